What follows belongs to an exercise in optimizing a design on an open flow for small area, a short achievable clock period and few clock cycles; a production flow would make more cautious choices. The RTL was checked by simulation tests, not by an equivalence proof against the original design. Order is by start time. A run may have started before the one above it ended, and the first run may already hold edits. The series may have gaps, and a smaller design here may also do less where the tests do not look. Power figures rest on the tool's default switching activity, not on a simulated workload.

==> config.mk <==
export PLATFORM = sky130hd
export DESIGN_NAME = sha256_byte_stream_hasher
export DESIGN_NICKNAME = sha256_byte_stream_hasher
export VERILOG_FILES = /design/flow/design.v
export SDC_FILE = /design/flow/constraint.sdc
export NUM_CORES = 4
export LEC_CHECK = 0
export CAP_MARGIN = 20
export CORE_MARGIN = 2
export CORE_UTILIZATION = 40
export SLEW_MARGIN = 20
==> constraint.sdc <==
create_clock -name core_clock -period 10.5 [get_ports {clk}]
set_input_delay 2.1000 -clock core_clock [delete_from_list [all_inputs] [get_ports {clk}]]
set_output_delay 2.1000 -clock core_clock [all_outputs]
set_load 0.01 [all_outputs]
==> design.v <==
package sha256_pkg;
	localparam int unsigned BlockBytes = 64;
	localparam int unsigned Rounds     = 64;
	localparam int unsigned QueueDepth = 4;
	localparam logic [7:0]  PadMark    = 8'h80;
	localparam logic [5:0]  LengthOfs  = 6'd56;
	typedef logic [31:0] word_t;
	typedef struct packed {
		logic [7:0] data;
		logic       has_byte;
		logic       eom;
	} cmd_t;
	typedef struct packed {
		logic [7:0] message_byte;
		logic       has_byte;
		logic       end_of_message;
	} in_item_t;
	typedef struct packed {
		logic [31:0] digest_word;
		logic [2:0]  word_index;
		logic        last_word;
	} out_item_t;
	localparam logic [255:0] InitHashFlat = {
		32'h6a09e667, 32'hbb67ae85, 32'h3c6ef372, 32'ha54ff53a,
		32'h510e527f, 32'h9b05688c, 32'h1f83d9ab, 32'h5be0cd19
	};
	localparam logic [2047:0] RoundKFlat = {
		32'h428a2f98, 32'h71374491, 32'hb5c0fbcf, 32'he9b5dba5,
		32'h3956c25b, 32'h59f111f1, 32'h923f82a4, 32'hab1c5ed5,
		32'hd807aa98, 32'h12835b01, 32'h243185be, 32'h550c7dc3,
		32'h72be5d74, 32'h80deb1fe, 32'h9bdc06a7, 32'hc19bf174,
		32'he49b69c1, 32'hefbe4786, 32'h0fc19dc6, 32'h240ca1cc,
		32'h2de92c6f, 32'h4a7484aa, 32'h5cb0a9dc, 32'h76f988da,
		32'h983e5152, 32'ha831c66d, 32'hb00327c8, 32'hbf597fc7,
		32'hc6e00bf3, 32'hd5a79147, 32'h06ca6351, 32'h14292967,
		32'h27b70a85, 32'h2e1b2138, 32'h4d2c6dfc, 32'h53380d13,
		32'h650a7354, 32'h766a0abb, 32'h81c2c92e, 32'h92722c85,
		32'ha2bfe8a1, 32'ha81a664b, 32'hc24b8b70, 32'hc76c51a3,
		32'hd192e819, 32'hd6990624, 32'hf40e3585, 32'h106aa070,
		32'h19a4c116, 32'h1e376c08, 32'h2748774c, 32'h34b0bcb5,
		32'h391c0cb3, 32'h4ed8aa4a, 32'h5b9cca4f, 32'h682e6ff3,
		32'h748f82ee, 32'h78a5636f, 32'h84c87814, 32'h8cc70208,
		32'h90befffa, 32'ha4506ceb, 32'hbef9a3f7, 32'hc67178f2
	};
	function automatic word_t init_hash(input logic [2:0] i);
		init_hash = InitHashFlat[{~i, 5'd0} +: 32];
	endfunction
	function automatic word_t round_k(input logic [5:0] r);
		round_k = RoundKFlat[{~r, 5'd0} +: 32];
	endfunction
	function automatic word_t rotr(input word_t x, input int unsigned n);
		rotr = (x >> n) | (x << (32 - n));
	endfunction
	function automatic word_t big_sigma0(input word_t x);
		big_sigma0 = rotr(x, 2) ^ rotr(x, 13) ^ rotr(x, 22);
	endfunction
	function automatic word_t big_sigma1(input word_t x);
		big_sigma1 = rotr(x, 6) ^ rotr(x, 11) ^ rotr(x, 25);
	endfunction
	function automatic word_t small_sigma0(input word_t x);
		small_sigma0 = rotr(x, 7) ^ rotr(x, 18) ^ (x >> 3);
	endfunction
	function automatic word_t small_sigma1(input word_t x);
		small_sigma1 = rotr(x, 17) ^ rotr(x, 19) ^ (x >> 10);
	endfunction
endpackage
module sha256_front #(
	parameter int unsigned DEPTH = sha256_pkg::QueueDepth
) (
	input  logic                clk,
	input  logic                arst_n,
	input  logic                in_valid,
	output logic                in_ready,
	input  logic [7:0]          in_byte,
	input  logic                in_has_byte,
	input  logic                in_eom,
	output logic                cmd_valid,
	input  logic                cmd_ready,
	output logic [7:0]          cmd_data,
	output logic                cmd_has_byte,
	output logic                cmd_eom
);
	localparam int unsigned AW = (DEPTH > 1) ? $clog2(DEPTH) : 1;
	localparam logic [AW:0]   Full = DEPTH;
	localparam logic [AW-1:0] Last = DEPTH - 1;
	logic [9:0] mem_q [DEPTH];  
	logic [AW-1:0] wr_ptr_q, rd_ptr_q;
	logic [AW:0]   count_q;
	logic push, pop, useful;
	assign useful    = in_has_byte | in_eom;
	assign in_ready  = (count_q != Full);
	assign push      = in_valid & in_ready & useful;
	assign cmd_valid = (count_q != '0);
	assign pop       = cmd_valid & cmd_ready;
	assign {cmd_data, cmd_has_byte, cmd_eom} = mem_q[rd_ptr_q];
	always_ff @(posedge clk) begin
		if (push) begin
			mem_q[wr_ptr_q] <= {in_byte, in_has_byte, in_eom};
		end
	end
	always_ff @(posedge clk or negedge arst_n) begin
		if (!arst_n) begin
			wr_ptr_q <= '0;
			rd_ptr_q <= '0;
			count_q  <= '0;
		end else begin
			if (push) wr_ptr_q <= (wr_ptr_q == Last) ? '0 : wr_ptr_q + 1'b1;
			if (pop) rd_ptr_q <= (rd_ptr_q == Last) ? '0 : rd_ptr_q + 1'b1;
			count_q <= count_q + {{AW{1'b0}}, push} - {{AW{1'b0}}, pop};
		end
	end
endmodule
module sha256_core (
	input  logic                 clk,
	input  logic                 arst_n,
	input  logic                 cmd_valid,
	output logic                 cmd_ready,
	input  logic [7:0]           cmd_data,
	input  logic                 cmd_has_byte,
	input  logic                 cmd_eom,
	output logic                 out_valid,
	input  logic                 out_ready,
	output logic [31:0]          out_word,
	output logic [2:0]           out_index,
	output logic                 out_last
);
	typedef enum logic [2:0] {
		ST_ACCEPT, ST_PAD, ST_LOAD, ST_ROUND, ST_FINAL, ST_EMIT
	} state_t;
	state_t state_q;
	logic [31:0] buf_q [16];  
	logic [5:0]  byte_cnt_q;
	logic [63:0] bit_cnt_q;
	sha256_pkg::word_t hash_q [8];
	sha256_pkg::word_t w_q [16];
	sha256_pkg::word_t v_q [8];
	logic [5:0]  round_q;
	logic [3:0]  ld_q;       
	logic        eom_q;      
	logic        len_done_q;  
	logic        mark_done_q;
	logic [2:0]  emit_q;
	logic        out_valid_q;
	sha256_pkg::word_t wt, t1, t2, a, e, s0w, s1w;
	always_comb begin
		a  = v_q[0];
		e  = v_q[4];
		s1w = sha256_pkg::small_sigma1(w_q[14]);
		s0w = sha256_pkg::small_sigma0(w_q[1]);
		wt = (round_q < 6'd16) ? w_q[0] : (s1w + w_q[9] + s0w + w_q[0]);
		t1 = v_q[7] + sha256_pkg::big_sigma1(e) + ((e & v_q[5]) ^ (~e & v_q[6]))
			+ sha256_pkg::round_k(round_q) + wt;
		t2 = sha256_pkg::big_sigma0(a) + ((a & v_q[1]) ^ (a & v_q[2]) ^ (v_q[1] & v_q[2]));
	end
	assign cmd_ready = (state_q == ST_ACCEPT) && !eom_q;
	assign out_valid = out_valid_q;
	assign out_word  = hash_q[emit_q];
	assign out_index = emit_q;
	assign out_last  = (emit_q == 3'd7);
	always_ff @(posedge clk or negedge arst_n) begin
		if (!arst_n) begin
			state_q     <= ST_ACCEPT;
			byte_cnt_q  <= '0;
			bit_cnt_q   <= '0;
			round_q     <= '0;
			ld_q        <= '0;
			eom_q       <= 1'b0;
			len_done_q  <= 1'b0;
			mark_done_q <= 1'b0;
			emit_q      <= '0;
			out_valid_q <= 1'b0;
			for (int i = 0; i < 8; i++) hash_q[i] <= sha256_pkg::init_hash(3'(i));
		end else begin
			unique case (state_q)
				ST_ACCEPT: begin
					if (cmd_valid) begin
						if (cmd_has_byte) begin
							buf_q[byte_cnt_q[5:2]][{~byte_cnt_q[1:0], 3'd0} +: 8] <= cmd_data;
							byte_cnt_q <= byte_cnt_q + 1'b1;
							bit_cnt_q  <= bit_cnt_q + 64'd8;
						end
						eom_q <= cmd_eom;
						if (cmd_has_byte && byte_cnt_q == 6'd63) begin
							state_q <= ST_LOAD;
							ld_q    <= '0;
						end else if (cmd_eom) begin
							state_q <= ST_PAD;
						end
					end
				end
				ST_PAD: begin
					if (!mark_done_q) begin
						buf_q[byte_cnt_q[5:2]][{~byte_cnt_q[1:0], 3'd0} +: 8] <=
							sha256_pkg::PadMark;
						mark_done_q <= 1'b1;
						if (byte_cnt_q < sha256_pkg::LengthOfs) len_done_q <= 1'b1;
					end else if (byte_cnt_q >= sha256_pkg::LengthOfs && len_done_q) begin
						buf_q[byte_cnt_q[5:2]][{~byte_cnt_q[1:0], 3'd0} +: 8] <=
							bit_cnt_q[{3'd7 - byte_cnt_q[2:0], 3'd0} +: 8];
					end else begin
						buf_q[byte_cnt_q[5:2]][{~byte_cnt_q[1:0], 3'd0} +: 8] <= 8'h00;
					end
					if (byte_cnt_q == 6'd63) begin
						state_q <= ST_LOAD;
						ld_q    <= '0;
					end
					byte_cnt_q <= byte_cnt_q + 1'b1;
				end
				ST_LOAD: begin
					w_q[ld_q] <= buf_q[ld_q];
					if (ld_q == 4'd15) begin
						state_q <= ST_ROUND;
						round_q <= '0;
						for (int i = 0; i < 8; i++) v_q[i] <= hash_q[i];
					end
					ld_q <= ld_q + 1'b1;
				end
				ST_ROUND: begin
					for (int i = 0; i < 15; i++) w_q[i] <= w_q[i+1];
					w_q[15] <= wt;
					v_q[7] <= v_q[6];
					v_q[6] <= v_q[5];
					v_q[5] <= e;
					v_q[4] <= v_q[3] + t1;
					v_q[3] <= v_q[2];
					v_q[2] <= v_q[1];
					v_q[1] <= a;
					v_q[0] <= t1 + t2;
					round_q <= round_q + 1'b1;
					if (round_q == 6'd63) state_q <= ST_FINAL;
				end
				ST_FINAL: begin
					for (int i = 0; i < 8; i++) hash_q[i] <= hash_q[i] + v_q[i];
					byte_cnt_q <= '0;
					if (!eom_q) begin
						state_q <= ST_ACCEPT;
					end else if (len_done_q) begin
						state_q     <= ST_EMIT;
						emit_q      <= '0;
						out_valid_q <= 1'b1;
					end else begin
						state_q    <= ST_PAD;
						len_done_q <= 1'b1;
					end
				end
				ST_EMIT: begin
					if (out_ready) begin
						emit_q <= emit_q + 1'b1;
						if (emit_q == 3'd7) begin
							out_valid_q <= 1'b0;
							state_q     <= ST_ACCEPT;
							eom_q       <= 1'b0;
							len_done_q  <= 1'b0;
							bit_cnt_q   <= '0;
							mark_done_q <= 1'b0;
							for (int i = 0; i < 8; i++) hash_q[i] <= sha256_pkg::init_hash(3'(i));
						end
					end
				end
				default: state_q <= ST_ACCEPT;
			endcase
		end
	end
endmodule
module sha256_byte_stream_hasher (
	input  logic        clk,
	input  logic        arst_n,
	input  logic        in_valid,
	output logic        in_ready,
	input  logic [7:0]  in_message_byte,
	input  logic        in_has_byte,
	input  logic        in_end_of_message,
	output logic        out_valid,
	input  logic        out_ready,
	output logic [31:0] out_digest_word,
	output logic [2:0]  out_word_index,
	output logic        out_last_word
);
	localparam int unsigned QUEUE_DEPTH = sha256_pkg::QueueDepth;
	logic             cmd_valid, cmd_ready;
	logic [7:0]       cmd_data;
	logic             cmd_has_byte, cmd_eom;
	sha256_front #(.DEPTH(QUEUE_DEPTH)) u_front (
		.clk, .arst_n,
		.in_valid     (in_valid),
		.in_ready     (in_ready),
		.in_byte      (in_message_byte),
		.in_has_byte  (in_has_byte),
		.in_eom       (in_end_of_message),
		.cmd_valid, .cmd_ready, .cmd_data, .cmd_has_byte, .cmd_eom
	);
	sha256_core u_core (
		.clk, .arst_n,
		.cmd_valid, .cmd_ready, .cmd_data, .cmd_has_byte, .cmd_eom,
		.out_valid (out_valid),
		.out_ready (out_ready),
		.out_word  (out_digest_word),
		.out_index (out_word_index),
		.out_last  (out_last_word)
	);
endmodule
==> run.sh <==
#!/bin/bash
# synth_recipe.tcl (not shown) runs the flow's synth.tcl, then flattens the netlist and writes it again
# the make line also repeats each setting of config.mk as NAME=value (left out here)
make -C /OpenROAD-flow-scripts/flow DESIGN_CONFIG=/design/flow/config.mk WORK_HOME=/design/flow/orfs CLKGATE_MAP_FILE= SYNTH_SCRIPT=/design/flow/synth_recipe.tcl finish
==> results of run 1 <==
logic make-up (layout without fill, tap and decap cells):
family / count (synthesis) / after routing / synth area share (%)
AOI/OAI and AO/OA: 3007 / 3007 / 19.6
and+or+nand+nor: 2130 / 2130 / 9.32
DFF: 1670 / 1670 / 49.0
buffers and inverters: 1421 / 1448 / 5.39
adders and majority gates: 631 / 631 / 9.40
xor gates and xnor gates: 623 / 623 / 5.51
muxes: 128 / 128 / 1.75
other: 0 / 4 / 0
through the flow:
step | TNS [ns] | setup slack, ns | utilization, % | instances | instance area (um^2)
after floorplan | 0 | 0.392 | - | 9610 | 99100
after detailed placement | 0 | 0.419 | 42.1 | 12610 | 104000
final | 0 | 0.512 | 44.6 | 12953 | 110000
after global placement | 0 | 0.482 | 42.1 | 12609 | 104000
after global routing | -0.0210 | -0.0210 | 44.6 | 12951 | 110000
after CTS | 0 | 0.321 | 44.5 | 12944 | 110000
per-layer routing:
| layer | GRT usage, % | routed length [um] |
|---|---|---|
| met5 | 0.502 | 201 |
| met3 | 4.02 | 26200 |
| met4 | 9.97 | 13200 |
| met1 | 36.6 | 144000 |
| met2 | 40.7 | 151000 |
cell type report:
class	count	area (um^2)	share of cell area (%)
flip-flops and latches	1670	48600	44.3
multi-input cells	6519	45600	41.6
clock buffers	221	4750	4.33
well taps	3312	4140	3.78
inverters	867	3250	2.97
repair buffers	247	2140	1.95
clock inverters	113	1210	1.10
diodes	4	10.0	0.00913
worst max-delay path: cells and delay by family (launching register included):
family | cells | cell delay [ns]
adders and majority gates | 7 | 2.87
buffers and inverters | 4 | 0.31
AOI/OAI and AO/OA | 19 | 4.18
DFF | 1 | 0.44
xor gates and xnor gates | 6 | 1.03
and+or+nand+nor | 5 | 0.81
timing repair:
item | in CTS | in global routing
setup buffers | 0 | 3
endpoints found under the setup margin | 0 | 8
resized for setup | 0 | 10
synthesized netlist by cell type, types with 50 or more instances:
master	n
sky130_fd_sc_hd__nand4_1	61
sky130_fd_sc_hd__edfxtp_1	1320
sky130_fd_sc_hd__a21o_1	698
sky130_fd_sc_hd__clkbuf_1	487
sky130_fd_sc_hd__a22o_1	51
sky130_fd_sc_hd__inv_1	867
sky130_fd_sc_hd__nand2b_1	69
sky130_fd_sc_hd__dfstp_2	136
sky130_fd_sc_hd__o21a_1	59
sky130_fd_sc_hd__o21bai_1	54
sky130_fd_sc_hd__xnor2_1	365
sky130_fd_sc_hd__a21oi_1	509
sky130_fd_sc_hd__fa_1	196
sky130_fd_sc_hd__o21ai_0	962
sky130_fd_sc_hd__xor2_1	258
sky130_fd_sc_hd__nor2_1	452
sky130_fd_sc_hd__buf_1	65
sky130_fd_sc_hd__a22oi_1	171
sky130_fd_sc_hd__nand2_1	1118
sky130_fd_sc_hd__mux2_2	71
sky130_fd_sc_hd__ha_1	416
sky130_fd_sc_hd__dfrtp_1	214
sky130_fd_sc_hd__nand3_1	124
sky130_fd_sc_hd__a221oi_1	50
sky130_fd_sc_hd__nor3_1	79
sequential cells by signal, summed over array words and instances, names as in the netlist, 2 cells and up:
signal / count
u_front.rd_ptr_q: 2
u_core.ld_q: 4
u_core.byte_cnt_q: 6
u_core.emit_q: 3
u_core.buf_q: 512
u_front.count_q: 3
u_core.hash_q: 256
u_core.bit_cnt_q: 61
u_core.v_q: 256
u_front.wr_ptr_q: 2
u_core.state_q: 3
u_core.round_q: 6
u_front.mem_q: 40
u_core.w_q: 512
how the worst min path moves through the flow:
| stage | slack [ns] | endpoint | cells after the start | from |
|---|---|---|---|---|
| after floorplan | 0.46 | u_core.bit_cnt_q[8] | 1 | u_core.bit_cnt_q[8] |
| after global placement | 0.50 | u_core.w_q[3][0] | 1 | u_core.w_q[4][0] |
| after detailed placement | 0.50 | u_core.w_q[2][26] | 1 | u_core.w_q[3][26] |
| after CTS | 0.49 | u_core.w_q[14][29] | 1 | u_core.w_q[15][29] |
| after global routing | 0.52 | u_core.w_q[4][31] | 1 | u_core.w_q[5][31] |
| final | 0.49 | u_core.w_q[14][29] | 1 | u_core.w_q[15][29] |
==> notes.md, run 1 <==
The area enclosed by the die boundary is 0.252 mm^2, and the setup slack of the worst register-to-register path is 0.51 ns. The commonest non-fill, non-tap cell in the layout is sky130_fd_sc_hd__edfxtp_1. Violation count after the first detailed-route iteration: 9252. For the finished layout, the period the worst path requires is 9.99 ns. Entering global routing, the biggest net connects 238 pins. Slowest library cell on the worst path: sky130_fd_sc_hd__o311ai_1.

Along the worst path, the maximum fanout reaches 6. Dividing the detail-routed wire length by the instance count gives 25.8 um. By startpoint and endpoint, the worst setup path is classified as reg2reg. The H-tree generated during clock tree synthesis spans 4 levels. Leaving out fill and tap cells, the most frequent cells in the layout are 1320 x sky130_fd_sc_hd__edfxtp_1, 1115 x sky130_fd_sc_hd__nand2_1, 951 x sky130_fd_sc_hd__o21ai_0. For the worst slew slack as a fraction of its limit, the log shows 9.05%. The tightest hold path in the finished design has a slack of 0.492 ns.

The type of the tightest min-delay check was reg2reg. The worst setup path is launched from a flop. In the routed layout, each cell is associated on average with a via count of 5.84. For the worst setup path, the data arrival time is 10.57 ns. The kind of capture point of the worst setup path was a flop. For the final worst clock skew, the log shows 0.0708 ns.

The starting utilization of the core area was 40.3%; the remaining number of nets flagged by the antenna check after routing was 0. At the end of routability-driven placement, the weighted congestion stood at 0.968. For the final-layout fill cell count, the log shows 23083. The top-level I/O count was 52.

The cell that appears most often on the critical path is sky130_fd_sc_hd__a21oi_1. The share of flip-flops with an asynchronous set or reset after synthesis works out to 21.0%. The register area share after synthesis is 49.0%, and the synthesis warning total is 6. Once detailed placement completed, the half-perimeter wirelength came to 225000 um.

The number of max-slew violations in the final report is 0. The number of antenna violations at the first check in global routing is 8, and the upper clock frequency limit is 100 MHz. In this run the tool buffered the top-level ports with 51 buffer cells.

After clock tree synthesis, the clock-pin slew on the worst setup and hold paths is 0.06 ns. The endpoint identified for the worst register-to-register timing path is u_core.v_q[0][31]. Global routing finished with a remaining overflow of 0. Cells with a size suffix above 1 make up 8.90% of the layout.

The run finished with no timing, DRC or antenna violations. Root buffer selected by CTS: sky130_fd_sc_hd__clkbuf_16. Yosys mapped a number of flops with a built-in enable equal to 1320. sky130_fd_sc_hd__edfxtp_1 takes more of the synthesized area than any other cell. The placeable core region was 0.246 mm^2. The fraction of the cycle the final worst path needs is 95.1%. Synthesis produced 9610 cells. The beginning of the worst register-to-register path was u_core.w_q[14][18]. The netlist uses 96 different library cells. TritonCTS built the clock tree. The via count of the first global-routing pass is 72829. The largest single stage delay on the critical path is 0.61 ns.

For the worst-skew pair, the clock arrives at the later sink with an insertion delay of 0.91 ns. Summed over its instances, the top area cell type makes up 40.0% of the synthesized netlist area. Following the worst setup path forward leads to its endpoint at u_core.v_q[0][31]. For this run, design rule violations remaining after detail routing come to 0. At the end of the flow, the number of nets in the layout was 10111. For the final routed wirelength across all metal layers, the log shows 335000 um. The number of endpoints with negative hold slack in the final report was 0; the data required time of the critical path was 11.08 ns. The number of nets handed over by synthesis was 10236.

In this run the core area contains 182 standard-cell rows. The first global-routing pass estimated 492000 um of wire. Synthesized area: 0.0991 mm^2. For the global-route usage over all layers, the log shows 26.1%.

The area overhead of the layout relative to synthesis is 10.7%, and the via count is 75622. No sink is reached through more buffers than the 3 on the longest clock path. In the synthesized netlist the dominant register cell turns out to be sky130_fd_sc_hd__edfxtp_1. The vertical die dimension came out at 502 um. Buffers inserted to repair hold after CTS numbered 0. The mean instance size in the synthesized netlist works out to 10.3 um^2. The number of cells on the worst reg-to-reg path is 41. The first detailed-routing pass took 6 iterations. The most critical setup path has its startpoint at u_core.w_q[14][18]. CTS saw 1670 sinks.

The count of max-cap constraint violations was 0; the floorplan die width was 502 um. The number of setup violations in the final report is 0. The total CTS buffers was 180. By area the synthesized netlist is led by sky130_fd_sc_hd__edfxtp_1 40%, sky130_fd_sc_hd__dfrtp_1 5.4%, sky130_fd_sc_hd__a21o_1 5.3%. The slew at the pin closest to its max-slew limit works out to 1.36 ns. After synthesis the netlist holds a flip-flop and latch count of 1670.
Testbench counts, summed over its fixed seeds: cycles 43,154.
Power of run 1 is left out: the tool's default activity adds up to more than one toggle a clock period on the data nets, which glitch-free logic cannot reach.
==> run 2, diff against run 1 <==
==> design.v (replaced) <==
package sha256_pkg;
	localparam int unsigned BlockBytes = 64;
	localparam int unsigned Rounds     = 64;
	localparam int unsigned QueueDepth = 4;
	localparam logic [7:0]  PadMark    = 8'h80;
	localparam logic [5:0]  LengthOfs  = 6'd56;
	typedef logic [31:0] word_t;
	typedef struct packed {
		logic [7:0] data;
		logic       has_byte;
		logic       eom;
	} cmd_t;
	typedef struct packed {
		logic [7:0] message_byte;
		logic       has_byte;
		logic       end_of_message;
	} in_item_t;
	typedef struct packed {
		logic [31:0] digest_word;
		logic [2:0]  word_index;
		logic        last_word;
	} out_item_t;
	localparam logic [255:0] InitHashFlat = {
		32'h6a09e667, 32'hbb67ae85, 32'h3c6ef372, 32'ha54ff53a,
		32'h510e527f, 32'h9b05688c, 32'h1f83d9ab, 32'h5be0cd19
	};
	localparam logic [2047:0] RoundKFlat = {
		32'h428a2f98, 32'h71374491, 32'hb5c0fbcf, 32'he9b5dba5,
		32'h3956c25b, 32'h59f111f1, 32'h923f82a4, 32'hab1c5ed5,
		32'hd807aa98, 32'h12835b01, 32'h243185be, 32'h550c7dc3,
		32'h72be5d74, 32'h80deb1fe, 32'h9bdc06a7, 32'hc19bf174,
		32'he49b69c1, 32'hefbe4786, 32'h0fc19dc6, 32'h240ca1cc,
		32'h2de92c6f, 32'h4a7484aa, 32'h5cb0a9dc, 32'h76f988da,
		32'h983e5152, 32'ha831c66d, 32'hb00327c8, 32'hbf597fc7,
		32'hc6e00bf3, 32'hd5a79147, 32'h06ca6351, 32'h14292967,
		32'h27b70a85, 32'h2e1b2138, 32'h4d2c6dfc, 32'h53380d13,
		32'h650a7354, 32'h766a0abb, 32'h81c2c92e, 32'h92722c85,
		32'ha2bfe8a1, 32'ha81a664b, 32'hc24b8b70, 32'hc76c51a3,
		32'hd192e819, 32'hd6990624, 32'hf40e3585, 32'h106aa070,
		32'h19a4c116, 32'h1e376c08, 32'h2748774c, 32'h34b0bcb5,
		32'h391c0cb3, 32'h4ed8aa4a, 32'h5b9cca4f, 32'h682e6ff3,
		32'h748f82ee, 32'h78a5636f, 32'h84c87814, 32'h8cc70208,
		32'h90befffa, 32'ha4506ceb, 32'hbef9a3f7, 32'hc67178f2
	};
	function automatic word_t init_hash(input logic [2:0] i);
		init_hash = InitHashFlat[{~i, 5'd0} +: 32];
	endfunction
	function automatic word_t round_k(input logic [5:0] r);
		round_k = RoundKFlat[{~r, 5'd0} +: 32];
	endfunction
	function automatic word_t rotr(input word_t x, input int unsigned n);
		rotr = (x >> n) | (x << (32 - n));
	endfunction
	function automatic word_t big_sigma0(input word_t x);
		big_sigma0 = rotr(x, 2) ^ rotr(x, 13) ^ rotr(x, 22);
	endfunction
	function automatic word_t big_sigma1(input word_t x);
		big_sigma1 = rotr(x, 6) ^ rotr(x, 11) ^ rotr(x, 25);
	endfunction
	function automatic word_t small_sigma0(input word_t x);
		small_sigma0 = rotr(x, 7) ^ rotr(x, 18) ^ (x >> 3);
	endfunction
	function automatic word_t small_sigma1(input word_t x);
		small_sigma1 = rotr(x, 17) ^ rotr(x, 19) ^ (x >> 10);
	endfunction
endpackage
module sha256_front (
	input  logic        clk,
	input  logic        arst_n,
	input  logic        in_valid,
	output logic        in_ready,
	input  logic [7:0]  in_byte,
	input  logic        in_has_byte,
	input  logic        in_eom,
	output logic        blk_ready,
	output logic        blk_first,   
	output logic        blk_last,    
	input  logic        launch,
	output logic        rd_active,
	output logic [31:0] rd_word
);
	logic [31:0] mem_q [16];          
	logic [5:0]  wpos_q;
	logic        cl_valid_q;
	logic [6:0]  cl_pos_q;            
	logic        cl_mark_q, cl_len_q, cl_first_q, cl_last_q;
	logic        cl_follow_q;         
	logic        cl_fmark_q;          
	logic [5:0]  lenlo_q;             
	logic        lenz_q;              
	logic        msg_first_q;
	logic [54:0] blk_cnt_q;           
	logic [3:0]  rd_t_q;
	logic        rd_active_q;
	logic [6:0]  rd_pos_q;
	logic        rd_mark_q, rd_len_q;
	logic [5:0]  rd_lenlo_q;
	logic        rd_lenz_q;
	logic        take, byte_we, full;
	logic [6:0]  p7;
	assign in_ready  = !cl_valid_q;
	assign take      = in_valid && !cl_valid_q;
	assign byte_we   = take && in_has_byte;
	assign full      = byte_we && (wpos_q == 6'd63);
	assign p7        = {1'b0, wpos_q} + {6'd0, in_has_byte};
	assign blk_ready = cl_valid_q;
	assign blk_first = cl_first_q;
	assign blk_last  = cl_last_q;
	assign rd_active = rd_active_q;
	always_ff @(posedge clk) begin
		if (byte_we) mem_q[wpos_q[5:2]][{~wpos_q[1:0], 3'd0} +: 8] <= in_byte;
	end
	always_ff @(posedge clk or negedge arst_n) begin
		if (!arst_n) begin
			wpos_q      <= '0;
			cl_valid_q  <= 1'b0;
			cl_pos_q    <= '0;
			cl_mark_q   <= 1'b0;
			cl_len_q    <= 1'b0;
			cl_first_q  <= 1'b0;
			cl_last_q   <= 1'b0;
			cl_follow_q <= 1'b0;
			cl_fmark_q  <= 1'b0;
			lenlo_q     <= '0;
			lenz_q      <= 1'b0;
			msg_first_q <= 1'b1;
			blk_cnt_q   <= '0;
			rd_t_q      <= '0;
			rd_active_q <= 1'b0;
			rd_pos_q    <= '0;
			rd_mark_q   <= 1'b0;
			rd_len_q    <= 1'b0;
			rd_lenlo_q  <= '0;
			rd_lenz_q   <= 1'b0;
		end else begin
			if (rd_active_q) begin
				rd_t_q <= rd_t_q + 1'b1;
				if (rd_t_q == 4'd15) rd_active_q <= 1'b0;
			end
			if (launch) begin
				rd_active_q <= 1'b1;
				rd_t_q      <= '0;
				rd_pos_q    <= cl_pos_q;
				rd_mark_q   <= cl_mark_q;
				rd_len_q    <= cl_len_q;
				rd_lenlo_q  <= lenlo_q;
				rd_lenz_q   <= lenz_q;
				if (cl_follow_q) begin
					cl_pos_q    <= '0;
					cl_mark_q   <= cl_fmark_q;
					cl_len_q    <= 1'b1;
					cl_first_q  <= 1'b0;
					cl_last_q   <= 1'b1;
					cl_follow_q <= 1'b0;
				end else begin
					cl_valid_q  <= 1'b0;
				end
			end else if (take) begin
				if (byte_we) wpos_q <= wpos_q + 1'b1;
				if (full) blk_cnt_q <= msg_first_q ? 55'd1 : blk_cnt_q + 1'b1;
				if (in_eom) begin
					cl_valid_q  <= 1'b1;
					cl_first_q  <= msg_first_q;
					msg_first_q <= 1'b1;
					wpos_q      <= '0;
					if (full) begin
						cl_pos_q    <= 7'd64;
						cl_mark_q   <= 1'b0;
						cl_len_q    <= 1'b0;
						cl_last_q   <= 1'b0;
						cl_follow_q <= 1'b1;
						cl_fmark_q  <= 1'b1;
						lenlo_q     <= '0;
						lenz_q      <= 1'b0;
					end else if (p7 >= 7'd56) begin
						cl_pos_q    <= p7;
						cl_mark_q   <= 1'b1;
						cl_len_q    <= 1'b0;
						cl_last_q   <= 1'b0;
						cl_follow_q <= 1'b1;
						cl_fmark_q  <= 1'b0;
						lenlo_q     <= p7[5:0];
						lenz_q      <= msg_first_q;
					end else begin
						cl_pos_q    <= p7;
						cl_mark_q   <= 1'b1;
						cl_len_q    <= 1'b1;
						cl_last_q   <= 1'b1;
						cl_follow_q <= 1'b0;
						lenlo_q     <= p7[5:0];
						lenz_q      <= msg_first_q;
					end
				end else if (full) begin
					cl_valid_q  <= 1'b1;
					cl_first_q  <= msg_first_q;
					msg_first_q <= 1'b0;
					cl_pos_q    <= 7'd64;
					cl_mark_q   <= 1'b0;
					cl_len_q    <= 1'b0;
					cl_last_q   <= 1'b0;
					cl_follow_q <= 1'b0;
				end
			end
		end
	end
	logic [31:0] m;
	logic [63:0] len_bits;
	logic [5:0]  idx;
	always_comb begin
		m        = mem_q[rd_t_q];
		len_bits = {rd_lenz_q ? 55'd0 : blk_cnt_q, rd_lenlo_q, 3'd0};
		for (int j = 0; j < 4; j++) begin
			idx = {rd_t_q, 2'(j)};
			if ({1'b0, idx} < rd_pos_q)
				rd_word[31 - 8*j -: 8] = m[31 - 8*j -: 8];
			else if ({1'b0, idx} == rd_pos_q && rd_mark_q)
				rd_word[31 - 8*j -: 8] = sha256_pkg::PadMark;
			else
				rd_word[31 - 8*j -: 8] = 8'h00;
		end
		if (rd_len_q && rd_t_q == 4'd14) rd_word = len_bits[63:32];
		if (rd_len_q && rd_t_q == 4'd15) rd_word = len_bits[31:0];
	end
endmodule
module sha256_core (
	input  logic        clk,
	input  logic        arst_n,
	input  logic        blk_ready,
	input  logic        blk_first,
	input  logic        blk_last,
	output logic        launch,
	input  logic        rd_active,
	input  logic [31:0] rd_word,
	output logic        out_valid,
	input  logic        out_ready,
	output logic [31:0] out_word,
	output logic [2:0]  out_index,
	output logic        out_last
);
	sha256_pkg::word_t a_q, b_q, c_q, d_q, e_q, f_q, g_q, h_q;
	sha256_pkg::word_t w_q [16];            
	sha256_pkg::word_t q_q;                 
	sha256_pkg::word_t ha_q [4];            
	sha256_pkg::word_t he_q [4];            
	logic        in_round_q;
	logic [5:0]  rn_q;
	logic [1:0]  ph_q;
	logic        mode_fin_q, mode_init_q;
	logic        fin_pend_q;
	logic        go_q;
	logic        nx_first_q, nx_last_q, cur_first_q, cur_last_q;
	logic        out_valid_q;
	logic [2:0]  oidx_q;
	function automatic sha256_pkg::word_t csa_s(input sha256_pkg::word_t x, input sha256_pkg::word_t y, input sha256_pkg::word_t z);
		csa_s = x ^ y ^ z;
	endfunction
	function automatic sha256_pkg::word_t csa_c(input sha256_pkg::word_t x, input sha256_pkg::word_t y, input sha256_pkg::word_t z);
		csa_c = ((x & y) | (x & z) | (y & z)) << 1;
	endfunction
	sha256_pkg::word_t s1, ch, s0, mj;
	sha256_pkg::word_t p1s, p1c, p2s, p2c, p3s, p3c, e1s, e1c, e2s, e2c;
	sha256_pkg::word_t a_new, e_new;
	always_comb begin
		s1  = sha256_pkg::big_sigma1(e_q);
		ch  = (e_q & f_q) ^ (~e_q & g_q);
		s0  = sha256_pkg::big_sigma0(a_q);
		mj  = (a_q & b_q) ^ (a_q & c_q) ^ (b_q & c_q);
		p1s = csa_s(q_q, ch, mj);
		p1c = csa_c(q_q, ch, mj);
		p2s = csa_s(p1s, p1c, s1);
		p2c = csa_c(p1s, p1c, s1);
		p3s = csa_s(p2s, p2c, s0);
		p3c = csa_c(p2s, p2c, s0);
		a_new = p3s + p3c;
		e1s = csa_s(q_q, ch, d_q);
		e1c = csa_c(q_q, ch, d_q);
		e2s = csa_s(e1s, e1c, s1);
		e2c = csa_c(e1s, e1c, s1);
		e_new = e2s + e2c;
	end
	sha256_pkg::word_t sch, sch1s, sch1c, sch2s, sch2c, w_in;
	sha256_pkg::word_t qa_s, qa_c, q_new;
	logic [5:0] kidx;
	always_comb begin
		sch1s = csa_s(sha256_pkg::small_sigma1(w_q[14]), w_q[9], sha256_pkg::small_sigma0(w_q[1]));
		sch1c = csa_c(sha256_pkg::small_sigma1(w_q[14]), w_q[9], sha256_pkg::small_sigma0(w_q[1]));
		sch2s = csa_s(sch1s, sch1c, w_q[0]);
		sch2c = csa_c(sch1s, sch1c, w_q[0]);
		sch   = sch2s + sch2c;
		w_in  = rd_active ? rd_word : sch;
		kidx  = in_round_q ? rn_q + 6'd1 : 6'd0;
		qa_s  = csa_s(g_q, sha256_pkg::round_k(kidx), w_q[15]);
		qa_c  = csa_c(g_q, sha256_pkg::round_k(kidx), w_q[15]);
		q_new = qa_s + qa_c;
	end
	sha256_pkg::word_t iv_a, iv_e, xa, xe, sum_a, sum_e;
	logic  iv_sel;
	always_comb begin
		iv_a   = sha256_pkg::init_hash({1'b0, ~ph_q});       
		iv_e   = sha256_pkg::init_hash({1'b1, ~ph_q});       
		xa     = !mode_fin_q ? '0 : (cur_first_q ? iv_a : ha_q[0]);
		xe     = !mode_fin_q ? '0 : (cur_first_q ? iv_e : he_q[0]);
		sum_a  = xa + d_q;
		sum_e  = xe + h_q;
		iv_sel = mode_init_q || (mode_fin_q && cur_last_q);
	end
	always_ff @(posedge clk) begin
		for (int i = 0; i < 15; i++) w_q[i] <= w_q[i+1];
		w_q[15] <= w_in;
		q_q <= q_new;
		a_q <= in_round_q ? a_new : (iv_sel ? iv_a : sum_a);
		b_q <= a_q;
		c_q <= b_q;
		d_q <= c_q;
		e_q <= in_round_q ? e_new : (iv_sel ? iv_e : sum_e);
		f_q <= e_q;
		g_q <= f_q;
		h_q <= g_q;
		if (!in_round_q && mode_fin_q) begin
			for (int i = 0; i < 3; i++) begin
				ha_q[i] <= ha_q[i+1];
				he_q[i] <= he_q[i+1];
			end
			ha_q[3] <= sum_a;
			he_q[3] <= sum_e;
		end
	end
	logic loop_end, fin_pend_nx;
	assign launch   = !in_round_q && ph_q == 2'd1 && blk_ready && !go_q &&
		(mode_fin_q || mode_init_q || !fin_pend_q);
	assign loop_end = !in_round_q && ph_q == 2'd3;
	assign fin_pend_nx = fin_pend_q && !mode_fin_q;
	always_ff @(posedge clk or negedge arst_n) begin
		if (!arst_n) begin
			in_round_q  <= 1'b0;
			rn_q        <= '0;
			ph_q        <= '0;
			mode_fin_q  <= 1'b0;
			mode_init_q <= 1'b1;
			fin_pend_q  <= 1'b0;
			go_q        <= 1'b0;
			nx_first_q  <= 1'b0;
			nx_last_q   <= 1'b0;
			cur_first_q <= 1'b0;
			cur_last_q  <= 1'b0;
			out_valid_q <= 1'b0;
			oidx_q      <= '0;
		end else begin
			if (out_valid_q && out_ready) begin
				oidx_q <= oidx_q + 1'b1;
				if (oidx_q == 3'd7) out_valid_q <= 1'b0;
			end
			if (launch) begin
				go_q       <= 1'b1;
				nx_first_q <= blk_first;
				nx_last_q  <= blk_last;
			end
			if (in_round_q) begin
				rn_q <= rn_q + 1'b1;
				if (rn_q == 6'd63) begin
					in_round_q  <= 1'b0;
					ph_q        <= '0;
					fin_pend_q  <= 1'b1;
					mode_fin_q  <= !out_valid_q;
					mode_init_q <= 1'b0;
				end
			end else begin
				ph_q <= ph_q + 1'b1;
				if (loop_end) begin
					if (mode_fin_q && cur_last_q) begin
						out_valid_q <= 1'b1;
						oidx_q      <= '0;
					end
					fin_pend_q  <= fin_pend_nx;
					mode_fin_q  <= fin_pend_nx && !out_valid_q;
					mode_init_q <= 1'b0;
					if (go_q) begin
						go_q        <= 1'b0;
						in_round_q  <= 1'b1;
						rn_q        <= '0;
						cur_first_q <= nx_first_q;
						cur_last_q  <= nx_last_q;
					end
				end
			end
		end
	end
	assign out_valid = out_valid_q;
	assign out_index = oidx_q;
	assign out_last  = (oidx_q == 3'd7);
	always_comb begin
		unique case (oidx_q)
			3'd0: out_word = ha_q[3];
			3'd1: out_word = ha_q[2];
			3'd2: out_word = ha_q[1];
			3'd3: out_word = ha_q[0];
			3'd4: out_word = he_q[3];
			3'd5: out_word = he_q[2];
			3'd6: out_word = he_q[1];
			default: out_word = he_q[0];
		endcase
	end
endmodule
module sha256_byte_stream_hasher (
	input  logic        clk,
	input  logic        arst_n,
	input  logic        in_valid,
	output logic        in_ready,
	input  logic [7:0]  in_message_byte,
	input  logic        in_has_byte,
	input  logic        in_end_of_message,
	output logic        out_valid,
	input  logic        out_ready,
	output logic [31:0] out_digest_word,
	output logic [2:0]  out_word_index,
	output logic        out_last_word
);
	logic        blk_ready, blk_first, blk_last, launch, rd_active;
	logic [31:0] rd_word;
	sha256_front u_front (
		.clk, .arst_n,
		.in_valid    (in_valid),
		.in_ready    (in_ready),
		.in_byte     (in_message_byte),
		.in_has_byte (in_has_byte),
		.in_eom      (in_end_of_message),
		.blk_ready, .blk_first, .blk_last, .launch, .rd_active, .rd_word
	);
	sha256_core u_core (
		.clk, .arst_n,
		.blk_ready, .blk_first, .blk_last, .launch, .rd_active, .rd_word,
		.out_valid (out_valid),
		.out_ready (out_ready),
		.out_word  (out_digest_word),
		.out_index (out_word_index),
		.out_last  (out_last_word)
	);
endmodule
==> notes.md, run 2 <==
The distinct cell type count after synthesis is 84, and the number of gates resized after CTS is 0. The slowest library cell on the worst path was sky130_fd_sc_hd__a2111oi_0. The most critical setup path has its endpoint at u_core.q_q[31]. Once detailed placement completed, the half-perimeter wirelength came to 155000 um. The number of max-slew violations in the final report was 0; the complex-gate fraction of the synthesized area was 10.5%. Once the clock tree was built, the setup fixing pass inserted 0 buffers. The core region is 0.185 mm^2. The most used standard cell by instance count after synthesis was sky130_fd_sc_hd__dfxtp_1.

Counting every net in the synthesized netlist gives 6356. The mapped netlist covers 0.0741 mm^2. Most used cell along the critical path: sky130_fd_sc_hd__o21ai_0. Summing the areas of all fa, ha and maj instances in the mapped netlist gives 11.0% of the synthesized area.

The area share of the leading cell type in the synthesized netlist is 31.1%, and the final setup TNS is 0 ns. Along the worst path, the maximum fanout reaches 16. The Yosys step of the flow raised 5 warnings. At the end of routability-driven placement, the weighted congestion stood at 0.954. The share of the synthesized netlist area taken by xor and xnor gates is 5.49%, and the register area share after synthesis is 56.9%. Counting the buffers created by CTS gives 175.

The startpoint identified for the worst register-to-register timing path is u_core.rn_q[1]. The first routing iteration left 4855 violations. The number of hold buffers added after CTS was 0. Number of setup violations in the final report: 0. By area the synthesized netlist is led by sky130_fd_sc_hd__edfxtp_1 31%, sky130_fd_sc_hd__dfxtp_1 22%, sky130_fd_sc_hd__fa_1 6.8%.

The final worst clock skew was 0.0493 ns. The fraction of layout instances using a drive strength above 1 came out at 9.47%. In this run the register-to-register setup slack is 2.49 ns. The first global-routing pass estimated 312000 um of wire.

The number of nets in the finished design came out at 6413. The number of cell instances on the worst register-to-register path came out at 25. Across the run, the number of max-cap violations was 0. After layout, the worst path uses 76.3% of the clock period. The main combinational cell family by area after synthesis is adder cells.

Final hold analysis gives a worst-case slack of 0.300 ns. Entering global routing, the biggest net connects 214 pins. Global routing consumed, over all layers together, 22.4% of the routing resources. The top cell family by delay on the critical path was compound AO/OA/AOI/OAI gates. The number of antenna violations at the first check in global routing was 4. The detailed-route DRC error count was 0. The starting utilization of the core area is 40.1%, and the via count normalized by instance count is 5.45. The average instance in the mapped netlist occupies 12.6 um^2. The level count of the clock H-tree came out at 4. Arrival time reported for the critical path endpoint: 8.74 ns. The number of gates on the worst path with buffers counted is 25. The most common flop cell mapped by yosys is sky130_fd_sc_hd__dfxtp_1. The die is 434 um tall. The launching instance or port of the critical path was u_core.rn_q[1]. The most area-hungry cell type in the Yosys netlist is sky130_fd_sc_hd__edfxtp_1.

The largest single stage delay on the critical path is 0.85 ns. The count of buffers added on input and output ports is 51. The multiplexer fraction of the synthesized cell area is 5.80%, and the combined buffer and inverter count along the critical path is 4. After detailed routing, the average wire length per cell comes to 24.8 um. In this run, synthesis produced a sequential element count of 1691. The multi-input combinational cells in the finished layout cover a total of 0.0297 mm^2. The synthesized netlist devotes 7.14% of its cell area to simple gates. Leaving out fill and tap cells, the most frequent cell in the layout is sky130_fd_sc_hd__dfxtp_1. The floorplan step defined a die boundary enclosing 0.189 mm^2.

The via count of the first global-routing pass is 46035. The launching element type of the critical path is a flop. CTS saw 1691 sinks. The flow ran to the end and the layout has no timing, DRC or antenna violations. The worst setup path is captured at a flop.

Kind of critical path: reg2reg. The top-level I/O count is 52. The logs give 0 for the number of endpoints with negative hold slack in the final report and 11.22 ns for the data required time of the critical path. Headroom to the max-slew limit came out at 23.4%. Of all flip-flops after synthesis, the portion carrying an async set or reset was 7.27%. The routed design could run at a clock period as short as 8.01 ns. Setup repair after global routing left no endpoint under its margin. The routed layout has 46596 vias. The clock transition at the registers of the reported paths works out to 0.06 ns. In the layout the commonest cells are 800 x sky130_fd_sc_hd__dfxtp_1, 768 x sky130_fd_sc_hd__edfxtp_1, 402 x sky130_fd_sc_hd__nor2_1. The root buffer selected by CTS was sky130_fd_sc_hd__clkbuf_16. The area growth from synthesis to layout is 12.3%. At the pin with the least slew margin, the transition time is 1.14 ns.

By count the netlist is led by 800 x sky130_fd_sc_hd__dfxtp_1, 768 x sky130_fd_sc_hd__edfxtp_1, 408 x sky130_fd_sc_hd__nor2_1, 398 x sky130_fd_sc_hd__inv_1, 395 x sky130_fd_sc_hd__a21oi_1. The synthesized design contains 768 enable-type register cells. The number of cells produced by synthesis came out at 5866. Remaining number of nets flagged by the antenna check after routing: 0. The min-delay analysis places its worst path in the category reg2reg. The tools report the first-pass detailed-route iteration total as 7. After global routing the overflow that remains totals 0. For this run, the top clock speed supported by timing is 125 MHz. The floorplan has 158 rows.

The final layout contains routed wiring with a total length of 212000 um. In this run the critical register-to-register path is captured at u_core.q_q[31]. The tools report the area used by sequential logic in the layout as 0.0422 mm^2. The longest clock path from root to sink contains 3 buffers.

For the worst-skew pair, the clock arrives at the later sink with an insertion delay of 0.84 ns. The die is 434 um wide. TritonCTS built the clock tree. Fill cells in the final layout number 16722.
run 2: cells by family after synthesis:
family	Yosys count
flip-flops	1691
AO/OA/AOI/OAI	1207
AND/OR/NAND/NOR	1145
buffers and inverters	630
adder cells (fa/ha/maj)	506
XOR/XNOR	465
multiplexers	222
run 2: layout make-up:
class                   instances  area share [%]
diodes                          1         0.00301
clock buffers                 230            5.83
clock inverters                93            1.15
inverters                     400            1.80
multi-input cells            3545            35.6
flip-flops and latches       1691            50.7
well taps                    2480            3.73
repair buffers                110            1.19
run 2: worst min path at each step:
| stage | start | endpoint | slack, ns | cells past startpoint |
|---|---|---|---|---|
| after global routing | u_core.w_q[2][4] | u_core.w_q[1][4] | 0.30 | 0 |
| after global placement | u_core.w_q[8][16] | u_core.w_q[7][16] | 0.31 | 0 |
| final | u_core.w_q[2][4] | u_core.w_q[1][4] | 0.30 | 0 |
| after CTS | u_core.w_q[2][4] | u_core.w_q[1][4] | 0.29 | 0 |
| after floorplan | u_core.w_q[11][0] | u_core.w_q[10][0] | 0.31 | 0 |
| after detailed placement | u_core.w_q[11][12] | u_core.w_q[10][12] | 0.31 | 0 |
run 2: per-stage QoR:
| stage | cell area (um^2) | std cells | utilization, % | worst slack [ns] |
|---|---|---|---|---|
| after floorplan | 74100 | 5866 | - | 2.18 |
| after global placement | 77400 | 8225 | 41.9 | 2.74 |
| after detailed placement | 77400 | 8225 | 41.9 | 2.70 |
| after CTS | 83200 | 8548 | 45.0 | 2.62 |
| after global routing | 83300 | 8549 | 45.0 | 1.88 |
| final | 83300 | 8550 | 45.0 | 2.49 |
run 2: worst register-to-register path, cell delays in order, from the launching register on:
cell	delay [ns]
sky130_fd_sc_hd__dfrtp_1	0.41
sky130_fd_sc_hd__ha_1	0.63
sky130_fd_sc_hd__inv_1	0.16
sky130_fd_sc_hd__nor2_1	0.66
sky130_fd_sc_hd__buf_4	0.31
sky130_fd_sc_hd__ha_1	0.75
sky130_fd_sc_hd__nand2_1	0.25
sky130_fd_sc_hd__a31oi_1	0.29
sky130_fd_sc_hd__o21ai_0	0.12
sky130_fd_sc_hd__nand4_1	0.11
sky130_fd_sc_hd__o21ai_0	0.19
sky130_fd_sc_hd__fa_1	0.48
sky130_fd_sc_hd__inv_1	0.07
sky130_fd_sc_hd__ha_1	0.19
sky130_fd_sc_hd__inv_1	0.07
sky130_fd_sc_hd__fa_1	0.46
sky130_fd_sc_hd__nor2b_1	0.16
sky130_fd_sc_hd__o31ai_1	0.14
sky130_fd_sc_hd__a2111oi_0	0.86
sky130_fd_sc_hd__o211ai_1	0.26
sky130_fd_sc_hd__o211ai_1	0.31
sky130_fd_sc_hd__a41oi_1	0.24
sky130_fd_sc_hd__o21ai_0	0.30
sky130_fd_sc_hd__a21oi_1	0.14
sky130_fd_sc_hd__o21ai_0	0.23
sky130_fd_sc_hd__xnor2_1	0.14
run 2: per-layer routing:
layer	part of all wire [%]	GRT usage, %	vias to the layer above
met1	44	30.9	23486
met3	6.0	3.58	311
met4	3.6	7.93	2
met5	0.0038	0	-
li1	-	-	21207
met2	47	36.0	1590
Testbench counts for the RTL of run 2, summed over its fixed seeds: cycles 20,364.
Power of run 2 is left out for the same reason.
==> run 3, diff against run 2 <==
--- a/design.v
+++ b/design.v
@@ -114,92 +114,81 @@
 		if (!arst_n) begin
 			wpos_q      <= '0;
 			cl_valid_q  <= 1'b0;
-			cl_pos_q    <= '0;
-			cl_mark_q   <= 1'b0;
-			cl_len_q    <= 1'b0;
-			cl_first_q  <= 1'b0;
-			cl_last_q   <= 1'b0;
-			cl_follow_q <= 1'b0;
-			cl_fmark_q  <= 1'b0;
-			lenlo_q     <= '0;
-			lenz_q      <= 1'b0;
 			msg_first_q <= 1'b1;
-			blk_cnt_q   <= '0;
-			rd_t_q      <= '0;
 			rd_active_q <= 1'b0;
-			rd_pos_q    <= '0;
-			rd_mark_q   <= 1'b0;
-			rd_len_q    <= 1'b0;
-			rd_lenlo_q  <= '0;
-			rd_lenz_q   <= 1'b0;
 		end else begin
-			if (rd_active_q) begin
-				rd_t_q <= rd_t_q + 1'b1;
-				if (rd_t_q == 4'd15) rd_active_q <= 1'b0;
-			end
+			if (rd_active_q && rd_t_q == 4'd15) rd_active_q <= 1'b0;
 			if (launch) begin
 				rd_active_q <= 1'b1;
-				rd_t_q      <= '0;
-				rd_pos_q    <= cl_pos_q;
-				rd_mark_q   <= cl_mark_q;
-				rd_len_q    <= cl_len_q;
-				rd_lenlo_q  <= lenlo_q;
-				rd_lenz_q   <= lenz_q;
-				if (cl_follow_q) begin
-					cl_pos_q    <= '0;
-					cl_mark_q   <= cl_fmark_q;
-					cl_len_q    <= 1'b1;
-					cl_first_q  <= 1'b0;
-					cl_last_q   <= 1'b1;
-					cl_follow_q <= 1'b0;
-				end else begin
-					cl_valid_q  <= 1'b0;
-				end
+				if (!cl_follow_q) cl_valid_q <= 1'b0;
 			end else if (take) begin
 				if (byte_we) wpos_q <= wpos_q + 1'b1;
-				if (full) blk_cnt_q <= msg_first_q ? 55'd1 : blk_cnt_q + 1'b1;
 				if (in_eom) begin
 					cl_valid_q  <= 1'b1;
-					cl_first_q  <= msg_first_q;
 					msg_first_q <= 1'b1;
 					wpos_q      <= '0;
-					if (full) begin
-						cl_pos_q    <= 7'd64;
-						cl_mark_q   <= 1'b0;
-						cl_len_q    <= 1'b0;
-						cl_last_q   <= 1'b0;
-						cl_follow_q <= 1'b1;
-						cl_fmark_q  <= 1'b1;
-						lenlo_q     <= '0;
-						lenz_q      <= 1'b0;
-					end else if (p7 >= 7'd56) begin
-						cl_pos_q    <= p7;
-						cl_mark_q   <= 1'b1;
-						cl_len_q    <= 1'b0;
-						cl_last_q   <= 1'b0;
-						cl_follow_q <= 1'b1;
-						cl_fmark_q  <= 1'b0;
-						lenlo_q     <= p7[5:0];
-						lenz_q      <= msg_first_q;
-					end else begin
-						cl_pos_q    <= p7;
-						cl_mark_q   <= 1'b1;
-						cl_len_q    <= 1'b1;
-						cl_last_q   <= 1'b1;
-						cl_follow_q <= 1'b0;
-						lenlo_q     <= p7[5:0];
-						lenz_q      <= msg_first_q;
-					end
 				end else if (full) begin
 					cl_valid_q  <= 1'b1;
-					cl_first_q  <= msg_first_q;
 					msg_first_q <= 1'b0;
+				end
+			end
+		end
+	end
+	always_ff @(posedge clk) begin
+		rd_t_q <= rd_t_q + 1'b1;
+		if (launch) begin
+			rd_t_q      <= '0;
+			rd_pos_q    <= cl_pos_q;
+			rd_mark_q   <= cl_mark_q;
+			rd_len_q    <= cl_len_q;
+			rd_lenlo_q  <= lenlo_q;
+			rd_lenz_q   <= lenz_q;
+			if (cl_follow_q) begin
+				cl_pos_q    <= '0;
+				cl_mark_q   <= cl_fmark_q;
+				cl_len_q    <= 1'b1;
+				cl_first_q  <= 1'b0;
+				cl_last_q   <= 1'b1;
+				cl_follow_q <= 1'b0;
+			end
+		end else if (take) begin
+			if (full) blk_cnt_q <= msg_first_q ? 55'd1 : blk_cnt_q + 1'b1;
+			if (in_eom) begin
+				cl_first_q  <= msg_first_q;
+				if (full) begin
 					cl_pos_q    <= 7'd64;
 					cl_mark_q   <= 1'b0;
 					cl_len_q    <= 1'b0;
 					cl_last_q   <= 1'b0;
+					cl_follow_q <= 1'b1;
+					cl_fmark_q  <= 1'b1;
+					lenlo_q     <= '0;
+					lenz_q      <= 1'b0;
+				end else if (p7 >= 7'd56) begin
+					cl_pos_q    <= p7;
+					cl_mark_q   <= 1'b1;
+					cl_len_q    <= 1'b0;
+					cl_last_q   <= 1'b0;
+					cl_follow_q <= 1'b1;
+					cl_fmark_q  <= 1'b0;
+					lenlo_q     <= p7[5:0];
+					lenz_q      <= msg_first_q;
+				end else begin
+					cl_pos_q    <= p7;
+					cl_mark_q   <= 1'b1;
+					cl_len_q    <= 1'b1;
+					cl_last_q   <= 1'b1;
 					cl_follow_q <= 1'b0;
+					lenlo_q     <= p7[5:0];
+					lenz_q      <= msg_first_q;
 				end
+			end else if (full) begin
+				cl_first_q  <= msg_first_q;
+				cl_pos_q    <= 7'd64;
+				cl_mark_q   <= 1'b0;
+				cl_len_q    <= 1'b0;
+				cl_last_q   <= 1'b0;
+				cl_follow_q <= 1'b0;
 			end
 		end
 	end
@@ -237,99 +226,113 @@
 	output logic [2:0]  out_index,
 	output logic        out_last
 );
-	sha256_pkg::word_t a_q, b_q, c_q, d_q, e_q, f_q, g_q, h_q;
-	sha256_pkg::word_t w_q [16];            
-	sha256_pkg::word_t q_q;                 
-	sha256_pkg::word_t ha_q [4];            
-	sha256_pkg::word_t he_q [4];            
+	typedef logic [31:0] word_t;
+	word_t a_q, b_q, c_q, d_q, e_q, f_q, g_q, h_q;
+	word_t w_q [16];            
+	word_t q_q;                 
+	word_t k_q;                 
+	logic [5:0] kc_q;           
+	word_t ha_q [4];            
+	word_t he_q [4];            
+	word_t out_q;
 	logic        in_round_q;
 	logic [5:0]  rn_q;
-	logic [1:0]  ph_q;
+	logic [1:0]  ph_q;          
 	logic        mode_fin_q, mode_init_q;
 	logic        fin_pend_q;
 	logic        go_q;
 	logic        nx_first_q, nx_last_q, cur_first_q, cur_last_q;
-	logic        out_valid_q;
+	logic        out_valid_q, ovp_q;
 	logic [2:0]  oidx_q;
-	function automatic sha256_pkg::word_t csa_s(input sha256_pkg::word_t x, input sha256_pkg::word_t y, input sha256_pkg::word_t z);
+	logic [1:0]  osel_q;        
+	function automatic word_t csa_s(input word_t x, input word_t y, input word_t z);
 		csa_s = x ^ y ^ z;
 	endfunction
-	function automatic sha256_pkg::word_t csa_c(input sha256_pkg::word_t x, input sha256_pkg::word_t y, input sha256_pkg::word_t z);
+	function automatic word_t csa_c(input word_t x, input word_t y, input word_t z);
 		csa_c = ((x & y) | (x & z) | (y & z)) << 1;
 	endfunction
-	sha256_pkg::word_t s1, ch, s0, mj;
-	sha256_pkg::word_t p1s, p1c, p2s, p2c, p3s, p3c, e1s, e1c, e2s, e2c;
-	sha256_pkg::word_t a_new, e_new;
+	logic  rnd, fin, iv_sel;
+	word_t s1, ch, s0, mj, qa, qe, xa, xe, iv_a, iv_e;
+	word_t p1s, p1c, p2s, p2c, p3s, p3c, e1s, e1c, e2s, e2c;
+	word_t t_a, t_e;
 	always_comb begin
-		s1  = sha256_pkg::big_sigma1(e_q);
-		ch  = (e_q & f_q) ^ (~e_q & g_q);
-		s0  = sha256_pkg::big_sigma0(a_q);
-		mj  = (a_q & b_q) ^ (a_q & c_q) ^ (b_q & c_q);
-		p1s = csa_s(q_q, ch, mj);
-		p1c = csa_c(q_q, ch, mj);
+		rnd    = in_round_q;
+		fin    = !in_round_q && mode_fin_q;
+		iv_sel = !in_round_q && (mode_init_q || (mode_fin_q && cur_last_q));
+		iv_a   = sha256_pkg::init_hash({1'b0, ~ph_q});       
+		iv_e   = sha256_pkg::init_hash({1'b1, ~ph_q});       
+		xa     = !fin ? '0 : (cur_first_q ? iv_a : ha_q[0]);
+		xe     = !fin ? '0 : (cur_first_q ? iv_e : he_q[0]);
+		s1  = rnd ? sha256_pkg::big_sigma1(e_q) : '0;
+		ch  = rnd ? ((e_q & f_q) ^ (~e_q & g_q)) : '0;
+		s0  = rnd ? sha256_pkg::big_sigma0(a_q) : '0;
+		mj  = rnd ? ((a_q & b_q) ^ (a_q & c_q) ^ (b_q & c_q)) : h_q;
+		qa  = rnd ? q_q : xe;
+		qe  = rnd ? q_q : xa;
+		p1s = csa_s(qa, ch, mj);
+		p1c = csa_c(qa, ch, mj);
 		p2s = csa_s(p1s, p1c, s1);
 		p2c = csa_c(p1s, p1c, s1);
 		p3s = csa_s(p2s, p2c, s0);
 		p3c = csa_c(p2s, p2c, s0);
-		a_new = p3s + p3c;
-		e1s = csa_s(q_q, ch, d_q);
-		e1c = csa_c(q_q, ch, d_q);
+		t_a = p3s + p3c;
+		e1s = csa_s(qe, ch, d_q);
+		e1c = csa_c(qe, ch, d_q);
 		e2s = csa_s(e1s, e1c, s1);
 		e2c = csa_c(e1s, e1c, s1);
-		e_new = e2s + e2c;
+		t_e = e2s + e2c;
 	end
-	sha256_pkg::word_t sch, sch1s, sch1c, sch2s, sch2c, w_in;
-	sha256_pkg::word_t qa_s, qa_c, q_new;
-	logic [5:0] kidx;
+	word_t sch1s, sch1c, sch2s, sch2c, qa_s, qa_c;
+	word_t w_in, q_new;
 	always_comb begin
 		sch1s = csa_s(sha256_pkg::small_sigma1(w_q[14]), w_q[9], sha256_pkg::small_sigma0(w_q[1]));
 		sch1c = csa_c(sha256_pkg::small_sigma1(w_q[14]), w_q[9], sha256_pkg::small_sigma0(w_q[1]));
 		sch2s = csa_s(sch1s, sch1c, w_q[0]);
 		sch2c = csa_c(sch1s, sch1c, w_q[0]);
-		sch   = sch2s + sch2c;
-		w_in  = rd_active ? rd_word : sch;
-		kidx  = in_round_q ? rn_q + 6'd1 : 6'd0;
-		qa_s  = csa_s(g_q, sha256_pkg::round_k(kidx), w_q[15]);
-		qa_c  = csa_c(g_q, sha256_pkg::round_k(kidx), w_q[15]);
+		w_in  = rd_active ? rd_word : (sch2s + sch2c);
+		qa_s  = csa_s(g_q, k_q, w_q[15]);
+		qa_c  = csa_c(g_q, k_q, w_q[15]);
 		q_new = qa_s + qa_c;
 	end
-	sha256_pkg::word_t iv_a, iv_e, xa, xe, sum_a, sum_e;
-	logic  iv_sel;
+	logic       hs;
+	logic [2:0] oidx_n;
+	logic [1:0] opos;
+	word_t      out_n;
 	always_comb begin
-		iv_a   = sha256_pkg::init_hash({1'b0, ~ph_q});       
-		iv_e   = sha256_pkg::init_hash({1'b1, ~ph_q});       
-		xa     = !mode_fin_q ? '0 : (cur_first_q ? iv_a : ha_q[0]);
-		xe     = !mode_fin_q ? '0 : (cur_first_q ? iv_e : he_q[0]);
-		sum_a  = xa + d_q;
-		sum_e  = xe + h_q;
-		iv_sel = mode_init_q || (mode_fin_q && cur_last_q);
+		hs     = out_valid_q && out_ready;
+		oidx_n = oidx_q + {2'd0, hs};
+		opos   = osel_q - {1'b0, hs};       
+		out_n  = oidx_n[2] ? he_q[opos] : ha_q[opos];
 	end
 	always_ff @(posedge clk) begin
 		for (int i = 0; i < 15; i++) w_q[i] <= w_q[i+1];
 		w_q[15] <= w_in;
-		q_q <= q_new;
-		a_q <= in_round_q ? a_new : (iv_sel ? iv_a : sum_a);
+		q_q  <= q_new;
+		k_q  <= sha256_pkg::round_k(kc_q);
+		kc_q <= (!in_round_q && ph_q == 2'd1) ? 6'd0 : kc_q + 1'b1;
+		a_q <= rnd ? t_a : (iv_sel ? iv_a : t_e);
 		b_q <= a_q;
 		c_q <= b_q;
 		d_q <= c_q;
-		e_q <= in_round_q ? e_new : (iv_sel ? iv_e : sum_e);
+		e_q <= rnd ? t_e : (iv_sel ? iv_e : t_a);
 		f_q <= e_q;
 		g_q <= f_q;
 		h_q <= g_q;
-		if (!in_round_q && mode_fin_q) begin
-			for (int i = 0; i < 3; i++) begin
-				ha_q[i] <= ha_q[i+1];
-				he_q[i] <= he_q[i+1];
-			end
-			ha_q[3] <= sum_a;
-			he_q[3] <= sum_e;
+		for (int i = 0; i < 3; i++) begin
+			ha_q[i] <= ha_q[i+1];
+			he_q[i] <= he_q[i+1];
 		end
+		ha_q[3] <= fin ? t_e : ha_q[0];
+		he_q[3] <= fin ? t_a : he_q[0];
+		out_q <= out_n;
 	end
-	logic loop_end, fin_pend_nx;
-	assign launch   = !in_round_q && ph_q == 2'd1 && blk_ready && !go_q &&
+	logic loop_end, fin_pend_nx, out_busy, fin_done;
+	assign launch      = !in_round_q && ph_q == 2'd1 && blk_ready && !go_q &&
 		(mode_fin_q || mode_init_q || !fin_pend_q);
-	assign loop_end = !in_round_q && ph_q == 2'd3;
+	assign loop_end    = !in_round_q && ph_q == 2'd3;
 	assign fin_pend_nx = fin_pend_q && !mode_fin_q;
+	assign out_busy    = out_valid_q || ovp_q;
+	assign fin_done    = loop_end && mode_fin_q && cur_last_q;
 	always_ff @(posedge clk or negedge arst_n) begin
 		if (!arst_n) begin
 			in_round_q  <= 1'b0;
@@ -339,67 +342,60 @@
 			mode_init_q <= 1'b1;
 			fin_pend_q  <= 1'b0;
 			go_q        <= 1'b0;
-			nx_first_q  <= 1'b0;
-			nx_last_q   <= 1'b0;
-			cur_first_q <= 1'b0;
-			cur_last_q  <= 1'b0;
 			out_valid_q <= 1'b0;
+			ovp_q       <= 1'b0;
 			oidx_q      <= '0;
+			osel_q      <= '0;
 		end else begin
-			if (out_valid_q && out_ready) begin
-				oidx_q <= oidx_q + 1'b1;
-				if (oidx_q == 3'd7) out_valid_q <= 1'b0;
+			ph_q <= ph_q + 1'b1;
+			if (fin_done) begin
+				ovp_q  <= 1'b1;
+				oidx_q <= '0;
+				osel_q <= 2'd3;
+			end else begin
+				oidx_q <= oidx_n;
+				osel_q <= opos - 1'b1;
 			end
-			if (launch) begin
-				go_q       <= 1'b1;
-				nx_first_q <= blk_first;
-				nx_last_q  <= blk_last;
+			if (ovp_q) begin
+				ovp_q       <= 1'b0;
+				out_valid_q <= 1'b1;
 			end
+			if (hs && oidx_q == 3'd7) out_valid_q <= 1'b0;
+			if (launch) go_q <= 1'b1;
 			if (in_round_q) begin
 				rn_q <= rn_q + 1'b1;
 				if (rn_q == 6'd63) begin
 					in_round_q  <= 1'b0;
-					ph_q        <= '0;
 					fin_pend_q  <= 1'b1;
-					mode_fin_q  <= !out_valid_q;
+					mode_fin_q  <= !out_busy;
 					mode_init_q <= 1'b0;
 				end
-			end else begin
-				ph_q <= ph_q + 1'b1;
-				if (loop_end) begin
-					if (mode_fin_q && cur_last_q) begin
-						out_valid_q <= 1'b1;
-						oidx_q      <= '0;
-					end
-					fin_pend_q  <= fin_pend_nx;
-					mode_fin_q  <= fin_pend_nx && !out_valid_q;
-					mode_init_q <= 1'b0;
-					if (go_q) begin
-						go_q        <= 1'b0;
-						in_round_q  <= 1'b1;
-						rn_q        <= '0;
-						cur_first_q <= nx_first_q;
-						cur_last_q  <= nx_last_q;
-					end
+			end else if (loop_end) begin
+				fin_pend_q  <= fin_pend_nx;
+				mode_fin_q  <= fin_pend_nx && !out_busy;
+				mode_init_q <= 1'b0;
+				if (go_q) begin
+					go_q       <= 1'b0;
+					in_round_q <= 1'b1;
+					rn_q       <= '0;
 				end
 			end
 		end
 	end
+	always_ff @(posedge clk) begin
+		if (launch) begin
+			nx_first_q <= blk_first;
+			nx_last_q  <= blk_last;
+		end
+		if (loop_end && go_q) begin
+			cur_first_q <= nx_first_q;
+			cur_last_q  <= nx_last_q;
+		end
+	end
 	assign out_valid = out_valid_q;
 	assign out_index = oidx_q;
 	assign out_last  = (oidx_q == 3'd7);
-	always_comb begin
-		unique case (oidx_q)
-			3'd0: out_word = ha_q[3];
-			3'd1: out_word = ha_q[2];
-			3'd2: out_word = ha_q[1];
-			3'd3: out_word = ha_q[0];
-			3'd4: out_word = he_q[3];
-			3'd5: out_word = he_q[2];
-			3'd6: out_word = he_q[1];
-			default: out_word = he_q[0];
-		endcase
-	end
+	assign out_word  = out_q;
 endmodule
 module sha256_byte_stream_hasher (
 	input  logic        clk,
==> notes.md, run 3 <==
The analysis attributes to net switching a power of 0.00316 W. At the worst endpoint, the required time is 11.13 ns. The number of nets produced by synthesis is 6227. The tools report the synthesized area as 0.0724 mm^2. The clock transition at the registers of the reported paths is 0.07 ns.

Counting cells, the worst reg-to-reg path comes to 22. Buffers placed on the I/O ports in this run total 51. The slowest stage of the critical path is the sky130_fd_sc_hd__dfrtp_4 cell. The number of gates resized after CTS was 0; the number of buffers on the longest clock path was 3. The worst register-to-register path ends at u_core.a_q[29].

For the site row count, the log shows 156. The global-route usage over all layers was 21.9%. Counting instances, the worst hold path has a depth of 0. In the routed design, unresolved DRC markers number 0. In this run the critical register-to-register path is launched from u_core.in_round_q. In this run, synthesis produced a sequential element count of 1764. The number of setup violations in the final report came out at 0. Combinational logic is responsible for 4.2% of the overall power. The commonest non-fill, non-tap cell in the layout is sky130_fd_sc_hd__dfxtp_1. The number of flops mapped to enable cells by yosys was 604. The critical path goes through buf_4 -> nor2b_4 -> nand2_1 -> nor2_1 -> a21oi_1 -> fa_1 -> fa_1 -> fa_1 -> inv_1 -> ha_1 -> inv_1 -> fa_1 -> nor2b_1 -> o21ai_0 -> a21boi_1 -> o311a_1 -> o31a_1 -> o2111ai_1 -> a21oi_1 -> nor4_1 -> nor3_1 -> a22oi_1.

The maximum number of pins on one net before global-route repair is 93, and the number of endpoints with negative hold slack in the final report is 0. After synthesis, the cell types taking the most area are sky130_fd_sc_hd__dfxtp_1 31%, sky130_fd_sc_hd__edfxtp_1 25%, sky130_fd_sc_hd__fa_1 6.9%. The path class of the tightest hold or removal check is reg2reg. The area overhead of the layout relative to synthesis is 12.4%, and the vertical die dimension is 429 um.

Most area-hungry cell type in the Yosys netlist: sky130_fd_sc_hd__dfxtp_1. For the worst-skew pair, the clock arrives at the later sink with an insertion delay of 0.84 ns. The tools report the remaining number of nets flagged by the antenna check after routing as 0.

Power spread over the standard cell area amounts to 174 mW/mm^2. The register area share after synthesis is 57.4%. The most numerous cell type found on the critical path is sky130_fd_sc_hd__fa_1. The completed layout was analyzed and its total power is 0.0142 W. The sequential share of power is 50.4%, and the mean instance size in the synthesized netlist is 12.5 um^2.

For the number of clock sinks, the log shows 1764. The logs give 44915 for the via count of the first global-routing pass and 8 for the first-pass detailed-route iteration total. The run gives 3.70 ns as the setup slack of the worst register-to-register path.

The routed design has 202000 um of wire. Cell internal power was estimated by the tool at 0.0110 W. Setup total negative slack on the finished layout was measured at 0 ns. The distinct cell type count after synthesis was 95.

The placeable core region is 0.180 mm^2, and the violation count after the first detailed-route iteration is 4357. The run gives 32.6 nW as the leakage power. IR analysis of the VDD net gives a maximum drop of 162 uV.

For the finished layout, the period the worst path requires is 6.80 ns. In the post-synthesis netlist, the cell with the most instances is sky130_fd_sc_hd__dfxtp_1. For this run, the slowest stage of the critical path takes 0.64 ns. Of all nets on the critical path, the largest fanout is 55.

Across the routed clock network, the largest skew measured is 0.0616 ns. The count of max-cap constraint violations was 0; the arrival time reported for the critical path endpoint was 7.43 ns. Kind of critical path: reg2reg.

The commonest cells after synthesis are 1131 x sky130_fd_sc_hd__dfxtp_1, 604 x sky130_fd_sc_hd__edfxtp_1, 469 x sky130_fd_sc_hd__inv_1, 448 x sky130_fd_sc_hd__nand2_1, 356 x sky130_fd_sc_hd__nor2_1. Routability-driven placement finished with a final weighted congestion of 0.977. The root buffer cell chosen for the clock tree is sky130_fd_sc_hd__clkbuf_16. The critical path starts at u_core.in_round_q. The first global-routing pass estimated 301000 um of wire. The number of buffers inserted by hold repair at cts is 0, and the worst slew slack as a fraction of its limit is 25.2%. The number of max-slew violations in the final report was 0; the share of flip-flops with an asynchronous set or reset after synthesis was 1.64%. TritonCTS built the clock tree. Global routing finished with a remaining overflow of 0. Of the available clock period, the critical path in the final layout requires 64.8%. STA classifies the critical path startpoint as a flop.

The net switching share of the total power was 22.3%. The count of buffers added by post-CTS timing repair for setup is 0. For this configuration, the core starts out at a cell density of 40.2%. The level count of the clock H-tree was 4.

At the end of the flow, the number of nets in the layout was 6244. The die is 429 um wide. The flow ran to the end and the layout has no timing, DRC or antenna violations.

The slew at the pin closest to its max-slew limit works out to 1.12 ns. In this run, the clock network consumes 45.4% of the power. During synthesis, Yosys emitted a total of 5 warnings.

The tools report the number of antenna violations at the first check in global routing as 6. The area share of the leading cell type in the synthesized netlist is 31.3%. Most common flop cell mapped by yosys: sky130_fd_sc_hd__dfxtp_1. 52 I/O pins were placed.

The run gives 173 as the total CTS buffers. The tools report the capture point of the worst path as u_core.a_q[29]. The worst setup path is captured at a flop.

The library cells used most frequently in the layout, excluding fill and tap cells, are 1124 x sky130_fd_sc_hd__dfxtp_1, 604 x sky130_fd_sc_hd__edfxtp_1, 469 x sky130_fd_sc_hd__inv_1. Dividing the detail-routed via count by the number of cells gives 5.38. The floorplan step defined a die boundary enclosing 0.184 mm^2. Setup repair after global routing left no endpoint under its margin.

The HPWL after detailed placement is 148000 um, and the fraction of layout instances using a drive strength above 1 is 10.2%. The detailed router placed 44851 vias in this run. In the synthesized netlist, the number of instances is 5796. After detailed routing, the average wire length per cell comes to 24.2 um.

Static timing analysis puts the maximum clock frequency at 147 MHz. After filler insertion, the fill cell instance count of the layout stands at 16323.
[run 3: worst min path at each step]
| stage | start | to | slack, ns |
|---|---|---|---|
| floorplan | u_core.w_q[11][0] | u_core.w_q[10][0] | 0.31 |
| global placement | u_core.w_q[13][2] | u_core.w_q[12][2] | 0.31 |
| detailed placement | u_core.w_q[11][30] | u_core.w_q[10][30] | 0.31 |
| CTS | u_core.w_q[12][29] | u_core.w_q[11][29] | 0.31 |
| global route | u_core.w_q[12][29] | u_core.w_q[11][29] | 0.31 |
| finish | u_core.w_q[2][8] | u_core.w_q[1][8] | 0.31 |
[run 3: layout make-up]
| type | instances | area (um^2) | share of cell area [%] |
|---|---|---|---|
| sequential | 1764 | 41500 | 51.1 |
| multi-input combinational | 3311 | 28200 | 34.7 |
| clock buffer | 223 | 4790 | 5.89 |
| tap | 2370 | 2970 | 3.65 |
| inverter | 471 | 1770 | 2.17 |
| clock inverter | 96 | 1220 | 1.50 |
| timing repair buffer | 92 | 838 | 1.03 |
| antenna | 3 | 7.51 | 0.00923 |
[run 3: layer usage]
| metal | track usage, % | vias to the layer above | routed length (um) |
|---|---|---|---|
| met3 | 3.72 | 344 | 12500 |
| met5 | 0 | - | 22 |
| li1 | - | 20296 | - |
| met2 | 35.8 | 1524 | 96600 |
| met1 | 29.6 | 22683 | 86000 |
| met4 | 7.25 | 4 | 6640 |
[run 3: stage by stage]
stage | cell area (um^2) | setup slack (ns) | cells | hold WS (ns) | util (%)
after floorplan | 72400 | 4.66 | 5796 | 0.310 | -
after global placement | 75300 | 3.90 | 8008 | 0.310 | 41.8
after detailed placement | 75300 | 3.86 | 8008 | 0.312 | 41.8
after CTS | 81300 | 3.81 | 8327 | 0.306 | 45.1
after global routing | 81300 | 3.31 | 8327 | 0.311 | 45.1
final | 81300 | 3.70 | 8330 | 0.305 | 45.1
[run 3: critical path, delay by kind of cell (launching register included)]
family | cells | cell delay, ns
and+or+nand+nor | 6 | 1.55
DFF | 1 | 0.64
AOI/OAI and AO/OA | 8 | 1.79
adders and majority gates | 5 | 2.08
buffers and inverters | 3 | 0.49
[run 3: kinds of logic after synthesis]
family                     share of synthesized area, %
DFF                                                57.4
AOI/OAI and AO/OA                                  8.45
xor gates and xnor gates                           5.13
adders and majority gates                          10.2
and+or+nand+nor                                    7.65
muxes                                              7.41
buffers and inverters                              3.76
[run 3: power groups by stage]
stage | clock network [W] | logic (W) | registers, W
floorplan | 0 | 0.000388 | 0.00727
global placement | 0 | 0.000596 | 0.00728
detailed placement | 0 | 0.000598 | 0.00729
CTS | 0.00657 | 0.000601 | 0.00714
global route | 0.00684 | 0.000647 | 0.00714
finish | 0.00643 | 0.000593 | 0.00714
Testbench counts for the RTL of run 3, summed over its fixed seeds: cycles 20,372.
==> run 4, diff against run 3 <==
--- a/design.v
+++ b/design.v
@@ -251,36 +251,38 @@
 	function automatic word_t csa_c(input word_t x, input word_t y, input word_t z);
 		csa_c = ((x & y) | (x & z) | (y & z)) << 1;
 	endfunction
-	logic  rnd, fin, iv_sel;
-	word_t s1, ch, s0, mj, qa, qe, xa, xe, iv_a, iv_e;
+	word_t s1, ch, s0, mj;
 	word_t p1s, p1c, p2s, p2c, p3s, p3c, e1s, e1c, e2s, e2c;
-	word_t t_a, t_e;
+	word_t a_new, e_new;
 	always_comb begin
-		rnd    = in_round_q;
-		fin    = !in_round_q && mode_fin_q;
-		iv_sel = !in_round_q && (mode_init_q || (mode_fin_q && cur_last_q));
-		iv_a   = sha256_pkg::init_hash({1'b0, ~ph_q});       
-		iv_e   = sha256_pkg::init_hash({1'b1, ~ph_q});       
-		xa     = !fin ? '0 : (cur_first_q ? iv_a : ha_q[0]);
-		xe     = !fin ? '0 : (cur_first_q ? iv_e : he_q[0]);
-		s1  = rnd ? sha256_pkg::big_sigma1(e_q) : '0;
-		ch  = rnd ? ((e_q & f_q) ^ (~e_q & g_q)) : '0;
-		s0  = rnd ? sha256_pkg::big_sigma0(a_q) : '0;
-		mj  = rnd ? ((a_q & b_q) ^ (a_q & c_q) ^ (b_q & c_q)) : h_q;
-		qa  = rnd ? q_q : xe;
-		qe  = rnd ? q_q : xa;
-		p1s = csa_s(qa, ch, mj);
-		p1c = csa_c(qa, ch, mj);
+		s1  = sha256_pkg::big_sigma1(e_q);
+		ch  = (e_q & f_q) ^ (~e_q & g_q);
+		s0  = sha256_pkg::big_sigma0(a_q);
+		mj  = (a_q & b_q) ^ (a_q & c_q) ^ (b_q & c_q);
+		p1s = csa_s(q_q, ch, mj);
+		p1c = csa_c(q_q, ch, mj);
 		p2s = csa_s(p1s, p1c, s1);
 		p2c = csa_c(p1s, p1c, s1);
 		p3s = csa_s(p2s, p2c, s0);
 		p3c = csa_c(p2s, p2c, s0);
-		t_a = p3s + p3c;
-		e1s = csa_s(qe, ch, d_q);
-		e1c = csa_c(qe, ch, d_q);
+		a_new = p3s + p3c;
+		e1s = csa_s(q_q, ch, d_q);
+		e1c = csa_c(q_q, ch, d_q);
 		e2s = csa_s(e1s, e1c, s1);
 		e2c = csa_c(e1s, e1c, s1);
-		t_e = e2s + e2c;
+		e_new = e2s + e2c;
+	end
+	logic  fin, iv_sel;
+	word_t xa, xe, iv_a, iv_e, sum_a, sum_e;
+	always_comb begin
+		fin    = !in_round_q && mode_fin_q;
+		iv_sel = mode_init_q || (mode_fin_q && cur_last_q);
+		iv_a   = sha256_pkg::init_hash({1'b0, ~ph_q});       
+		iv_e   = sha256_pkg::init_hash({1'b1, ~ph_q});       
+		xa     = !mode_fin_q ? '0 : (cur_first_q ? iv_a : ha_q[0]);
+		xe     = !mode_fin_q ? '0 : (cur_first_q ? iv_e : he_q[0]);
+		sum_a  = xa + d_q;
+		sum_e  = xe + h_q;
 	end
 	word_t sch1s, sch1c, sch2s, sch2c, qa_s, qa_c;
 	word_t w_in, q_new;
@@ -310,11 +312,11 @@
 		q_q  <= q_new;
 		k_q  <= sha256_pkg::round_k(kc_q);
 		kc_q <= (!in_round_q && ph_q == 2'd1) ? 6'd0 : kc_q + 1'b1;
-		a_q <= rnd ? t_a : (iv_sel ? iv_a : t_e);
+		a_q <= in_round_q ? a_new : (iv_sel ? iv_a : sum_a);
 		b_q <= a_q;
 		c_q <= b_q;
 		d_q <= c_q;
-		e_q <= rnd ? t_e : (iv_sel ? iv_e : t_a);
+		e_q <= in_round_q ? e_new : (iv_sel ? iv_e : sum_e);
 		f_q <= e_q;
 		g_q <= f_q;
 		h_q <= g_q;
@@ -322,8 +324,8 @@
 			ha_q[i] <= ha_q[i+1];
 			he_q[i] <= he_q[i+1];
 		end
-		ha_q[3] <= fin ? t_e : ha_q[0];
-		he_q[3] <= fin ? t_a : he_q[0];
+		ha_q[3] <= fin ? sum_a : ha_q[0];
+		he_q[3] <= fin ? sum_e : he_q[0];
 		out_q <= out_n;
 	end
 	logic loop_end, fin_pend_nx, out_busy, fin_done;
==> notes.md, run 4 <==
The flow ran to the end and the layout has no timing, DRC or antenna violations. The average instance in the mapped netlist occupies 12.5 um^2. The first detailed-routing pass ran for 9 iterations. For the worst setup path, the data arrival time is 6.46 ns. The number of cell instances on the worst register-to-register path is 19, and the data required time of the critical path is 11.17 ns. The number of cells produced by synthesis came out at 5912. Floorplan die width: 434 um. The count of max-cap constraint violations came out at 0. The tools report the number of buffers inserted by hold repair at cts as 0.

STA classifies the critical path endpoint as a flop. The number of max-slew violations in the final report is 0. Multiplexer fraction of the synthesized cell area: 6.70%. The vertical die dimension is 434 um, and the fraction of the cycle the final worst path needs is 55.2%.

The routed length per instance came out at 23.6 um. The run gives 0.183 mm^2 as the placeable core region. In this run the post-CTS setup repair buffer count came out at 0. For this run, the register share of the synthesized area comes to 56.1%. The starting utilization of the core area was 40.3%; the synthesis warning total was 5. The number of endpoints with negative hold slack in the final report was 0; the share of flip-flops with an asynchronous set or reset after synthesis was 1.64%. The final setup TNS was 0 ns; the number of buffers on the longest clock path was 3. The violation count after the first detailed-route iteration is 4593. The run gives 4 as the level count of the clock H-tree.

The logs give 8577 for the number of cells in the finished layout apart from fillers and 21.5% for the global-route usage over all layers. The area share of and/or/nand/nor cells after synthesis is 7.20%. Commonest non-fill, non-tap cell in the layout: sky130_fd_sc_hd__dfxtp_1. Global routing finished with a remaining overflow of 0.

Clock-pin slew was measured on the worst setup and hold paths at 0.08 ns. The later pin in the worst-skew pair is clocked with a latency of 0.84 ns. For this run, design rule violations remaining after detail routing come to 0.

The top-level I/O count is 52. The most used standard cell by instance count after synthesis is sky130_fd_sc_hd__dfxtp_1. The endpoint identified for the worst register-to-register timing path is u_core.a_q[29].

The worst hold path was traced through 0 stages. In the final layout, the share of cells above drive strength 1 is 10.1%. Setup repair after global routing left no endpoint under its margin.

Post-CTS repair changed the size of 0 cells. Type of the tightest min-delay check: reg2reg. The number of flops mapped to enable cells by yosys works out to 604.

Startpoint of the worst hold path: u_core.w_q[4][19]. HPWL after detailed placement: 148000 um. The number of different library cells used by synthesis comes to 87. Yosys attributes the largest share of cell area to sky130_fd_sc_hd__dfxtp_1 31%, sky130_fd_sc_hd__edfxtp_1 25%, sky130_fd_sc_hd__fa_1 6.8%. Counting every net in the synthesized netlist gives 6410. Of the post-synthesis cell area, the dominant cell type holds 30.6%. Including well taps, the total number of placed cells is 8244. The library cells used most frequently in the layout, excluding fill and tap cells, are 1123 x sky130_fd_sc_hd__dfxtp_1, 604 x sky130_fd_sc_hd__edfxtp_1, 409 x sky130_fd_sc_hd__inv_1. The largest total area in the synthesized netlist belongs to sky130_fd_sc_hd__dfxtp_1. The clock period minus final worst setup slack was 5.80 ns; the total CTS buffers was 178. The complex-gate fraction of the synthesized area came out at 10.0%. After synthesis, the largest family of logic cells by area is adder cells. The worst setup path is launched from a flop. The startpoint identified for the worst register-to-register timing path is u_core.e_q[1]. At the pin with the least slew margin, the transition time is 1.12 ns. Entering global routing, the biggest net connects 95 pins.

The logs give 1764 for the number of clock sinks and 202000 um for the final routed wirelength across all metal layers. The area overhead of the layout relative to synthesis was 12.4%; the weighted congestion at the end of routability-driven global placement was 0.936. The via count normalized by instance count works out to 5.33. The most common flop cell mapped by yosys was sky130_fd_sc_hd__dfxtp_1. Summing the areas of all fa, ha and maj instances in the mapped netlist gives 11.1% of the synthesized area.

Setup violations remaining at the end of the flow were counted as 0. The setup path with the least slack is of type reg2reg. The logs give 6 for the number of antenna violations at the first check in global routing and 6458 for the number of nets in the finished design. The tools report the site row count as 157.

TritonCTS built the clock tree. The count of buffers added on input and output ports is 51. The share of the synthesized netlist area taken by xor and xnor gates was 5.59%. Ranked by instance count, the synthesized netlist is headed by 1131 x sky130_fd_sc_hd__dfxtp_1, 604 x sky130_fd_sc_hd__edfxtp_1, 409 x sky130_fd_sc_hd__inv_1, 387 x sky130_fd_sc_hd__nand2_1, 336 x sky130_fd_sc_hd__nor2_1. Counting flops and latches in the post-synthesis netlist gives 1764.

In this run the worst path has a maximum fanout of 5. Across all layers, the routed design uses 45733 vias. The root buffer selected by CTS was sky130_fd_sc_hd__clkbuf_16.

The global-route wire length before repair is 299000 um, and the final worst clock skew is 0.0711 ns. The run gives 24.9% as the worst slew slack as a fraction of its limit. The setup slack of the worst register-to-register path was 4.70 ns.

For the via count of the first global-routing pass, the log shows 45064. Timing would allow up to 173 MHz. After synthesis the cells add up to 0.0740 mm^2. For hold timing, the worst endpoint is u_core.w_q[3][19]. The tools report the area enclosed by the die boundary as 0.188 mm^2.

In this run the remaining antenna-violating nets after routing total 0.
## run 4: cell count changes after synthesis, moves of 41 or more
cell / before / now
sky130_fd_sc_hd__a21oi_1: 218 / 310
sky130_fd_sc_hd__ha_1: 169 / 234
sky130_fd_sc_hd__inv_1: 469 / 409
sky130_fd_sc_hd__mux2i_1: 51 / 10
sky130_fd_sc_hd__nand2_1: 448 / 387
sky130_fd_sc_hd__o21ai_0: 292 / 248
## run 4: worst max-delay path, stage by stage (launching register included)
cell	delay (ns)
sky130_fd_sc_hd__dfxtp_1	0.47
sky130_fd_sc_hd__mux2_2	0.41
sky130_fd_sc_hd__fa_1	0.50
sky130_fd_sc_hd__inv_1	0.06
sky130_fd_sc_hd__fa_1	0.49
sky130_fd_sc_hd__inv_1	0.05
sky130_fd_sc_hd__fa_1	0.48
sky130_fd_sc_hd__ha_1	0.20
sky130_fd_sc_hd__inv_1	0.07
sky130_fd_sc_hd__fa_1	0.46
sky130_fd_sc_hd__nor2b_1	0.16
sky130_fd_sc_hd__o31a_1	0.20
sky130_fd_sc_hd__o221ai_1	0.19
sky130_fd_sc_hd__a21boi_0	0.53
sky130_fd_sc_hd__a221oi_1	0.23
sky130_fd_sc_hd__o21ai_0	0.48
sky130_fd_sc_hd__a31oi_1	0.21
sky130_fd_sc_hd__o21ai_0	0.25
sky130_fd_sc_hd__xnor2_1	0.15
sky130_fd_sc_hd__a22oi_1	0.08
## run 4: stage by stage
| stage | worst slack, ns | hold WS, ns | util, % | cell area [um^2] |
|---|---|---|---|---|
| after detailed placement | 4.77 | 0.312 | 42.0 | 77100 |
| after global placement | 4.77 | 0.310 | 42.0 | 77100 |
| after floorplan | 4.61 | 0.310 | - | 74000 |
| after CTS | 4.76 | 0.273 | 45.3 | 83100 |
| after global routing | 4.45 | 0.293 | 45.3 | 83200 |
| final | 4.70 | 0.283 | 45.3 | 83200 |
## run 4: how the worst max path moves through the flow
stage               cells past startpoint                    to          start  slack, ns
floorplan                               6  u_front.blk_cnt_q[0]       in_valid       4.61
global placement                       19        u_core.a_q[29]  u_core.e_q[1]       4.77
detailed placement                     19        u_core.a_q[29]  u_core.e_q[1]       4.77
CTS                                    19        u_core.a_q[29]  u_core.e_q[1]       4.76
global route                           19        u_core.a_q[29]  u_core.e_q[1]       4.45
finish                                 19        u_core.a_q[29]  u_core.e_q[1]       4.70
## run 4: layout make-up
type	count	area [um^2]
diodes	1	2.50
clock buffers	247	5110
clock inverters	85	933
fillers	16712	100000
inverters	413	1550
multi-input cells	3511	30100
flip-flops and latches	1764	41500
well taps	2464	3080
repair buffers	92	813
## run 4: kinds of logic (layout without fill, tap and decap cells)
logic type      Yosys count  after routing
simple gates           1150           1150
fa+ha+maj               514            514
mux                     243            243
compound gates         1132           1132
flops                  1764           1764
other cells               0              1
buf+inv                 637            837
xor+xnor                472            472
## run 4: layer usage
layer  track usage (%)  share of wire [%]
met5                 0             0.0064
met4              8.08                3.9
met3              3.27                6.0
met2              33.5                 45
met1              30.2                 45
Testbench counts for the RTL of run 4, summed over its fixed seeds: cycles 20,372.
Power of run 4 is not shown: default switching activity piles up to over one toggle a cycle in this logic, so the estimate is an artifact.
==> run 5, diff against run 4 <==
--- a/design.v
+++ b/design.v
@@ -107,16 +107,28 @@
 	assign blk_first = cl_first_q;
 	assign blk_last  = cl_last_q;
 	assign rd_active = rd_active_q;
+	logic [3:0] z_q, wr_at, rd_at;
+	assign wr_at = z_q + wpos_q[5:2] - 4'd1;    
+	assign rd_at = z_q + rd_t_q;
 	always_ff @(posedge clk) begin
-		if (byte_we) mem_q[wpos_q[5:2]][{~wpos_q[1:0], 3'd0} +: 8] <= in_byte;
+		for (int i = 0; i < 16; i++) begin
+			for (int j = 0; j < 4; j++) begin
+				if (byte_we && wr_at == 4'(i) && wpos_q[1:0] == 2'(j))
+					mem_q[i][31 - 8*j -: 8] <= in_byte;
+				else
+					mem_q[i][31 - 8*j -: 8] <= mem_q[(i + 1) % 16][31 - 8*j -: 8];
+			end
+		end
 	end
 	always_ff @(posedge clk or negedge arst_n) begin
 		if (!arst_n) begin
 			wpos_q      <= '0;
+			z_q         <= 4'd2;
 			cl_valid_q  <= 1'b0;
 			msg_first_q <= 1'b1;
 			rd_active_q <= 1'b0;
 		end else begin
+			z_q <= z_q - 1'b1;
 			if (rd_active_q && rd_t_q == 4'd15) rd_active_q <= 1'b0;
 			if (launch) begin
 				rd_active_q <= 1'b1;
@@ -196,7 +208,7 @@
 	logic [63:0] len_bits;
 	logic [5:0]  idx;
 	always_comb begin
-		m        = mem_q[rd_t_q];
+		m        = mem_q[{rd_at[3:2], 2'b00}];
 		len_bits = {rd_lenz_q ? 55'd0 : blk_cnt_q, rd_lenlo_q, 3'd0};
 		for (int j = 0; j < 4; j++) begin
 			idx = {rd_t_q, 2'(j)};
==> notes.md, run 5 <==
The site row count is 155. The first-pass detailed-route iteration total was 10; the number of max-slew violations in the final report was 0. After synthesis, the mean cell area works out to 11.5 um^2. Summing the areas of all fa, ha and maj instances in the mapped netlist gives 11.7% of the synthesized area. The critical path contains buffers and inverters numbering 3 combined.

TritonCTS created 176 clock buffers. The arrival time reported for the critical path endpoint came out at 6.73 ns. The run finished with no timing, DRC or antenna violations. The number of antenna violations at the first check in global routing is 13.

After synthesis, the cell types taking the most area are sky130_fd_sc_hd__dfxtp_1 46%, sky130_fd_sc_hd__mux2_2 8.6%, sky130_fd_sc_hd__fa_1 7.0%. Routability-driven placement finished with a final weighted congestion of 0.959. Global routing used 22.2% of the available tracks across all layers. The synthesis warning total was 6; the fraction of the cycle the final worst path needs was 57.4%. Setup violations remaining at the end of the flow were counted as 0. Kind of critical path: reg2reg.

Among all flip-flop cells after synthesis, the most frequent one is sky130_fd_sc_hd__dfxtp_1. On the final layout, the worst clock skew is 0.0605 ns. The data required time of the critical path is 11.21 ns. The type of the tightest min-delay check is reg2reg. The tightest hold margin was 0.284 ns; the area enclosed by the die boundary was 0.183 mm^2.

Summing the areas of all compound-gate instances in the mapped netlist gives 9.97% of the synthesized area. Walking the worst path, the cells encountered are mux2_2 -> fa_1 -> inv_1 -> fa_1 -> inv_1 -> fa_1 -> ha_1 -> inv_1 -> fa_1 -> nand2b_1 -> a21oi_1 -> o41ai_1 -> nand3_1 -> a41o_1 -> o41ai_1 -> o31ai_1 -> o41ai_1 -> xnor2_1 -> a21oi_1. Entering global routing, the biggest net connects 82 pins. The count of buffers added by post-CTS timing repair for setup was 0; the synthesized area was 0.0716 mm^2. The worst slew slack as a fraction of its limit is 16.6%, and the vertical die dimension is 427 um. The synthesized netlist devotes 5.92% of its cell area to XOR and XNOR gates. Among cell families on the critical path, the largest total delay comes from compound AO/OA/AOI/OAI gates. STA classifies the critical path startpoint as a flop. Most used standard cell by instance count after synthesis: sky130_fd_sc_hd__dfxtp_1. The most used cell along the critical path is sky130_fd_sc_hd__fa_1. In this run, distinct cell masters in the synthesized netlist total 89.

For flop-to-flop paths, the worst setup slack is 4.48 ns. Leaving out fill and tap cells, the most frequent cells in the layout are 1639 x sky130_fd_sc_hd__dfxtp_1, 545 x sky130_fd_sc_hd__mux2_2, 421 x sky130_fd_sc_hd__inv_1. Number of endpoints with negative hold slack in the final report: 0. The via count of the first global-routing pass was 45661. When the netlist entered floorplanning its net count stood at 6750. For this run, design rule violations remaining after detail routing come to 0. Clock-pin slew was measured on the worst setup and hold paths at 0.06 ns. The post-route netlist has 15.7% of its cells at a drive strength greater than 1. Critical-path maximum fanout: 5.

Of the synthesized area, sequential elements account for 50.9%. The portion of synthesized area spent on multiplexers is 11.0%. Across the run, the number of max-cap violations was 0.

The tools report the final routed wirelength across all metal layers as 204000 um. The root buffer selected by CTS is sky130_fd_sc_hd__clkbuf_16. Setup repair after global routing left no endpoint under its margin.

Timing would allow up to 166 MHz. For the number of gates resized after CTS, the log shows 0. The floorplan step set the die width to 427 um.

After technology mapping, the gate count stands at 6244. Slew at the pin closest to its max-slew limit: 1.24 ns. Main combinational cell family by area after synthesis: adder cells. For this configuration, the core starts out at a cell density of 40.2%. After the first detailed-routing iteration, the DRC count stood at 4347. Routed length per instance: 23.2 um. No sink is reached through more buffers than the 3 on the longest clock path. Flip-flop and latch count after synthesis: 1768. TritonCTS built the clock tree.

The run gives 46348 as the via count. The area overhead of the layout relative to synthesis was 12.8%. The area share of the leading cell type in the synthesized netlist came out at 45.9%. Number of nets in the finished design: 6774. The number of port buffers was 51. Once layout is complete, the cells apart from fillers number 8776.

The library cell used most frequently in the layout, excluding fill and tap cells, is sky130_fd_sc_hd__dfxtp_1. Yosys mapped a number of flops with a built-in enable equal to 92. sky130_fd_sc_hd__dfxtp_1 takes more of the synthesized area than any other cell.

Once detailed placement completed, the half-perimeter wirelength came to 151000 um. Remaining number of nets flagged by the antenna check after routing: 0. The clock drives 1768 sinks. For the final routed database, the setup TNS stands at 0 ns. The worst path needs 6.02 ns of the cycle, external delays included. Summed over all layers, the global routing overflow is 0. The slowest library cell on the worst path is sky130_fd_sc_hd__o41ai_1. For the placeable core region, the log shows 0.178 mm^2. After synthesis, the most frequently instantiated cells are 1643 x sky130_fd_sc_hd__dfxtp_1, 545 x sky130_fd_sc_hd__mux2_2, 421 x sky130_fd_sc_hd__inv_1, 395 x sky130_fd_sc_hd__nand2_1, 336 x sky130_fd_sc_hd__xnor2_1. The share of flip-flops with an asynchronous set or reset after synthesis was 1.87%; the top-level I/O count was 52. The largest single stage delay on the critical path is 0.65 ns. The run gives 302000 um as the global-route wire length before repair.

After clock tree synthesis, the flow added hold-fix buffers numbering 0. Dividing the detail-routed via count by the number of cells gives 5.28. The worst setup path is captured at a flop. For the worst-skew pair, the clock arrives at the later sink with an insertion delay of 0.86 ns. The cell total after placement is 8445, and the level count of the clock H-tree is 4.

Summing the areas of all and, or, nand and nor instances in the mapped netlist gives 6.97% of the synthesized area.
==> run 5: worst reg2reg max path, delay by kind of cell (launching register included) <==
family	cells	cell delay [ns]
muxes	1	0.42
adders and majority gates	5	1.82
buffers and inverters	3	0.18
AOI/OAI and AO/OA	7	2.30
DFF	1	0.53
and+or+nand+nor	2	0.53
xor gates and xnor gates	1	0.16
==> run 5: logic make-up (layout without fill, tap and decap cells) <==
family | after synthesis | count (layout)
flip-flops | 1768 | 1768
AND/OR/NAND/NOR | 1084 | 1084
AO/OA/AOI/OAI | 1078 | 1078
buffers and inverters | 678 | 853
multiplexers | 629 | 629
adder cells (fa/ha/maj) | 523 | 523
XOR/XNOR | 484 | 484
other | 0 | 2
==> run 5: worst paths after layout <==
kind / start / endpoint / depth (start not counted)
worst min register to register: u_core.w_q[12][5] / u_core.w_q[11][5] / 0
max in group asynchronous: arst_n / u_core.in_round_q / 2
worst max register to register: u_core.e_q[1] / u_core.a_q[31] / 19
min in group asynchronous: arst_n / u_core.ph_q[1] / 2
worst min-delay path: u_core.w_q[12][5] / u_core.w_q[11][5] / 0
worst max-delay path: u_core.e_q[1] / u_core.a_q[31] / 19
==> run 5: cell type report <==
| cell class | instances | area, um^2 |
|---|---|---|
| Fill cell | 16380 | 97400 |
| Sequential cell | 1768 | 36500 |
| Multi-Input combinational cell | 3798 | 32700 |
| Clock buffer | 248 | 5100 |
| Tap cell | 2355 | 2950 |
| Inverter | 424 | 1590 |
| Clock inverter | 81 | 1120 |
| Timing Repair Buffer | 100 | 836 |
| Antenna cell | 2 | 5.00 |
==> run 5: through the flow <==
stage               util, %  setup slack [ns]  instance area, um^2
floorplan                 -              5.00                71600
global placement       41.8              4.47                74500
detailed placement     41.8              4.53                74500
CTS                    45.3              4.56                80800
global route           45.3              4.24                80800
finish                 45.3              4.48                80800
==> run 5: routing by layer <==
| metal | global-route usage [%] | part of all wire (%) | vias up |
|---|---|---|---|
| met5 | 0 | 0.016 | - |
| met4 | 6.18 | 2.4 | 4 |
| met3 | 4.55 | 6.5 | 265 |
| met2 | 32.8 | 43 | 1375 |
| met1 | 32.7 | 48 | 23121 |
| li1 | - | - | 21583 |
Testbench counts for the RTL of run 5, summed over its fixed seeds: cycles 20,372.
Power of run 5 is left out for the same reason.
==> run 6, diff against run 5 <==
--- a/config.mk
+++ b/config.mk
@@ -8,4 +8,5 @@
 export CAP_MARGIN = 20
 export CORE_MARGIN = 2
 export CORE_UTILIZATION = 40
+export SETUP_SLACK_MARGIN = 5
 export SLEW_MARGIN = 20
==> notes.md, run 6 <==
For the top-level I/O count, the log shows 52. The most area-hungry cell type in the Yosys netlist is sky130_fd_sc_hd__dfxtp_1. STA classifies the critical path endpoint as a flop.

Floorplan die width: 427 um. The final setup TNS was 0 ns. Counting flops with a built-in enable in the synthesized netlist gives 92. The logs give 10 for the number of antenna violations at the first check in global routing and 46256 for the via count. The run gives 11.17 ns as the data required time of the critical path.

Port buffering added 51 buffers. TritonCTS built the clock tree. The fraction of the cycle the final worst path needs is 51.6%, and the fraction of layout instances using a drive strength above 1 is 15.9%. The violation count after the first detailed-route iteration came out at 4292.

The top cell types in the final layout, fill and taps aside, are 1637 x sky130_fd_sc_hd__dfxtp_1, 545 x sky130_fd_sc_hd__mux2_2, 421 x sky130_fd_sc_hd__inv_1. The clock drives 1768 sinks. For the worst-skew pair later-pin latency, the log shows 0.85 ns. Leaving out fill and tap cells, the most frequent cell in the layout is sky130_fd_sc_hd__dfxtp_1. Setup repair after global routing could not meet its margin everywhere. Placed instance area: 0.0746 mm^2. The clock period minus final worst setup slack came out at 5.42 ns.

The floorplan step defined a die boundary enclosing 0.183 mm^2. The number of max-slew violations in the final report was 0. Counting instances in the post-synthesis netlist gives the leading cell types as 1643 x sky130_fd_sc_hd__dfxtp_1, 545 x sky130_fd_sc_hd__mux2_2, 421 x sky130_fd_sc_hd__inv_1, 395 x sky130_fd_sc_hd__nand2_1, 336 x sky130_fd_sc_hd__xnor2_1. For the final-layout fill cell count, the log shows 16296. The kind of critical path is reg2reg.

Data on the critical path arrives at its endpoint at 6.09 ns. The slew at the pin closest to its max-slew limit works out to 1.17 ns. Entering global routing, the biggest net connects 98 pins.

The H-tree was split into 4 levels. Launching element type of the critical path: a flop. In this run the remaining antenna-violating nets after routing total 0. The register area share after synthesis was 50.9%; the post-route cell area was 0.0809 mm^2.

The core region is 0.178 mm^2. Across the routed clock network, the largest skew measured is 0.0701 ns. In this run the worst path has a maximum fanout of 5. The congestion estimate from routability-driven global placement came to 0.966. Averaged over all synthesized cells, the footprint is 11.5 um^2. For this run, design rule violations remaining after detail routing come to 0.

The run gives 151000 um as the HPWL after detailed placement. The global-route usage over all layers is 22.0%. The area share of the leading cell type in the synthesized netlist came out at 45.9%. The type of the tightest min-delay check was reg2reg. The total CTS buffers is 174, and the synthesis warning total is 6. The run gives 0.0716 mm^2 as the synthesized area. The via count of the first global-routing pass is 45328, and the vertical die dimension is 427 um. After detailed routing, the average wire length per cell comes to 23.0 um. Timing would allow up to 185 MHz. The pre-antenna-repair detailed-routing pass consisted of 8 iterations. The synthesized netlist contains 89 unique library cells. The number of nets in the finished design is 6772. The run gives 0 as the number of endpoints with negative hold slack in the final report. Clock-pin slew was measured on the worst setup and hold paths at 0.06 ns.

Synthesis inferred 1768 register bits. The repair_antennas step left the layout with diodes totalling 0. The run gives 6750 as the number of nets produced by synthesis.

For this configuration, the core starts out at a cell density of 40.2%. The most used standard cell by instance count after synthesis is sky130_fd_sc_hd__dfxtp_1. For this run, the leading register cell type out of synthesis is sky130_fd_sc_hd__dfxtp_1. The worst slew slack as a fraction of its limit is 21.6%. The run finished with no timing, DRC or antenna violations. The area growth from synthesis to layout is 13.0%. The number of setup violations in the final report came out at 0.

The run gives 297000 um as the global-route wire length before repair. After synthesis, the cell types taking the most area are sky130_fd_sc_hd__dfxtp_1 46%, sky130_fd_sc_hd__mux2_2 8.6%, sky130_fd_sc_hd__fa_1 7.0%. Max-cap violations in this run came to 0. The share of flip-flops with an asynchronous set or reset after synthesis works out to 1.87%. Counting along the longest clock path gives a buffer depth of 3. The via count normalized by instance count was 5.27; the site row count was 155. The run gives 202000 um as the final routed wirelength across all metal layers.

In the synthesized netlist, the number of instances is 6244. The tools report the root buffer selected by CTS as sky130_fd_sc_hd__clkbuf_16. The tools report the remaining global-route overflow as 0.
## run 6: cell count changes in the layout (fill, tap and decap cells not counted), moves of 3 or more
cell and change:
sky130_fd_sc_hd__clkbuf_1 -6, sky130_fd_sc_hd__clkinv_1 -4, sky130_fd_sc_hd__clkinv_16 +3, sky130_fd_sc_hd__clkinvlp_4 +3, sky130_fd_sc_hd__o41ai_1 -4, sky130_fd_sc_hd__o41ai_2 +3
## run 6: repair_timing
action / in CTS / in global routing
resized for setup: 4 / 10
setup buffers: 0 / 0
hold buffers: 0 / 0
endpoints found under the setup margin: 4 / 22
## run 6: final cells by class
type	count	area, um^2	share of cell area, %
clock buffer	241	5050	6.24
clock inverter	83	1220	1.51
sequential	1768	36500	45.1
timing repair buffer	100	837	1.03
multi-input combinational	3798	32800	40.5
inverter	424	1590	1.97
tap	2355	2950	3.64
## run 6: path summary, 6_finish.rpt
check	start	endpoint	slack (ns)	cells after the start
worst max-delay path	u_core.e_q[4]	u_core.a_q[31]	5.08	17
worst min-delay path	u_core.w_q[5][17]	u_core.w_q[4][17]	0.29	0
worst max register to register	u_core.e_q[4]	u_core.a_q[31]	5.08	17
worst min register to register	u_core.w_q[5][17]	u_core.w_q[4][17]	0.29	0
max in group asynchronous	arst_n	u_core.in_round_q	8.67	2
min in group asynchronous	arst_n	u_core.ph_q[0]	1.34	2
## run 6: logic make-up (layout without fill, tap and decap cells)
| logic type | count (synthesis) | count (layout) | synth area share [%] |
|---|---|---|---|
| flops | 1768 | 1768 | 50.9 |
| simple gates | 1084 | 1084 | 6.97 |
| mux | 629 | 629 | 11.0 |
| fa+ha+maj | 523 | 523 | 11.7 |
| compound gates | 1078 | 1078 | 9.97 |
| xor+xnor | 484 | 484 | 5.92 |
| buf+inv | 678 | 848 | 3.57 |
## run 6: worst max-delay path: stages, from the launching register on
cell	delay (ns)
sky130_fd_sc_hd__dfxtp_1	0.51
sky130_fd_sc_hd__mux2_2	0.42
sky130_fd_sc_hd__fa_1	0.49
sky130_fd_sc_hd__inv_1	0.05
sky130_fd_sc_hd__fa_1	0.48
sky130_fd_sc_hd__inv_1	0.05
sky130_fd_sc_hd__fa_1	0.43
sky130_fd_sc_hd__ha_1	0.37
sky130_fd_sc_hd__o211ai_1	0.20
sky130_fd_sc_hd__a21oi_1	0.12
sky130_fd_sc_hd__o41ai_4	0.46
sky130_fd_sc_hd__nand3_2	0.24
sky130_fd_sc_hd__a41o_1	0.36
sky130_fd_sc_hd__o41ai_2	0.37
sky130_fd_sc_hd__o31ai_1	0.20
sky130_fd_sc_hd__o41ai_2	0.28
sky130_fd_sc_hd__xnor2_1	0.17
sky130_fd_sc_hd__a21oi_1	0.09
## run 6: per-stage QoR
step                cells  worst slack (ns)  util (%)  hold slack (ns)
floorplan            6244              5.73         -            0.310
global placement     8445              4.50      41.8            0.310
detailed placement   8445              4.46      41.8            0.312
CTS                  8769              5.04      45.4            0.283
global route         8769              4.90      45.4            0.288
finish               8769              5.08      45.4            0.289
## run 6: routing by layer
| layer | GRT usage (%) | share of wire, % |
|---|---|---|
| met1 | 31.5 | 46 |
| met2 | 32.9 | 44 |
| met3 | 5.43 | 7.5 |
| met4 | 5.94 | 2.3 |
| met5 | 0 | 0.020 |
Power of run 6 is left out for the same reason.
==> run 7, diff against run 6 <==
--- a/design.v
+++ b/design.v
@@ -263,6 +263,24 @@
 	function automatic word_t csa_c(input word_t x, input word_t y, input word_t z);
 		csa_c = ((x & y) | (x & z) | (y & z)) << 1;
 	endfunction
+	function automatic word_t add32(input word_t x, input word_t y);
+		logic [31:0] g, p, gn, pn;
+		g = x & y;
+		p = x ^ y;
+		for (int l = 0; l < 5; l++) begin
+			gn = g;
+			pn = p;
+			for (int i = 0; i < 32; i++) begin
+				if ((i & (1 << l)) != 0) begin
+					gn[i] = g[i] | (p[i] & g[((i >> l) << l) - 1]);
+					pn[i] = p[i] & p[((i >> l) << l) - 1];
+				end
+			end
+			g = gn;
+			p = pn;
+		end
+		add32 = (x ^ y) ^ {g[30:0], 1'b0};
+	endfunction
 	word_t s1, ch, s0, mj;
 	word_t p1s, p1c, p2s, p2c, p3s, p3c, e1s, e1c, e2s, e2c;
 	word_t a_new, e_new;
@@ -277,12 +295,12 @@
 		p2c = csa_c(p1s, p1c, s1);
 		p3s = csa_s(p2s, p2c, s0);
 		p3c = csa_c(p2s, p2c, s0);
-		a_new = p3s + p3c;
+		a_new = add32(p3s, p3c);
 		e1s = csa_s(q_q, ch, d_q);
 		e1c = csa_c(q_q, ch, d_q);
 		e2s = csa_s(e1s, e1c, s1);
 		e2c = csa_c(e1s, e1c, s1);
-		e_new = e2s + e2c;
+		e_new = add32(e2s, e2c);
 	end
 	logic  fin, iv_sel;
 	word_t xa, xe, iv_a, iv_e, sum_a, sum_e;
@@ -293,8 +311,8 @@
 		iv_e   = sha256_pkg::init_hash({1'b1, ~ph_q});       
 		xa     = !mode_fin_q ? '0 : (cur_first_q ? iv_a : ha_q[0]);
 		xe     = !mode_fin_q ? '0 : (cur_first_q ? iv_e : he_q[0]);
-		sum_a  = xa + d_q;
-		sum_e  = xe + h_q;
+		sum_a  = add32(xa, d_q);
+		sum_e  = add32(xe, h_q);
 	end
 	word_t sch1s, sch1c, sch2s, sch2c, qa_s, qa_c;
 	word_t w_in, q_new;
@@ -303,10 +321,10 @@
 		sch1c = csa_c(sha256_pkg::small_sigma1(w_q[14]), w_q[9], sha256_pkg::small_sigma0(w_q[1]));
 		sch2s = csa_s(sch1s, sch1c, w_q[0]);
 		sch2c = csa_c(sch1s, sch1c, w_q[0]);
-		w_in  = rd_active ? rd_word : (sch2s + sch2c);
+		w_in  = rd_active ? rd_word : add32(sch2s, sch2c);
 		qa_s  = csa_s(g_q, k_q, w_q[15]);
 		qa_c  = csa_c(g_q, k_q, w_q[15]);
-		q_new = qa_s + qa_c;
+		q_new = add32(qa_s, qa_c);
 	end
 	logic       hs;
 	logic [2:0] oidx_n;
--- a/config.mk
+++ b/config.mk
@@ -8,5 +8,6 @@
 export CAP_MARGIN = 20
 export CORE_MARGIN = 2
 export CORE_UTILIZATION = 40
+export CTS_BUF_LIST = sky130_fd_sc_hd__clkbuf_4 sky130_fd_sc_hd__clkbuf_8
 export SETUP_SLACK_MARGIN = 5
 export SLEW_MARGIN = 20
==> notes.md, run 7 <==
The flow ran to the end and the layout has no timing, DRC or antenna violations. The maximum number of pins on one net before global-route repair is 101, and the number of max-slew violations in the final report is 0. The clock transition at the registers of the reported paths is 0.07 ns, and the share of flip-flops with an asynchronous set or reset after synthesis is 1.87%.

The floorplan step defined a die boundary enclosing 0.178 mm^2. For the global-route usage over all layers, the log shows 20.8%. Yosys attributes the largest share of cell area to sky130_fd_sc_hd__dfxtp_1 47%, sky130_fd_sc_hd__mux2_2 9.0%, sky130_fd_sc_hd__fa_1 7.8%. The routed length per instance came out at 22.0 um. The launching element type of the critical path was a flop.

Dividing the detail-routed via count by the number of cells gives 5.18. The number of endpoints with negative hold slack in the final report is 0, and the complex-gate fraction of the synthesized area is 8.55%. Data required time of the critical path: 11.38 ns.

The routed design could run at a clock period as short as 5.26 ns. Once detail routing completed, the nets flagged for antenna violations numbered 0. Clock tree synthesis found a total of 1768 sinks. The wire-length estimate of the detail-placed layout is 135000 um. The first routing iteration left 3747 violations. Synthesis inferred 1768 register bits. The area growth from synthesis to layout is 13.1%.

Multiplexer cells account for 11.4% of the synthesized area. The run gives 44299 as the via count of the first global-routing pass. The routed design has 187000 um of wire. After synthesis, the largest family of logic cells by area is adder cells. The area share of and/or/nand/nor cells after synthesis works out to 6.26%. Fraction of the cycle the final worst path needs: 50.1%. The synthesis warning total was 6; the distinct cell type count after synthesis was 93.

The tools report the arrival time reported for the critical path endpoint as 6.13 ns. Across the routed clock network, the largest skew measured is 0.0709 ns. The number of buffers inserted by hold repair at cts was 0; the critical-path maximum fanout was 5.

For this run, design rule violations remaining after detail routing come to 0. The worst-skew pair later-pin latency was 1.03 ns. Most area-hungry cell type in the Yosys netlist: sky130_fd_sc_hd__dfxtp_1.

The tools report the total CTS buffers as 306. Derived from the worst setup path, the maximum achievable clock frequency is 190 MHz. Remaining global-route overflow: 0. The adder and majority cell fraction of the synthesized area came out at 12.4%. The weighted congestion at the end of routability-driven global placement is 0.913. For the pin with the worst max-slew slack, the measured transition is 1.06 ns. STA classifies the critical path endpoint as a flop. Measured against its own limit, the worst slew margin works out to 28.9%. The critical path is of the reg2reg type.

For the synthesized area, the log shows 0.0697 mm^2. The tools report the number of nets produced by synthesis as 6335. The fraction of layout instances using a drive strength above 1 is 20.0%.

The number of nets in the finished design is 6481. The layout has 15849 filler cells. The global-route wire length before repair was 279000 um. Setup repair after global routing left no endpoint under its margin.

Most used standard cell by instance count after synthesis: sky130_fd_sc_hd__dfxtp_1. Site row count: 153. The die is 421 um tall. The H-tree was split into 5 levels.

Summed over all failing endpoints, the final setup total negative slack is 0 ns. The longest clock path from root to sink contains 4 buffers. TritonCTS built the clock tree. The min-delay analysis places its worst path in the category reg2reg. The most common flop cell mapped by yosys was sky130_fd_sc_hd__dfxtp_1. The floorplan die width is 421 um, and the number of flops mapped to enable cells by yosys is 92. Summing the areas of all xor and xnor instances in the mapped netlist gives 5.89% of the synthesized area.

The synthesized design devotes to its leading area cell type 47.2% of total area. The number of antenna violations at the first check in global routing was 4; the register area share after synthesis was 52.4%. The count of max-cap constraint violations was 0; the number of port buffers was 51.

The initial utilization of the core area, before any placement, comes to 40.2%. The top cell types in the final layout, fill and taps aside, are 1636 x sky130_fd_sc_hd__dfxtp_1, 559 x sky130_fd_sc_hd__mux2_2, 372 x sky130_fd_sc_hd__clkbuf_8. For the number of setup violations in the final report, the log shows 0. The run gives 52 as the top-level I/O count. The root buffer cell chosen for the clock tree is sky130_fd_sc_hd__clkbuf_8. The via count is 44043. The first-pass detailed-route iteration total was 9. Leaving out fill and tap cells, the most frequent cell in the layout is sky130_fd_sc_hd__dfxtp_1. The core region is 0.173 mm^2. A synthesized cell averages 12.0 um^2. Sorting the synthesized cells by how often they occur yields 1643 x sky130_fd_sc_hd__dfxtp_1, 559 x sky130_fd_sc_hd__mux2_2, 342 x sky130_fd_sc_hd__nand2_1, 339 x sky130_fd_sc_hd__inv_1, 327 x sky130_fd_sc_hd__xnor2_1. For the number of cells produced by synthesis, the log shows 5818.
[run 7: changes by cell type after synthesis, moves of 14 or more]
cell,before,now
sky130_fd_sc_hd__a211oi_1,65,37
sky130_fd_sc_hd__a21o_1,90,69
sky130_fd_sc_hd__a21oi_1,266,195
sky130_fd_sc_hd__fa_1,251,271
sky130_fd_sc_hd__inv_1,421,339
sky130_fd_sc_hd__mux2_2,545,559
sky130_fd_sc_hd__nand2_1,395,342
sky130_fd_sc_hd__nor2_1,285,231
sky130_fd_sc_hd__nor3_1,59,38
sky130_fd_sc_hd__o21a_1,56,39
sky130_fd_sc_hd__o21ai_0,186,205
sky130_fd_sc_hd__o21ai_1,65,1
[run 7: layout make-up]
class,count,area (um^2),share of cell area [%]
Clock buffer,464,5810,7.37
Clock inverter,48,455,0.578
Multi-Input combinational cell,3459,31100,39.4
Inverter,341,1280,1.62
Timing Repair Buffer,88,749,0.951
Tap cell,2325,2910,3.69
Antenna cell,7,17.5,0.0222
Sequential cell,1768,36500,46.3
[run 7: through the flow]
stage	instances	area (um^2)	setup WS, ns	utilization (%)	hold slack [ns]
after floorplan	5818	69700	5.07	-	0.310
after global placement	7981	72500	4.75	41.8	0.310
after detailed placement	7981	72500	4.72	41.8	0.312
after CTS	8493	78800	5.24	45.4	0.289
after global routing	8496	78800	5.02	45.4	0.289
final	8500	78800	5.24	45.4	0.292
[run 7: final timing paths]
kind | from | to | slack (ns) | cells past startpoint
min in group asynchronous | arst_n | u_front.rd_active_q | 1.10 | 1
setup reg to reg | u_core.e_q[3] | u_core.a_q[30] | 5.24 | 16
max in group asynchronous | arst_n | u_core.in_round_q | 8.87 | 1
hold / removal | u_core.w_q[10][11] | u_core.w_q[9][11] | 0.29 | 0
setup / recovery | u_core.e_q[3] | u_core.a_q[30] | 5.24 | 16
hold reg to reg | u_core.w_q[10][11] | u_core.w_q[9][11] | 0.29 | 0
[run 7: logic make-up after synthesis]
kind of cell / count (synthesis)
AO/OA/AOI/OAI: 882
multiplexers: 636
adder cells (fa/ha/maj): 533
AND/OR/NAND/NOR: 939
buffers and inverters: 591
XOR/XNOR: 469
flip-flops: 1768
[run 7: critical path: stages, from the launching register on]
cell,delay (ns)
sky130_fd_sc_hd__dfxtp_1,0.55
sky130_fd_sc_hd__mux2_2,0.43
sky130_fd_sc_hd__fa_1,0.51
sky130_fd_sc_hd__fa_1,0.54
sky130_fd_sc_hd__inv_1,0.06
sky130_fd_sc_hd__fa_1,0.52
sky130_fd_sc_hd__inv_1,0.04
sky130_fd_sc_hd__ha_1,0.31
sky130_fd_sc_hd__o21ai_0,0.13
sky130_fd_sc_hd__o21a_1,0.23
sky130_fd_sc_hd__o211ai_1,0.27
sky130_fd_sc_hd__nand2_1,0.14
sky130_fd_sc_hd__o211a_1,0.33
sky130_fd_sc_hd__o21ai_0,0.46
sky130_fd_sc_hd__o31a_1,0.22
sky130_fd_sc_hd__xor2_1,0.08
sky130_fd_sc_hd__a221o_1,0.33
[run 7: layer usage]
| metal | global-route usage, % | wire, um |
|---|---|---|
| met1 | 29.2 | 85800 |
| met2 | 32.4 | 84800 |
| met3 | 3.87 | 11700 |
| met4 | 6.33 | 4930 |
| met5 | 0 | 13 |
[run 7: timing repair]
item | in CTS | in global routing
setup endpoints to repair | 0 | 9
setup buffers | 0 | 0
hold endpoints to repair | 0 | 0
resized for setup | 0 | 5
Testbench counts for the RTL of run 7, summed over its fixed seeds: cycles 20,372.
Power of run 7 is left out for the same reason.
==> run 8, diff against run 7 <==
--- a/config.mk
+++ b/config.mk
@@ -7,7 +7,7 @@
 export LEC_CHECK = 0
 export CAP_MARGIN = 20
 export CORE_MARGIN = 2
-export CORE_UTILIZATION = 40
-export CTS_BUF_LIST = sky130_fd_sc_hd__clkbuf_4 sky130_fd_sc_hd__clkbuf_8
+export CORE_UTILIZATION = 55
+export PLACE_DENSITY = 0.68
 export SETUP_SLACK_MARGIN = 5
 export SLEW_MARGIN = 20
==> notes.md, run 8 <==
Synthesis inferred 1768 register bits. The H-tree was split into 4 levels. The fraction of layout instances using a drive strength above 1 is 17.1%, and the fraction of the cycle the final worst path needs is 50.3%.

The floorplan die width was 360 um. The number of buffers and inverters on the critical path is 0. The tools report the number of nets in the finished design as 6353. STA classifies the critical path startpoint as a flop.

After synthesis, the largest area contributor takes up 47.2% of total cell area. The data required time of the critical path came out at 11.24 ns. Traced cell by cell, the critical path runs through xnor2_1 -> xnor2_1 -> fa_1 -> fa_1 -> ha_1 -> a21o_1 -> nand4_1 -> a21boi_0 -> o21ai_0 -> o21a_1 -> a2bb2oi_2 -> a21oi_1 -> a31oi_1 -> nor4bb_1 -> a211o_1. After synthesis, the share of flip-flops with an asynchronous set or reset is 1.87%. The upper clock frequency limit is 190 MHz. The commonest non-fill, non-tap cell in the layout was sky130_fd_sc_hd__dfxtp_1. TritonCTS built the clock tree. The run gives 7 as the number of antenna violations at the first check in global routing. The number of nets produced by synthesis came out at 6335. Measured along the y axis, the die boundary spans 360 um. In this run the critical register-to-register path is captured at u_core.w_q[15][31].

The maximum number of pins on one net before global-route repair was 82. The run gives 175 as the total CTS buffers. The tightest min-delay check is of the reg2reg type. For the global-route usage over all layers, the log shows 28.8%. The run gives 0 as the number of endpoints with negative hold slack in the final report. In this run the worst path has a maximum fanout of 5. The largest total area in the synthesized netlist belongs to sky130_fd_sc_hd__dfxtp_1. The run gives 0 as the number of buffers inserted by hold repair at cts. The library cells used most frequently in the layout, excluding fill and tap cells, are 1639 x sky130_fd_sc_hd__dfxtp_1, 559 x sky130_fd_sc_hd__mux2_2, 341 x sky130_fd_sc_hd__nand2_1.

The critical path is of the reg2reg type. The wire length on met2 came out at 79700 um. The worst hold path passes through 0 cells. The tools report the final setup TNS as 0 ns. Clock-pin slew was measured on the worst setup and hold paths at 0.06 ns.

In the synthesized netlist the dominant register cell turns out to be sky130_fd_sc_hd__dfxtp_1. In the final routing, the length of wire on met1 measures 84400 um. In this run the tool buffered the top-level ports with 51 buffer cells. The number of cells produced by synthesis was 5818. The region available for standard cell placement spans 0.126 mm^2. The synthesized design contains 92 enable-type register cells.

Uppermost signal routing layer after detailed routing: met5. The worst setup path is captured at a flop. The number of clock sinks was 1768; the distinct cell type count after synthesis was 93. The first global-routing pass estimated 279000 um of wire. During synthesis, Yosys emitted a total of 6 warnings.

For the finished layout, the period the worst path requires is 5.28 ns. For hold timing, the worst endpoint is u_core.w_q[3][4]. For the via count, the log shows 43703. The clock reaches the later pin of the worst-skew pair after 0.83 ns. The number of setup violations in the final report is 0. Slew at the pin closest to its max-slew limit: 1.15 ns.

Among all cell types in the netlist, the one instantiated most often is sky130_fd_sc_hd__dfxtp_1. The slowest library cell on the worst path is sky130_fd_sc_hd__dfxtp_1. The run gives 0.0550 ns as the final worst clock skew.

In this design, the stage delay of the slowest critical-path cell is 0.59 ns. Summed over all layers, the global routing overflow is 0. In this run the tightest slew margin relative to its limit is 22.7%. The logs give 0 for the count of max-cap constraint violations and 52.4% for the register area share after synthesis. The number of cells on the worst reg-to-reg path is 15. The run gives 55.4% as the starting utilization of the core area. The beginning of the worst register-to-register path is u_core.w_q[14][19].

The run finished with no timing, DRC or antenna violations. Setup repair after global routing left no endpoint under its margin. In the routed design, unresolved DRC markers number 0. The die covers 0.130 mm^2.

The arrival time reported for the critical path endpoint is 6.02 ns. The logs give 0 for the number of max-slew violations in the final report and 186000 um for the final routed wirelength across all metal layers. Mean instance size in the synthesized netlist: 12.0 um^2.

The detailed router finished its first iteration with 4867 violations. The count of nets left with antenna violations once routing finished came out at 0. The synthesized netlist occupies a cell area of 0.0697 mm^2.

Tracing the worst setup path back leads to its startpoint at u_core.w_q[14][19]. By count the netlist is led by 1643 x sky130_fd_sc_hd__dfxtp_1, 559 x sky130_fd_sc_hd__mux2_2, 342 x sky130_fd_sc_hd__nand2_1, 339 x sky130_fd_sc_hd__inv_1, 327 x sky130_fd_sc_hd__xnor2_1. The via count normalized by instance count was 5.72; the first-pass detailed-route iteration total was 7.

CTS placed an instance of sky130_fd_sc_hd__clkbuf_16 at the clock tree root. In the detailed route, the total length drawn on met3 is 15000 um. Yosys attributes the largest share of cell area to sky130_fd_sc_hd__dfxtp_1 47%, sky130_fd_sc_hd__mux2_2 9.0%, sky130_fd_sc_hd__fa_1 7.8%. Weighted congestion at the end of routability-driven global placement: 0.961. During I/O placement, the number of pins put on the boundary was 52.

The site row count was 130. The kind of cell with the highest combined delay along the critical path is compound AO/OA/AOI/OAI gates. The HPWL after detailed placement was 137000 um; the routed length per instance was 24.4 um. The startpoint identified for the worst hold timing path is u_core.w_q[4][4]. Across all register-to-register paths, the minimum setup slack is 5.22 ns. For the via count of the first global-routing pass, the log shows 43119. Relative to the synthesized area, the layout overhead comes to 11.9%.

The clock passes through at most 3 buffers.
[run 8: cell counts after synthesis]
No cell type changed its count.
[run 8: timing repair]
action	in CTS	in global routing
resized for setup	0	2
setup endpoints to repair	0	2
setup buffers	0	0
[run 8: worst max path at each step]
stage	end	slack (ns)	cells after the start
final	u_core.w_q[15][31]	5.22	15
after global routing	u_core.a_q[30]	5.03	16
after CTS	u_core.a_q[30]	5.18	16
after detailed placement	u_core.e_q[23]	5.19	13
after global placement	u_core.e_q[23]	5.26	13
after floorplan	u_front.blk_cnt_q[0]	5.07	3
[run 8: per-stage QoR]
step / instances / worst slack (ns) / utilization [%] / area, um^2 / hold WS (ns)
2_1_floorplan: 5818 / 5.07 / - / 69700 / 0.310
3_3_place_gp: 7309 / 5.26 / 57.0 / 71700 / 0.310
3_5_place_dp: 7309 / 5.19 / 57.0 / 71700 / 0.312
4_1_cts: 7637 / 5.18 / 62.0 / 78000 / 0.317
5_1_grt: 7637 / 5.03 / 62.0 / 78000 / 0.321
6_report: 7640 / 5.22 / 62.0 / 78000 / 0.320
[run 8: logic make-up after synthesis]
kind of cell / count (synthesis) / synth area share [%]
XOR/XNOR: 469 / 5.89
AND/OR/NAND/NOR: 939 / 6.26
flip-flops: 1768 / 52.4
adder cells (fa/ha/maj): 533 / 12.4
AO/OA/AOI/OAI: 882 / 8.55
multiplexers: 636 / 11.4
buffers and inverters: 591 / 3.19
[run 8: metal layers]
layer | vias to the layer above | track usage [%]
met4 | 2 | 11.1
li1 | 20101 | -
met1 | 21644 | 41.6
met3 | 325 | 6.07
met5 | - | 0
met2 | 1631 | 42.3
[run 8: cell type report]
type,count,area [um^2]
clock inverter,84,1240
timing repair buffer,91,776
fill,9817,47700
clock buffer,244,5070
inverter,341,1280
multi-input combinational,3459,31100
tap,1650,2060
antenna,3,7.51
sequential,1768,36500
Power of run 8 is left out for the same reason.
==> run 9, diff against run 8 <==
--- a/config.mk
+++ b/config.mk
@@ -7,7 +7,9 @@
 export LEC_CHECK = 0
 export CAP_MARGIN = 20
 export CORE_MARGIN = 2
-export CORE_UTILIZATION = 55
-export PLACE_DENSITY = 0.68
+export CORE_UTILIZATION = 40
+export CTS_BUF_LIST = sky130_fd_sc_hd__clkbuf_16
+export CTS_CLUSTER_DIAMETER = 150
+export CTS_CLUSTER_SIZE = 22
 export SETUP_SLACK_MARGIN = 5
 export SLEW_MARGIN = 20
==> notes.md, run 9 <==
The detail route stage leaves a number of antenna-violating nets equal to 0. The floorplan die width was 421 um. The number of cells produced by synthesis is 5818. The mean instance size in the synthesized netlist is 12.0 um^2.

In the post-synthesis netlist, the cell with the most instances is sky130_fd_sc_hd__dfxtp_1. The most area-hungry cell type in the Yosys netlist was sky130_fd_sc_hd__dfxtp_1. The tools report the final setup TNS as 0 ns. For the worst setup path, the data arrival time is 5.92 ns. The flow ran to the end and the layout has no timing, DRC or antenna violations. The run gives 0 as the number of max-slew violations in the final report. The run gives 3 as the level count of the clock H-tree.

For the first-pass detailed-route iteration total, the log shows 9. The logs give 0.178 mm^2 for the area enclosed by the die boundary and 0.173 mm^2 for the placeable core region. The fraction of the cycle the final worst path needs was 50.1%. For this run the aggregate overflow at the end of global routing stands at 0.

For the maximum number of pins on one net before global-route repair, the log shows 101. The critical-path maximum fanout was 5; the number of endpoints with negative hold slack in the final report was 0. In the post-synthesis netlist, the biggest area contributors are sky130_fd_sc_hd__dfxtp_1 47%, sky130_fd_sc_hd__mux2_2 9.0%, sky130_fd_sc_hd__fa_1 7.8%.

For this run, the post-layout net count is 6265. The commonest non-fill, non-tap cell in the layout is sky130_fd_sc_hd__dfxtp_1. Dividing the detail-routed wire length by the instance count gives 22.6 um. The upper clock frequency limit is 190 MHz. The synthesized area is 0.0697 mm^2, and the flip-flop and latch count after synthesis is 1768. The number of buffers inserted by hold repair at cts was 0. For the total CTS buffers, the log shows 90. The worst setup path is of the reg2reg kind. The detailed router placed 42661 vias in this run.

When the netlist entered floorplanning its net count stood at 6335. In the post-route analysis, the smallest setup slack over all paths is 5.24 ns. Once the floorplan was initialized, standard cells occupied 40.2% of the core.

Global routing consumed, over all layers together, 20.2% of the routing resources. The commonest cells after synthesis are 1643 x sky130_fd_sc_hd__dfxtp_1, 559 x sky130_fd_sc_hd__mux2_2, 342 x sky130_fd_sc_hd__nand2_1, 339 x sky130_fd_sc_hd__inv_1, 327 x sky130_fd_sc_hd__xnor2_1. The clock arrives with 0.0748 ns of skew. In this run the deepest clock path goes through 3 buffers. Across the run, the number of max-cap violations was 0. Timing analysis after detailed placement gives a worst setup slack of 4.72 ns. For this run, the register share of the synthesized area comes to 52.4%. The top-level I/O count is 52, and the synthesis warning total is 6. TritonCTS built the clock tree.

Clock-pin slew was measured on the worst setup and hold paths at 0.10 ns. In this run the biggest area consumer among cell types represents 47.2% of the synthesized area. Once detailed placement completed, the half-perimeter wirelength came to 135000 um. The kind of capture point of the worst setup path was a flop. After the first detailed-routing iteration, the DRC count stood at 3968. The number of clock sinks is 1768. In this run the core area contains 153 standard-cell rows. The die is 421 um tall. Root buffer selected by CTS: sky130_fd_sc_hd__clkbuf_16. The clock period minus final worst setup slack works out to 5.26 ns.

The congestion estimate from routability-driven global placement came to 0.913. The final routed wirelength across all metal layers was 183000 um; the number of flops mapped to enable cells by yosys was 92. In the synthesized netlist the async set-or-reset flop fraction comes to 1.87%. The top cell types in the final layout, fill and taps aside, are 1636 x sky130_fd_sc_hd__dfxtp_1, 559 x sky130_fd_sc_hd__mux2_2, 361 x sky130_fd_sc_hd__inv_1. Setup repair after global routing left no endpoint under its margin. Measured against its own limit, the worst slew margin works out to 28.0%. The tightest hold margin came out at 0.299 ns. The logs give 0 for the number of setup violations in the final report and 0.78 ns for the worst-skew pair later-pin latency.

In this run, distinct cell masters in the synthesized netlist total 93. Number of antenna violations at the first check in global routing: 0. The first global-routing pass estimated 272000 um of wire. Slew at the pin closest to its max-slew limit: 1.08 ns. The number of port buffers came out at 51. The fraction of layout instances using a drive strength above 1 was 14.3%; the via count normalized by instance count was 5.26. For this run, design rule violations remaining after detail routing come to 0. The via count of the first global-routing pass is 42183. Most common flop cell mapped by yosys: sky130_fd_sc_hd__dfxtp_1. At the worst endpoint, the required time is 11.15 ns. The run gives 43.3% as the utilization after layout.

Compared with the post-synthesis result, the final layout area differs by 7.66%. The worst setup path is launched from a flop. In this run the worst hold path is classified as reg2reg.
==> run 9: cell counts after synthesis <==
No cell type changed its count.
==> run 9: critical path, stage by stage (launching register included) <==
cell,delay [ns]
sky130_fd_sc_hd__dfxtp_1,0.57
sky130_fd_sc_hd__mux2_2,0.43
sky130_fd_sc_hd__fa_1,0.51
sky130_fd_sc_hd__fa_1,0.54
sky130_fd_sc_hd__inv_1,0.06
sky130_fd_sc_hd__fa_1,0.53
sky130_fd_sc_hd__inv_1,0.04
sky130_fd_sc_hd__ha_1,0.31
sky130_fd_sc_hd__o21ai_0,0.13
sky130_fd_sc_hd__o21a_1,0.23
sky130_fd_sc_hd__o211ai_1,0.27
sky130_fd_sc_hd__nand2_1,0.13
sky130_fd_sc_hd__o211a_1,0.32
sky130_fd_sc_hd__o21ai_0,0.46
sky130_fd_sc_hd__o31a_1,0.22
sky130_fd_sc_hd__xor2_1,0.08
sky130_fd_sc_hd__a221o_1,0.33
==> run 9: final timing paths <==
kind                               startpoint            endpoint  slack, ns  cells past startpoint
max                             u_core.e_q[3]      u_core.a_q[30]       5.24                     16
min                        u_core.w_q[12][28]  u_core.w_q[11][28]       0.30                      0
max reg2reg                     u_core.e_q[3]      u_core.a_q[30]       5.24                     16
min reg2reg                u_core.w_q[12][28]  u_core.w_q[11][28]       0.30                      0
max in group asynchronous              arst_n   u_core.in_round_q       8.69                      1
min in group asynchronous              arst_n   u_front.wpos_q[2]       1.34                      1
==> run 9: final cells by class <==
cell class	instances	area [um^2]
Fill cell	16050	98400
Multi-Input combinational cell	3459	31100
Inverter	341	1280
Clock buffer	90	2250
Timing Repair Buffer	88	749
Sequential cell	1768	36500
Antenna cell	2	5.00
Tap cell	2325	2910
Clock inverter	30	263
==> run 9: cell families (layout without fill, tap and decap cells) <==
| family | after synthesis | count (layout) | share of synthesized area [%] |
|---|---|---|---|
| other | 0 | 2 | 0 |
| xor gates and xnor gates | 469 | 469 | 5.89 |
| AOI/OAI and AO/OA | 882 | 882 | 8.55 |
| adders and majority gates | 533 | 533 | 12.4 |
| DFF | 1768 | 1768 | 52.4 |
| and+or+nand+nor | 939 | 939 | 6.26 |
| muxes | 636 | 636 | 11.4 |
| buffers and inverters | 591 | 549 | 3.19 |
==> run 9: repair_timing <==
action                     4_1_cts  5_1_grt
resized for setup                0        5
setup buffers                    0        0
hold endpoints to repair         0        0
setup endpoints to repair        0       10
==> run 9: metrics by stage <==
step,area [um^2],cells
final,75000,8103
after global routing,75000,8101
after CTS,75000,8101
after detailed placement,72500,7981
after global placement,72500,7981
after floorplan,69700,5818
==> run 9: routing by layer <==
metal | GRT usage, % | share of wire (%)
met1 | 29.2 | 46
met2 | 32.0 | 46
met5 | 0 | 0
met3 | 2.41 | 5.5
met4 | 5.51 | 2.6
Power of run 9 is left out for the same reason.
==> run 10, diff against run 9 <==
==> flow/run.sh (new file) <==
#!/bin/bash
set -euo pipefail
bash standard.sh SETUP_SLACK_MARGIN=5.8 finish > standard_flow.log 2>&1
==> standard.sh (new file) <==
#!/bin/bash
# synth_recipe.tcl (not shown) runs the flow's synth.tcl, then flattens the netlist and writes it again
# the make line also repeats each setting of config.mk as NAME=value (left out here)
make -C /OpenROAD-flow-scripts/flow DESIGN_CONFIG=/design/flow/config.mk WORK_HOME=/design/flow/orfs CLKGATE_MAP_FILE= SYNTH_SCRIPT=/design/flow/synth_recipe.tcl "${@:-finish}"
--- a/config.mk
+++ b/config.mk
@@ -8,8 +8,5 @@
 export CAP_MARGIN = 20
 export CORE_MARGIN = 2
 export CORE_UTILIZATION = 40
-export CTS_BUF_LIST = sky130_fd_sc_hd__clkbuf_16
-export CTS_CLUSTER_DIAMETER = 150
-export CTS_CLUSTER_SIZE = 22
-export SETUP_SLACK_MARGIN = 5
+export CTS_BUF_LIST = sky130_fd_sc_hd__clkbuf_4 sky130_fd_sc_hd__clkbuf_8
 export SLEW_MARGIN = 20
removed: run.sh
==> notes.md, run 10 <==
The startpoint of the worst hold path was u_core.w_q[4][27]. Summing the areas of all and, or, nand and nor instances in the mapped netlist gives 6.26% of the synthesized area. The detailed router finished its first iteration with 3690 violations. Most common flop cell mapped by yosys: sky130_fd_sc_hd__dfxtp_1.

The tools report the final worst clock skew as 0.0845 ns. Top cell family by delay on the critical path: compound AO/OA/AOI/OAI gates. Number of antenna violations at the first check in global routing: 9. The multiplexer fraction of the synthesized cell area works out to 11.4%. Counting every sink on the clock net gives 1768. For the pin with the worst max-slew slack, the measured transition is 1.10 ns. After detailed routing, the number of remaining DRC violations is 0. The floorplan step set the die height to 421 um.

Row generation in the floorplan step produced 153 rows. The number of setup violations in the final report is 0, and the routed length per instance is 22.1 um. The tools report the number of nets in the finished design as 6518. Based on the critical path, the design can be clocked at up to 213 MHz. Global-route usage over all layers: 21.0%.

The worst setup path is captured at a flop. The slowest library cell on the worst path was sky130_fd_sc_hd__dfxtp_1. The area growth from synthesis to layout is 14.6%. For this run, the slowest stage of the critical path takes 0.64 ns. The run gives 0 as the remaining global-route overflow. Averaged over all synthesized cells, the footprint is 12.0 um^2. Yosys mapped a number of flops with a built-in enable equal to 92. The type of the tightest min-delay check is reg2reg.

After layout, the minimum clock period comes to 4.70 ns. The biggest area contributor in the post-synthesis netlist is sky130_fd_sc_hd__dfxtp_1. The clock reaches the later pin of the worst-skew pair after 1.05 ns. The logs give 5818 for the number of cells produced by synthesis and 0.173 mm^2 for the placeable core region.

Most used standard cell by instance count after synthesis: sky130_fd_sc_hd__dfxtp_1. Data on the critical path is required at its endpoint by 11.37 ns. The area enclosed by the die boundary is 0.178 mm^2. Dividing the detail-routed via count by the number of cells gives 5.20.

The number of buffers on the longest clock path was 4; the HPWL after detailed placement was 136000 um. Counting cells, the worst reg-to-reg path comes to 14. The number of max-slew violations in the final report is 0. Of the total synthesized cell area, the portion taken by full adders, half adders and majority gates is 12.4%.

Counting instances in the post-synthesis netlist gives the leading cell types as 1643 x sky130_fd_sc_hd__dfxtp_1, 559 x sky130_fd_sc_hd__mux2_2, 342 x sky130_fd_sc_hd__nand2_1, 339 x sky130_fd_sc_hd__inv_1, 327 x sky130_fd_sc_hd__xnor2_1. The post-route cell area is 0.0798 mm^2, and the distinct cell type count after synthesis is 93. The first detailed-routing pass took 6 iterations.

The end point of the most critical hold path is u_core.w_q[3][27]. TritonCTS built the clock tree. The finished layout holds 8537 standard cells, fillers aside. The register area share after synthesis was 52.4%; the placed instance area was 0.0725 mm^2.

In this run the critical register-to-register path is captured at u_core.e_q[31]. The die is 421 um wide. Across the run, the number of max-cap violations was 0. Cells with a size suffix above 1 make up 22.9% of the layout. The worst setup path is launched from a flop. After layout, the worst path uses 44.8% of the clock period.

The worst slack at placement was 4.93 ns; the count of cells along the worst hold path was 0. The complex-gate fraction of the synthesized area came out at 8.55%. The weighted congestion at the end of routability-driven global placement is 0.926, and the critical-path maximum fanout is 5. The global-route wire length before repair is 282000 um, and the arrival time reported for the critical path endpoint is 5.57 ns. The detail route stage leaves a number of antenna-violating nets equal to 0.

The cell sitting at the root of the clock tree is a sky130_fd_sc_hd__clkbuf_8. Setup repair after global routing could not meet its margin everywhere. Number of endpoints with negative hold slack in the final report: 0. Level count of the clock H-tree: 5.

The via count is 44354, and the combined buffer and inverter count along the critical path is 0. Summed over all failing endpoints, the final setup total negative slack is 0 ns. The signal on the critical path passes through xnor2_1 -> xnor2_2 -> fa_2 -> ha_1 -> a211o_1 -> a211oi_4 -> o221ai_4 -> and3_4 -> o21a_1 -> a311o_1 -> a41oi_2 -> nor2_1 -> a2111oi_2 -> o22ai_1. By area, the combinational part of the netlist is dominated by adder cells.

The beginning of the worst register-to-register path is u_core.e_q[26]. The filler cells instantiated in the layout total 15916. The share of flip-flops with an asynchronous set or reset after synthesis works out to 1.87%. The worst register-to-register path has a setup slack of 5.80 ns.

In this run, synthesis produced a sequential element count of 1768. The synthesis warning total was 6. The worst slew slack as a fraction of its limit was 26.8%. The critical path is of the reg2reg type.

The via count of the first global-routing pass came out at 44541. The starting utilization of the core area is 40.2%, and the cell total after placement is 7982. The routed design has 189000 um of wire. The synthesized area is 0.0697 mm^2, and the maximum number of pins on one net before global-route repair is 106. Counting the buffers created by CTS gives 302.

The share of the synthesized netlist area taken by xor and xnor gates is 5.89%, and the final worst-path setup slack is 5.80 ns. The area share of the leading cell type in the synthesized netlist is 47.2%. Port buffering added 51 buffers. By area the synthesized netlist is led by sky130_fd_sc_hd__dfxtp_1 47%, sky130_fd_sc_hd__mux2_2 9.0%, sky130_fd_sc_hd__fa_1 7.8%. Leaving out fill and tap cells, the most frequent cell in the layout is sky130_fd_sc_hd__dfxtp_1. The run gives 6335 as the number of nets produced by synthesis. The flow ran to the end and the layout has no timing, DRC or antenna violations. For the top-level I/O count, the log shows 52. Leaving out fill and tap cells, the most frequent cells in the layout are 1579 x sky130_fd_sc_hd__dfxtp_1, 549 x sky130_fd_sc_hd__mux2_2, 368 x sky130_fd_sc_hd__clkbuf_8. Clock-pin slew was measured on the worst setup and hold paths at 0.06 ns.
run 10: changes by cell type in the layout (fill, tap and decap cells not counted), sizes merged:
cell      before  now
buf           46   87
inv          364  344
diode          2    3
clkbuf        90  461
clkinvlp       0   10
clkinv         7   27
bufinv         0   11
run 10: worst max path at each step:
stage / start / cells after the start / end / slack, ns
3_3_place_gp: in_valid / 7 / u_front.mem_q[5][17] / 5.00
4_1_cts: u_core.e_q[17] / 16 / u_core.a_q[30] / 5.71
6_report: u_core.e_q[26] / 14 / u_core.e_q[31] / 5.80
2_1_floorplan: u_core.e_q[17] / 16 / u_core.a_q[30] / 5.82
5_1_grt: u_core.e_q[17] / 16 / u_core.a_q[30] / 5.64
3_5_place_dp: in_valid / 7 / u_front.mem_q[5][17] / 4.93
run 10: final cells by class:
type / instances / area, um^2 / share of cell area (%)
sequential: 1768 / 36600 / 45.9
multi-input combinational: 3459 / 31600 / 39.6
clock buffer: 461 / 5760 / 7.22
tap: 2325 / 2910 / 3.64
inverter: 341 / 1280 / 1.61
timing repair buffer: 129 / 1080 / 1.35
clock inverter: 51 / 573 / 0.718
antenna: 3 / 7.51 / 0.00940
run 10: layer usage:
metal | GRT usage (%) | wire length (um) | up-vias
li1 | - | - | 20432
met1 | 29.1 | 84700 | 22158
met2 | 32.8 | 85500 | 1439
met3 | 4.51 | 13000 | 321
met4 | 6.73 | 5520 | 4
met5 | 0 | 23 | -
run 10: cells by family after synthesis:
| logic type | Yosys count |
|---|---|
| buf+inv | 591 |
| simple gates | 939 |
| compound gates | 882 |
| mux | 636 |
| flops | 1768 |
| xor+xnor | 469 |
| fa+ha+maj | 533 |
run 10: timing repair:
| action | CTS | global route |
|---|---|---|
| endpoints found under the setup margin | 48 | 54 |
| setup buffers | 16 | 23 |
| hold buffers | 0 | 0 |
| pin swaps | 15 | 54 |
| resized for setup | 77 | 125 |
run 10: metrics by stage:
step | utilization [%] | hold WS (ns)
3_3_place_gp | 41.8 | 0.310
2_1_floorplan | - | 0.310
4_1_cts | 45.7 | 0.238
5_1_grt | 46.0 | 0.234
3_5_place_dp | 41.8 | 0.312
6_report | 46.0 | 0.245
Power of run 10 is left out for the same reason.
==> run 11, diff against run 10 <==
--- a/design.v
+++ b/design.v
@@ -147,6 +147,10 @@
 		end
 	end
 	always_ff @(posedge clk) begin
+		blk_cnt_q <= (full && msg_first_q && !launch) ? 55'd1
+			: blk_cnt_q + {54'd0, full && !launch};
+	end
+	always_ff @(posedge clk) begin
 		rd_t_q <= rd_t_q + 1'b1;
 		if (launch) begin
 			rd_t_q      <= '0;
@@ -164,7 +168,6 @@
 				cl_follow_q <= 1'b0;
 			end
 		end else if (take) begin
-			if (full) blk_cnt_q <= msg_first_q ? 55'd1 : blk_cnt_q + 1'b1;
 			if (in_eom) begin
 				cl_first_q  <= msg_first_q;
 				if (full) begin
==> flow/run.sh (replaced) <==
#!/bin/bash
set -euo pipefail
bash standard.sh SETUP_SLACK_MARGIN=6.0 finish > standard_flow.log 2>&1
--- a/config.mk
+++ b/config.mk
@@ -8,5 +8,7 @@
 export CAP_MARGIN = 20
 export CORE_MARGIN = 2
 export CORE_UTILIZATION = 40
-export CTS_BUF_LIST = sky130_fd_sc_hd__clkbuf_4 sky130_fd_sc_hd__clkbuf_8
+export CTS_BUF_LIST = sky130_fd_sc_hd__clkbuf_16
+export CTS_CLUSTER_DIAMETER = 150
+export CTS_CLUSTER_SIZE = 22
 export SLEW_MARGIN = 20
==> notes.md, run 11 <==
The post-route netlist has 17.9% of its cells at a drive strength greater than 1. In the global route stage, met2 resource usage came out at 32.3%. The worst register-to-register path has a depth of 16. The starting utilization of the core area was 40.3%; the setup slack of the worst register-to-register path was 5.91 ns.

Measured against the total synthesized area, the mux share comes to 11.6%. The min-delay analysis places its worst path in the category reg2reg. The routed layout has 42469 vias. Routability-driven placement finished with a final weighted congestion of 0.949. The library cells used most frequently in the layout, excluding fill and tap cells, are 1618 x sky130_fd_sc_hd__dfxtp_1, 563 x sky130_fd_sc_hd__mux2_2, 353 x sky130_fd_sc_hd__inv_1. For the final worst clock skew, the log shows 0.0568 ns.

Clock latency on the worst-skew pair, taken at its later pin, is 0.76 ns. Sorting the synthesized cells by area gives the leading types as sky130_fd_sc_hd__dfxtp_1 49%, sky130_fd_sc_hd__mux2_2 9.3%, sky130_fd_sc_hd__fa_1 7.8%. After clock tree synthesis, the clock-pin slew on the worst setup and hold paths is 0.11 ns. The logs give 20.4% for the global-route usage over all layers and 0.172 mm^2 for the placeable core region. After Yosys synthesis, and, or, nand and nor cells account for 6.01% of the synthesized area. The synthesized design devotes to its leading area cell type 49.0% of total area. Setup violations remaining at the end of the flow were counted as 0. Distinct cell type count after synthesis: 86. For the site row count, the log shows 152. The number of buffers on the longest clock path came out at 3. In this run, post-CTS hold repair placed 0 buffers. Most area-hungry cell type in the Yosys netlist: sky130_fd_sc_hd__dfxtp_1. The number of clock buffers added by TritonCTS is 90. The slowest library cell on the worst path is sky130_fd_sc_hd__fa_1. STA puts the critical path data required time at 11.12 ns.

The startpoint of the worst hold path is u_core.w_q[2][23]. Data arrives at the worst endpoint at 5.21 ns. Detailed placement ended at an HPWL of 134000 um. The H-tree generated during clock tree synthesis spans 3 levels.

The most numerous cell type found on the critical path is sky130_fd_sc_hd__fa_1. In this run the critical register-to-register path is captured at u_core.a_q[27]. The most common flop cell mapped by yosys is sky130_fd_sc_hd__dfxtp_1.

In this run, synthesis produced a sequential element count of 1768. The logs give 51.8% for the register area share after synthesis and 0.0693 mm^2 for the synthesized area. The global-route wire length before repair was 270000 um.

The tree built by TritonCTS fans out to 1768 sinks. Along the worst hold path, the cell count comes to 0. Summing the areas of all fa, ha and maj instances in the mapped netlist gives 12.6% of the synthesized area. Global routing consumed, on the met1 layer, 28.8% of the routing resources. After synthesis, the largest family of logic cells by area is adder cells.

The commonest non-fill, non-tap cell in the layout is sky130_fd_sc_hd__dfxtp_1. For the synthesis warning total, the log shows 6. After global routing the overflow that remains totals 0. The first-pass detailed-route iteration total is 10.

The upper clock frequency limit was 218 MHz. The tools report the kind of capture point of the worst setup path as a flop. The synthesized netlist devotes 8.65% of its cell area to compound gates. After synthesis, the share of flip-flops with an asynchronous set or reset is 1.87%.

Counting instances in the post-synthesis netlist gives the leading cell types as 1698 x sky130_fd_sc_hd__dfxtp_1, 571 x sky130_fd_sc_hd__mux2_2, 345 x sky130_fd_sc_hd__inv_1, 331 x sky130_fd_sc_hd__xnor2_1, 329 x sky130_fd_sc_hd__nand2_1. The worst pin sits at a relative slew slack of 25.5%. The die covers 0.177 mm^2. For this run, design rule violations remaining after detail routing come to 0. The number of port buffers is 51, and the critical path's largest stage delay is 0.53 ns.

From synthesis to final layout, the design area changed by 9.17%. For the violation count after the first detailed-route iteration, the log shows 3856. Across the run, the number of max-cap violations was 0. The final setup TNS was 0 ns; the routed length per instance was 22.3 um.

From bottom edge to top edge, the die measures 420 um. After Yosys synthesis, XOR and XNOR cells account for 6.05% of the synthesized area. By instance count, the leading cell after synthesis is sky130_fd_sc_hd__dfxtp_1.

The run gives 8 as the number of antenna violations at the first check in global routing. The flow ran to the end and the layout has no timing, DRC or antenna violations. The clock period minus final worst setup slack is 4.59 ns. TritonCTS built the clock tree.

The end point of the most critical hold path is u_core.w_q[1][23]. After the last flow step, the layout net total stands at 6329. The worst setup path is launched from a flop. In this run the critical register-to-register path is launched from u_core.a_q[17]. The logs give 0 for the number of endpoints with negative hold slack in the final report and 6350 for the number of nets produced by synthesis.

Along the worst path, the maximum fanout reaches 2. The global routing met3 resource utilization was 2.23%. The number of max-slew violations in the final report came out at 0. The fraction of the cycle the final worst path needs came out at 43.7%.

The root buffer cell chosen for the clock tree is sky130_fd_sc_hd__clkbuf_16. The slew at the pin closest to its max-slew limit is 1.11 ns, and the number of flops mapped to enable cells by yosys is 37. Once detail routing completed, the nets flagged for antenna violations numbered 0. Traced cell by cell, the critical path runs through maj3_2 -> fa_1 -> fa_1 -> inv_2 -> fa_1 -> inv_2 -> ha_4 -> a21o_1 -> a221o_1 -> a221o_1 -> a21oi_4 -> nand2_1 -> a21o_1 -> a21oi_2 -> xor2_1 -> a21oi_1. The floorplan die width was 420 um.

The worst setup path is of the reg2reg kind. Wires add up to 182000 um. In this run the count of I/O pins placed on the die edge is 52. The via count of the first global-routing pass was 41754.

The via count normalized by instance count works out to 5.22. The maximum number of pins on one net before global-route repair came out at 102. Setup repair after global routing could not meet its margin everywhere. The layer flagged by global routing as most heavily used is met2. The number of cells produced by synthesis came out at 5825. Mean instance size in the synthesized netlist: 11.9 um^2.
## run 11: cell count changes in the layout (fill, tap and decap cells not counted), moves of 13 or more
cell / previous run / this run
sky130_fd_sc_hd__nor2_1: 230 / 251
sky130_fd_sc_hd__mux2_2: 549 / 563
sky130_fd_sc_hd__clkbuf_8: 368 / 0
sky130_fd_sc_hd__clkbuf_4: 93 / 0
sky130_fd_sc_hd__clkinv_2: 26 / 0
sky130_fd_sc_hd__clkbuf_16: 0 / 90
sky130_fd_sc_hd__inv_1: 334 / 353
sky130_fd_sc_hd__edfxtp_1: 92 / 37
sky130_fd_sc_hd__nand3_1: 76 / 56
sky130_fd_sc_hd__dfxtp_1: 1579 / 1618
sky130_fd_sc_hd__nand2_1: 338 / 325
sky130_fd_sc_hd__nor2b_1: 41 / 24
## run 11: how the worst max path moves through the flow
stage	slack, ns	start	cells after the start	to
2_1_floorplan	6.04	u_core.e_q[17]	16	u_core.a_q[29]
3_3_place_gp	4.96	in_valid	15	u_front.blk_cnt_q[52]
3_5_place_dp	4.95	in_valid	15	u_front.blk_cnt_q[52]
4_1_cts	5.94	u_core.e_q[17]	16	u_core.a_q[29]
5_1_grt	5.79	u_core.a_q[5]	16	u_core.a_q[31]
6_report	5.91	u_core.a_q[17]	16	u_core.a_q[27]
## run 11: cells by family after synthesis
| group | Yosys count |
|---|---|
| AND/OR/NAND/NOR | 913 |
| buffers and inverters | 594 |
| adder cells (fa/ha/maj) | 541 |
| multiplexers | 647 |
| AO/OA/AOI/OAI | 883 |
| XOR/XNOR | 479 |
| flip-flops | 1768 |
## run 11: critical path: cells and delay by family (launching register included)
kind,cells,cell delay [ns]
buffers and inverters,2,0.10
AOI/OAI and AO/OA,7,1.60
xor gates and xnor gates,1,0.16
DFF,1,0.39
and+or+nand+nor,1,0.10
adders and majority gates,5,2.08
## run 11: layer usage
layer / part of all wire [%] / wire [um] / up-vias
met5: 0 / 0 / -
met4: 3.7 / 6810 / 0
met3: 5.2 / 9410 / 277
met2: 45 / 82500 / 1245
met1: 46 / 83100 / 21117
li1: - / - / 19830
## run 11: area by class of cell
| class | instances | area, um^2 |
|---|---|---|
| Antenna cell | 1 | 2.50 |
| Fill cell | 15932 | 96200 |
| Sequential cell | 1768 | 36100 |
| Timing Repair Buffer | 130 | 1080 |
| Clock inverter | 21 | 193 |
| Tap cell | 2310 | 2890 |
| Clock buffer | 90 | 2250 |
| Inverter | 351 | 1320 |
| Multi-Input combinational cell | 3463 | 31800 |
## run 11: stage by stage
stage | cells | cell area (um^2) | setup slack (ns) | utilization (%) | hold WS [ns]
2_1_floorplan | 5825 | 69300 | 6.04 | - | 0.310
3_3_place_gp | 7978 | 72100 | 4.96 | 41.9 | 0.310
3_5_place_dp | 7978 | 72100 | 4.95 | 41.9 | 0.312
4_1_cts | 8114 | 75200 | 5.94 | 43.7 | 0.312
5_1_grt | 8134 | 75700 | 5.79 | 44.0 | 0.310
6_report | 8134 | 75700 | 5.91 | 44.0 | 0.305
## run 11: timing repair
| action | in CTS | in global routing |
|---|---|---|
| resized for setup | 149 | 92 |
| setup endpoints to repair | 163 | 125 |
| pin swaps | 33 | 28 |
| setup buffers | 25 | 19 |
Testbench counts for the RTL of run 11, summed over its fixed seeds: cycles 20,372.
Power of run 11 is left out for the same reason.
==> run 12, diff against run 11 <==
==> flow/run.sh (replaced) <==
#!/bin/bash
set -euo pipefail
bash standard.sh SETUP_SLACK_MARGIN=6.4 finish > standard_flow.log 2>&1
==> notes.md, run 12 <==
In this run the clock root is driven by a sky130_fd_sc_hd__clkbuf_16. Buffers inserted during clock tree synthesis total 91. Setup repair after global routing could not meet its margin everywhere. The adder and majority cell fraction of the synthesized area is 12.6%. By area, the combinational part of the netlist is dominated by adder cells. Headroom to the max-slew limit came out at 24.9%.

Measured along the y axis, the die boundary spans 420 um. The mean instance size in the synthesized netlist is 11.9 um^2. 52 I/O pins were placed. In this run the tool buffered the top-level ports with 51 buffer cells. The fraction of layout instances using a drive strength above 1 was 20.9%.

The top cell types in the final layout, fill and taps aside, are 1602 x sky130_fd_sc_hd__dfxtp_1, 559 x sky130_fd_sc_hd__mux2_2, 353 x sky130_fd_sc_hd__inv_1. The worst path uses 44.1% of the clock period. For the pin with the worst max-slew slack, the measured transition is 1.12 ns.

Commonest non-fill, non-tap cell in the layout: sky130_fd_sc_hd__dfxtp_1. The tree built by TritonCTS fans out to 1768 sinks. Clock-pin slew was measured on the worst setup and hold paths at 0.11 ns. The most area-hungry cell type in the Yosys netlist was sky130_fd_sc_hd__dfxtp_1. Global-route met2 utilization: 31.9%. The die is 420 um wide.

Summing the areas of all xor and xnor instances in the mapped netlist gives 6.05% of the synthesized area. Setup violations remaining at the end of the flow were counted as 0. At the worst endpoint, the arrival time is 5.23 ns.

STA classifies the critical path startpoint as a flop. Sorting the synthesized cells by area gives the leading types as sky130_fd_sc_hd__dfxtp_1 49%, sky130_fd_sc_hd__mux2_2 9.3%, sky130_fd_sc_hd__fa_1 7.8%. The run gives 2.43% as the global routing met3 resource utilization. TritonCTS built the clock tree. The area overhead of the layout relative to synthesis was 11.3%; the count of cells along the worst hold path was 0.

Along the worst path, the maximum fanout reaches 3. Entering global routing, the biggest net connects 102 pins. The startpoint of the worst hold path was u_core.w_q[12][20].

The logs give 0 for the number of endpoints with negative hold slack in the final report and 0 for the remaining global-route overflow. The worst setup path is of the reg2reg kind. Global routing consumed, on the met1 layer, 29.7% of the routing resources. For the via count of the first global-routing pass, the log shows 41727.

Global-route wire length before repair: 273000 um. The number of buffers on the longest clock path was 3; the area enclosed by the die boundary was 0.177 mm^2. The tools report the starting utilization of the core area as 40.3%.

The number of flops mapped to enable cells by yosys came out at 37. For this run, the top clock speed supported by timing is 216 MHz. In the synthesized netlist the dominant register cell turns out to be sky130_fd_sc_hd__dfxtp_1. For this run, the detailed router's first-pass iteration total came to 9. The type of the tightest min-delay check is reg2reg. Final setup TNS: 0 ns. In the routed layout, each cell is associated on average with a via count of 5.22. For this run, the register share of the synthesized area comes to 51.8%. In this run the number of H-tree levels came out at 3. The violation count after the first detailed-route iteration was 3894; the routed length per instance was 22.5 um.

The worst register-to-register path begins at u_core.e_q[17]. The worst register-to-register path has a depth of 16. The tool flagged a number of max-cap violations equal to 0. The routed layout has 42732 vias. The share of synthesized area in the top cell type comes to 49.0%. The Yosys step of the flow raised 6 warnings. The run gives 20.6% as the global-route usage over all layers. The multiplexer fraction of the synthesized cell area was 11.6%. The site row count was 152. For hold timing, the worst endpoint is u_core.w_q[11][20].

In this run the most used layer during global routing was met2. Between clock sinks in the finished design, the worst skew comes to 0.0669 ns. In this run, synthesis produced a sequential element count of 1768. The most used standard cell by instance count after synthesis is sky130_fd_sc_hd__dfxtp_1. The tools report the placeable core region as 0.172 mm^2.

After synthesis, the share of flip-flops with an asynchronous set or reset is 1.87%. The run finished with no timing, DRC or antenna violations. Clock latency on the worst-skew pair, taken at its later pin, is 0.78 ns. For this block, the routed nets add up to 184000 um of wire. The number of max-slew violations in the final report was 0; the detailed-route DRC error count was 0. The kind of capture point of the worst setup path is a flop.

Synthesis produced a netlist with a net count of 6350. The endpoint identified for the worst register-to-register timing path is u_core.a_q[29]. The weighted congestion at the end of routability-driven global placement is 0.944, and the HPWL after detailed placement is 134000 um. The distinct cell type count after synthesis is 86, and the number of antenna violations at the first check in global routing is 5. The logs give 5825 for the number of cells produced by synthesis and 5.87 ns for the setup slack of the worst register-to-register path.

Synthesized area: 0.0693 mm^2. By count the netlist is led by 1698 x sky130_fd_sc_hd__dfxtp_1, 571 x sky130_fd_sc_hd__mux2_2, 345 x sky130_fd_sc_hd__inv_1, 331 x sky130_fd_sc_hd__xnor2_1, 329 x sky130_fd_sc_hd__nand2_1. At the end of the flow, the number of nets in the layout was 6374.

The worst path in the final design needs a cycle of 4.63 ns, including I/O delays and setup. The complex-gate fraction of the synthesized area works out to 8.65%. For the worst setup path, the data required time is 11.10 ns. The area share of and/or/nand/nor cells after synthesis works out to 6.01%.

The count of nets left with antenna violations once routing finished came out at 0.
## run 12: cell counts after synthesis
Identical to the previous run, type by type.
## run 12: worst max path at each step
stage,start,to
floorplan,in_valid,u_front.blk_cnt_q[54]
global placement,in_valid,u_front.blk_cnt_q[52]
detailed placement,in_valid,u_front.mem_q[13][26]
CTS,u_core.e_q[17],u_core.a_q[29]
global route,u_core.e_q[5],u_core.a_q[23]
finish,u_core.e_q[17],u_core.a_q[29]
## run 12: final cells by class
cell class,instances,area [um^2]
Clock inverter,28,225
Antenna cell,1,2.50
Sequential cell,1768,36200
Clock buffer,92,2300
Multi-Input combinational cell,3463,32700
Tap cell,2310,2890
Inverter,351,1320
Fill cell,15836,94800
Timing Repair Buffer,174,1500
## run 12: per-stage QoR
| stage | std cells | hold WS [ns] | utilization (%) | area [um^2] | worst slack (ns) |
|---|---|---|---|---|---|
| after CTS | 8141 | 0.321 | 44.2 | 75900 | 5.90 |
| after floorplan | 5825 | 0.310 | - | 69700 | 6.14 |
| after detailed placement | 7976 | 0.312 | 42.1 | 72400 | 5.07 |
| after global routing | 8187 | 0.320 | 44.9 | 77100 | 5.74 |
| after global placement | 7976 | 0.310 | 42.1 | 72400 | 5.06 |
| final | 8187 | 0.319 | 44.9 | 77100 | 5.87 |
## run 12: layer usage
layer	vias up	share of wire, %	wire (um)
li1	19938	-	-
met1	21338	47	85600
met2	1199	44	81600
met3	257	5.1	9460
met4	0	3.9	7100
met5	-	0	0
## run 12: cells by family after synthesis
| group | Yosys count |
|---|---|
| adders and majority gates | 541 |
| and+or+nand+nor | 913 |
| buffers and inverters | 594 |
| xor gates and xnor gates | 479 |
| DFF | 1768 |
| AOI/OAI and AO/OA | 883 |
| muxes | 647 |
## run 12: worst max-delay path: stages, from the launching register on
cell	delay, ns
sky130_fd_sc_hd__dfxtp_4	0.42
sky130_fd_sc_hd__mux2_4	0.32
sky130_fd_sc_hd__fa_1	0.49
sky130_fd_sc_hd__fa_1	0.57
sky130_fd_sc_hd__inv_2	0.06
sky130_fd_sc_hd__fa_1	0.49
sky130_fd_sc_hd__inv_2	0.05
sky130_fd_sc_hd__ha_4	0.21
sky130_fd_sc_hd__a21o_1	0.18
sky130_fd_sc_hd__a221o_1	0.34
sky130_fd_sc_hd__a221o_1	0.36
sky130_fd_sc_hd__a21oi_2	0.24
sky130_fd_sc_hd__a21oi_4	0.10
sky130_fd_sc_hd__o31a_1	0.27
sky130_fd_sc_hd__nor2_2	0.12
sky130_fd_sc_hd__xor2_1	0.16
sky130_fd_sc_hd__a22oi_1	0.08
## run 12: timing repair
item | 4_1_cts | 5_1_grt
hold buffers | 0 | 0
resized for setup | 203 | 190
pin swaps | 63 | 109
setup buffers | 45 | 45
cloned | 0 | 0
endpoints found under the setup margin | 502 | 222
hold endpoints to repair | 0 | 0
Power of run 12 is left out for the same reason.
==> run 13, diff against run 12 <==
--- a/design.v
+++ b/design.v
@@ -284,6 +284,16 @@
 		end
 		add32 = (x ^ y) ^ {g[30:0], 1'b0};
 	endfunction
+	logic  fin, iv_sel;
+	word_t xa, xe, iv_a, iv_e;
+	always_comb begin
+		fin    = !in_round_q && mode_fin_q;
+		iv_sel = mode_init_q || (mode_fin_q && cur_last_q);
+		iv_a   = sha256_pkg::init_hash({1'b0, ~ph_q});       
+		iv_e   = sha256_pkg::init_hash({1'b1, ~ph_q});       
+		xa     = !mode_fin_q ? '0 : (cur_first_q ? iv_a : ha_q[0]);
+		xe     = !mode_fin_q ? '0 : (cur_first_q ? iv_e : he_q[0]);
+	end
 	word_t s1, ch, s0, mj;
 	word_t p1s, p1c, p2s, p2c, p3s, p3c, e1s, e1c, e2s, e2c;
 	word_t a_new, e_new;
@@ -298,24 +308,12 @@
 		p2c = csa_c(p1s, p1c, s1);
 		p3s = csa_s(p2s, p2c, s0);
 		p3c = csa_c(p2s, p2c, s0);
-		a_new = add32(p3s, p3c);
+		a_new = add32(in_round_q ? p3s : xa, in_round_q ? p3c : d_q);
 		e1s = csa_s(q_q, ch, d_q);
 		e1c = csa_c(q_q, ch, d_q);
 		e2s = csa_s(e1s, e1c, s1);
 		e2c = csa_c(e1s, e1c, s1);
-		e_new = add32(e2s, e2c);
-	end
-	logic  fin, iv_sel;
-	word_t xa, xe, iv_a, iv_e, sum_a, sum_e;
-	always_comb begin
-		fin    = !in_round_q && mode_fin_q;
-		iv_sel = mode_init_q || (mode_fin_q && cur_last_q);
-		iv_a   = sha256_pkg::init_hash({1'b0, ~ph_q});       
-		iv_e   = sha256_pkg::init_hash({1'b1, ~ph_q});       
-		xa     = !mode_fin_q ? '0 : (cur_first_q ? iv_a : ha_q[0]);
-		xe     = !mode_fin_q ? '0 : (cur_first_q ? iv_e : he_q[0]);
-		sum_a  = add32(xa, d_q);
-		sum_e  = add32(xe, h_q);
+		e_new = add32(in_round_q ? e2s : xe, in_round_q ? e2c : h_q);
 	end
 	word_t sch1s, sch1c, sch2s, sch2c, qa_s, qa_c;
 	word_t w_in, q_new;
@@ -345,11 +343,11 @@
 		q_q  <= q_new;
 		k_q  <= sha256_pkg::round_k(kc_q);
 		kc_q <= (!in_round_q && ph_q == 2'd1) ? 6'd0 : kc_q + 1'b1;
-		a_q <= in_round_q ? a_new : (iv_sel ? iv_a : sum_a);
+		a_q <= (!in_round_q && iv_sel) ? iv_a : a_new;
 		b_q <= a_q;
 		c_q <= b_q;
 		d_q <= c_q;
-		e_q <= in_round_q ? e_new : (iv_sel ? iv_e : sum_e);
+		e_q <= (!in_round_q && iv_sel) ? iv_e : e_new;
 		f_q <= e_q;
 		g_q <= f_q;
 		h_q <= g_q;
@@ -357,8 +355,8 @@
 			ha_q[i] <= ha_q[i+1];
 			he_q[i] <= he_q[i+1];
 		end
-		ha_q[3] <= fin ? sum_a : ha_q[0];
-		he_q[3] <= fin ? sum_e : he_q[0];
+		ha_q[3] <= fin ? a_new : ha_q[0];
+		he_q[3] <= fin ? e_new : he_q[0];
 		out_q <= out_n;
 	end
 	logic loop_end, fin_pend_nx, out_busy, fin_done;
==> flow/run.sh (replaced) <==
#!/bin/bash
set -euo pipefail
bash standard.sh SETUP_SLACK_MARGIN=6.0 finish > standard_flow.log 2>&1
==> notes.md, run 13 <==
The logs give 0 for the number of endpoints with negative hold slack in the final report and 11.11 ns for the data required time of the critical path. The via count of the first global-routing pass is 40620. The first global-routing pass estimated 269000 um of wire. The arrival time reported for the critical path endpoint was 5.48 ns; the worst slew slack as a fraction of its limit was 24.0%. The cell family contributing the most delay on the critical path is adder cells. Launching instance or port of the critical path: u_core.a_q[2].

The tools report the detailed-route DRC error count as 0. For the area enclosed by the die boundary, the log shows 0.171 mm^2. The worst register-to-register path has a setup slack of 5.63 ns. The share of flip-flops with an asynchronous set or reset after synthesis came out at 1.87%. For the number of nets produced by synthesis, the log shows 6030. Routability-driven placement finished with a final weighted congestion of 0.979. Detailed placement ended at an HPWL of 134000 um. The logs give 0.76 ns for the worst-skew pair later-pin latency and 0 ns for the final setup TNS. The largest total area in the synthesized netlist belongs to sky130_fd_sc_hd__dfxtp_1. Leaving out fill and tap cells, the most frequent cells in the layout are 1632 x sky130_fd_sc_hd__dfxtp_1, 555 x sky130_fd_sc_hd__mux2_2, 317 x sky130_fd_sc_hd__nand2_1. The combined buffer and inverter count along the critical path was 2.

Measured in cells, the most critical reg-to-reg path has a length of 18. The Yosys step of the flow raised 6 warnings. Averaged over all synthesized cells, the footprint is 12.0 um^2. On the worst path, the slowest cell contributes a delay of 0.50 ns. The total overflow left after global routing is 0.

Distinct cell type count after synthesis: 81. The slowest stage of the critical path is the sky130_fd_sc_hd__fa_1 cell. The top cell type by area accounts for 50.7% of the synthesized area. Counting stages on the worst path, the most repeated cell is sky130_fd_sc_hd__fa_1. Of the available clock period, the critical path in the final layout requires 46.4%.

The first routing iteration left 3582 violations. Using the TritonRoute via totals, the vias-per-cell ratio works out to 5.28. The number of clock sinks is 1768, and the placeable core region is 0.167 mm^2.

The tools report the kind of capture point of the worst setup path as a flop. The run finished with no timing, DRC or antenna violations. In the post-synthesis netlist, the biggest area contributors are sky130_fd_sc_hd__dfxtp_1 51%, sky130_fd_sc_hd__mux2_2 9.4%, sky130_fd_sc_hd__fa_1 7.9%. For the pin with the worst max-slew slack, the measured transition is 1.14 ns. The first-pass detailed-route iteration total is 7, and the starting utilization of the core area is 40.2%. The detail route stage leaves a number of antenna-violating nets equal to 0.

Fraction of layout instances using a drive strength above 1: 18.4%. TritonCTS built the clock tree. The count of max-cap constraint violations was 0. The number of gates on the worst path with buffers counted was 18; the register area share after synthesis was 53.6%. The total CTS buffers was 90; the number of flops mapped to enable cells by yosys was 37. Entering global routing, the biggest net connects 76 pins. Subtracting the final worst setup slack from the clock period gives 4.87 ns. The critical-path maximum fanout was 3; the routed length per instance was 23.3 um. Setup repair after global routing could not meet its margin everywhere. In this run the vertical extent of the chip is 413 um.

The tightest min-delay check is of the reg2reg type. The number of nets in the finished design came out at 6017. The most critical setup path has its endpoint at u_core.ha_q[3][28]. Port buffering added 51 buffers. The tree is rooted in a sky130_fd_sc_hd__clkbuf_16. The beginning of the worst register-to-register path is u_core.a_q[2]. Flip-flop and latch count after synthesis: 1768. The commonest cells after synthesis are 1698 x sky130_fd_sc_hd__dfxtp_1, 558 x sky130_fd_sc_hd__mux2_2, 320 x sky130_fd_sc_hd__nand2_1, 304 x sky130_fd_sc_hd__xnor2_1, 279 x sky130_fd_sc_hd__inv_1. Walking the worst path, the cells encountered are maj3_2 -> fa_1 -> fa_1 -> inv_1 -> fa_1 -> o22ai_2 -> ha_1 -> nor2b_2 -> o211ai_1 -> a311oi_4 -> a21oi_4 -> o211ai_1 -> buf_4 -> and2_4 -> a41oi_4 -> o21bai_1 -> xnor2_1 -> o21ai_1. The tools report the number of antenna violations at the first check in global routing as 8. The tools report the destination of the worst register-to-register timing path as u_core.ha_q[3][28]. The kind of critical path is reg2reg. Setup violations remaining at the end of the flow were counted as 0. Site row count: 150.

Most common flop cell mapped by yosys: sky130_fd_sc_hd__dfxtp_1. Commonest non-fill, non-tap cell in the layout: sky130_fd_sc_hd__dfxtp_1. In the global route stage, overall resource usage came out at 21.1%.

Yosys instantiated no cell more often than sky130_fd_sc_hd__dfxtp_1. The upper clock frequency limit is 205 MHz, and the number of cells produced by synthesis is 5576. For the top-level I/O count, the log shows 52.

The run gives 0.0670 mm^2 as the synthesized area. After clock tree synthesis, the clock-pin slew on the worst setup and hold paths is 0.11 ns. The tools report the launching element type of the critical path as a flop.

The floorplan die width came out at 413 um. CTS built an H-tree with a depth of 3. The logs give 0 for the number of max-slew violations in the final report and 3 for the number of buffers on the longest clock path. Across all layers, the routed design uses 41102 vias. The final worst clock skew was 0.0599 ns; the area overhead of the layout relative to synthesis was 9.49%. Summed over all layers, the routed wires come to 182000 um.
-- run 13: cell count changes in the layout (fill, tap and decap cells not counted), moves of 18 or more --
cell,delta
sky130_fd_sc_hd__mux2i_1,+27
sky130_fd_sc_hd__xor2_1,-18
sky130_fd_sc_hd__ha_4,-19
sky130_fd_sc_hd__o21a_1,-32
sky130_fd_sc_hd__o22ai_1,+19
sky130_fd_sc_hd__ha_1,-39
sky130_fd_sc_hd__inv_1,-67
sky130_fd_sc_hd__dfxtp_1,+30
sky130_fd_sc_hd__nand2b_1,-24
sky130_fd_sc_hd__o21ai_0,+54
sky130_fd_sc_hd__dfxtp_4,-27
-- run 13: how the worst min path moves through the flow --
stage | endpoint | from | slack, ns | cells past startpoint
2_1_floorplan | u_core.w_q[10][0] | u_core.w_q[11][0] | 0.31 | 0
3_3_place_gp | u_core.w_q[3][24] | u_core.w_q[4][24] | 0.31 | 0
3_5_place_dp | u_core.w_q[11][10] | u_core.w_q[12][10] | 0.31 | 0
4_1_cts | u_core.w_q[7][23] | u_core.w_q[8][23] | 0.29 | 0
5_1_grt | u_core.w_q[11][19] | u_core.w_q[12][19] | 0.32 | 0
6_report | u_core.w_q[7][23] | u_core.w_q[8][23] | 0.29 | 0
-- run 13: final cells by class --
type | count | area, um^2
fill | 15389 | 93500
sequential | 1768 | 36100
multi-input combinational | 3273 | 29800
tap | 2204 | 2760
clock buffer | 90 | 2250
timing repair buffer | 145 | 1190
inverter | 285 | 1070
clock inverter | 17 | 199
antenna | 1 | 2.50
-- run 13: logic make-up after synthesis --
kind of cell	Yosys count	synth area share, %
AOI/OAI and AO/OA	830	8.05
DFF	1768	53.6
buffers and inverters	536	3.01
and+or+nand+nor	885	6.00
muxes	658	12.1
xor gates and xnor gates	428	5.59
adders and majority gates	471	11.6
-- run 13: layer usage --
layer  wire, um  global-route usage [%]
met5         61                       0
met4       4320                    5.27
met3      12400                    3.55
met2      82000                    33.0
met1      82800                    30.2
-- run 13: worst reg2reg max path, stage by stage (launching register included) --
cell	delay (ns)
sky130_fd_sc_hd__dfxtp_4	0.36
sky130_fd_sc_hd__maj3_2	0.33
sky130_fd_sc_hd__fa_1	0.48
sky130_fd_sc_hd__fa_1	0.50
sky130_fd_sc_hd__inv_1	0.05
sky130_fd_sc_hd__fa_1	0.46
sky130_fd_sc_hd__o22ai_2	0.18
sky130_fd_sc_hd__ha_1	0.26
sky130_fd_sc_hd__nor2b_2	0.16
sky130_fd_sc_hd__o211ai_1	0.35
sky130_fd_sc_hd__a311oi_4	0.19
sky130_fd_sc_hd__a21oi_4	0.27
sky130_fd_sc_hd__o211ai_1	0.14
sky130_fd_sc_hd__buf_4	0.19
sky130_fd_sc_hd__and2_4	0.19
sky130_fd_sc_hd__a41oi_4	0.24
sky130_fd_sc_hd__o21bai_1	0.10
sky130_fd_sc_hd__xnor2_1	0.20
sky130_fd_sc_hd__o21ai_1	0.08
-- run 13: metrics by stage --
stage	instance area [um^2]	std cells	utilization (%)	hold slack (ns)	setup slack, ns
6_report	73400	7783	44.0	0.294	5.63
4_1_cts	72800	7755	43.6	0.287	5.74
3_5_place_dp	69800	7623	41.8	0.312	4.83
5_1_grt	73400	7782	44.0	0.316	5.50
2_1_floorplan	67100	5576	-	0.310	6.01
3_3_place_gp	69800	7623	41.8	0.310	4.91
-- run 13: repair_timing --
item                                    in CTS  in global routing
setup buffers                               25                 26
resized for setup                          132                 94
endpoints found under the hold margin        0                  0
hold buffers                                 0                  0
cloned                                       0                  1
pin swaps                                   34                 28
endpoints found under the setup margin     116                116
Testbench counts for the RTL of run 13, summed over its fixed seeds: cycles 20,372.
Power of run 13 is left out for the same reason.
==> run 14, diff against run 13 <==
--- a/design.v
+++ b/design.v
@@ -284,16 +284,6 @@
 		end
 		add32 = (x ^ y) ^ {g[30:0], 1'b0};
 	endfunction
-	logic  fin, iv_sel;
-	word_t xa, xe, iv_a, iv_e;
-	always_comb begin
-		fin    = !in_round_q && mode_fin_q;
-		iv_sel = mode_init_q || (mode_fin_q && cur_last_q);
-		iv_a   = sha256_pkg::init_hash({1'b0, ~ph_q});       
-		iv_e   = sha256_pkg::init_hash({1'b1, ~ph_q});       
-		xa     = !mode_fin_q ? '0 : (cur_first_q ? iv_a : ha_q[0]);
-		xe     = !mode_fin_q ? '0 : (cur_first_q ? iv_e : he_q[0]);
-	end
 	word_t s1, ch, s0, mj;
 	word_t p1s, p1c, p2s, p2c, p3s, p3c, e1s, e1c, e2s, e2c;
 	word_t a_new, e_new;
@@ -308,12 +298,24 @@
 		p2c = csa_c(p1s, p1c, s1);
 		p3s = csa_s(p2s, p2c, s0);
 		p3c = csa_c(p2s, p2c, s0);
-		a_new = add32(in_round_q ? p3s : xa, in_round_q ? p3c : d_q);
+		a_new = add32(p3s, p3c);
 		e1s = csa_s(q_q, ch, d_q);
 		e1c = csa_c(q_q, ch, d_q);
 		e2s = csa_s(e1s, e1c, s1);
 		e2c = csa_c(e1s, e1c, s1);
-		e_new = add32(in_round_q ? e2s : xe, in_round_q ? e2c : h_q);
+		e_new = add32(e2s, e2c);
+	end
+	logic  fin, iv_sel;
+	word_t xa, xe, iv_a, iv_e, sum_a, sum_e;
+	always_comb begin
+		fin    = !in_round_q && mode_fin_q;
+		iv_sel = mode_init_q || (mode_fin_q && cur_last_q);
+		iv_a   = sha256_pkg::init_hash({1'b0, ~ph_q});       
+		iv_e   = sha256_pkg::init_hash({1'b1, ~ph_q});       
+		xa     = !mode_fin_q ? '0 : (cur_first_q ? iv_a : ha_q[0]);
+		xe     = !mode_fin_q ? '0 : (cur_first_q ? iv_e : he_q[0]);
+		sum_a  = add32(xa, d_q);
+		sum_e  = add32(xe, h_q);
 	end
 	word_t sch1s, sch1c, sch2s, sch2c, qa_s, qa_c;
 	word_t w_in, q_new;
@@ -343,11 +345,11 @@
 		q_q  <= q_new;
 		k_q  <= sha256_pkg::round_k(kc_q);
 		kc_q <= (!in_round_q && ph_q == 2'd1) ? 6'd0 : kc_q + 1'b1;
-		a_q <= (!in_round_q && iv_sel) ? iv_a : a_new;
+		a_q <= in_round_q ? a_new : (iv_sel ? iv_a : sum_a);
 		b_q <= a_q;
 		c_q <= b_q;
 		d_q <= c_q;
-		e_q <= (!in_round_q && iv_sel) ? iv_e : e_new;
+		e_q <= in_round_q ? e_new : (iv_sel ? iv_e : sum_e);
 		f_q <= e_q;
 		g_q <= f_q;
 		h_q <= g_q;
@@ -355,8 +357,8 @@
 			ha_q[i] <= ha_q[i+1];
 			he_q[i] <= he_q[i+1];
 		end
-		ha_q[3] <= fin ? a_new : ha_q[0];
-		he_q[3] <= fin ? e_new : he_q[0];
+		ha_q[3] <= fin ? sum_a : ha_q[0];
+		he_q[3] <= fin ? sum_e : he_q[0];
 		out_q <= out_n;
 	end
 	logic loop_end, fin_pend_nx, out_busy, fin_done;
--- a/config.mk
+++ b/config.mk
@@ -7,8 +7,8 @@
 export LEC_CHECK = 0
 export CAP_MARGIN = 20
 export CORE_MARGIN = 2
-export CORE_UTILIZATION = 40
+export CORE_UTILIZATION = 45
 export CTS_BUF_LIST = sky130_fd_sc_hd__clkbuf_16
-export CTS_CLUSTER_DIAMETER = 150
-export CTS_CLUSTER_SIZE = 22
+export CTS_CLUSTER_DIAMETER = 140
+export CTS_CLUSTER_SIZE = 20
 export SLEW_MARGIN = 20
==> notes.md, run 14 <==
In this run the critical register-to-register path is launched from u_core.a_q[15]. Synthesis instantiated 86 different standard cells from the library. The vertical die dimension is 397 um, and the fraction of layout instances using a drive strength above 1 is 17.8%. The number of cell instances on the worst register-to-register path is 14, and the via count of the first global-routing pass is 42023. For the number of antenna violations at the first check in global routing, the log shows 6. Counting along the longest clock path gives a buffer depth of 3.

Setup repair after global routing could not meet its margin everywhere. Summed over its instances, the top area cell type makes up 49.0% of the synthesized netlist area. Once placement finished, the instance area stood at 0.0718 mm^2. The number of endpoints with negative hold slack in the final report was 0; the remaining number of nets flagged by the antenna check after routing was 0.

The most common cell in the synthesized netlist is sky130_fd_sc_hd__dfxtp_1. For hold timing, the worst endpoint is u_core.g_q[15]. The first global-routing pass estimated 270000 um of wire. Counting every sink on the clock net gives 1768. The worst slew slack as a fraction of its limit was 29.5%. Launching element type of the critical path: a flop. The synthesized design contains 1768 register bits. For this run, design rule violations remaining after detail routing come to 0. The multi-input combinational cells in the finished layout cover a total of 0.0318 mm^2. Summed over all layers, the global routing overflow is 0. The number of flops mapped to enable cells by yosys is 37, and the final setup TNS is 0 ns. Entering global routing, the biggest net connects 91 pins. Max-cap violations in this run came to 0. The later pin in the worst-skew pair is clocked with a latency of 0.77 ns. In this run the cell area of the synthesized design comes to 0.0693 mm^2. In this run the standard cell core region covers 0.154 mm^2. The average instance in the mapped netlist occupies 11.9 um^2.

Static timing analysis puts the maximum clock frequency at 218 MHz. For this run, asynchronously set or reset flops after synthesis account for 1.87%. The tools report the startpoint of the worst hold path as u_core.f_q[15]. The first TritonRoute pass finished after 8 iterations. For this run, the leading register cell type out of synthesis is sky130_fd_sc_hd__dfxtp_1.

Summed over all instances, the cell type with the most area after synthesis is sky130_fd_sc_hd__dfxtp_1. Global-route usage over all layers: 22.8%. The logs give 45.2% for the starting utilization of the core area and 0 for the number of buffers inserted by hold repair at cts. The finished layout holds 7868 standard cells, fillers aside. The tools report the number of nets produced by synthesis as 6350.

On the final layout, the worst clock skew is 0.0611 ns. After layout, the worst path uses 43.6% of the clock period. The number of nets in the finished design came out at 6329.

The tools report the cell total after placement as 7710. The tools report the violation count after the first detailed-route iteration as 3433. The top cell types in the final layout, fill and taps aside, are 1621 x sky130_fd_sc_hd__dfxtp_1, 565 x sky130_fd_sc_hd__mux2_2, 352 x sky130_fd_sc_hd__inv_1. The run gives 0 as the number of setup violations in the final report.

STA classifies the critical path endpoint as a flop. Synthesis handed over a netlist of 5825 instances. The repair_antennas step left the layout with diodes totalling 0. The logs give 11.12 ns for the data required time of the critical path and 41998 for the via count. The final-layout fill cell count is 13756. Data arrives at the worst endpoint at 5.21 ns. For the top-level I/O count, the log shows 52. The root buffer cell chosen for the clock tree is sky130_fd_sc_hd__clkbuf_16. Slew at the pin closest to its max-slew limit: 1.05 ns. For the setup slack of the worst register-to-register path, the log shows 5.92 ns.

The number of max-slew violations in the final report is 0. The level count of the clock H-tree came out at 3. Counting I/O delays and the setup requirement, the final critical path takes 4.58 ns. The total CTS buffers was 98; the weighted congestion at the end of routability-driven global placement was 0.915. The tools report the HPWL after detailed placement as 133000 um. Using the TritonRoute via totals, the vias-per-cell ratio works out to 5.34. After floorplanning, the core was divided into 144 placement rows. The run finished with no timing, DRC or antenna violations. Final hold analysis gives a worst-case slack of 0.309 ns. The area overhead of the layout relative to synthesis is 8.82%, and the post-route cell area is 0.0754 mm^2. After synthesis, the cell types taking the most area are sky130_fd_sc_hd__dfxtp_1 49%, sky130_fd_sc_hd__mux2_2 9.3%, sky130_fd_sc_hd__fa_1 7.8%.

Sorting the synthesized cells by how often they occur yields 1698 x sky130_fd_sc_hd__dfxtp_1, 571 x sky130_fd_sc_hd__mux2_2, 345 x sky130_fd_sc_hd__inv_1, 331 x sky130_fd_sc_hd__xnor2_1, 329 x sky130_fd_sc_hd__nand2_1. Registers take 0.0361 mm^2. After detailed routing, the average wire length per cell comes to 22.8 um. The commonest non-fill, non-tap cell in the layout is sky130_fd_sc_hd__dfxtp_1. The number of port buffers works out to 51.

The critical path in this run is classified as reg2reg. The worst hold path was traced through 0 stages. Area enclosed by the die boundary: 0.157 mm^2.

Final routed wirelength across all metal layers: 179000 um. The tools report the destination of the worst register-to-register timing path as u_core.a_q[27]. For this run, the number of Yosys warnings is 6.

For this run, the register share of the synthesized area comes to 51.8%. TritonCTS built the clock tree. Of all nets on the critical path, the largest fanout is 5. Floorplan die width: 397 um. Type of the tightest min-delay check: reg2reg.

Clock-pin slew was measured on the worst setup and hold paths at 0.10 ns.
run 14: layout make-up:
type | instances | share of cell area, %
Timing Repair Buffer | 122 | 1.35
Multi-Input combinational cell | 3463 | 42.1
Inverter | 351 | 1.75
Sequential cell | 1768 | 47.9
Clock buffer | 98 | 3.25
Tap cell | 2044 | 3.39
Clock inverter | 22 | 0.307
run 14: logic make-up (layout without fill, tap and decap cells):
logic type               Yosys count  after routing  share of synthesized area (%)
flip-flops                      1768           1768                           51.8
adder cells (fa/ha/maj)          541            541                           12.6
XOR/XNOR                         479            479                           6.05
AND/OR/NAND/NOR                  913            913                           6.01
multiplexers                     647            647                           11.6
AO/OA/AOI/OAI                    883            883                           8.65
buffers and inverters            594            593                           3.23
run 14: critical path: stages, from the launching register on:
cell and delay [ns]:
sky130_fd_sc_hd__dfxtp_2 0.40, sky130_fd_sc_hd__maj3_1 0.39, sky130_fd_sc_hd__fa_1 0.44, sky130_fd_sc_hd__fa_2 0.61
sky130_fd_sc_hd__fa_2 0.48, sky130_fd_sc_hd__ha_1 0.20, sky130_fd_sc_hd__a21o_1 0.21, sky130_fd_sc_hd__a221o_1 0.34
sky130_fd_sc_hd__a221o_1 0.40, sky130_fd_sc_hd__a21oi_2 0.24, sky130_fd_sc_hd__nand2_1 0.12, sky130_fd_sc_hd__a21o_1 0.21
sky130_fd_sc_hd__a21oi_2 0.15, sky130_fd_sc_hd__xor2_1 0.16, sky130_fd_sc_hd__a21oi_1 0.08
run 14: routing by layer:
metal / global-route usage (%) / share of wire (%)
met1: 32.3 / 46
met4: 7.48 / 3.3
met3: 2.78 / 5.4
met5: 0 / 0
met2: 36.2 / 46
run 14: how the worst max path moves through the flow:
stage / startpoint / to / slack (ns) / cells after the start
2_1_floorplan: u_core.e_q[17] / u_core.a_q[29] / 6.04 / 16
3_3_place_gp: in_valid / u_front.blk_cnt_q[37] / 4.90 / 13
3_5_place_dp: in_valid / u_front.blk_cnt_q[54] / 4.89 / 15
4_1_cts: u_core.e_q[17] / u_core.a_q[29] / 5.92 / 16
5_1_grt: u_core.e_q[17] / u_core.a_q[28] / 5.76 / 16
6_report: u_core.a_q[15] / u_core.a_q[27] / 5.92 / 14
run 14: repair_timing:
item	4_1_cts	5_1_grt
pin swaps	25	41
setup endpoints to repair	179	91
setup buffers	19	19
resized for setup	123	102
run 14: per-stage QoR:
| step | util, % | worst slack (ns) |
|---|---|---|
| 6_report | 49.1 | 5.92 |
| 5_1_grt | 49.1 | 5.76 |
| 4_1_cts | 48.8 | 5.92 |
| 3_5_place_dp | 46.8 | 4.89 |
| 3_3_place_gp | 46.8 | 4.90 |
| 2_1_floorplan | - | 6.04 |
Testbench counts for the RTL of run 14, summed over its fixed seeds: cycles 20,372.
Power of run 14 is left out for the same reason.
==> run 15, diff against run 14 <==
==> flow/run.sh (replaced) <==
#!/bin/bash
set -euo pipefail
bash standard.sh SETUP_SLACK_MARGIN=6.1 finish > standard_flow.log 2>&1
--- a/config.mk
+++ b/config.mk
@@ -7,8 +7,9 @@
 export LEC_CHECK = 0
 export CAP_MARGIN = 20
 export CORE_MARGIN = 2
-export CORE_UTILIZATION = 45
+export CORE_UTILIZATION = 50
 export CTS_BUF_LIST = sky130_fd_sc_hd__clkbuf_16
 export CTS_CLUSTER_DIAMETER = 140
 export CTS_CLUSTER_SIZE = 20
+export PLACE_DENSITY = 0.68
 export SLEW_MARGIN = 20
==> notes.md, run 15 <==
The critical path is of the reg2reg type. The remaining number of nets flagged by the antenna check after routing came out at 0. For this run, design rule violations remaining after detail routing come to 0.

Setup total negative slack on the finished layout was measured at 0 ns. Yosys mapped a number of flops with a built-in enable equal to 37. TritonCTS built the clock tree. STA classifies the critical path endpoint as a flop.

Combined buffer and inverter count along the critical path: 0. Summed over all instances, the cell type with the most area after synthesis is sky130_fd_sc_hd__dfxtp_1. Broken down by cell family, the worst path's largest delay share belongs to adder cells. The tools report the site row count as 136. The weighted congestion at the end of routability-driven global placement is 0.947. The flow ran to the end and the layout has no timing, DRC or antenna violations.

After layout, the worst path uses 43.3% of the clock period. The number of cell instances on the worst register-to-register path was 14. The violation count after the first detailed-route iteration was 4319; the setup slack of the worst register-to-register path was 5.96 ns. The tools report the via count as 42913.

In the synthesized netlist, the cells that appear most often are 1698 x sky130_fd_sc_hd__dfxtp_1, 571 x sky130_fd_sc_hd__mux2_2, 345 x sky130_fd_sc_hd__inv_1, 331 x sky130_fd_sc_hd__xnor2_1, 329 x sky130_fd_sc_hd__nand2_1. After detailed routing, the average wire length per cell comes to 23.1 um. Synthesis inferred 1768 register bits. The type of the tightest min-delay check is reg2reg.

The area used by sequential logic in the layout was 0.0361 mm^2; the final-layout fill cell count was 11527. The initial utilization of the core area, before any placement, comes to 50.4%. The worst setup path is launched from a flop.

The number of port buffers was 51. Clock-pin slew was measured on the worst setup and hold paths at 0.10 ns. The register area share after synthesis was 51.8%; the slew at the pin closest to its max-slew limit was 1.13 ns. The critical path goes through maj3_2 -> fa_2 -> fa_2 -> fa_2 -> ha_1 -> a21o_1 -> a221o_1 -> a221o_1 -> a21oi_4 -> a21oi_4 -> o31a_1 -> nor2_1 -> xor2_1 -> a22oi_1.

In this design, the critical path's most frequently occurring cell is sky130_fd_sc_hd__fa_2. Via count normalized by instance count: 5.61. The critical path's largest stage delay is 0.61 ns. Fraction of layout instances using a drive strength above 1: 18.6%.

The most used standard cell by instance count after synthesis is sky130_fd_sc_hd__dfxtp_1. Among all flip-flop cells after synthesis, the most frequent one is sky130_fd_sc_hd__dfxtp_1. Measured against its own limit, the worst slew margin works out to 24.7%. The HPWL after detailed placement is 131000 um. In the layout the commonest cells are 1614 x sky130_fd_sc_hd__dfxtp_1, 566 x sky130_fd_sc_hd__mux2_2, 349 x sky130_fd_sc_hd__inv_1. In this run the horizontal extent of the chip is 376 um. The tools report the diode insertion count for antenna repair as 0. The run gives 0.137 mm^2 as the placeable core region. The number of clock sinks was 1768. The top-level I/O count is 52. Hold repair after CTS inserted 0 buffers. The area overhead of the layout relative to synthesis was 8.69%; the final routed wirelength across all metal layers was 177000 um.

The synthesis warning total is 6, and the data required time of the critical path is 11.10 ns. The area taken by multi-input logic gates was 0.0318 mm^2. For the upper clock frequency limit, the log shows 220 MHz. The worst path in the final design needs a cycle of 4.54 ns, including I/O delays and setup. The final worst clock skew was 0.0525 ns; the distinct cell type count after synthesis was 86. By area the synthesized netlist is led by sky130_fd_sc_hd__dfxtp_1 49%, sky130_fd_sc_hd__mux2_2 9.3%, sky130_fd_sc_hd__fa_1 7.8%.

In this run the cell area of the synthesized design comes to 0.0693 mm^2. In this run the worst path has a maximum fanout of 5. The startpoint identified for the worst hold timing path is u_core.w_q[3][21].

The H-tree was split into 3 levels. The tools report the arrival time reported for the critical path endpoint as 5.14 ns. At the later pin of the worst-skew pair, clock insertion delay measures 0.76 ns. The slowest stage of the critical path belongs to the cell sky130_fd_sc_hd__fa_2.

Number of endpoints with negative hold slack in the final report: 0. The number of antenna violations at the first check in global routing came out at 8. The startpoint identified for the worst register-to-register timing path is u_core.a_q[16]. The tools report the destination of the worst register-to-register timing path as u_core.a_q[29].

Setup repair after global routing could not meet its margin everywhere. The first global-routing pass estimated 266000 um of wire. The area enclosed by the die boundary came out at 0.142 mm^2. The path with the worst hold slack has its endpoint at u_core.w_q[2][21]. Max-cap violations in this run came to 0.

Buffers inserted during clock tree synthesis total 98. Synthesis handed over a netlist of 5825 instances. Of all flip-flops after synthesis, the portion carrying an async set or reset was 1.87%. Setup violations remaining at the end of the flow were counted as 0. The first-pass detailed-route iteration total is 6, and the area share of the leading cell type in the synthesized netlist is 49.0%.

The global-route usage over all layers was 24.8%. The mean instance size in the synthesized netlist came out at 11.9 um^2. Leaving out fill and tap cells, the most frequent cell in the layout is sky130_fd_sc_hd__dfxtp_1.

The tools report the root buffer selected by CTS as sky130_fd_sc_hd__clkbuf_16. At the end of the flow, the number of nets in the layout was 6355. When the netlist entered floorplanning its net count stood at 6350. Number of buffers on the longest clock path: 3. The number of max-slew violations in the final report is 0, and the count of cells along the worst hold path is 0.

The vertical die dimension works out to 376 um. The maximum number of pins on one net before global-route repair was 102. For the via count of the first global-routing pass, the log shows 42231. The tools report the remaining global-route overflow as 0.
-- run 15: worst max path at each step --
| stage | from | end | slack, ns | cells after the start |
|---|---|---|---|---|
| floorplan | in_valid | u_front.blk_cnt_q[52] | 6.10 | 15 |
| global placement | in_valid | u_front.blk_cnt_q[54] | 4.94 | 15 |
| detailed placement | in_valid | u_front.blk_cnt_q[54] | 4.93 | 15 |
| CTS | u_core.e_q[14] | u_core.a_q[31] | 5.95 | 16 |
| global route | u_core.e_q[3] | u_core.a_q[16] | 5.81 | 16 |
| finish | u_core.a_q[16] | u_core.a_q[29] | 5.96 | 14 |
-- run 15: kinds of logic (layout without fill, tap and decap cells) --
family	after synthesis	after routing	share of synthesized area (%)
XOR/XNOR	479	479	6.05
AO/OA/AOI/OAI	883	883	8.65
multiplexers	647	647	11.6
AND/OR/NAND/NOR	913	913	6.01
buffers and inverters	594	619	3.23
flip-flops	1768	1768	51.8
adder cells (fa/ha/maj)	541	541	12.6
-- run 15: stage by stage --
stage / setup slack (ns) / utilization, % / std cells / instance area (um^2) / hold WS, ns
after floorplan: 6.10 / - / 5825 / 69400 / 0.310
after global placement: 4.94 / 52.0 / 7457 / 71500 / 0.310
after detailed placement: 4.93 / 52.0 / 7457 / 71500 / 0.312
after CTS: 5.95 / 54.4 / 7607 / 74700 / 0.319
after global routing: 5.81 / 54.8 / 7644 / 75400 / 0.325
final: 5.96 / 54.8 / 7644 / 75400 / 0.318
-- run 15: area by class of cell --
cell class	instances	area share, %
sequential	1768	47.9
multi-input combinational	3463	42.2
clock buffer	100	3.32
tap	1794	2.98
inverter	351	1.75
timing repair buffer	148	1.64
clock inverter	20	0.183
-- run 15: routing by layer --
metal	global-route usage, %	up-vias	share of wire, %
met5	0	-	0.014
met1	34.9	21244	45
met3	3.52	319	6.1
li1	-	19919	-
met2	38.8	1427	45
met4	9.61	4	4.1
-- run 15: timing repair --
item / CTS / global route
resized for setup: 151 / 102
setup endpoints to repair: 145 / 77
setup buffers: 30 / 37
pin swaps: 43 / 54
Power of run 15 is left out for the same reason.
==> run 16, diff against run 15 <==
--- a/design.v
+++ b/design.v
@@ -284,6 +284,16 @@
 		end
 		add32 = (x ^ y) ^ {g[30:0], 1'b0};
 	endfunction
+	logic  fin, iv_sel;
+	word_t xa, xe, iv_a, iv_e;
+	always_comb begin
+		fin    = !in_round_q && mode_fin_q;
+		iv_sel = mode_init_q || (mode_fin_q && cur_last_q);
+		iv_a   = sha256_pkg::init_hash({1'b0, ~ph_q});       
+		iv_e   = sha256_pkg::init_hash({1'b1, ~ph_q});       
+		xa     = !mode_fin_q ? '0 : (cur_first_q ? iv_a : ha_q[0]);
+		xe     = !mode_fin_q ? '0 : (cur_first_q ? iv_e : he_q[0]);
+	end
 	word_t s1, ch, s0, mj;
 	word_t p1s, p1c, p2s, p2c, p3s, p3c, e1s, e1c, e2s, e2c;
 	word_t a_new, e_new;
@@ -298,24 +308,12 @@
 		p2c = csa_c(p1s, p1c, s1);
 		p3s = csa_s(p2s, p2c, s0);
 		p3c = csa_c(p2s, p2c, s0);
-		a_new = add32(p3s, p3c);
+		a_new = add32(in_round_q ? p3s : xa, in_round_q ? p3c : d_q);
 		e1s = csa_s(q_q, ch, d_q);
 		e1c = csa_c(q_q, ch, d_q);
 		e2s = csa_s(e1s, e1c, s1);
 		e2c = csa_c(e1s, e1c, s1);
-		e_new = add32(e2s, e2c);
-	end
-	logic  fin, iv_sel;
-	word_t xa, xe, iv_a, iv_e, sum_a, sum_e;
-	always_comb begin
-		fin    = !in_round_q && mode_fin_q;
-		iv_sel = mode_init_q || (mode_fin_q && cur_last_q);
-		iv_a   = sha256_pkg::init_hash({1'b0, ~ph_q});       
-		iv_e   = sha256_pkg::init_hash({1'b1, ~ph_q});       
-		xa     = !mode_fin_q ? '0 : (cur_first_q ? iv_a : ha_q[0]);
-		xe     = !mode_fin_q ? '0 : (cur_first_q ? iv_e : he_q[0]);
-		sum_a  = add32(xa, d_q);
-		sum_e  = add32(xe, h_q);
+		e_new = add32(in_round_q ? e2s : xe, in_round_q ? e2c : h_q);
 	end
 	word_t sch1s, sch1c, sch2s, sch2c, qa_s, qa_c;
 	word_t w_in, q_new;
@@ -345,11 +343,11 @@
 		q_q  <= q_new;
 		k_q  <= sha256_pkg::round_k(kc_q);
 		kc_q <= (!in_round_q && ph_q == 2'd1) ? 6'd0 : kc_q + 1'b1;
-		a_q <= in_round_q ? a_new : (iv_sel ? iv_a : sum_a);
+		a_q <= (!in_round_q && iv_sel) ? iv_a : a_new;
 		b_q <= a_q;
 		c_q <= b_q;
 		d_q <= c_q;
-		e_q <= in_round_q ? e_new : (iv_sel ? iv_e : sum_e);
+		e_q <= (!in_round_q && iv_sel) ? iv_e : e_new;
 		f_q <= e_q;
 		g_q <= f_q;
 		h_q <= g_q;
@@ -357,8 +355,8 @@
 			ha_q[i] <= ha_q[i+1];
 			he_q[i] <= he_q[i+1];
 		end
-		ha_q[3] <= fin ? sum_a : ha_q[0];
-		he_q[3] <= fin ? sum_e : he_q[0];
+		ha_q[3] <= fin ? a_new : ha_q[0];
+		he_q[3] <= fin ? e_new : he_q[0];
 		out_q <= out_n;
 	end
 	logic loop_end, fin_pend_nx, out_busy, fin_done;
==> flow/run.sh (replaced) <==
#!/bin/bash
set -euo pipefail
bash standard.sh SETUP_SLACK_MARGIN=6.3 finish > standard_flow.log 2>&1
--- a/config.mk
+++ b/config.mk
@@ -7,9 +7,8 @@
 export LEC_CHECK = 0
 export CAP_MARGIN = 20
 export CORE_MARGIN = 2
-export CORE_UTILIZATION = 50
+export CORE_UTILIZATION = 45
 export CTS_BUF_LIST = sky130_fd_sc_hd__clkbuf_16
 export CTS_CLUSTER_DIAMETER = 140
 export CTS_CLUSTER_SIZE = 20
-export PLACE_DENSITY = 0.68
 export SLEW_MARGIN = 20
==> notes.md, run 16 <==
The run finished with no timing, DRC or antenna violations. For this block, the initial DRC count from the detailed router was 3585. Synthesis produced a netlist with a net count of 6030. The total CTS buffers was 98.

The most used standard cell by instance count after synthesis is sky130_fd_sc_hd__dfxtp_1. The commonest non-fill, non-tap cell in the layout was sky130_fd_sc_hd__dfxtp_1. The worst path uses 47.3% of the clock period. TritonCTS built the clock tree. Critical-path maximum fanout: 5. For the pin with the worst max-slew slack, the measured transition is 1.08 ns. For the via count of the first global-routing pass, the log shows 40764. Yosys mapped a number of flops with a built-in enable equal to 37. The number of cells produced by synthesis was 5576; the data required time of the critical path was 11.12 ns. Setup violations remaining at the end of the flow were counted as 0. In this run the critical register-to-register path is launched from u_core.e_q[26]. Top-level I/O count: 52.

Root buffer selected by CTS: sky130_fd_sc_hd__clkbuf_16. The top cell types in the final layout, fill and taps aside, are 1626 x sky130_fd_sc_hd__dfxtp_1, 553 x sky130_fd_sc_hd__mux2_2, 314 x sky130_fd_sc_hd__nand2_1. The type of the tightest min-delay check is reg2reg.

Weighted congestion at the end of routability-driven global placement: 0.971. The via count normalized by instance count was 5.46; the number of antenna violations at the first check in global routing was 13. The run gives 0 as the number of max-slew violations in the final report. The tools report the count of max-cap constraint violations as 0. Synthesis inferred 1768 register bits. The clock arrives with 0.0527 ns of skew.

The worst path in the final design needs a cycle of 4.97 ns, including I/O delays and setup. Based on the critical path, the design can be clocked at up to 201 MHz. The tools report the global-route usage over all layers as 23.0%. In the final layout, the share of cells above drive strength 1 is 20.2%. Yosys mapped the design onto 81 distinct sky130hd cell types. The most critical setup path has its startpoint at u_core.e_q[26]. Entering global routing, the biggest net connects 105 pins.

For this run, the leading register cell type out of synthesis is sky130_fd_sc_hd__dfxtp_1. The routed length per instance came out at 23.4 um. The startpoint identified for the worst hold timing path is u_core.w_q[3][17]. The first detailed-routing pass ran for 9 iterations. The run gives 0.0670 mm^2 as the synthesized area. STA classifies the critical path startpoint as a flop.

The kind of capture point of the worst setup path is a flop. The first global-routing pass estimated 262000 um of wire. The site row count was 141; the register area share after synthesis was 53.6%. Of all cell types, the one taking the most synthesized area is sky130_fd_sc_hd__dfxtp_1. After clock tree synthesis, the clock-pin slew on the worst setup and hold paths is 0.10 ns.

After the last flow step, the layout net total stands at 6042. Summed over all layers, the routed wires come to 177000 um. Of all flip-flops after synthesis, the portion carrying an async set or reset was 1.87%. The clock passes through at most 3 buffers.

The floorplan die width is 390 um. Setup repair after global routing could not meet its margin everywhere. The area overhead of the layout relative to synthesis is 10.7%.

The area enclosed by the die boundary is 0.152 mm^2, and the HPWL after detailed placement is 128000 um. Worst slew slack as a fraction of its limit: 27.3%. For this block, the via count after detailed routing is 41200. The number of endpoints with negative hold slack in the final report was 0; the synthesis warning total was 6.

By count the netlist is led by 1698 x sky130_fd_sc_hd__dfxtp_1, 558 x sky130_fd_sc_hd__mux2_2, 320 x sky130_fd_sc_hd__nand2_1, 304 x sky130_fd_sc_hd__xnor2_1, 279 x sky130_fd_sc_hd__inv_1. Measured along the y axis, the die boundary spans 390 um. The run gives 1768 as the number of clock sinks. The tools report the level count of the clock H-tree as 3. In the post-synthesis netlist, the biggest area contributors are sky130_fd_sc_hd__dfxtp_1 51%, sky130_fd_sc_hd__mux2_2 9.4%, sky130_fd_sc_hd__fa_1 7.9%. The total overflow left after global routing is 0. The worst setup path is of the reg2reg kind. The placeable core region is 0.148 mm^2, and the mean instance size in the synthesized netlist is 12.0 um^2. Buffers placed on the I/O ports in this run total 51. The later pin in the worst-skew pair is clocked with a latency of 0.75 ns. After detailed routing, the number of remaining DRC violations is 0. The run gives 5.59 ns as the arrival time reported for the critical path endpoint. The top cell type by area accounts for 50.7% of the synthesized area.

The run gives 0 ns as the final setup TNS. The starting utilization of the core area is 45.3%, and the remaining number of nets flagged by the antenna check after routing is 0.
-- run 16: cells by family (layout without fill, tap and decap cells) --
group / after synthesis / after routing / share of synthesized area, %
other: 0 / 1 / 0
multiplexers: 658 / 658 / 12.1
adder cells (fa/ha/maj): 471 / 471 / 11.6
buffers and inverters: 536 / 569 / 3.01
XOR/XNOR: 428 / 428 / 5.59
flip-flops: 1768 / 1768 / 53.6
AND/OR/NAND/NOR: 885 / 885 / 6.00
AO/OA/AOI/OAI: 830 / 830 / 8.05
-- run 16: final cells by class --
type / count / area, um^2
Fill cell: 13167 / 73700
Inverter: 285 / 1070
Antenna cell: 1 / 2.50
Clock buffer: 100 / 2500
Sequential cell: 1768 / 36100
Clock inverter: 21 / 181
Multi-Input combinational cell: 3272 / 30500
Timing Repair Buffer: 163 / 1420
Tap cell: 1930 / 2410
-- run 16: path summary, 6_finish.rpt --
kind | end | slack, ns | cells after the start
min | u_core.w_q[2][17] | 0.31 | 0
min in group asynchronous | u_core.osel_q[0] | 1.54 | 1
max reg2reg | u_core.ha_q[3][27] | 5.53 | 19
min reg2reg | u_core.w_q[2][17] | 0.31 | 0
max | u_core.ha_q[3][27] | 5.53 | 19
max in group asynchronous | u_core.in_round_q | 8.23 | 1
-- run 16: routing by layer --
layer  wire length, um  track usage [%]  part of all wire (%)
met4              4590             5.83                   2.6
met1             80300             32.7                    45
met2             79100             35.8                    45
met3             12600             4.48                   7.2
met5                13                0                0.0074
-- run 16: per-stage QoR --
step | utilization (%) | std cells | setup slack, ns | area [um^2] | hold slack [ns]
finish | 50.2 | 7540 | 5.53 | 74200 | 0.310
global route | 50.2 | 7540 | 5.41 | 74200 | 0.319
CTS | 49.5 | 7511 | 5.67 | 73200 | 0.305
detailed placement | 47.0 | 7346 | 5.06 | 69500 | 0.312
global placement | 47.0 | 7346 | 5.02 | 69500 | 0.310
floorplan | - | 5576 | 6.08 | 67200 | 0.310
-- run 16: worst max-delay path, cell delays in order, from the launching register on --
cell,delay [ns]
sky130_fd_sc_hd__dfxtp_1,0.60
sky130_fd_sc_hd__xor2_1,0.29
sky130_fd_sc_hd__xnor2_1,0.24
sky130_fd_sc_hd__fa_1,0.58
sky130_fd_sc_hd__inv_1,0.05
sky130_fd_sc_hd__fa_1,0.49
sky130_fd_sc_hd__a21oi_2,0.06
sky130_fd_sc_hd__fa_2,0.38
sky130_fd_sc_hd__nor2b_2,0.14
sky130_fd_sc_hd__o211ai_1,0.10
sky130_fd_sc_hd__buf_4,0.17
sky130_fd_sc_hd__a311oi_4,0.36
sky130_fd_sc_hd__a21oi_4,0.12
sky130_fd_sc_hd__o211ai_1,0.20
sky130_fd_sc_hd__buf_4,0.19
sky130_fd_sc_hd__and2_4,0.18
sky130_fd_sc_hd__a41oi_4,0.12
sky130_fd_sc_hd__buf_4,0.17
sky130_fd_sc_hd__xnor2_2,0.14
sky130_fd_sc_hd__mux2_2,0.25
-- run 16: timing repair --
item / 4_1_cts / 5_1_grt
setup buffers: 44 / 28
setup endpoints to repair: 144 / 162
resized for setup: 170 / 176
hold buffers: 0 / 0
pin swaps: 74 / 81
hold endpoints to repair: 0 / 0
gates cloned: 0 / 0
Testbench counts for the RTL of run 16, summed over its fixed seeds: cycles 20,372.
Power of run 16 is left out for the same reason.

[static timing again, ports no longer ideal]
In the flow no input, the clock included, has a driving cell. The finished layouts below were timed again as built, in two steps.
Step 1 sets driving cells, clkbuf_16 on the clock port and buf_2 on the other inputs (assumed; they add their load-dependent delay and slew).
Step 2 also shifts input and output timing later by t, the mid clock arrival at the registers, as if the neighbouring blocks saw the same clock.
Three values: no drivers, after step 1, after step 2; two values: the first two.
run	t, ns	setup slack, ns	hold WS [ns]	worst slew at a driven data input, ns	pins driven straight from the clock port
run 1	0.968	0.512 / 0.512 / 0.512	0.492 / 0.492 / 0.492	0.07	1
run 2	0.885	2.487 / 2.487 / 2.487	0.300 / 0.300 / 0.300	0.13	1
run 3	0.887	3.701 / 3.701 / 3.701	0.305 / 0.305 / 0.305	0.05	1
run 4	0.887	4.705 / 4.705 / 4.705	0.283 / 0.283 / 0.283	0.05	1
run 5	0.917	4.477 / 4.477 / 4.477	0.284 / 0.284 / 0.284	0.03	1
run 6	0.899	5.085 / 5.085 / 5.085	0.289 / 0.289 / 0.289	0.04	1
run 7	1.067	5.244 / 5.244 / 4.727	0.292 / 0.292 / 0.292	0.06	1
run 8	0.871	5.223 / 5.223 / 5.223	0.320 / 0.320 / 0.320	0.22	1
run 9	0.829	5.239 / 5.239 / 4.759	0.299 / 0.299 / 0.299	0.06	1
run 10	1.074	5.799 / 5.799 / 4.853	0.245 / 0.245 / 0.245	0.11	1
run 11	0.820	5.911 / 5.911 / 5.314	0.305 / 0.305 / 0.305	0.12	1
run 12	0.827	5.875 / 5.875 / 5.731	0.319 / 0.319 / 0.319	0.17	1
run 13	0.814	5.628 / 5.628 / 5.316	0.294 / 0.294 / 0.294	0.08	1
run 14	0.819	5.918 / 5.918 / 5.459	0.309 / 0.309 / 0.309	0.03	1
run 15	0.815	5.958 / 5.958 / 5.457	0.318 / 0.318 / 0.318	0.03	1
run 16	0.809	5.529 / 5.529 / 5.521	0.310 / 0.310 / 0.310	0.13	1
After both steps setup and hold are still met in every run listed. For run 10, which loses most, drivers alone change the setup slack by 0.000 ns; drivers and shift together by -0.946 ns.
